Background: an optimization exercise with open tools, aiming at small area. Do not read the settings as production practice. Where RTL was checked, it was by simulation tests only, not by an equivalence proof against the original. The runs stand in the order in which they began. Some may have run side by side, so a run need not build on the results above it, and the first need not be the original design. Some runs may be left out. An edit can pass the tests and still lose a function that they never use. No functional check of the RTL was part of runs 7 to 10. Power is estimated from default activity; no workload was simulated.

### flow/design.v
package ecgr_pkg;
  localparam logic [15:0] ALPHA_RESET    = 16'd410;
  localparam logic [15:0] THRESH_RESET   = 16'd2300;
  localparam logic [15:0] REFR_RESET     = 16'd40;
  localparam logic [15:0] NUMER_RESET    = 16'd12000;
  localparam logic [7:0]  RATE_MIN_RESET = 8'd30;
  localparam logic [7:0]  RATE_MAX_RESET = 8'd220;
  localparam logic [2:0] M_INIT = 3'd0;   
  localparam logic [2:0] M_IDLE = 3'd1;
  localparam logic [2:0] M_CFG  = 3'd2;   
  localparam logic [2:0] M_FILT = 3'd3;   
  localparam logic [2:0] M_DIV  = 3'd4;   
  localparam logic [2:0] M_HUPD = 3'd5;   
  localparam logic [2:0] M_AVG  = 3'd6;   
  localparam logic [2:0] M_GSET = 3'd7;   
endpackage
module ecgr_ring #(
  parameter int L = 16
) (
  input  logic clk,
  input  logic din,
  output logic q0
);
  logic [L-1:0] r;
  always_ff @(posedge clk) r <= {din, r[L-1:1]};
  assign q0 = r[0];
endmodule
module ecg_r_peak_heart_rate (
  input  logic        clk,
  input  logic        rst,
  input  logic        sample_valid,
  output logic        sample_stall,
  input  logic [11:0] adc_sample,
  output logic        result_valid,
  input  logic        result_stall,
  output logic [11:0] filtered_sample,
  output logic        peak_flag,
  output logic        rate_updated,
  output logic [7:0]  heart_rate,
  input  logic        cfg_valid,
  output logic        cfg_ready,
  input  logic [2:0]  cfg_index,
  input  logic [15:0] cfg_data
);
  logic [4:0] ph;
  logic [2:0] mode;
  logic [3:0] pc;
  logic       last;
  logic [3:0] j;
  assign last = (ph == 5'd31);
  assign j    = ph[3:0];
  always_ff @(posedge clk) begin
    if (rst) ph <= '0;
    else     ph <= ph + 1'b1;
  end
  logic is_init, is_cfg, is_filt, is_div, is_hupd, is_avg, is_gset;
  assign is_init = (mode == ecgr_pkg::M_INIT);
  assign is_cfg  = (mode == ecgr_pkg::M_CFG);
  assign is_filt = (mode == ecgr_pkg::M_FILT);
  assign is_div  = (mode == ecgr_pkg::M_DIV);
  assign is_hupd = (mode == ecgr_pkg::M_HUPD);
  assign is_avg  = (mode == ecgr_pkg::M_AVG);
  assign is_gset = (mode == ecgr_pkg::M_GSET);
  logic f0, f10, d0, d15;
  assign f0  = is_filt && (pc == 4'd0);
  assign f10 = is_filt && (pc == 4'd10);
  assign d0  = is_div && (pc == 4'd0);
  assign d15 = is_div && (pc == 4'd15);
  logic m16, m8;
  assign m16 = cfg_data[j];
  assign m8  = cfg_data[j[2:0]];
  logic alpha_q, thresh_q, refr_q, numer_q, rmin_q, rmax_q;
  logic alpha_d, thresh_d, refr_d, numer_d, rmin_d, rmax_d;
  logic cfg_w;
  assign cfg_w = is_cfg;
  always_comb begin
    alpha_d  = alpha_q;
    thresh_d = thresh_q;
    refr_d   = refr_q;
    numer_d  = numer_q;
    rmin_d   = rmin_q;
    rmax_d   = rmax_q;
    if (is_init) begin
      alpha_d  = ecgr_pkg::ALPHA_RESET[j];
      thresh_d = ecgr_pkg::THRESH_RESET[j];
      refr_d   = ecgr_pkg::REFR_RESET[j];
      numer_d  = ecgr_pkg::NUMER_RESET[j];
      rmin_d   = ecgr_pkg::RATE_MIN_RESET[j[2:0]];
      rmax_d   = ecgr_pkg::RATE_MAX_RESET[j[2:0]];
    end else if (cfg_w) begin
      if (cfg_index == 3'd0) alpha_d  = m16;
      if (cfg_index == 3'd1) thresh_d = m16;
      if (cfg_index == 3'd2) refr_d   = m16;
      if (cfg_index == 3'd3) numer_d  = m16;
      if (cfg_index == 3'd4) rmin_d   = m8;
      if (cfg_index == 3'd5) rmax_d   = m8;
    end
  end
  ecgr_ring #(.L(16)) u_alpha  (.clk(clk), .din(alpha_d),  .q0(alpha_q));
  ecgr_ring #(.L(16)) u_thresh (.clk(clk), .din(thresh_d), .q0(thresh_q));
  ecgr_ring #(.L(16)) u_refr   (.clk(clk), .din(refr_d),   .q0(refr_q));
  ecgr_ring #(.L(16)) u_numer  (.clk(clk), .din(numer_d),  .q0(numer_q));
  ecgr_ring #(.L(8))  u_rmin   (.clk(clk), .din(rmin_d),   .q0(rmin_q));
  ecgr_ring #(.L(8))  u_rmax   (.clk(clk), .din(rmax_d),   .q0(rmax_q));
  logic       opbit, nextbit;
  logic [3:0] pcn, tgt;
  logic       tsel;
  assign pcn = pc + 1'b1;
  always_comb begin
    tsel = 1'b0;
    tgt  = 4'd0;
    if (is_filt) begin
      if (pc == 4'd10) begin
        tsel = 1'b1;
        tgt  = 4'd15;
      end else begin
        tgt  = pcn;
      end
    end else if (is_div) begin
      tsel = 1'b1;
      tgt  = ~pcn;
    end
  end
  always_ff @(posedge clk) begin
    if ((ph[4] || is_filt || is_div) && (j == tgt)) nextbit <= tsel ? numer_q : alpha_q;
    if (last) opbit <= nextbit;
  end
  logic [21:0] s;
  logic        s0;
  logic        s_en;
  logic        s_in;
  logic        fwin;      
  logic        xbit;
  logic [15:0] xpad;
  assign s0   = s[0];
  assign fwin = (ph >= 5'd6) && (ph <= 5'd27);
  assign xpad = {4'd0, adc_sample};
  assign xbit = ph[4] ? xpad[j] : 1'b0;
  logic [31:0] t;
  logic        t0;
  logic        t30_w, t30_d, t31_d;
  assign t0 = t[0];
  logic g0, g_d;
  logic h0q, h1q, h2q, h3q;
  logic h0d, h1d, h2d, h3d;
  logic fc;                     
  logic gc;                     
  logic gr, nz, big;            
  logic gt, lt, thr;            
  logic up;                     
  logic seen;
  logic [2:0] fill;
  logic bor, dly, rpos, hi, ge, le;
  logic [1:0] cc, r3;
  logic bb, qp, c3;
  logic pk, upd, rv;
  logic [7:0] held;
  logic fa, fb, fcin, fsum, fcout;
  always_comb begin
    fa   = (pc == 4'd0) ? s0 : t0;
    fb   = opbit ? xbit : s0;
    if (ph == 5'd28) begin
      fa = 1'b0;
      fb = 1'b0;
    end
    fcin  = (ph == 5'd6) ? 1'b0 : fc;
    fsum  = fa ^ fb ^ fcin;
    fcout = (fa & fb) | (fa & fcin) | (fb & fcin);
  end
  logic snew;
  assign snew = opbit ? xbit : t0;
  logic tbit;
  assign tbit = ph[4] ? thresh_q : 1'b0;
  logic gcin, gapb, rb;
  assign gcin = (ph == 5'd0) ? 1'b1 : gc;
  assign gapb = g0 ^ gcin;
  assign rb   = ph[4] ? 1'b0 : refr_q;
  logic bin, dbit, da, dsub, db, dcin, dsum, dcout, qin;
  logic rwin, qwin;
  assign rwin = (ph <= 5'd17);
  assign qwin = (ph >= 5'd24);
  always_comb begin
    bin   = (ph == 5'd0) ? 1'b1 : bor;
    dbit  = g0 ^ bin;
    da    = (ph == 5'd0) ? opbit : (d0 ? 1'b0 : dly);
    dsub  = d0 ? 1'b1 : rpos;
    db    = dbit ^ dsub;
    dcin  = (ph == 5'd0) ? dsub : fc;
    dsum  = da ^ db ^ dcin;
    dcout = (da & db) | (da & dcin) | (db & dcin);
    qin   = (ph == 5'd24) ? (rpos & ~big) : (d0 ? 1'b0 : dly);
  end
  logic ge_n, le_n, hi_n, in_range;
  always_comb begin
    ge_n = (ph == 5'd24) ? 1'b1 : ge;
    le_n = (ph == 5'd24) ? 1'b1 : le;
    if (qin != rmin_q) ge_n = qin;
    if (qin != rmax_q) le_n = rmax_q;
    hi_n = d0 ? 1'b0 : (hi | t0);
    in_range = ~hi_n & ge_n & le_n;
  end
  logic       colmask;
  logic [2:0] tot;
  logic [1:0] ccin;
  logic       sbit;
  assign colmask = ~j[3];
  assign ccin    = (j == 4'd0) ? 2'd0 : cc;
  assign tot     = {1'b0, ccin} + {2'b0, h0q & colmask} + {2'b0, h1q & colmask} +
                   {2'b0, h2q & colmask} + {2'b0, h3q & colmask};
  assign sbit    = tot[0];
  logic [1:0] r3_n;
  always_comb begin
    r3_n = (j == 4'd0) ? 2'd0 : r3;
    if (sbit) begin
      if (j[0]) r3_n = (r3_n == 2'd0) ? 2'd2 : (r3_n == 2'd1) ? 2'd0 : 2'd1;
      else      r3_n = (r3_n == 2'd2) ? 2'd0 : r3_n + 2'd1;
    end
  end
  logic rj, bbin, ybit, qpv, c3in, qj;
  always_comb begin
    rj   = (j == 4'd0) ? r3[0] : (j == 4'd1) ? r3[1] : 1'b0;
    bbin = (j == 4'd0) ? 1'b0 : bb;
    ybit = sbit ^ rj ^ bbin;
    qpv  = (j == 4'd0) ? 1'b0 : qp;
    c3in = (j == 4'd0) ? 1'b0 : c3;
    qj   = ybit ^ qpv ^ c3in;
  end
  logic [3:0] sh_lo;
  logic       held_en, held_in;
  always_comb begin
    held_en = 1'b0;
    held_in = 1'b0;
    sh_lo   = (fill == 3'd2) ? 4'd1 : (fill == 3'd4) ? 4'd2 : 4'd0;
    if (is_init) begin
      held_en = ph[4] && !j[3];
    end else if (is_avg && ph[4]) begin
      if (fill == 3'd3) begin
        held_en = !j[3];
        held_in = qj;
      end else begin
        held_en = (j >= sh_lo) && (j < sh_lo + 4'd8);
        held_in = sbit;
      end
    end
  end
  logic peak;
  assign peak = gr & up & lt & thr;
  always_ff @(posedge clk) begin
    if (rst) begin
      mode <= ecgr_pkg::M_INIT;
      pc   <= '0;
    end else if (last) begin
      pc <= '0;
      unique case (mode)
        ecgr_pkg::M_INIT, ecgr_pkg::M_CFG, ecgr_pkg::M_GSET: mode <= ecgr_pkg::M_IDLE;
        ecgr_pkg::M_IDLE: begin
          if (sample_valid && !rv) mode <= ecgr_pkg::M_FILT;
          else if (cfg_valid)      mode <= ecgr_pkg::M_CFG;
        end
        ecgr_pkg::M_FILT: begin
          if (pc != 4'd10) begin
            pc <= pcn;
          end else if (peak) begin
            mode <= (seen && nz) ? ecgr_pkg::M_DIV : ecgr_pkg::M_GSET;
          end else begin
            mode <= ecgr_pkg::M_IDLE;
          end
        end
        ecgr_pkg::M_DIV: begin
          if (pc != 4'd15) pc <= pcn;
          else mode <= in_range ? ecgr_pkg::M_HUPD : ecgr_pkg::M_GSET;
        end
        ecgr_pkg::M_HUPD: mode <= ecgr_pkg::M_AVG;
        default: mode <= ecgr_pkg::M_GSET;   
      endcase
    end
  end
  assign sample_stall = !(f10 && last);
  assign cfg_ready    = is_cfg && last;
  always_ff @(posedge clk) begin
    if (rst) begin
      up   <= 1'b0;
      seen <= 1'b0;
      fill <= '0;
      rv   <= 1'b0;
    end else begin
      if (f10 && last) up <= gt;
      if (is_gset && last) seen <= 1'b1;
      if (is_hupd && last && fill != 3'd4) fill <= fill + 1'b1;
      if (last && ((f10 && !peak) || is_gset)) rv <= 1'b1;
      else if (!result_stall) rv <= 1'b0;
    end
  end
  assign result_valid = rv;
  always_ff @(posedge clk) begin
    if (f10 && last) begin
      pk  <= peak;
      upd <= 1'b0;
    end
    if (d15 && last) upd <= in_range;
  end
  assign peak_flag    = pk;
  assign rate_updated = upd;
  always_ff @(posedge clk) begin
    if (is_filt && (fwin || ph == 5'd28)) fc <= fcout;
    else if (is_div && rwin)             fc <= dcout;
    if (f0) begin
      gc  <= g0 & gcin;
      gr  <= (gapb ^ rb) ? gapb : ((ph == 5'd0) ? 1'b0 : gr);
      nz  <= ((ph == 5'd0) ? 1'b0 : nz) | g0;
      big <= ((ph == 5'd0) ? 1'b0 : big) | (g0 & ph[4]);
    end
    if (f10 && fwin) begin
      if (snew != s0) begin
        gt <= snew;
        lt <= s0;
      end else if (ph == 5'd6) begin
        gt <= 1'b0;
        lt <= 1'b0;
      end
      if (s0 != tbit) thr <= s0;
      else if (ph == 5'd6) thr <= 1'b0;
    end
    if (is_div) begin
      bor <= ~g0 & bin;
      dly <= t0;
      if (ph == 5'd17) rpos <= ~dsum;
      if (last) hi <= hi_n;
      if (qwin) begin
        ge <= ge_n;
        le <= le_n;
      end
    end
    if (is_avg) begin
      cc <= tot[2:1];
      if (!ph[4]) r3 <= r3_n;
      bb <= (~sbit & (rj | bbin)) | (rj & bbin);
      c3 <= (qj & qpv) | (qj & c3in) | (qpv & c3in);
      qp <= qj;
    end
  end
  always_comb begin
    s_en = 1'b0;
    s_in = s0;
    if (is_init) begin
      s_en = fwin;
      s_in = (ph == 5'd27);
    end else if (is_filt) begin
      s_en = fwin;
      s_in = (pc == 4'd10) ? snew : s0;
    end
  end
  always_ff @(posedge clk) begin
    if (s_en) s <= {s_in, s[21:1]};
  end
  assign filtered_sample = s[21:10];
  always_ff @(posedge clk) begin
    if (held_en) held <= {held_in, held[7:1]};
  end
  assign heart_rate = held;
  always_comb begin
    t30_w = 1'b0;
    t30_d = fsum;
    t31_d = t0;
    if (is_filt && pc != 4'd10 && ph >= 5'd7 && ph <= 5'd28) t30_w = 1'b1;
    if (is_div) begin
      if (rwin)      t31_d = dsum;
      else if (qwin) t31_d = qin;
    end
  end
  always_ff @(posedge clk) begin
    t[29:0] <= t[30:1];
    t[30]   <= t30_w ? t30_d : t[31];
    t[31]   <= t31_d;
  end
  always_comb begin
    g_d = g0;
    if (is_init)      g_d = 1'b0;
    else if (f0)      g_d = gapb;
    else if (is_gset) g_d = (ph == 5'd0);
  end
  ecgr_ring #(.L(32)) u_gap (.clk(clk), .din(g_d), .q0(g0));
  always_comb begin
    h0d = h0q;
    h1d = h1q;
    h2d = h2q;
    h3d = h3q;
    if (is_init) begin
      h0d = 1'b0;
      h1d = 1'b0;
      h2d = 1'b0;
      h3d = 1'b0;
    end else if (is_hupd && qwin) begin
      h0d = t0;
      h1d = h0q;
      h2d = h1q;
      h3d = h2q;
    end
  end
  ecgr_ring #(.L(8)) u_h0 (.clk(clk), .din(h0d), .q0(h0q));
  ecgr_ring #(.L(8)) u_h1 (.clk(clk), .din(h1d), .q0(h1q));
  ecgr_ring #(.L(8)) u_h2 (.clk(clk), .din(h2d), .q0(h2q));
  ecgr_ring #(.L(8)) u_h3 (.clk(clk), .din(h3d), .q0(h3q));
endmodule
### flow/run.sh
#!/bin/bash
# synth_recipe.tcl (not shown) runs the flow's synth.tcl, then flattens the netlist and writes it again
# the make line also repeats each setting of config.mk as NAME=value (left out here)
make -C /OpenROAD-flow-scripts/flow DESIGN_CONFIG=/design/flow/config.mk WORK_HOME=/design/flow/orfs CLKGATE_MAP_FILE= SYNTH_SCRIPT=/design/flow/synth_recipe.tcl finish
### flow/config.mk
export PLATFORM = sky130hd
export DESIGN_NAME = ecg_r_peak_heart_rate
export DESIGN_NICKNAME = ecg_r_peak_heart_rate
export VERILOG_FILES = /design/flow/design.v
export SDC_FILE = /design/flow/constraint.sdc
export NUM_CORES = 4
export LEC_CHECK = 0
export CAP_MARGIN = 20
export CORE_MARGIN = 2
export CORE_UTILIZATION = 40
export SLEW_MARGIN = 20
### flow/constraint.sdc
create_clock -name core_clock -period 10.0 [get_ports {clk}]
set_input_delay 2.0000 -clock core_clock [delete_from_list [all_inputs] [get_ports {clk}]]
set_output_delay 2.0000 -clock core_clock [all_outputs]
set_load 0.01 [all_outputs]
==> qor.yml, run 1 <==
status: "finished clean"
synth_top_area_cell: "dfxtp_1"
met1Wirelength_um: 7540
path_clk_slew_ns: 0.06
cpMostUsedCell: "ha_1"
place_congestion: 0.887
grt_pass1_wl_um: 25900
max_freq_ghz: 0.182
drt-pass1-iter-count: 5
final.setup.tns_ns: 0
ctsLongestPathBuffers: 3
io_buffers: 60
timing.hold.ws_ns: 0.323
final_core_util_pct: 48.6
min_path_type: "reg2reg"
ys_dominant_reg_cell: "dfxtp_1"
die_w_um: 148
dr_total_vias: 4884
ys_ff_latch: 249
cp_max_fo: 22
h-tree-depth: 1
p_int_mw: 1.68
cts_resized: 0
overflow: 0
p_comb_share_pct: 3.9
diodes: 0
fin_ws_ns: 4.52
ys_seq_area_share_pct: 67.2
tightest_slew_ns: 0.931
p_per_area_mw_per_mm2: 214
setup_viol: 0
postSynthCellCount: 652
cts_tree: "built"
via_per_inst: 4.93
start_util_pct: 40.7
num_io_pins: 61
drtIter0Drc: 285
syn2layout_area_growth_pct: 19.2
holdBufCountCts: 0
drc: 0
max_slew_margin_pct: 37.9
placed_cell_area_mm2: 0.00898
synthSimpleGateAreaFrac_pct: 11.9
clkPwrFrac_pct: 44.6
critPathSlowestCell: "dfxtp_1"
worstSetupPathType: "reg2out"
switching_power_uw: 430
report.final.hold_viol_count: 0
synthXorXnorAreaFrac_pct: 0.956
rows: 52
slew_violations: 0
clock_latency_ns: 0.52
wl_per_cell_um: 16.1
grt_pass1_vias: 4955
dieArea_mm2: 0.0218
swShare_pct: 20.4
place_ws_ns: 5.04
wl_met2_um: 6910
synth-compound-area-share_pct: 7.59
dieHeight_um: 148
pwr-share-seq_pct: 51.5
dpl.hpwl_um: 10900
fin_crit_ns: 5.48
ant_nets: 0
yosys-mux-area-fraction_pct: 4.34
fin_skew_ns: 0.0134
track_usage_pct: 14.9
synthAdderAreaFrac_pct: 4.04
syn_area_mm2: 0.00824
synth_cell_types: 68
period_share_pct: 54.8
cts_made_buffers: 25
crit_chain: "ha_1 > and3_1 > ha_1 > nor4b_1 > clkdlybuf4s50_1"
start_kind: "flop"
required_ns: 8.00
critPathArrivalTime_ns: 3.48
met3_wirelength_um: 1040
grt_max_degree: 29
layout.nets: 762
ir_worst_vdd_v: 0.000132
syn_nets: 711
slowest_delay_ns: 0.84
cts-root-buf: "clkbuf_16"
crit_path_end_kind: "primary output"
yosys_warnings: 4
layout-drive-gt1-share_pct: 10.1
ys_top_cells_by_area: "dfxtp_1, edfxtp_1, ha_1"
routed_wl_um: 15900
synth_top_area_share_pct: 47.1
post_cts_buffers: 0
synth-edff-count: 55
maxCapViolCount: 0
routed.top_layer: "met4"
rsz0062_at_grt: "false"
cts.sinks: 249
p_leak_nw: 3.75
post_synth.cell_area_avg_um2: 12.6
core_area_mm2: 0.0202
async_reset_ff_share_pct: 0
final_cell_area_mm2: 0.00983
antenna_found_initial: 0
synth_comb_area_leader: "simple AND/OR/NAND/NOR gates"
-- routing by layer --
| metal | vias up | global-route usage [%] |
|---|---|---|
| met5 | - | 0 |
| met4 | 0 | 5.43 |
| met3 | 42 | 3.02 |
| met2 | 161 | 22.4 |
| met1 | 2318 | 21.5 |
| li1 | 2363 | - |
-- power groups by stage --
stage	clock (mW)	combinational, mW	sequential, mW
2_1_floorplan	0	0.0562	1.10
4_1_cts	0.971	0.0831	1.09
3_3_place_gp	0	0.0807	1.11
6_report	0.940	0.0825	1.09
3_5_place_dp	0	0.0828	1.11
5_1_grt	1.01	0.0913	1.09
-- through the flow --
stage                     power [mW]  std cells
after floorplan                 1.15        652
after global placement          1.19        946
after detailed placement        1.19        946
after CTS                       2.14        991
after global routing            2.19        991
final                           2.11        991
-- final cells by class --
class                      count  area (um^2)
fill                        1761        10400
clock buffer                  32          693
clock inverter                13          154
timing repair buffer          63          623
inverter                      28          105
sequential                   249         5540
tap                          270          338
multi-input combinational    336         2380
-- kinds of logic after synthesis --
group	Yosys count
fa+ha+maj	23
flops	249
buf+inv	67
simple gates	183
mux	29
xor+xnor	9
compound gates	92
-- sequential cells by signal, indices dropped and copies added, names as in the netlist, 16 cells and up --
register,count
t,32
u_gap.r,32
u_thresh.r,16
s,22
u_alpha.r,16
u_numer.r,16
u_refr.r,16
-- cell usage after synthesis (all sizes together) (8+ instances only) --
master	number
clkbuf	10
inv	28
a211oi	10
o21ai	26
dfxtp	194
nor2b	11
mux2i	20
buf	29
nor2	53
nand4	8
and2	13
a21oi	18
edfxtp	55
ha	17
nor3	8
nand2	35
nand3	18
-- critical path, delay by kind of cell, from the launching register on --
family | cells | cell delay (ns)
adder cells (fa/ha/maj) | 2 | 0.92
AND/OR/NAND/NOR | 2 | 0.60
buffers and inverters | 1 | 0.61
flip-flops | 1 | 0.84
-- path summary, 6_finish.rpt --
path	startpoint	slack, ns	depth (start not counted)	to
min	u_rmin.r[4]$_DFF_P_	0.32	0	u_rmin.r[3]$_DFF_P_
min reg2reg	u_rmin.r[4]$_DFF_P_	0.32	0	u_rmin.r[3]$_DFF_P_
max reg2reg	ph[0]$_SDFF_PP0_	5.55	12	held[7]$_SDFFCE_PP0P_
max	ph[1]$_SDFF_PP0_	4.52	5	cfg_ready
-- cells in the final DEF, fill, tap and decap left out, drive strengths merged, types with 10 or more instances in the layout --
master         count
nor2              53
inv               31
clkbuf            32
mux2i             20
dfxtp            194
and2              13
nand2             35
ha                17
o21ai             26
edfxtp            55
clkdlybuf4s50     60
nand3             18
nor2b             11
a211oi            10
a21oi             18
==> run 2, diff against run 1 <==
--- a/flow/config.mk
+++ b/flow/config.mk
@@ -8,4 +8,5 @@
 export CAP_MARGIN = 20
 export CORE_MARGIN = 2
 export CORE_UTILIZATION = 40
+export CTS_BUF_LIST = sky130_fd_sc_hd__clkbuf_4
 export SLEW_MARGIN = 20
==> run 2 against run 1 <==
Effect of this change:
- final cell count rose by 6.6%
- still clean
- routed wire length up 2.0%
- die area is the same
- count of clock-buffer cells in the layout up 58
- combinational power hardly changed
- via count rose by 4.9%
- critical path depth stayed put
- highest routed layer unchanged
==> qor.yml, run 2 <==
status: "finished clean"  # unchanged
dr_total_vias: 5124  # was 4884
track_usage_pct: 15.5  # was 14.9%
cts_tree: "built"  # unchanged
hold_path_end: "u_numer.r[3]$_DFF_P_"  # was u_rmin.r[3]$_DFF_P_
cts_made_buffers: 61  # was 25
postSynthCellCount: 652  # unchanged
yosys_warnings: 4  # unchanged
ys_top_cells_by_area: "dfxtp_1, edfxtp_1, ha_1"  # unchanged
worst_r2r_endpoint: "held[7]$_SDFFCE_PP0P_"  # unchanged
holdBufCountCts: 0  # unchanged
dp.cells: 946  # unchanged
synth_top_area_cell: "dfxtp_1"  # unchanged
synth_most_common_cell: "dfxtp_1"  # unchanged
clock_latency_ns: 0.69  # was 0.52 ns
tightest_slew_ns: 0.936  # was 0.931 ns
syn_area_mm2: 0.00824  # unchanged
async_reset_ff_share_pct: 0  # unchanged
report.final.hold_viol_count: 0  # unchanged
fin_cells: 1056  # was 991
slew_violations: 0  # unchanged
num_io_pins: 61  # unchanged
drt-pass1-iter-count: 5  # unchanged
p_per_area_mw_per_mm2: 203  # was 214 mW/mm^2
largest_registers: "t: 32 flops, u_gap.r: 32 flops, s: 22 flops"  # unchanged
use_met2_pct: 22.8  # was 22.4%
nFillCells: 1810  # was 1761
cts.sinks: 249  # unchanged
min_path_type: "reg2reg"  # unchanged
fin_crit_ns: 5.65  # was 5.48 ns
drc: 0  # unchanged
cp_max_fo: 22  # unchanged
start_util_pct: 40.7  # unchanged
hold_start: "u_numer.r[4]$_DFF_P_"  # was u_rmin.r[4]$_DFF_P_
crit_path_end_kind: "primary output"  # unchanged
overflow: 0  # unchanged
routed_wl_um: 16200  # was 15900 um
antenna_found_initial: 1  # was 0
cts-root-buf: "clkbuf_4"  # was clkbuf_16
ir_worst_vdd_v: 0.000122  # was 0.000132 V
dieArea_mm2: 0.0218  # unchanged
layout_commonest_cell: "dfxtp_1"  # unchanged
required_ns: 8.00  # about the same
ctsLongestPathBuffers: 3  # unchanged
syn2layout_area_growth_pct: 18.6  # was 19.2%
regToRegStartpoint: "ph[0]$_SDFF_PP0_"  # unchanged
drtIter0Drc: 322  # was 285
layout-drive-gt1-share_pct: 16.3  # was 10.1%
ys_ff_latch: 249  # unchanged
hold_depth: 0  # unchanged
regArea_mm2: 0.00554  # unchanged
core_area_mm2: 0.0202  # unchanged
ys_seq_area_share_pct: 67.2  # unchanged
post_synth.cell_area_avg_um2: 12.6  # unchanged
start_kind: "flop"  # unchanged
multi_input_area_mm2: 0.00238  # unchanged
post_cts_buffers: 0  # unchanged
path_clk_slew_ns: 0.07  # was 0.06 ns
io_buffers: 60  # unchanged
use_met3_pct: 4.20  # was 3.02%
die_w_um: 148  # unchanged
max_freq_ghz: 0.177  # was 0.182 GHz
ys_dominant_reg_cell: "dfxtp_1"  # unchanged
max_slew_margin_pct: 37.6  # was 37.9%
final.setup.tns_ns: 0  # unchanged
grt_pass1_vias: 5265  # was 4955
dpl.hpwl_um: 10900  # unchanged
reg2reg_depth: 12  # unchanged
worstSetupPathType: "reg2out"  # unchanged
h-tree-depth: 2  # was 1
syn_nets: 711  # unchanged
power_mw: 1.99  # was 2.11 mW
synth_top_area_share_pct: 47.1  # unchanged
grt_pass1_wl_um: 26700  # was 25900 um
maxCapViolCount: 0  # unchanged
via_per_inst: 4.85  # was 4.93
grt_max_degree: 29  # unchanged
dieHeight_um: 148  # unchanged
rsz0062_at_grt: "false"  # unchanged
rrSetupSlack_ns: 5.54  # was 5.55 ns
cts_resized: 0  # unchanged
setup_viol: 0  # unchanged
period_share_pct: 56.5  # was 54.8%
fin_skew_ns: 0.0273  # was 0.0134 ns
synth_cell_types: 68  # unchanged
layout.nets: 798  # was 762
wl_per_cell_um: 15.4  # was 16.1 um
synthTopCellsByCount: "dfxtp_1, edfxtp_1, nor2_1, nand2_1, inv_1"  # unchanged
rows: 52  # unchanged
critPathArrivalTime_ns: 3.65  # was 3.48 ns
p_leak_nw: 3.80  # was 3.75 nW
place_congestion: 0.887  # unchanged
layout_common_cells: "dfxtp_1, clkbuf_4, clkdlybuf4s50_1"  # was dfxtp_1, clkdlybuf4s50_1, edfxtp_1
synth-edff-count: 55  # unchanged
grt_util_met1_pct: 21.4  # was 21.5%
ant_nets: 0  # unchanged
grt.busiest_layer: "met2"  # unchanged
[run 2: changes by cell type in the layout (fill, tap and decap cells not counted)]
cell        before  now
bufinv_16        3    1
clkbuf_1         4    0
clkbuf_16       26    0
clkbuf_8         2    0
clkbuf_4         0   90
clkinv_1         0   13
diode_2          0    1
clkinv_2         5    2
inv_8            0    1
clkinvlp_4       2    0
inv_4            1    0
[run 2: final cells by class]
class                   instances  share of cell area [%]
well taps                     270                    3.45
diodes                          1                  0.0256
inverters                      28                    1.07
multi-input cells             336                    24.4
clock buffers                  90                    6.91
clock inverters                19                    1.20
flip-flops and latches        249                    56.6
repair buffers                 63                    6.37
[run 2: power by group]
group          switching (mW)  internal, mW
Combinational          0.0421        0.0405
Sequential             0.0170          1.07
Clock                   0.376         0.441
Total                   0.435          1.55
[run 2: worst max-delay path, stage by stage, from the launching register on]
cell	delay [ns]
dfxtp_1	0.84
ha_1	0.36
and3_1	0.20
ha_1	0.56
nor4b_1	0.38
clkdlybuf4s50_1	0.61
[run 2: metal layers]
metal  routed length, um  share of wire (%)  up-vias
li1                    -                  -     2481
met1                7720                 48     2432
met2                7170                 44      175
met3                 919                5.7       36
met4                 427                2.6        0
met5                   0                  0        -
[run 2: how the worst max path moves through the flow]
| stage | cells past startpoint | endpoint | slack [ns] | start |
|---|---|---|---|---|
| after floorplan | 15 | held[7]$_SDFFCE_PP0P_ | 5.76 | ph[0]$_SDFF_PP0_ |
| after global placement | 5 | cfg_ready | 5.13 | ph[1]$_SDFF_PP0_ |
| after detailed placement | 5 | cfg_ready | 5.04 | ph[1]$_SDFF_PP0_ |
| after CTS | 5 | cfg_ready | 4.22 | ph[1]$_SDFF_PP0_ |
| after global routing | 5 | cfg_ready | 4.05 | ph[1]$_SDFF_PP0_ |
| final | 5 | cfg_ready | 4.35 | ph[1]$_SDFF_PP0_ |
[run 2: metrics by stage]
stage               cell area (um^2)  utilization (%)  setup slack, ns  hold WS (ns)
floorplan                       8240                -             5.76         0.310
global placement                8980             44.4             5.13         0.310
detailed placement              8980             44.4             5.04         0.312
CTS                             9780             48.3             4.22         0.311
global route                    9780             48.3             4.05         0.319
finish                          9780             48.3             4.35         0.319
[run 2: logic make-up (layout without fill, tap and decap cells)]
family	Yosys count	in the layout	share of synthesized area (%)
XOR/XNOR	9	9	0.956
multiplexers	29	29	4.34
AO/OA/AOI/OAI	92	92	7.59
flip-flops	249	249	67.2
adder cells (fa/ha/maj)	23	23	4.04
buffers and inverters	67	200	4.07
other	0	1	0
AND/OR/NAND/NOR	183	183	11.9
==> run 3, diff against run 2 <==
--- a/flow/config.mk
+++ b/flow/config.mk
@@ -7,6 +7,7 @@
 export LEC_CHECK = 0
 export CAP_MARGIN = 20
 export CORE_MARGIN = 2
-export CORE_UTILIZATION = 40
-export CTS_BUF_LIST = sky130_fd_sc_hd__clkbuf_4
+export CORE_UTILIZATION = 60
+export CTS_BUF_LIST = sky130_fd_sc_hd__clkbuf_2 sky130_fd_sc_hd__clkbuf_4 sky130_fd_sc_hd__clkbuf_8
+export CTS_CLUSTER_SIZE = 30
 export SLEW_MARGIN = 20
==> run 3 against run 2 <==
Effect of this change:
- setup slack gained 0.11 ns
- routed wire length rose by 1.2%
- cell area is 0.78% lower
- maximum frequency increased by 2.1%
- global-route usage is 7.8 points higher
- sequential share of layout area increased by 0.45 points
- register-to-register slack improved by 0.09 ns
- critical path type unchanged
- critical endpoint unchanged
- largest power group unchanged
==> qor.yml, run 3 <==
status: "finished clean"  # unchanged
grt_pass1_vias: 4907  # was 5265
grt_max_degree: 28  # was 29
final.setup.tns_ns: 0  # unchanged
holdBufCountCts: 0  # unchanged
h-tree-depth: 2  # unchanged
clock_latency_ns: 0.52  # was 0.69 ns
cts_made_buffers: 38  # was 61
path_clk_slew_ns: 0.07  # about the same
start_util_pct: 61.8  # was 40.7%
hold_depth: 0  # unchanged
dr_total_vias: 4949  # was 5124
cp_max_fo: 22  # unchanged
multi_input_area_mm2: 0.00238  # about the same
drt-pass1-iter-count: 5  # unchanged
cpMostUsedCell: "ha_1"  # unchanged
num_io_pins: 61  # unchanged
synth-edff-count: 55  # unchanged
fin_crit_ns: 5.54  # was 5.65 ns
ctsLongestPathBuffers: 3  # unchanged
layout.nets: 776  # was 798
cts-root-buf: "clkbuf_8"  # was clkbuf_4
synth_top_area_share_pct: 47.1  # unchanged
place_congestion: 0.896  # was 0.887
swShare_pct: 20.9  # was 21.9%
regToRegStartpoint: "ph[0]$_SDFF_PP0_"  # unchanged
p_int_mw: 1.62  # was 1.55 mW
slowest_delay_ns: 0.85  # was 0.84 ns
dpl.hpwl_um: 11200  # was 10900 um
diodes: 0  # was 1
core_area_mm2: 0.0133  # was 0.0202 mm^2
hold_path_end: "t[28]$_DFF_P_"  # was u_numer.r[3]$_DFF_P_
grt_pass1_wl_um: 26200  # was 26700 um
critPathSlowestCell: "dfxtp_1"  # unchanged
overflow: 0  # unchanged
slew_violations: 0  # unchanged
post_synth.cell_area_avg_um2: 12.6  # unchanged
met1Wirelength_um: 7460  # was 7720 um
routed.top_layer: "met4"  # unchanged
syn_nets: 711  # unchanged
setup_viol: 0  # unchanged
drtIter0Drc: 429  # was 322
post_cts_buffers: 0  # unchanged
min_path_type: "reg2reg"  # unchanged
rrSetupSlack_ns: 5.63  # was 5.54 ns
wl_met2_um: 7540  # was 7170 um
ir_worst_vdd_v: 0.000176  # was 0.000122 V
nFillCells: 906  # was 1810
tightest_slew_ns: 0.970  # was 0.936 ns
postSynthCellCount: 652  # unchanged
ys_top_cells_by_area: "dfxtp_1, edfxtp_1, ha_1"  # unchanged
rsz0062_at_grt: "false"  # unchanged
crit_chain: "ha_1 > and3_1 > ha_1 > nor4b_1 > clkdlybuf4s50_1"  # unchanged
die_w_um: 121  # was 148 um
worst_r2r_endpoint: "held[7]$_SDFFCE_PP0P_"  # unchanged
max_freq_ghz: 0.181  # was 0.177 GHz
async_reset_ff_share_pct: 0  # unchanged
ys_seq_area_share_pct: 67.2  # unchanged
ant_nets: 0  # unchanged
track_usage_pct: 23.4  # was 15.5%
layout-drive-gt1-share_pct: 13.7  # was 16.3%
cts.sinks: 249  # unchanged
dieArea_mm2: 0.0147  # was 0.0218 mm^2
placed_cell_area_mm2: 0.00887  # was 0.00898 mm^2
required_ns: 8.00  # about the same
met3_wirelength_um: 1120  # was 919 um
path_buf_inv: 1  # unchanged
worstSetupPathType: "reg2out"  # unchanged
regArea_mm2: 0.00554  # unchanged
pwr-share-seq_pct: 53.0  # was 54.6%
fin_skew_ns: 0.0161  # was 0.0273 ns
cts_tree: "built"  # unchanged
syn2layout_area_growth_pct: 17.7  # was 18.6%
ys_ff_latch: 249  # unchanged
clkPwrFrac_pct: 43.0  # was 41.2%
period_share_pct: 55.4  # was 56.5%
routed_wl_um: 16400  # was 16200 um
io_buffers: 60  # unchanged
p_leak_nw: 3.77  # was 3.80 nW
via_per_inst: 5.36  # was 4.85
syn_area_mm2: 0.00824  # unchanged
layout_commonest_cell: "dfxtp_1"  # unchanged
dieHeight_um: 121  # was 148 um
crit_family: "adder cells"  # unchanged
p_comb_share_pct: 4.0  # was 4.2%
largest_registers: "t: 32 flops, u_gap.r: 32 flops, s: 22 flops"  # unchanged
crit_path_end_kind: "primary output"  # unchanged
rows: 42  # was 52
report.final.hold_viol_count: 0  # unchanged
layout_common_cells: "dfxtp_1, clkdlybuf4s50_1, edfxtp_1"  # was dfxtp_1, clkbuf_4, clkdlybuf4s50_1
max_slew_margin_pct: 34.8  # was 37.6%
maxCapViolCount: 0  # unchanged
synth_cell_types: 68  # unchanged
start_kind: "flop"  # unchanged
antenna_found_initial: 0  # was 1
reg2reg_depth: 12  # unchanged
hold_start: "t[29]$_DFF_P_"  # was u_numer.r[4]$_DFF_P_
final_cell_area_mm2: 0.00970  # was 0.00978 mm^2
switching_power_uw: 428  # was 435 uW
synth_most_common_cell: "dfxtp_1"  # unchanged
wl_per_cell_um: 17.8  # was 15.4 um
yosys_warnings: 4  # unchanged
cts_resized: 0  # unchanged
drc: 0  # unchanged
p_per_area_mw_per_mm2: 211  # was 203 mW/mm^2
synthTopCellsByCount: "dfxtp_1, edfxtp_1, nor2_1, nand2_1, inv_1"  # unchanged
ys_dominant_reg_cell: "dfxtp_1"  # unchanged
critPathArrivalTime_ns: 3.54  # was 3.65 ns
synth_top_area_cell: "dfxtp_1"  # unchanged
run 3: cell families (layout without fill, tap and decap cells):
group,count (synthesis),after routing,synth area share [%]
and+or+nand+nor,183,183,11.9
buffers and inverters,67,162,4.07
xor gates and xnor gates,9,9,0.956
DFF,249,249,67.2
adders and majority gates,23,23,4.04
muxes,29,29,4.34
AOI/OAI and AO/OA,92,92,7.59
run 3: through the flow:
stage,utilization [%],cells,setup slack (ns),hold WS [ns],total power [mW]
3_3_place_gp,66.4,853,5.16,0.310,1.19
5_1_grt,72.7,923,4.26,0.320,2.13
2_1_floorplan,-,652,5.76,0.310,1.15
3_5_place_dp,66.4,853,5.02,0.312,1.19
6_report,72.7,923,4.46,0.318,2.05
4_1_cts,72.7,923,4.45,0.320,2.07
run 3: cell type report:
type / count / area share [%]
clock buffer: 59 / 7.40
clock inverter: 11 / 1.20
inverter: 28 / 1.08
multi-input combinational: 336 / 24.5
sequential: 249 / 57.1
tap: 176 / 2.27
timing repair buffer: 64 / 6.50
run 3: layer usage:
metal | GRT usage [%] | vias to the layer above
li1 | - | 2395
met1 | 33.0 | 2344
met2 | 35.7 | 183
met3 | 5.40 | 27
met4 | 8.12 | 0
met5 | 0 | -
run 3: worst max-delay path by stage:
stage | from | endpoint | slack, ns | cells after the start
6_report | ph[1]$_SDFF_PP0_ | cfg_ready | 4.46 | 5
5_1_grt | ph[1]$_SDFF_PP0_ | cfg_ready | 4.26 | 5
4_1_cts | ph[1]$_SDFF_PP0_ | cfg_ready | 4.45 | 5
3_5_place_dp | ph[1]$_SDFF_PP0_ | cfg_ready | 5.02 | 5
3_3_place_gp | ph[1]$_SDFF_PP0_ | cfg_ready | 5.16 | 5
2_1_floorplan | ph[0]$_SDFF_PP0_ | held[7]$_SDFFCE_PP0P_ | 5.76 | 15
run 3: power groups by stage:
stage / combinational, mW / clock [mW] / sequential (mW)
final: 0.0816 / 0.881 / 1.09
after global routing: 0.0896 / 0.948 / 1.09
after global placement: 0.0803 / 0 / 1.11
after detailed placement: 0.0813 / 0 / 1.11
after floorplan: 0.0562 / 0 / 1.10
after CTS: 0.0816 / 0.905 / 1.09
run 3: worst register-to-register path, stage by stage (launching register included):
cell	delay, ns
dfxtp_1	0.32
buf_4	0.24
inv_1	0.29
ha_1	0.37
or3b_2	0.56
and2_1	0.22
fa_1	0.50
fa_1	0.62
inv_1	0.09
fa_1	0.53
xor2_1	0.19
mux2i_1	0.13
nor2_1	0.06
==> run 4, diff against run 3 <==
--- a/flow/design.v
+++ b/flow/design.v
@@ -61,8 +61,7 @@
   assign is_hupd = (mode == ecgr_pkg::M_HUPD);
   assign is_avg  = (mode == ecgr_pkg::M_AVG);
   assign is_gset = (mode == ecgr_pkg::M_GSET);
-  logic f0, f10, d0, d15;
-  assign f0  = is_filt && (pc == 4'd0);
+  logic f10, d0, d15;
   assign f10 = is_filt && (pc == 4'd10);
   assign d0  = is_div && (pc == 4'd0);
   assign d15 = is_div && (pc == 4'd15);
@@ -143,16 +142,10 @@
   logic g0, g_d;
   logic h0q, h1q, h2q, h3q;
   logic h0d, h1d, h2d, h3d;
-  logic fc;                     
-  logic gc;                     
-  logic gr, nz, big;            
-  logic gt, lt, thr;            
+  logic [7:0] p;
   logic up;                     
   logic seen;
   logic [2:0] fill;
-  logic bor, dly, rpos, hi, ge, le;
-  logic [1:0] cc, r3;
-  logic bb, qp, c3;
   logic pk, upd, rv;
   logic [7:0] held;
   logic fa, fb, fcin, fsum, fcout;
@@ -163,40 +156,53 @@
       fa = 1'b0;
       fb = 1'b0;
     end
-    fcin  = (ph == 5'd6) ? 1'b0 : fc;
+    fcin  = (ph == 5'd6) ? 1'b0 : p[0];
     fsum  = fa ^ fb ^ fcin;
     fcout = (fa & fb) | (fa & fcin) | (fb & fcin);
   end
-  logic snew;
+  logic snew, tbit;
   assign snew = opbit ? xbit : t0;
-  logic tbit;
   assign tbit = ph[4] ? thresh_q : 1'b0;
   logic gcin, gapb, rb;
-  assign gcin = (ph == 5'd0) ? 1'b1 : gc;
+  assign gcin = (ph == 5'd0) ? 1'b1 : p[0];
   assign gapb = g0 ^ gcin;
   assign rb   = ph[4] ? 1'b0 : refr_q;
+  logic gr_n, nz_n, big_n, gt_n, lt_n, thr_n;
+  always_comb begin
+    gr_n  = (gapb ^ rb) ? gapb : ((ph == 5'd0) ? 1'b0 : p[1]);
+    nz_n  = ((ph == 5'd0) ? 1'b0 : p[2]) | g0;
+    big_n = ((ph == 5'd0) ? 1'b0 : p[3]) | (g0 & ph[4]);
+    gt_n  = (ph == 5'd6) ? 1'b0 : p[4];
+    lt_n  = (ph == 5'd6) ? 1'b0 : p[5];
+    thr_n = (ph == 5'd6) ? 1'b0 : p[6];
+    if (snew != s0) begin
+      gt_n = snew;
+      lt_n = s0;
+    end
+    if (s0 != tbit) thr_n = s0;
+  end
   logic bin, dbit, da, dsub, db, dcin, dsum, dcout, qin;
   logic rwin, qwin;
   assign rwin = (ph <= 5'd17);
   assign qwin = (ph >= 5'd24);
   always_comb begin
-    bin   = (ph == 5'd0) ? 1'b1 : bor;
+    bin   = (ph == 5'd0) ? 1'b1 : p[1];
     dbit  = g0 ^ bin;
-    da    = (ph == 5'd0) ? opbit : (d0 ? 1'b0 : dly);
-    dsub  = d0 ? 1'b1 : rpos;
+    da    = (ph == 5'd0) ? opbit : (d0 ? 1'b0 : p[2]);
+    dsub  = d0 ? 1'b1 : p[4];
     db    = dbit ^ dsub;
-    dcin  = (ph == 5'd0) ? dsub : fc;
+    dcin  = (ph == 5'd0) ? dsub : p[0];
     dsum  = da ^ db ^ dcin;
     dcout = (da & db) | (da & dcin) | (db & dcin);
-    qin   = (ph == 5'd24) ? (rpos & ~big) : (d0 ? 1'b0 : dly);
+    qin   = (ph == 5'd24) ? (p[4] & ~p[3]) : (d0 ? 1'b0 : p[2]);
   end
   logic ge_n, le_n, hi_n, in_range;
   always_comb begin
-    ge_n = (ph == 5'd24) ? 1'b1 : ge;
-    le_n = (ph == 5'd24) ? 1'b1 : le;
+    ge_n = (ph == 5'd24) ? 1'b1 : p[6];
+    le_n = (ph == 5'd24) ? 1'b1 : p[7];
     if (qin != rmin_q) ge_n = qin;
     if (qin != rmax_q) le_n = rmax_q;
-    hi_n = d0 ? 1'b0 : (hi | t0);
+    hi_n = d0 ? 1'b0 : (p[5] | t0);
     in_range = ~hi_n & ge_n & le_n;
   end
   logic       colmask;
@@ -204,11 +210,12 @@
   logic [1:0] ccin;
   logic       sbit;
   assign colmask = ~j[3];
-  assign ccin    = (j == 4'd0) ? 2'd0 : cc;
+  assign ccin    = (j == 4'd0) ? 2'd0 : p[4:3];
   assign tot     = {1'b0, ccin} + {2'b0, h0q & colmask} + {2'b0, h1q & colmask} +
                    {2'b0, h2q & colmask} + {2'b0, h3q & colmask};
   assign sbit    = tot[0];
-  logic [1:0] r3_n;
+  logic [1:0] r3, r3_n;
+  assign r3 = p[6:5];
   always_comb begin
     r3_n = (j == 4'd0) ? 2'd0 : r3;
     if (sbit) begin
@@ -216,14 +223,16 @@
       else      r3_n = (r3_n == 2'd2) ? 2'd0 : r3_n + 2'd1;
     end
   end
-  logic rj, bbin, ybit, qpv, c3in, qj;
+  logic rj, bbin, ybit, qpv, c3in, qj, bb_n, c3_n;
   always_comb begin
     rj   = (j == 4'd0) ? r3[0] : (j == 4'd1) ? r3[1] : 1'b0;
-    bbin = (j == 4'd0) ? 1'b0 : bb;
+    bbin = (j == 4'd0) ? 1'b0 : p[0];
     ybit = sbit ^ rj ^ bbin;
-    qpv  = (j == 4'd0) ? 1'b0 : qp;
-    c3in = (j == 4'd0) ? 1'b0 : c3;
+    qpv  = (j == 4'd0) ? 1'b0 : p[1];
+    c3in = (j == 4'd0) ? 1'b0 : p[2];
     qj   = ybit ^ qpv ^ c3in;
+    bb_n = (~sbit & (rj | bbin)) | (rj & bbin);
+    c3_n = (qj & qpv) | (qj & c3in) | (qpv & c3in);
   end
   logic [3:0] sh_lo;
   logic       held_en, held_in;
@@ -244,7 +253,7 @@
     end
   end
   logic peak;
-  assign peak = gr & up & lt & thr;
+  assign peak = gr_n & up & p[5] & p[6];
   always_ff @(posedge clk) begin
     if (rst) begin
       mode <= ecgr_pkg::M_INIT;
@@ -261,7 +270,7 @@
           if (pc != 4'd10) begin
             pc <= pcn;
           end else if (peak) begin
-            mode <= (seen && nz) ? ecgr_pkg::M_DIV : ecgr_pkg::M_GSET;
+            mode <= (seen && nz_n) ? ecgr_pkg::M_DIV : ecgr_pkg::M_GSET;
           end else begin
             mode <= ecgr_pkg::M_IDLE;
           end
@@ -284,7 +293,7 @@
       fill <= '0;
       rv   <= 1'b0;
     end else begin
-      if (f10 && last) up <= gt;
+      if (f10 && last) up <= p[4];
       if (is_gset && last) seen <= 1'b1;
       if (is_hupd && last && fill != 3'd4) fill <= fill + 1'b1;
       if (last && ((f10 && !peak) || is_gset)) rv <= 1'b1;
@@ -302,41 +311,32 @@
   assign peak_flag    = pk;
   assign rate_updated = upd;
   always_ff @(posedge clk) begin
-    if (is_filt && (fwin || ph == 5'd28)) fc <= fcout;
-    else if (is_div && rwin)             fc <= dcout;
-    if (f0) begin
-      gc  <= g0 & gcin;
-      gr  <= (gapb ^ rb) ? gapb : ((ph == 5'd0) ? 1'b0 : gr);
-      nz  <= ((ph == 5'd0) ? 1'b0 : nz) | g0;
-      big <= ((ph == 5'd0) ? 1'b0 : big) | (g0 & ph[4]);
-    end
-    if (f10 && fwin) begin
-      if (snew != s0) begin
-        gt <= snew;
-        lt <= s0;
-      end else if (ph == 5'd6) begin
-        gt <= 1'b0;
-        lt <= 1'b0;
-      end
-      if (s0 != tbit) thr <= s0;
-      else if (ph == 5'd6) thr <= 1'b0;
-    end
-    if (is_div) begin
-      bor <= ~g0 & bin;
-      dly <= t0;
-      if (ph == 5'd17) rpos <= ~dsum;
-      if (last) hi <= hi_n;
-      if (qwin) begin
-        ge <= ge_n;
-        le <= le_n;
+    if (is_filt && !f10) begin
+      p[0] <= fcout;
+    end else if (f10) begin
+      p[0] <= g0 & gcin;
+      p[1] <= gr_n;
+      p[2] <= nz_n;
+      p[3] <= big_n;
+      if (fwin) begin
+        p[4] <= gt_n;
+        p[5] <= lt_n;
+        p[6] <= thr_n;
       end
-    end
-    if (is_avg) begin
-      cc <= tot[2:1];
-      if (!ph[4]) r3 <= r3_n;
-      bb <= (~sbit & (rj | bbin)) | (rj & bbin);
-      c3 <= (qj & qpv) | (qj & c3in) | (qpv & c3in);
-      qp <= qj;
+    end else if (is_div) begin
+      p[0] <= dcout;
+      p[1] <= ~g0 & bin;
+      p[2] <= t0;
+      if (ph == 5'd17) p[4] <= ~dsum;
+      if (last) p[5] <= hi_n;
+      p[6] <= ge_n;
+      p[7] <= le_n;
+    end else if (is_avg) begin
+      p[0]   <= bb_n;
+      p[1]   <= qj;
+      p[2]   <= c3_n;
+      p[4:3] <= tot[2:1];
+      if (!ph[4]) p[6:5] <= r3_n;
     end
   end
   always_comb begin
@@ -376,7 +376,7 @@
   always_comb begin
     g_d = g0;
     if (is_init)      g_d = 1'b0;
-    else if (f0)      g_d = gapb;
+    else if (f10)     g_d = gapb;
     else if (is_gset) g_d = (ph == 5'd0);
   end
   ecgr_ring #(.L(32)) u_gap (.clk(clk), .din(g_d), .q0(g0));
==> flow/config.mk (replaced) <==
export PLATFORM = sky130hd
export DESIGN_NAME = ecg_r_peak_heart_rate
export DESIGN_NICKNAME = ecg_r_peak_heart_rate
export VERILOG_FILES = /design/flow/design.v
export SDC_FILE = /design/flow/constraint.sdc
export NUM_CORES = 4
export LEC_CHECK = 0
export ABC_AREA = 1
export CAP_MARGIN = 20
export CORE_MARGIN = 2
export CORE_UTILIZATION = 40
export CTS_BUF_LIST = sky130_fd_sc_hd__clkbuf_16
export SLEW_MARGIN = 20
==> run 4 against run 3 <==
Effect of this change:
- still clean on timing, DRC and antenna
- core utilization is 23 points lower
- setup slack improved by 0.28 ns
- hold slack better by 0.00063 ns
- routed wire length fell by 7.8%
- largest power group unchanged
==> qor.yml, run 4 <==
wl_per_cell_um: 14.5  # was 17.8 um
synth-edff-count: 42  # was 55
io_buffers: 60  # unchanged
status: "finished clean"  # unchanged
met1Wirelength_um: 7280  # was 7460 um
post_cts_buffers: 0  # unchanged
yosys_warnings: 4  # unchanged
max_freq_ghz: 0.190  # was 0.181 GHz
rsz0062_at_grt: "false"  # unchanged
slew_violations: 0  # unchanged
cts-root-buf: "clkbuf_16"  # was clkbuf_8
drt-pass1-iter-count: 4  # was 5
synth_top_area_share_pct: 50.6  # was 47.1%
synth_cell_types: 42  # was 68
period_share_pct: 52.6  # was 55.4%
largest_registers: "t: 32 flops, u_gap.r: 32 flops, s: 22 flops"  # unchanged
layout.nets: 852  # was 776
ys_top_cells_by_area: "dfxtp_1, edfxtp_1, nand2_1"  # was dfxtp_1, edfxtp_1, ha_1
synthAdderAreaFrac_pct: 4.83  # was 4.04%
ir_worst_vdd_v: 0.000178  # was 0.000176 V
required_ns: 8.00  # about the same
layout-drive-gt1-share_pct: 7.05  # was 13.7%
cts.sinks: 236  # was 249
routed_wl_um: 15200  # was 16400 um
ctsLongestPathBuffers: 3  # unchanged
place_congestion: 0.983  # was 0.896
start_kind: "flop"  # unchanged
num_io_pins: 61  # unchanged
report.final.hold_viol_count: 0  # unchanged
grt_max_degree: 23  # was 28
cts_resized: 0  # unchanged
cp_max_fo: 22  # unchanged
synthXorXnorAreaFrac_pct: 0.685  # was 0.956%
power_mw: 2.02  # was 2.05 mW
ys_dominant_reg_cell: "dfxtp_1"  # unchanged
antenna_found_initial: 0  # unchanged
min_path_type: "reg2reg"  # unchanged
dieArea_mm2: 0.0203  # was 0.0147 mm^2
synth_comb_area_leader: "simple AND/OR/NAND/NOR gates"  # unchanged
ys_seq_area_share_pct: 67.0  # was 67.2%
synthTopCellsByCount: "dfxtp_1, nand2_1, inv_1, nor2_1, o21ai_0"  # was dfxtp_1, edfxtp_1, nor2_1, nand2_1, inv_1
synth_most_common_cell: "dfxtp_1"  # unchanged
diodes: 0  # unchanged
cts_tree: "built"  # unchanged
fin_skew_ns: 0.00732  # was 0.0161 ns
setup_viol: 0  # unchanged
syn_area_mm2: 0.00767  # was 0.00824 mm^2
drc: 0  # unchanged
syn_nets: 787  # was 711
holdBufCountCts: 0  # unchanged
synth-compound-area-share_pct: 8.61  # was 7.59%
fin_crit_ns: 5.26  # was 5.54 ns
h-tree-depth: 1  # was 2
wl_met2_um: 6640  # was 7540 um
overflow: 0  # unchanged
dpl.hpwl_um: 10700  # was 11200 um
p_leak_nw: 3.89  # was 3.77 nW
max_slew_margin_pct: 38.6  # was 34.8%
ant_nets: 0  # unchanged
drtIter0Drc: 303  # was 429
tightest_slew_ns: 0.913  # was 0.970 ns
die_w_um: 143  # was 121 um
syn2layout_area_growth_pct: 21.1  # was 17.7%
maxCapViolCount: 0  # unchanged
dieHeight_um: 143  # was 121 um
track_usage_pct: 15.3  # was 23.4%
cts_made_buffers: 24  # was 38
postSynthCellCount: 725  # was 652
post_synth.cell_area_avg_um2: 10.6  # was 12.6 um^2
ys_ff_latch: 236  # was 249
critPathArrivalTime_ns: 3.26  # was 3.54 ns
rows: 50  # was 42
worstSetupPathType: "reg2out"  # unchanged
final.setup.tns_ns: 0  # unchanged
routed.top_layer: "met4"  # unchanged
grt_pass1_vias: 4720  # was 4907
yosys-mux-area-fraction_pct: 0  # was 4.34%
layout_commonest_cell: "dfxtp_1"  # unchanged
synth_top_area_cell: "dfxtp_1"  # unchanged
core_area_mm2: 0.0188  # was 0.0133 mm^2
start_util_pct: 40.9  # was 61.8%
rrSetupSlack_ns: 5.39  # was 5.63 ns
path_clk_slew_ns: 0.06  # was 0.07 ns
crit_path_end_kind: "primary output"  # unchanged
layout_common_cells: "dfxtp_1, nand2_1, inv_1"  # was dfxtp_1, clkdlybuf4s50_1, edfxtp_1
synthSimpleGateAreaFrac_pct: 13.0  # was 11.9%
p_per_area_mw_per_mm2: 217  # was 211 mW/mm^2
dr_total_vias: 4968  # was 4949
met3_wirelength_um: 767  # was 1120 um
clock_latency_ns: 0.51  # was 0.52 ns
async_reset_ff_share_pct: 0  # unchanged
via_per_inst: 4.77  # was 5.36
grt_pass1_wl_um: 24400  # was 26200 um
run 4: cell families (layout without fill, tap and decap cells):
logic type / after synthesis / count (layout)
DFF: 236 / 236
adders and majority gates: 26 / 26
and+or+nand+nor: 235 / 235
AOI/OAI and AO/OA: 119 / 119
xor gates and xnor gates: 6 / 6
buffers and inverters: 103 / 186
run 4: area by class of cell:
| type | instances | area (um^2) |
|---|---|---|
| multi-input combinational | 386 | 2090 |
| timing repair buffer | 63 | 623 |
| sequential | 236 | 5140 |
| inverter | 79 | 297 |
| clock buffer | 30 | 751 |
| clock inverter | 14 | 96.3 |
| tap | 234 | 293 |
| fill | 1729 | 9480 |
run 4: critical path, cell delays in order, from the launching register on:
cell,delay (ns)
dfxtp_1,0.75
ha_1,0.38
nand2_1,0.10
nor2_1,0.11
ha_1,0.37
inv_1,0.22
nor2_2,0.25
inv_1,0.08
clkdlybuf4s50_1,0.48
run 4: power by group:
part	switching (mW)	internal, mW	total (mW)
combinational	0.0475	0.0362	0.0837
sequential	0.0158	1.01	1.03
clock	0.367	0.540	0.907
run 4: final timing paths:
check / from / end / depth (start not counted)
worst max-delay path: ph[0]$_SDFF_PP0_ / sample_stall / 8
worst min-delay path: u_alpha.r[6]$_DFF_P_ / u_alpha.r[5]$_DFF_P_ / 0
worst max register to register: ph[0]$_SDFF_PP0_ / held[7]$_SDFFCE_PP0P_ / 13
worst min register to register: u_alpha.r[6]$_DFF_P_ / u_alpha.r[5]$_DFF_P_ / 0
run 4: per-layer routing:
metal	GRT usage (%)	vias up
met5	0	-
met4	5.63	0
met3	3.16	33
met2	23.4	107
met1	21.6	2339
li1	-	2489
run 4: per-stage QoR:
step | setup slack [ns] | utilization [%] | hold slack [ns] | cells | instance area (um^2)
2_1_floorplan | 6.27 | - | 0.310 | 725 | 7670
3_3_place_gp | 5.37 | 45.0 | 0.310 | 998 | 8440
3_5_place_dp | 5.30 | 45.0 | 0.312 | 998 | 8440
4_1_cts | 4.74 | 49.5 | 0.318 | 1042 | 9290
5_1_grt | 4.45 | 49.5 | 0.326 | 1042 | 9290
6_report | 4.74 | 49.5 | 0.319 | 1042 | 9290
==> run 5, diff against run 4 <==
--- a/flow/config.mk
+++ b/flow/config.mk
@@ -9,5 +9,7 @@
 export CAP_MARGIN = 20
 export CORE_MARGIN = 2
 export CORE_UTILIZATION = 40
-export CTS_BUF_LIST = sky130_fd_sc_hd__clkbuf_16
+export CTS_BUF_LIST = sky130_fd_sc_hd__clkbuf_4
+export CTS_CLUSTER_DIAMETER = 50
+export CTS_CLUSTER_SIZE = 12
 export SLEW_MARGIN = 20
==> run 5 against run 4 <==
Effect of this change:
- still clean on timing, DRC and antenna
- register-to-register slack is essentially flat
- total power shrank 19%
- non-clock buffer count unchanged
- combinational power about the same
- via count rose by 0.50%
- routed wire length shrank 1.3%
- sequential power hardly changed
- critical path depth unchanged
- sequential cell count did not move
- synthesized cell count unchanged
- die area did not move
- first-iteration DRC count is 6.6% higher
- critical path type unchanged
==> qor.yml, run 5 <==
post_synth.cell_area_avg_um2: 10.6  # unchanged
layout_common_cells: "dfxtp_1, nand2_1, inv_1"  # unchanged
post_cts_buffers: 0  # unchanged
ys_top_cells_by_area: "dfxtp_1, edfxtp_1, nand2_1"  # unchanged
synthTopCellsByCount: "dfxtp_1, nand2_1, inv_1, nor2_1, o21ai_0"  # unchanged
max_freq_ghz: 0.185  # was 0.190 GHz
max_slew_margin_pct: 42.5  # was 38.6%
rrSetupSlack_ns: 5.38  # was 5.39 ns
synth_comb_area_leader: "simple AND/OR/NAND/NOR gates"  # unchanged
place_ws_ns: 5.30  # unchanged
slew_violations: 0  # unchanged
syn_nets: 787  # unchanged
layout-drive-gt1-share_pct: 6.86  # was 7.05%
dr_total_vias: 4993  # was 4968
grt.busiest_layer: "met2"  # unchanged
placed_cell_area_mm2: 0.00844  # unchanged
cp_max_fo: 22  # unchanged
syn2layout_area_growth_pct: 14.8  # was 21.1%
synthAdderAreaFrac_pct: 4.83  # unchanged
hold_depth: 0  # unchanged
die_w_um: 143  # unchanged
grt_max_degree: 23  # unchanged
grt_util_met1_pct: 21.2  # was 21.6%
cts_tree: "built"  # unchanged
num_io_pins: 61  # unchanged
start_util_pct: 40.9  # unchanged
ant_nets: 0  # unchanged
drt-pass1-iter-count: 4  # unchanged
path_clk_slew_ns: 0.11  # was 0.06 ns
routed_wl_um: 15000  # was 15200 um
layout_commonest_cell: "dfxtp_1"  # unchanged
cts_made_buffers: 25  # was 24
path_buf_inv: 3  # unchanged
synth_top_area_cell: "dfxtp_1"  # unchanged
final_cell_area_mm2: 0.00881  # was 0.00929 mm^2
ys_ff_latch: 236  # unchanged
start_kind: "flop"  # unchanged
synthXorXnorAreaFrac_pct: 0.685  # unchanged
cts_resized: 0  # unchanged
fin_crit_ns: 5.40  # was 5.26 ns
period_share_pct: 54.0  # was 52.6%
synth-compound-area-share_pct: 8.61  # unchanged
worstSetupPathType: "reg2out"  # unchanged
track_usage_pct: 15.0  # was 15.3%
fin_ws_ns: 4.60  # was 4.74 ns
synth-edff-count: 42  # unchanged
synth_most_common_cell: "dfxtp_1"  # unchanged
via_per_inst: 4.81  # was 4.77
layout.nets: 853  # was 852
crit_family: "buffers and inverters"  # unchanged
postSynthCellCount: 725  # unchanged
min_path_type: "reg2reg"  # unchanged
status: "finished clean"  # unchanged
synth_cell_types: 42  # unchanged
async_reset_ff_share_pct: 0  # unchanged
largest_registers: "t: 32 flops, u_gap.r: 32 flops, s: 22 flops"  # unchanged
setup_viol: 0  # unchanged
slowest_delay_ns: 0.77  # was 0.75 ns
report.final.hold_viol_count: 0  # unchanged
yosys_warnings: 4  # unchanged
power_mw: 1.62  # was 2.02 mW
final.setup.tns_ns: 0  # unchanged
path_depth: 8  # unchanged
dieHeight_um: 143  # unchanged
critPathArrivalTime_ns: 3.40  # was 3.26 ns
critPathSlowestCell: "dfxtp_1"  # unchanged
holdBufCountCts: 0  # unchanged
clock_latency_ns: 0.64  # was 0.51 ns
rsz0062_at_grt: "false"  # unchanged
dieArea_mm2: 0.0203  # unchanged
synthSimpleGateAreaFrac_pct: 13.0  # unchanged
required_ns: 8.00  # about the same
wl_per_cell_um: 14.4  # was 14.5 um
yosys-mux-area-fraction_pct: 0  # unchanged
rows: 50  # unchanged
p_per_area_mw_per_mm2: 185  # was 217 mW/mm^2
use_met3_pct: 3.33  # was 3.16%
use_met2_pct: 22.8  # was 23.4%
maxCapViolCount: 0  # unchanged
io_buffers: 60  # unchanged
fin_skew_ns: 0.0196  # was 0.00732 ns
core_area_mm2: 0.0188  # unchanged
timing.hold.ws_ns: 0.328  # was 0.319 ns
place_congestion: 0.983  # unchanged
grt_pass1_wl_um: 24000  # was 24400 um
ys_seq_area_share_pct: 67.0  # unchanged
drtIter0Drc: 323  # was 303
dpl.hpwl_um: 10700  # unchanged
grt_pass1_vias: 4715  # was 4720
reg2reg_depth: 13  # unchanged
syn_area_mm2: 0.00767  # unchanged
crit_path_end_kind: "primary output"  # unchanged
antenna_found_initial: 1  # was 0
overflow: 0  # unchanged
crit_chain: "ha_1 > nand2_1 > nor2_1 > ha_1 > inv_1 > nor2_2 > inv_1 > clkdlybuf4s50_1"  # unchanged
ctsLongestPathBuffers: 3  # unchanged
tightest_slew_ns: 0.856  # was 0.913 ns
p_leak_nw: 3.65  # was 3.89 nW
ir_worst_vdd_v: 0.000163  # was 0.000178 V
cts-root-buf: "clkbuf_4"  # was clkbuf_16
ys_dominant_reg_cell: "dfxtp_1"  # unchanged
synth_top_area_share_pct: 50.6  # unchanged
cts.sinks: 236  # unchanged
drc: 0  # unchanged
h-tree-depth: 1  # unchanged
==> run 5: cell counts after synthesis <==
No cell type changed its count.
==> run 5: kinds of logic after synthesis <==
logic type                 after synthesis
AOI/OAI and AO/OA                      119
DFF                                    236
xor gates and xnor gates                 6
buffers and inverters                  103
adders and majority gates               26
and+or+nand+nor                        235
==> run 5: worst paths after layout <==
kind / start / to
min: u_alpha.r[11]$_DFF_P_ / u_alpha.r[10]$_DFF_P_
max: ph[0]$_SDFF_PP0_ / sample_stall
max reg2reg: ph[0]$_SDFF_PP0_ / held[7]$_SDFFCE_PP0P_
min reg2reg: u_alpha.r[11]$_DFF_P_ / u_alpha.r[10]$_DFF_P_
==> run 5: report_power, final <==
| group | total (mW) | internal, mW | switching (mW) | leakage (nW) |
|---|---|---|---|---|
| registers | 1.03 | 1.01 | 0.0156 | 1.97 |
| logic | 0.0837 | 0.0362 | 0.0475 | 1.49 |
| clock network | 0.516 | 0.230 | 0.286 | 0.200 |
==> run 5: per-layer routing <==
layer	up-vias	routed length, um
met5	-	0
met4	0	406
met3	34	886
met2	152	6530
met1	2311	7130
li1	2496	-
==> run 5: final cells by class <==
cell class	instances	area [um^2]
clock inverters	6	118
multi-input cells	386	2090
flip-flops and latches	236	5140
well taps	234	293
fillers	1774	9960
repair buffers	63	623
inverters	79	297
diodes	2	5.00
clock buffers	32	240
==> run 5: stage by stage <==
step	util (%)	cells
5_1_grt	46.9	1038
6_report	46.9	1038
3_5_place_dp	45.0	998
3_3_place_gp	45.0	998
4_1_cts	46.9	1036
2_1_floorplan	-	725
==> run 6, diff against run 5 <==
==> flow/flow/run.sh (new file) <==
#!/bin/bash
set -euo pipefail
export BUFFER_PORTS_ARGS="-buffer_cell sky130_fd_sc_hd__buf_1"
export CTS_ARGS="-sink_clustering_enable -repair_clock_nets -dont_use_dummy_load -buf_list sky130_fd_sc_hd__clkbuf_4 -sink_clustering_size 10 -sink_clustering_max_diameter 50"
bash standard.sh > standard.log 2>&1
==> flow/standard.sh (new file) <==
#!/bin/bash
# synth_recipe.tcl (not shown) runs the flow's synth.tcl, then flattens the netlist and writes it again
# the make line also repeats each setting of config.mk as NAME=value (left out here)
make -C /OpenROAD-flow-scripts/flow DESIGN_CONFIG=/design/flow/config.mk WORK_HOME=/design/flow/orfs CLKGATE_MAP_FILE= SYNTH_SCRIPT=/design/flow/synth_recipe.tcl "${@:-finish}"
--- a/flow/config.mk
+++ b/flow/config.mk
@@ -9,7 +9,4 @@
 export CAP_MARGIN = 20
 export CORE_MARGIN = 2
 export CORE_UTILIZATION = 40
-export CTS_BUF_LIST = sky130_fd_sc_hd__clkbuf_4
-export CTS_CLUSTER_DIAMETER = 50
-export CTS_CLUSTER_SIZE = 12
 export SLEW_MARGIN = 20
removed: flow/run.sh
==> run 6 against run 5 <==
Effect of this change:
- cell area down 5.9%
- largest cell class unchanged
- highest routed layer unchanged
- sequential share of layout area up 3.6 points
- clock skew up 0.061 ns
- die area unchanged
- core utilization down 2.7 points
- first-iteration DRC count down 12%
- still clean on timing, DRC and antenna
- register-to-register slack better by 0.02 ns
- count of clock-buffer cells in the layout down 3
- synthesized cell count unchanged
==> qor.yml, run 6 <==
period_share_pct: 51.4  # was 54.0%
path_buf_inv: 3  # unchanged
async_reset_ff_share_pct: 0  # unchanged
grt_max_degree: 23  # unchanged
layout-drive-gt1-share_pct: 5.68  # was 6.86%
p_leak_nw: 3.42  # was 3.65 nW
status: "finished clean"  # unchanged
synth-edff-count: 42  # unchanged
placed_cell_area_mm2: 0.00807  # was 0.00844 mm^2
antenna_found_initial: 1  # unchanged
synth_top_area_share_pct: 50.6  # unchanged
drt-pass1-iter-count: 4  # unchanged
dieHeight_um: 143  # unchanged
min_path_type: "reg2reg"  # unchanged
ir_worst_vdd_v: 0.000124  # was 0.000163 V
slew_violations: 0  # unchanged
drtIter0Drc: 283  # was 323
tightest_slew_ns: 0.886  # was 0.856 ns
ys_top_cells_by_area: "dfxtp_1, edfxtp_1, nand2_1"  # unchanged
final.setup.tns_ns: 0  # unchanged
report.final.hold_viol_count: 0  # unchanged
place_congestion: 0.963  # was 0.983
cts_tree: "built"  # unchanged
p_comb_share_pct: 4.9  # was 5.2%
layout.nets: 856  # was 853
dpl.hpwl_um: 10800  # was 10700 um
rrSetupSlack_ns: 5.40  # was 5.38 ns
path_clk_slew_ns: 0.10  # was 0.11 ns
pwr-share-seq_pct: 68.5  # was 63.1%
p_int_mw: 1.17  # was 1.28 mW
critPathArrivalTime_ns: 3.14  # was 3.40 ns
swShare_pct: 22.0  # was 21.5%
clock_latency_ns: 0.63  # was 0.64 ns
cts-root-buf: "clkbuf_4"  # unchanged
ys_dominant_reg_cell: "dfxtp_1"  # unchanged
crit_chain: "ha_1 > nand2_1 > nor2_1 > ha_1 > inv_1 > nor2_2 > inv_1 > buf_1"  # was ha_1 > nand2_1 > nor2_1 > ha_1 > inv_1 > nor2_2 > inv_1 > clkdlybuf4s50_1
cts.sinks: 236  # unchanged
worstSetupPathType: "reg2out"  # unchanged
core_area_mm2: 0.0188  # unchanged
slowest_delay_ns: 0.78  # was 0.77 ns
maxCapViolCount: 0  # unchanged
timing.hold.ws_ns: 0.320  # was 0.328 ns
post_synth.cell_area_avg_um2: 10.6  # unchanged
worst_r2r_endpoint: "held[7]$_SDFFCE_PP0P_"  # unchanged
grt_pass1_vias: 4760  # was 4715
synthTopCellsByCount: "dfxtp_1, nand2_1, inv_1, nor2_1, o21ai_0"  # unchanged
fin_ws_ns: 4.86  # was 4.60 ns
overflow: 0  # unchanged
crit_family: "adder cells"  # was buffers and inverters
wl_per_cell_um: 14.8  # was 14.4 um
p_per_area_mw_per_mm2: 181  # was 185 mW/mm^2
fin_skew_ns: 0.0803  # was 0.0196 ns
syn_area_mm2: 0.00767  # unchanged
rows: 50  # unchanged
final_core_util_pct: 44.2  # was 46.9%
ctsLongestPathBuffers: 3  # unchanged
cts_resized: 0  # unchanged
setup_viol: 0  # unchanged
ys_seq_area_share_pct: 67.0  # unchanged
hold_depth: 0  # unchanged
max_slew_margin_pct: 40.5  # was 42.5%
dr_total_vias: 4961  # was 4993
switching_power_uw: 329  # was 349 uW
cts_made_buffers: 29  # was 25
reg2reg_depth: 13  # unchanged
start_util_pct: 40.9  # unchanged
postSynthCellCount: 725  # unchanged
ant_nets: 0  # unchanged
critPathSlowestCell: "dfxtp_1"  # unchanged
via_per_inst: 4.83  # was 4.81
regToRegStartpoint: "ph[0]$_SDFF_PP0_"  # unchanged
required_ns: 8.00  # about the same
post_cts_buffers: 0  # unchanged
start_kind: "flop"  # unchanged
fin_crit_ns: 5.14  # was 5.40 ns
hold_path_end: "u_numer.r[10]$_DFF_P_"  # was u_alpha.r[10]$_DFF_P_
io_buffers: 60  # unchanged
final_cell_area_mm2: 0.00829  # was 0.00881 mm^2
rsz0062_at_grt: "false"  # unchanged
layout_commonest_cell: "dfxtp_1"  # unchanged
ys_ff_latch: 236  # unchanged
place_ws_ns: 5.48  # was 5.30 ns
yosys_warnings: 4  # unchanged
hold_start: "u_numer.r[11]$_DFF_P_"  # was u_alpha.r[11]$_DFF_P_
synth_cell_types: 42  # unchanged
synth_most_common_cell: "dfxtp_1"  # unchanged
routed_wl_um: 15200  # was 15000 um
h-tree-depth: 1  # unchanged
synth_top_area_cell: "dfxtp_1"  # unchanged
clkPwrFrac_pct: 26.6  # was 31.7%
dieArea_mm2: 0.0203  # unchanged
num_io_pins: 61  # unchanged
die_w_um: 143  # unchanged
cp_max_fo: 22  # unchanged
syn2layout_area_growth_pct: 8.04  # was 14.8%
syn_nets: 787  # unchanged
drc: 0  # unchanged
crit_path_end_kind: "primary output"  # unchanged
track_usage_pct: 15.6  # was 15.0%
max_freq_ghz: 0.195  # was 0.185 GHz
largest_registers: "t: 32 flops, u_gap.r: 32 flops, s: 22 flops"  # unchanged
grt_pass1_wl_um: 24800  # was 24000 um
holdBufCountCts: 0  # unchanged
layout_common_cells: "dfxtp_1, nand2_1, inv_1"  # unchanged
==> run 6: how the worst max path moves through the flow <==
stage	start	endpoint	slack [ns]	depth (start not counted)
5_1_grt	ph[0]$_SDFF_PP0_	sample_stall	4.58	8
4_1_cts	ph[0]$_SDFF_PP0_	sample_stall	4.86	8
3_3_place_gp	ph[0]$_SDFF_PP0_	held[7]$_SDFFCE_PP0P_	5.54	13
2_1_floorplan	ph[3]$_SDFF_PP0_	sample_stall	6.27	8
3_5_place_dp	ph[0]$_SDFF_PP0_	held[7]$_SDFFCE_PP0P_	5.48	13
6_report	ph[0]$_SDFF_PP0_	sample_stall	4.86	8
==> run 6: power by group through the flow <==
| stage | sequential [mW] | clock [mW] | combinational, mW |
|---|---|---|---|
| 2_1_floorplan | 1.04 | 0 | 0.0548 |
| 3_3_place_gp | 1.05 | 0 | 0.0726 |
| 3_5_place_dp | 1.05 | 0 | 0.0731 |
| 4_1_cts | 1.03 | 0.427 | 0.0734 |
| 5_1_grt | 1.03 | 0.464 | 0.0849 |
| 6_report | 1.03 | 0.398 | 0.0738 |
==> run 6: cells by family after synthesis <==
family          count (synthesis)  synth area share [%]
flops                         236                  67.0
buf+inv                       103                  5.82
xor+xnor                        6                 0.685
compound gates                119                  8.61
fa+ha+maj                      26                  4.83
simple gates                  235                  13.0
==> run 6: per-layer routing <==
| layer | share of wire (%) | track usage [%] | vias up |
|---|---|---|---|
| met5 | 0 | 0 | - |
| met4 | 2.2 | 5.21 | 0 |
| met3 | 5.2 | 3.20 | 29 |
| met2 | 44 | 23.9 | 122 |
| met1 | 49 | 22.2 | 2321 |
| li1 | - | - | 2489 |
==> run 6: metrics by stage <==
stage          instances  total power [mW]
2_1_floorplan        725              1.09
4_1_cts             1026              1.53
6_report            1028              1.50
3_5_place_dp         997              1.12
5_1_grt             1028              1.58
3_3_place_gp         997              1.12
==> run 6: layout make-up <==
| class | count | area [um^2] |
|---|---|---|
| multi-input cells | 386 | 2090 |
| clock buffers | 29 | 218 |
| flip-flops and latches | 236 | 5140 |
| fillers | 1804 | 10500 |
| inverters | 79 | 297 |
| well taps | 234 | 293 |
| diodes | 2 | 5.00 |
| repair buffers | 62 | 240 |
==> run 7, diff against run 6 <==
--- a/flow/design.v
+++ b/flow/design.v
@@ -124,22 +124,24 @@
     if ((ph[4] || is_filt || is_div) && (j == tgt)) nextbit <= tsel ? numer_q : alpha_q;
     if (last) opbit <= nextbit;
   end
-  logic [21:0] s;
-  logic        s0;
+  logic [11:0] s_hi;        
+  logic        s0;          
   logic        s_en;
   logic        s_in;
   logic        fwin;      
   logic        xbit;
   logic [15:0] xpad;
-  assign s0   = s[0];
+  assign s0   = ph[4] ? s_hi[0] : t[22];
   assign fwin = (ph >= 5'd6) && (ph <= 5'd27);
   assign xpad = {4'd0, adc_sample};
   assign xbit = ph[4] ? xpad[j] : 1'b0;
   logic [31:0] t;
   logic        t0;
-  logic        t30_w, t30_d, t31_d;
+  logic        t30_w, t30_d, t31_d, t21_w, t21_d;
   assign t0 = t[0];
-  logic g0, g_d;
+  logic [31:0] g;
+  logic        g0, g_d, g15_w;
+  assign g0 = g[0];
   logic h0q, h1q, h2q, h3q;
   logic h0d, h1d, h2d, h3d;
   logic [7:0] p;
@@ -183,27 +185,27 @@
   end
   logic bin, dbit, da, dsub, db, dcin, dsum, dcout, qin;
   logic rwin, qwin;
-  assign rwin = (ph <= 5'd17);
-  assign qwin = (ph >= 5'd24);
+  assign rwin = (ph <= 5'd16);
+  assign qwin = ph[4] && !ph[3];
   always_comb begin
     bin   = (ph == 5'd0) ? 1'b1 : p[1];
-    dbit  = g0 ^ bin;
+    dbit  = ph[4] ? 1'b0 : (g0 ^ bin);   
     da    = (ph == 5'd0) ? opbit : (d0 ? 1'b0 : p[2]);
     dsub  = d0 ? 1'b1 : p[4];
     db    = dbit ^ dsub;
     dcin  = (ph == 5'd0) ? dsub : p[0];
     dsum  = da ^ db ^ dcin;
     dcout = (da & db) | (da & dcin) | (db & dcin);
-    qin   = (ph == 5'd24) ? (p[4] & ~p[3]) : (d0 ? 1'b0 : p[2]);
+    qin   = (ph == 5'd16) ? (~dsum & ~p[3]) : (d0 ? 1'b0 : p[2]);
   end
   logic ge_n, le_n, hi_n, in_range;
   always_comb begin
-    ge_n = (ph == 5'd24) ? 1'b1 : p[6];
-    le_n = (ph == 5'd24) ? 1'b1 : p[7];
+    ge_n = (ph == 5'd16) ? 1'b1 : p[6];
+    le_n = (ph == 5'd16) ? 1'b1 : p[7];
     if (qin != rmin_q) ge_n = qin;
     if (qin != rmax_q) le_n = rmax_q;
     hi_n = d0 ? 1'b0 : (p[5] | t0);
-    in_range = ~hi_n & ge_n & le_n;
+    in_range = ~p[5] & p[6] & p[7];
   end
   logic       colmask;
   logic [2:0] tot;
@@ -326,11 +328,13 @@
     end else if (is_div) begin
       p[0] <= dcout;
       p[1] <= ~g0 & bin;
-      p[2] <= t0;
-      if (ph == 5'd17) p[4] <= ~dsum;
-      if (last) p[5] <= hi_n;
-      p[6] <= ge_n;
-      p[7] <= le_n;
+      p[2] <= ph[4] ? t0 : g[16];
+      if (ph == 5'd16) p[4] <= ~dsum;
+      if (ph == 5'd23) p[5] <= hi_n;
+      if (qwin) begin
+        p[6] <= ge_n;
+        p[7] <= le_n;
+      end
     end else if (is_avg) begin
       p[0]   <= bb_n;
       p[1]   <= qj;
@@ -343,17 +347,17 @@
     s_en = 1'b0;
     s_in = s0;
     if (is_init) begin
-      s_en = fwin;
+      s_en = fwin && ph[4];
       s_in = (ph == 5'd27);
     end else if (is_filt) begin
-      s_en = fwin;
+      s_en = fwin && ph[4];
       s_in = (pc == 4'd10) ? snew : s0;
     end
   end
   always_ff @(posedge clk) begin
-    if (s_en) s <= {s_in, s[21:1]};
+    if (s_en) s_hi <= {s_in, s_hi[11:1]};
   end
-  assign filtered_sample = s[21:10];
+  assign filtered_sample = s_hi;
   always_ff @(posedge clk) begin
     if (held_en) held <= {held_in, held[7:1]};
   end
@@ -363,14 +367,15 @@
     t30_d = fsum;
     t31_d = t0;
     if (is_filt && pc != 4'd10 && ph >= 5'd7 && ph <= 5'd28) t30_w = 1'b1;
-    if (is_div) begin
-      if (rwin)      t31_d = dsum;
-      else if (qwin) t31_d = qin;
-    end
+    if (is_div && qwin) t31_d = qin;
+    t21_w = (is_init || f10) && fwin && !ph[4];
+    t21_d = is_init ? 1'b0 : snew;
   end
   always_ff @(posedge clk) begin
-    t[29:0] <= t[30:1];
-    t[30]   <= t30_w ? t30_d : t[31];
+    t[20:0]  <= t[21:1];
+    t[21]    <= t21_w ? t21_d : t[22];
+    t[29:22] <= t[30:23];
+    t[30]    <= t30_w ? t30_d : t[31];
     t[31]   <= t31_d;
   end
   always_comb begin
@@ -379,7 +384,12 @@
     else if (f10)     g_d = gapb;
     else if (is_gset) g_d = (ph == 5'd0);
   end
-  ecgr_ring #(.L(32)) u_gap (.clk(clk), .din(g_d), .q0(g0));
+  assign g15_w = is_div && (ph <= 5'd15);
+  always_ff @(posedge clk) begin
+    g[14:0]  <= g[15:1];
+    g[15]    <= g15_w ? dsum : g[16];
+    g[31:16] <= {g_d, g[31:17]};
+  end
   always_comb begin
     h0d = h0q;
     h1d = h1q;
==> flow/flow/run.sh (replaced) <==
#!/bin/bash
# The standard layout (standard.sh) with these changes:
#  - synthesis maps the logic with an area-only ABC script (flow/area.abc) instead of ORFS's
#    abc_area.script; everything else in synthesis, the registers included, is unchanged;
#  - ports are buffered with the smallest buffer (buf_1);
#  - the clock tree is built from clkbuf_4 without dummy loads.
# Logs: own_synth.log is not separate; make's whole output goes to standard.log and ORFS
# writes each step's log under orfs/logs/.
set -euo pipefail
HERE=$(pwd)
{
  printf '%s\n' 'proc abc {args} {'
  printf '%s\n' '  set i [lsearch -exact $args -script]'
  printf '%s\n' '  if {$i >= 0} { lset args [expr {$i + 1}] $::env(OWN_ABC_SCRIPT) }'
  printf '%s\n' '  yosys abc {*}$args'
  printf '%s\n' '}'
  cat synth_recipe.tcl
} > own_synth.tcl
sed -E "s#SYNTH_SCRIPT=[^ ]+#SYNTH_SCRIPT=$HERE/own_synth.tcl#" standard.sh > own_standard.sh
export OWN_ABC_SCRIPT="$HERE/flow/area.abc"
export BUFFER_PORTS_ARGS="-buffer_cell sky130_fd_sc_hd__buf_1"
export CTS_ARGS="-sink_clustering_enable -repair_clock_nets -dont_use_dummy_load -buf_list sky130_fd_sc_hd__clkbuf_4 -sink_clustering_size 8 -sink_clustering_max_diameter 40"
bash own_standard.sh > standard.log 2>&1
==> flow/flow/area.abc (new file) <==
strash
dch
map -a
topo
==> run 7 against run 6 <==
Effect of this change:
- still clean
- cell area down 3.2%
- via count is 2.2% higher
- final cell count down 2.3%
- hold slack got worse by 0.044 ns
- clock power rose by 13%
- count of clock-buffer cells in the layout grew 10
- die area down 6.2%
- sequential power down 5%
- non-clock buffer count increased by 2
- critical path type unchanged
- critical endpoint unchanged
==> qor.yml, run 7 <==
required_ns: 8.00  # about the same
start_util_pct: 40.4  # was 40.9%
holdBufCountCts: 0  # unchanged
period_share_pct: 51.8  # was 51.4%
min_path_type: "reg2reg"  # unchanged
rows: 49  # was 50
syn_area_mm2: 0.00718  # was 0.00767 mm^2
grt_max_degree: 23  # unchanged
nFillCells: 1731  # was 1804
synthTopCellsByCount: "dfxtp_1, nor2_1, clkinv_1, nand2_1, o21ai_0"  # was dfxtp_1, nand2_1, inv_1, nor2_1, o21ai_0
cts.sinks: 226  # was 236
drtIter0Drc: 307  # was 283
dieHeight_um: 138  # was 143 um
post_synth.cell_area_avg_um2: 10.7  # was 10.6 um^2
cts_tree: "built"  # unchanged
synth_top_area_cell: "dfxtp_1"  # unchanged
clock_latency_ns: 0.60  # was 0.63 ns
synth_most_common_cell: "dfxtp_1"  # unchanged
layout.nets: 840  # was 856
grt_pass1_wl_um: 25900  # was 24800 um
core_area_mm2: 0.0178  # was 0.0188 mm^2
h-tree-depth: 2  # was 1
syn_nets: 735  # was 787
fin_skew_ns: 0.0767  # was 0.0803 ns
synth_top_area_share_pct: 54.1  # was 50.6%
ctsLongestPathBuffers: 3  # unchanged
synth_cell_types: 33  # was 42
power_mw: 1.50  # about the same
routed_wl_um: 15800  # was 15200 um
ant_nets: 0  # unchanged
rsz0062_at_grt: "false"  # unchanged
dieArea_mm2: 0.0190  # was 0.0203 mm^2
maxCapViolCount: 0  # unchanged
dr_total_vias: 5072  # was 4961
dpl.hpwl_um: 11500  # was 10800 um
largest_registers: "g: 32 flops, t: 32 flops"  # was t: 32 flops, u_gap.r: 32 flops, s: 22 flops
overflow: 0  # unchanged
async_reset_ff_share_pct: 0  # unchanged
track_usage_pct: 16.8  # was 15.6%
synth-edff-count: 32  # was 42
dp.cells: 964  # was 997
ys_dominant_reg_cell: "dfxtp_1"  # unchanged
path_buf_inv: 4  # was 3
grt_pass1_vias: 5049  # was 4760
critPathArrivalTime_ns: 3.18  # was 3.14 ns
layout_commonest_cell: "dfxtp_1"  # unchanged
tightest_slew_ns: 0.970  # was 0.886 ns
ys_top_cells_by_area: "dfxtp_1, edfxtp_1, nor2_1"  # was dfxtp_1, edfxtp_1, nand2_1
crit_chain: "ha_1 > clkinv_1 > nor2_1 > ha_1 > clkinv_1 > nor2_1 > clkinv_1 > buf_1"  # was ha_1 > nand2_1 > nor2_1 > ha_1 > inv_1 > nor2_2 > inv_1 > buf_1
setup_viol: 0  # unchanged
p_per_area_mw_per_mm2: 186  # was 181 mW/mm^2
cp_max_fo: 17  # was 22
final.setup.tns_ns: 0  # unchanged
cts-root-buf: "clkbuf_4"  # unchanged
ir_worst_vdd_v: 0.000108  # was 0.000124 V
io_buffers: 60  # unchanged
antenna_found_initial: 1  # unchanged
syn2layout_area_growth_pct: 11.7  # was 8.04%
postSynthCellCount: 671  # was 725
drc: 0  # unchanged
ys_ff_latch: 226  # was 236
regArea_mm2: 0.00484  # was 0.00514 mm^2
cpMostUsedCell: "clkinv_1"
yosys_warnings: 3  # was 4
place_ws_ns: 4.93  # was 5.48 ns
via_per_inst: 5.05  # was 4.83
report.final.hold_viol_count: 0  # unchanged
fin_cells: 1004  # was 1028
layout_common_cells: "dfxtp_1, nor2_1, clkinv_1"  # was dfxtp_1, nand2_1, inv_1
layout-drive-gt1-share_pct: 6.07  # was 5.68%
max_freq_ghz: 0.193  # was 0.195 GHz
ys_seq_area_share_pct: 67.4  # was 67.0%
start_kind: "flop"  # unchanged
cts_made_buffers: 39  # was 29
die_w_um: 138  # was 143 um
cts_resized: 0  # unchanged
slowest_delay_ns: 0.67  # was 0.78 ns
drt-pass1-iter-count: 5  # was 4
status: "finished clean"  # unchanged
fin_ws_ns: 4.82  # was 4.86 ns
slew_violations: 0  # unchanged
wl_per_cell_um: 15.8  # was 14.8 um
worstSetupPathType: "reg2out"  # unchanged
place_congestion: 0.916  # was 0.963
final_core_util_pct: 45.1  # was 44.2%
post_cts_buffers: 0  # unchanged
num_io_pins: 61  # unchanged
max_slew_margin_pct: 34.8  # was 40.5%
crit_path_end_kind: "primary output"  # unchanged
multi_input_area_mm2: 0.00207  # was 0.00209 mm^2
crit_family: "buffers and inverters"  # was adder cells
fin_crit_ns: 5.18  # was 5.14 ns
path_clk_slew_ns: 0.08  # was 0.10 ns
p_leak_nw: 3.01  # was 3.42 nW
critPathSlowestCell: "dfxtp_1"  # unchanged
-- run 7: cell count changes after synthesis, moves of 10 or more --
| cell | change |
|---|---|
| inv_1 | -76 |
| clkinv_1 | +71 |
| nand2_1 | -43 |
| nor2_1 | +31 |
| nand3_1 | -20 |
| buf_4 | -12 |
| edfxtp_1 | -10 |
-- run 7: per-layer routing --
layer  global-route usage (%)  up-vias  part of all wire [%]
met3                     4.05       29                   6.4
li1                         -     2480                     -
met5                        0        -                     0
met2                     26.2      194                    45
met1                     23.3     2369                    46
met4                     5.37        0                   2.0
-- run 7: kinds of logic after synthesis --
family          count (synthesis)  synth area share [%]
mux                             1                 0.139
buf+inv                        72                  3.76
compound gates                134                  10.9
simple gates                  205                  11.7
xor+xnor                        5                 0.610
fa+ha+maj                      28                  5.50
flops                         226                  67.4
-- run 7: cell type report --
cell class | instances | area share (%)
diodes | 1 | 0.0312
clock buffers | 39 | 3.65
inverters | 72 | 3.37
multi-input cells | 373 | 25.8
flip-flops and latches | 226 | 60.4
well taps | 229 | 3.57
repair buffers | 64 | 3.18
-- run 7: worst paths after layout --
path	from	endpoint	slack (ns)	cells after the start
setup / recovery	ph[0]$_SDFF_PP0_	sample_stall	4.82	8
setup reg to reg	ph[0]$_SDFF_PP0_	p[1]$_DFFE_PP_	4.94	13
hold reg to reg	g[11]$_DFF_P_	g[10]$_DFF_P_	0.28	0
hold / removal	g[11]$_DFF_P_	g[10]$_DFF_P_	0.28	0
-- run 7: power by group --
part / switching, mW / internal (mW) / total, mW / leakage (nW)
Combinational: 0.0461 / 0.0251 / 0.0711 / 0.953
Clock: 0.271 / 0.179 / 0.450 / 0.179
Sequential: 0.0138 / 0.960 / 0.974 / 1.87
-- run 7: metrics by stage --
step | hold slack (ns) | cell area, um^2
global route | 0.278 | 8030
finish | 0.276 | 8030
CTS | 0.280 | 8020
detailed placement | 0.312 | 7730
global placement | 0.310 | 7730
floorplan | 0.310 | 7180
==> run 8, diff against run 7 <==
--- a/flow/flow/run.sh
+++ b/flow/flow/run.sh
@@ -19,5 +19,5 @@
 sed -E "s#SYNTH_SCRIPT=[^ ]+#SYNTH_SCRIPT=$HERE/own_synth.tcl#" standard.sh > own_standard.sh
 export OWN_ABC_SCRIPT="$HERE/flow/area.abc"
 export BUFFER_PORTS_ARGS="-buffer_cell sky130_fd_sc_hd__buf_1"
-export CTS_ARGS="-sink_clustering_enable -repair_clock_nets -dont_use_dummy_load -buf_list sky130_fd_sc_hd__clkbuf_4 -sink_clustering_size 8 -sink_clustering_max_diameter 40"
+export CTS_ARGS="-sink_clustering_enable -repair_clock_nets -dont_use_dummy_load -buf_list sky130_fd_sc_hd__clkbuf_4 -sink_clustering_size 10 -sink_clustering_max_diameter 50"
 bash own_standard.sh > standard.log 2>&1
--- a/flow/config.mk
+++ b/flow/config.mk
@@ -8,5 +8,5 @@
 export ABC_AREA = 1
 export CAP_MARGIN = 20
 export CORE_MARGIN = 2
-export CORE_UTILIZATION = 40
+export CORE_UTILIZATION = 60
 export SLEW_MARGIN = 20
==> run 8 against run 7 <==
Effect of this change:
- critical path type unchanged
- maximum frequency decreased by 1.5%
- final cell count decreased by 10%
- largest power group unchanged
- global-route usage increased by 7.5 points
- total power decreased by 5.3%
- setup slack got worse by 0.080 ns
- non-clock buffer count decreased by 2
- critical endpoint unchanged
- combinational power about the same
- via count decreased by 0.55%
==> qor.yml, run 8 <==
status: "finished clean"  # unchanged
syn2layout_area_growth_pct: 8.62  # was 11.7%
path_buf_inv: 4  # unchanged
slowest_delay_ns: 0.73  # was 0.67 ns
min_path_type: "reg2reg"  # unchanged
io_buffers: 60  # unchanged
power_mw: 1.42  # was 1.50 mW
nFillCells: 892  # was 1731
worstSetupPathType: "reg2out"  # unchanged
antenna_found_initial: 0  # was 1
cts-root-buf: "clkbuf_4"  # unchanged
path_clk_slew_ns: 0.11  # was 0.08 ns
dr_total_vias: 5044  # was 5072
final_core_util_pct: 67.5  # was 45.1%
setup_viol: 0  # unchanged
synth_most_common_cell: "dfxtp_1"  # unchanged
post_synth.cell_area_avg_um2: 10.7  # unchanged
layout.nets: 825  # was 840
start_util_pct: 62.1  # was 40.4%
start_kind: "flop"  # unchanged
wl_per_cell_um: 17.0  # was 15.8 um
critPathArrivalTime_ns: 3.26  # was 3.18 ns
max_freq_ghz: 0.190  # was 0.193 GHz
p_per_area_mw_per_mm2: 181  # was 186 mW/mm^2
track_usage_pct: 24.3  # was 16.8%
synthTopCellsByCount: "dfxtp_1, nor2_1, clkinv_1, nand2_1, o21ai_0"  # unchanged
yosys_warnings: 3  # unchanged
core_area_mm2: 0.0116  # was 0.0178 mm^2
syn_nets: 735  # unchanged
fin_crit_ns: 5.26  # was 5.18 ns
ant_nets: 0  # unchanged
rsz0062_at_grt: "false"  # unchanged
crit_chain: "ha_1 > clkinv_1 > nor2_1 > ha_1 > clkinv_1 > nor2_1 > clkinv_1 > buf_1"  # unchanged
synth_top_area_cell: "dfxtp_1"  # unchanged
period_share_pct: 52.6  # was 51.8%
num_io_pins: 61  # unchanged
dieHeight_um: 113  # was 138 um
crit_path_end_kind: "primary output"  # unchanged
p_comb_share_pct: 5.0  # was 4.8%
timing.hold.ws_ns: 0.292  # was 0.276 ns
slew_violations: 0  # unchanged
maxCapViolCount: 0  # unchanged
swShare_pct: 22.0  # was 22.1%
diodes: 0  # was 1
post_cts_buffers: 0  # unchanged
critPathSlowestCell: "dfxtp_1"  # unchanged
final.setup.tns_ns: 0  # unchanged
tightest_slew_ns: 1.11  # was 0.970 ns
largest_registers: "g: 32 flops, t: 32 flops"  # unchanged
synth-edff-count: 32  # unchanged
drc: 0  # unchanged
holdBufCountCts: 0  # unchanged
grt_pass1_vias: 4994  # was 5049
placed_cell_area_mm2: 0.00761  # was 0.00773 mm^2
grt_max_degree: 23  # unchanged
drtIter0Drc: 465  # was 307
ys_ff_latch: 226  # unchanged
final_cell_area_mm2: 0.00780  # was 0.00803 mm^2
layout_commonest_cell: "dfxtp_1"  # unchanged
routed_wl_um: 15300  # was 15800 um
synth_cell_types: 33  # unchanged
cts.sinks: 226  # unchanged
p_leak_nw: 2.94  # was 3.01 nW
cts_made_buffers: 26  # was 39
ctsLongestPathBuffers: 3  # unchanged
via_per_inst: 5.59  # was 5.05
fin_skew_ns: 0.0571  # was 0.0767 ns
die_w_um: 113  # was 138 um
drt-pass1-iter-count: 6  # was 5
clkPwrFrac_pct: 26.2  # was 30.1%
h-tree-depth: 1  # was 2
ys_dominant_reg_cell: "dfxtp_1"  # unchanged
syn_area_mm2: 0.00718  # unchanged
ir_worst_vdd_v: 0.000166  # was 0.000108 V
cpMostUsedCell: "clkinv_1"  # unchanged
overflow: 0  # unchanged
ys_top_cells_by_area: "dfxtp_1, edfxtp_1, nor2_1"  # unchanged
postSynthCellCount: 671  # unchanged
grt_pass1_wl_um: 24500  # was 25900 um
max_slew_margin_pct: 26.2  # was 34.8%
required_ns: 8.00  # about the same
p_int_mw: 1.10  # was 1.16 mW
clock_latency_ns: 0.63  # was 0.60 ns
layout_common_cells: "dfxtp_1, nor2_1, clkinv_1"  # unchanged
cts_tree: "built"  # unchanged
ys_seq_area_share_pct: 67.4  # unchanged
synth_top_area_share_pct: 54.1  # unchanged
pwr-share-seq_pct: 68.8  # was 65.1%
report.final.hold_viol_count: 0  # unchanged
dieArea_mm2: 0.0129  # was 0.0190 mm^2
place_congestion: 0.896  # was 0.916
cp_max_fo: 17  # unchanged
cts_resized: 0  # unchanged
dpl.hpwl_um: 11200  # was 11500 um
switching_power_uw: 311  # was 331 uW
crit_family: "buffers and inverters"  # unchanged
layout-drive-gt1-share_pct: 4.22  # was 6.07%
rows: 39  # was 49
async_reset_ff_share_pct: 0  # unchanged
-- run 8: changes by cell type in the layout (fill, tap and decap cells not counted) --
cell      delta
diode_2      -1
clkbuf_4    -13
buf_4        -2
-- run 8: power groups by stage --
stage	sequential, mW	clock (mW)	combinational [mW]
2_1_floorplan	0.989	0	0.0472
3_3_place_gp	0.993	0	0.0668
3_5_place_dp	0.995	0	0.0694
4_1_cts	0.975	0.385	0.0699
5_1_grt	0.978	0.419	0.0802
6_report	0.974	0.370	0.0712
-- run 8: through the flow --
| stage | worst slack (ns) | instances |
|---|---|---|
| after global placement | 5.23 | 876 |
| after global routing | 4.45 | 902 |
| after floorplan | 5.59 | 671 |
| final | 4.74 | 902 |
| after CTS | 4.73 | 902 |
| after detailed placement | 4.96 | 876 |
-- run 8: path summary, 6_finish.rpt --
path,startpoint,to,slack (ns),depth (start not counted)
max,ph[0]$_SDFF_PP0_,sample_stall,4.74,8
min,u_rmin.r[2]$_DFF_P_,u_rmin.r[1]$_DFF_P_,0.29,0
max reg2reg,ph[0]$_SDFF_PP0_,p[1]$_DFFE_PP_,4.80,13
min reg2reg,u_rmin.r[2]$_DFF_P_,u_rmin.r[1]$_DFF_P_,0.29,0
-- run 8: layout make-up --
| cell class | count | area [um^2] | share of cell area (%) |
|---|---|---|---|
| multi-input combinational | 373 | 2070 | 26.6 |
| inverter | 72 | 270 | 3.46 |
| tap | 143 | 179 | 2.29 |
| timing repair buffer | 62 | 240 | 3.08 |
| clock buffer | 26 | 195 | 2.50 |
| sequential | 226 | 4840 | 62.1 |
-- run 8: cell families after synthesis --
| logic type | after synthesis | share of synthesized area [%] |
|---|---|---|
| flip-flops | 226 | 67.4 |
| multiplexers | 1 | 0.139 |
| XOR/XNOR | 5 | 0.610 |
| AND/OR/NAND/NOR | 205 | 11.7 |
| adder cells (fa/ha/maj) | 28 | 5.50 |
| AO/OA/AOI/OAI | 134 | 10.9 |
| buffers and inverters | 72 | 3.76 |
-- run 8: worst reg2reg max path: cells and delay by family, from the launching register on --
family	cells	cell delay, ns
adder cells (fa/ha/maj)	4	2.06
AO/OA/AOI/OAI	2	0.23
XOR/XNOR	1	0.22
flip-flops	1	0.73
AND/OR/NAND/NOR	5	1.02
buffers and inverters	1	0.67
-- run 8: per-layer routing --
layer  GRT usage, %  routed length (um)  part of all wire (%)
met1           32.1                6710                    44
met2           40.4                7150                    47
met3           5.42                1130                   7.4
met4           7.24                 331                   2.2
met5              0                   0                     0
==> run 9, diff against run 8 <==
--- a/flow/flow/run.sh
+++ b/flow/flow/run.sh
@@ -19,5 +19,5 @@
 sed -E "s#SYNTH_SCRIPT=[^ ]+#SYNTH_SCRIPT=$HERE/own_synth.tcl#" standard.sh > own_standard.sh
 export OWN_ABC_SCRIPT="$HERE/flow/area.abc"
 export BUFFER_PORTS_ARGS="-buffer_cell sky130_fd_sc_hd__buf_1"
-export CTS_ARGS="-sink_clustering_enable -repair_clock_nets -dont_use_dummy_load -buf_list sky130_fd_sc_hd__clkbuf_4 -sink_clustering_size 10 -sink_clustering_max_diameter 50"
+export CTS_ARGS="-sink_clustering_enable -repair_clock_nets -dont_use_dummy_load -buf_list sky130_fd_sc_hd__clkbuf_4 -sink_clustering_size 8 -sink_clustering_max_diameter 40"
 bash own_standard.sh > standard.log 2>&1
--- a/flow/config.mk
+++ b/flow/config.mk
@@ -8,5 +8,5 @@
 export ABC_AREA = 1
 export CAP_MARGIN = 20
 export CORE_MARGIN = 2
-export CORE_UTILIZATION = 60
+export CORE_UTILIZATION = 70
 export SLEW_MARGIN = 20
==> run 9 against run 8 <==
Effect of this change:
- synthesized area unchanged
- register-to-register slack hardly changed
- largest cell class unchanged
- critical endpoint unchanged
- first-iteration DRC count up 1.1%
- largest power group unchanged
==> qor.yml, run 9 <==
swShare_pct: 22.9  # was 22.0%
period_share_pct: 53.2  # was 52.6%
dr_total_vias: 5350  # was 5044
rows: 36  # was 39
place_congestion: 0.921  # was 0.896
track_usage_pct: 30.3  # was 24.3%
pwr-share-seq_pct: 65.1  # was 68.8%
die_w_um: 105  # was 113 um
ys_top_cells_by_area: "dfxtp_1, edfxtp_1, nor2_1"  # unchanged
drtIter0Drc: 470  # was 465
p_comb_share_pct: 4.9  # was 5.0%
largest_registers: "g: 32 flops, t: 32 flops"  # unchanged
required_ns: 8.00  # about the same
placed_cell_area_mm2: 0.00759  # was 0.00761 mm^2
overflow: 0  # unchanged
slew_violations: 0  # unchanged
grt_max_degree: 23  # unchanged
hold_depth: 0  # unchanged
syn2layout_area_growth_pct: 9.70  # was 8.62%
syn_nets: 735  # unchanged
ctsLongestPathBuffers: 3  # unchanged
max_freq_ghz: 0.188  # was 0.190 GHz
grt_pass1_vias: 5338  # was 4994
clkPwrFrac_pct: 30.1  # was 26.2%
layout-drive-gt1-share_pct: 5.58  # was 4.22%
layout_common_cells: "dfxtp_1, nor2_1, clkinv_1"  # unchanged
multi_input_area_mm2: 0.00208  # was 0.00207 mm^2
start_util_pct: 72.8  # was 62.1%
layout.nets: 836  # was 825
rsz0062_at_grt: "false"  # unchanged
power_mw: 1.50  # was 1.42 mW
ys_seq_area_share_pct: 67.4  # unchanged
dieHeight_um: 105  # was 113 um
drt-pass1-iter-count: 8  # was 6
via_per_inst: 5.92  # was 5.59
post_cts_buffers: 0  # unchanged
cts_tree: "built"  # unchanged
dpl.hpwl_um: 11600  # was 11200 um
cts_resized: 0  # unchanged
switching_power_uw: 344  # was 311 uW
grt_pass1_wl_um: 26300  # was 24500 um
postSynthCellCount: 671  # unchanged
diodes: 0  # unchanged
clock_latency_ns: 0.58  # was 0.63 ns
async_reset_ff_share_pct: 0  # unchanged
drc: 0  # unchanged
cts.sinks: 226  # unchanged
wl_per_cell_um: 18.3  # was 17.0 um
path_clk_slew_ns: 0.10  # was 0.11 ns
layout_commonest_cell: "dfxtp_1"  # unchanged
antenna_found_initial: 0  # unchanged
reg2reg_depth: 13  # unchanged
nFillCells: 607  # was 892
final_cell_area_mm2: 0.00788  # was 0.00780 mm^2
ant_nets: 0  # unchanged
setup_viol: 0  # unchanged
status: "finished clean"  # unchanged
max_slew_margin_pct: 28.2  # was 26.2%
synth-edff-count: 32  # unchanged
crit_path_end_kind: "primary output"  # unchanged
synth_top_area_share_pct: 54.1  # unchanged
cts-root-buf: "clkbuf_4"  # unchanged
start_kind: "flop"  # unchanged
core_area_mm2: 0.00986  # was 0.0116 mm^2
holdBufCountCts: 0  # unchanged
min_path_type: "reg2reg"  # unchanged
final.setup.tns_ns: 0  # unchanged
h-tree-depth: 2  # was 1
cts_made_buffers: 37  # was 26
tightest_slew_ns: 1.07  # was 1.11 ns
ys_ff_latch: 226  # unchanged
syn_area_mm2: 0.00718  # unchanged
num_io_pins: 61  # unchanged
io_buffers: 60  # unchanged
worstSetupPathType: "reg2out"  # unchanged
dieArea_mm2: 0.0111  # was 0.0129 mm^2
ir_worst_vdd_v: 0.000148  # was 0.000166 V
fin_skew_ns: 0.0645  # was 0.0571 ns
p_leak_nw: 2.99  # was 2.94 nW
ys_dominant_reg_cell: "dfxtp_1"  # unchanged
yosys_warnings: 3  # unchanged
synthTopCellsByCount: "dfxtp_1, nor2_1, clkinv_1, nand2_1, o21ai_0"  # unchanged
synth_most_common_cell: "dfxtp_1"  # unchanged
routed_wl_um: 16500  # was 15300 um
fin_crit_ns: 5.32  # was 5.26 ns
synth_cell_types: 33  # unchanged
report.final.hold_viol_count: 0  # unchanged
p_per_area_mw_per_mm2: 190  # was 181 mW/mm^2
maxCapViolCount: 0  # unchanged
p_int_mw: 1.16  # was 1.10 mW
synth_top_area_cell: "dfxtp_1"  # unchanged
cp_max_fo: 17  # unchanged
regArea_mm2: 0.00484  # unchanged
critPathArrivalTime_ns: 3.32  # was 3.26 ns
post_synth.cell_area_avg_um2: 10.7  # unchanged
run 9: changes by cell type in the layout (fill, tap and decap cells not counted):
cell,delta
clkbuf_4,+11
a211oi_4,+1
a211oi_2,-1
run 9: cell type report:
cell class / count / area share [%]
Inverter: 72 / 3.43
Timing Repair Buffer: 62 / 3.05
Clock buffer: 37 / 3.52
Multi-Input combinational cell: 373 / 26.4
Sequential cell: 226 / 61.5
Tap cell: 133 / 2.11
run 9: path summary, 6_finish.rpt:
check                              from                    end  slack (ns)
setup / recovery       ph[0]$_SDFF_PP0_           sample_stall        4.68
hold / removal    u_thresh.r[9]$_DFF_P_  u_thresh.r[8]$_DFF_P_        0.29
setup reg to reg       ph[0]$_SDFF_PP0_         p[1]$_DFFE_PP_        4.79
hold reg to reg   u_thresh.r[9]$_DFF_P_  u_thresh.r[8]$_DFF_P_        0.29
run 9: layer usage:
layer | vias to the layer above | share of wire (%) | routed length (um) | GRT usage [%]
met2 | 363 | 47 | 7740 | 48.3
met4 | 0 | 2.9 | 471 | 12.4
li1 | 2457 | - | - | -
met5 | - | 0 | 0 | 0
met3 | 54 | 9.9 | 1640 | 6.31
met1 | 2476 | 40 | 6660 | 40.6
run 9: cell families after synthesis:
| kind of cell | after synthesis | synth area share (%) |
|---|---|---|
| adder cells (fa/ha/maj) | 28 | 5.50 |
| flip-flops | 226 | 67.4 |
| AND/OR/NAND/NOR | 205 | 11.7 |
| multiplexers | 1 | 0.139 |
| XOR/XNOR | 5 | 0.610 |
| buffers and inverters | 72 | 3.76 |
| AO/OA/AOI/OAI | 134 | 10.9 |
run 9: power groups by stage:
stage               combinational, mW  clock, mW  sequential, mW
floorplan                      0.0472          0           0.989
global placement               0.0658          0           0.993
detailed placement             0.0698          0           0.997
CTS                            0.0704      0.458           0.976
global route                   0.0815      0.493           0.979
finish                         0.0729      0.451           0.976
run 9: metrics by stage:
step / instances / hold slack [ns] / worst slack, ns / utilization (%)
floorplan: 671 / 0.310 / 5.59 / -
global placement: 866 / 0.310 / 5.22 / 77.0
detailed placement: 866 / 0.312 / 4.91 / 77.0
CTS: 903 / 0.288 / 4.79 / 79.8
global route: 903 / 0.282 / 4.48 / 79.9
finish: 903 / 0.290 / 4.68 / 79.9
run 9: critical path: stages (launching register included):
cell and delay (ns):
dfxtp_1 0.76, ha_1 0.34, clkinv_1 0.11, nor2_1 0.17, ha_1 0.31, clkinv_1 0.32, nor2_1 0.40, clkinv_1 0.17
buf_1 0.16
==> run 10, diff against run 9 <==
--- a/flow/config.mk
+++ b/flow/config.mk
@@ -8,5 +8,5 @@
 export ABC_AREA = 1
 export CAP_MARGIN = 20
 export CORE_MARGIN = 2
-export CORE_UTILIZATION = 70
+export CORE_UTILIZATION = 80
 export SLEW_MARGIN = 20
==> run 10 against run 9 <==
Effect of this change:
- global-route usage is 8.7 points higher
- cell area down 0.68%
- combinational power is 3.0% higher
- sequential cell count is the same
- clock skew is 0.0055 ns higher
- maximum frequency up 2.7%
- sequential share of layout area increased by 0.42 points
- synthesized cell count did not move
- largest cell class unchanged
- largest power group unchanged
==> qor.yml, run 10 <==
status: "finished clean"  # unchanged
p_int_mw: 1.14  # was 1.16 mW
cp_max_fo: 17  # unchanged
num_io_pins: 61  # unchanged
cts_tree: "built"  # unchanged
maxCapViolCount: 0  # unchanged
overflow: 0  # unchanged
worstSetupPathType: "reg2out"  # unchanged
slew_violations: 0  # unchanged
layout.nets: 834  # was 836
final.setup.tns_ns: 0  # unchanged
syn2layout_area_growth_pct: 8.95  # was 9.70%
dr_total_vias: 5617  # was 5350
post_cts_buffers: 0  # unchanged
required_ns: 8.00  # about the same
place_congestion: 0.959  # was 0.921
grt.busiest_layer: "met2"  # unchanged
ys_top_cells_by_area: "dfxtp_1, edfxtp_1, nor2_1"  # unchanged
multi_input_area_mm2: 0.00207  # was 0.00208 mm^2
synth_top_area_cell: "dfxtp_1"  # unchanged
start_kind: "flop"  # unchanged
drc: 0  # unchanged
clkPwrFrac_pct: 29.5  # was 30.1%
max_slew_margin_pct: 41.4  # was 28.2%
synth_top_area_share_pct: 54.1  # unchanged
dieHeight_um: 98.8  # was 105 um
dieArea_mm2: 0.00975  # was 0.0111 mm^2
routed_wl_um: 18300  # was 16500 um
fin_crit_ns: 5.18  # was 5.32 ns
via_per_inst: 6.41  # was 5.92
layout_common_cells: "dfxtp_1, nor2_1, clkinv_1"  # unchanged
async_reset_ff_share_pct: 0  # unchanged
critPathArrivalTime_ns: 3.18  # was 3.32 ns
cts_resized: 0  # unchanged
ant_nets: 0  # unchanged
p_comb_share_pct: 5.0  # was 4.9%
swShare_pct: 23.5  # was 22.9%
layout-drive-gt1-share_pct: 5.34  # was 5.58%
post_synth.cell_area_avg_um2: 10.7  # unchanged
io_buffers: 60  # unchanged
ys_ff_latch: 226  # unchanged
track_usage_pct: 39.0  # was 30.3%
nFillCells: 370  # was 607
drtIter0Drc: 865  # was 470
start_util_pct: 82.4  # was 72.8%
synth_cell_types: 33  # unchanged
grt_pass1_vias: 5570  # was 5338
die_w_um: 98.8  # was 105 um
rows: 34  # was 36
fin_skew_ns: 0.0701  # was 0.0645 ns
syn_nets: 735  # unchanged
h-tree-depth: 2  # unchanged
grt_util_met1_pct: 48.2  # was 40.6%
max_freq_ghz: 0.193  # was 0.188 GHz
dp.cells: 841  # was 866
dpl.hpwl_um: 12600  # was 11600 um
crit_path_end_kind: "primary output"  # unchanged
path_clk_slew_ns: 0.09  # was 0.10 ns
syn_area_mm2: 0.00718  # unchanged
setup_viol: 0  # unchanged
tightest_slew_ns: 0.872  # was 1.07 ns
wl_per_cell_um: 20.9  # was 18.3 um
min_path_type: "reg2reg"  # unchanged
drt-pass1-iter-count: 7  # was 8
core_area_mm2: 0.00872  # was 0.00986 mm^2
ys_dominant_reg_cell: "dfxtp_1"  # unchanged
cts-root-buf: "clkbuf_4"  # unchanged
synthTopCellsByCount: "dfxtp_1, nor2_1, clkinv_1, nand2_1, o21ai_0"  # unchanged
synth_most_common_cell: "dfxtp_1"  # unchanged
p_leak_nw: 2.98  # was 2.99 nW
ctsLongestPathBuffers: 3  # unchanged
cts_made_buffers: 34  # was 37
use_met3_pct: 8.94  # was 6.31%
rsz0062_at_grt: "false"  # unchanged
p_per_area_mw_per_mm2: 191  # was 190 mW/mm^2
grt_pass1_wl_um: 29100  # was 26300 um
grt_max_degree: 23  # unchanged
clock_latency_ns: 0.58  # about the same
postSynthCellCount: 671  # unchanged
antenna_found_initial: 0  # unchanged
report.final.hold_viol_count: 0  # unchanged
holdBufCountCts: 0  # unchanged
switching_power_uw: 350  # was 344 uW
layout_commonest_cell: "dfxtp_1"  # unchanged
fin_cells: 876  # was 903
largest_registers: "g: 32 flops, t: 32 flops"  # unchanged
ys_seq_area_share_pct: 67.4  # unchanged
yosys_warnings: 3  # unchanged
ir_worst_vdd_v: 0.000156  # was 0.000148 V
pwr-share-seq_pct: 65.5  # was 65.1%
diodes: 0  # unchanged
cts.sinks: 226  # unchanged
use_met2_pct: 63.8  # was 48.3%
period_share_pct: 51.8  # was 53.2%
regArea_mm2: 0.00484  # unchanged
synth-edff-count: 32  # unchanged
run 10: through the flow:
| stage | hold WS (ns) | power (mW) | cell area [um^2] | worst slack (ns) | util (%) |
|---|---|---|---|---|---|
| detailed placement | 0.312 | 1.07 | 7560 | 5.02 | 86.7 |
| global placement | 0.310 | 1.06 | 7560 | 5.24 | 86.7 |
| floorplan | 0.310 | 1.04 | 7180 | 5.59 | - |
| finish | 0.299 | 1.49 | 7830 | 4.82 | 89.7 |
| CTS | 0.283 | 1.49 | 7820 | 4.92 | 89.7 |
| global route | 0.286 | 1.53 | 7830 | 4.51 | 89.7 |
run 10: power groups by stage:
stage	logic [mW]	registers [mW]	clock network, mW
after CTS	0.0716	0.977	0.439
final	0.0751	0.978	0.440
after global placement	0.0648	0.993	0
after global routing	0.0823	0.980	0.472
after floorplan	0.0472	0.989	0
after detailed placement	0.0710	0.997	0
run 10: layout make-up:
class	count	share of cell area, %
clock buffers	34	3.26
multi-input cells	373	26.5
well taps	108	1.73
repair buffers	63	3.17
flip-flops and latches	226	61.9
inverters	72	3.45
run 10: layer usage:
layer / wire length (um) / vias to the layer above
met4: 1280 / 0
met1: 6460 / 2491
met2: 8530 / 527
met5: 0 / -
li1: - / 2460
met3: 2060 / 139
run 10: final timing paths:
kind | start | to | slack [ns] | cells past startpoint
max | ph[0]$_SDFF_PP0_ | sample_stall | 4.82 | 8
min | u_rmin.r[7]$_DFF_P_ | u_rmin.r[6]$_DFF_P_ | 0.30 | 0
max reg2reg | ph[0]$_SDFF_PP0_ | p[1]$_DFFE_PP_ | 4.87 | 13
min reg2reg | u_rmin.r[7]$_DFF_P_ | u_rmin.r[6]$_DFF_P_ | 0.30 | 0
run 10: cell families (layout without fill, tap and decap cells):
| family | after synthesis | count (layout) | synth area share (%) |
|---|---|---|---|
| flops | 226 | 226 | 67.4 |
| simple gates | 205 | 205 | 11.7 |
| compound gates | 134 | 134 | 10.9 |
| buf+inv | 72 | 169 | 3.76 |
| fa+ha+maj | 28 | 28 | 5.50 |
| xor+xnor | 5 | 5 | 0.610 |
| mux | 1 | 1 | 0.139 |
run 10: critical path: stages, from the launching register on:
cell and delay, ns:
dfxtp_1 0.71, ha_1 0.33, clkinv_1 0.11, nor2_1 0.15, ha_1 0.31, clkinv_1 0.31, nor2_1 0.36, clkinv_1 0.18
buf_1 0.18
==> run 11, diff against run 10 <==
--- a/flow/design.v
+++ b/flow/design.v
@@ -213,9 +213,18 @@
   logic       sbit;
   assign colmask = ~j[3];
   assign ccin    = (j == 4'd0) ? 2'd0 : p[4:3];
-  assign tot     = {1'b0, ccin} + {2'b0, h0q & colmask} + {2'b0, h1q & colmask} +
-                   {2'b0, h2q & colmask} + {2'b0, h3q & colmask};
-  assign sbit    = tot[0];
+  logic hm0, hm1, hm2, hm3, fs1, fc1, fc2;
+  assign hm0 = h0q & colmask;
+  assign hm1 = h1q & colmask;
+  assign hm2 = h2q & colmask;
+  assign hm3 = h3q & colmask;
+  assign fs1    = hm0 ^ hm1 ^ hm2;
+  assign fc1    = (hm0 & hm1) | (hm0 & hm2) | (hm1 & hm2);
+  assign tot[0] = hm3 ^ fs1 ^ ccin[0];
+  assign fc2    = (hm3 & fs1) | (hm3 & ccin[0]) | (fs1 & ccin[0]);
+  assign tot[1] = fc1 ^ fc2 ^ ccin[1];
+  assign tot[2] = (fc1 & fc2) | (fc1 & ccin[1]) | (fc2 & ccin[1]);
+  assign sbit   = tot[0];
   logic [1:0] r3, r3_n;
   assign r3 = p[6:5];
   always_comb begin
@@ -236,22 +245,26 @@
     bb_n = (~sbit & (rj | bbin)) | (rj & bbin);
     c3_n = (qj & qpv) | (qj & c3in) | (qpv & c3in);
   end
-  logic [3:0] sh_lo;
-  logic       held_en, held_in;
+  logic held_en, held_in, win0, win1, win2;
+  assign win0 = !j[3];
+  assign win1 = (j[3:1] != 3'd0 || j[0]) && (j[3:1] == 3'd0 || !j[3] || j[2:0] == 3'd0);
+  assign win2 = (j[3:1] != 3'd0) && (!j[3] || j[2:1] == 2'd0);
   always_comb begin
     held_en = 1'b0;
     held_in = 1'b0;
-    sh_lo   = (fill == 3'd2) ? 4'd1 : (fill == 3'd4) ? 4'd2 : 4'd0;
     if (is_init) begin
-      held_en = ph[4] && !j[3];
+      held_en = ph[4] && win0;
     end else if (is_avg && ph[4]) begin
-      if (fill == 3'd3) begin
-        held_en = !j[3];
-        held_in = qj;
-      end else begin
-        held_en = (j >= sh_lo) && (j < sh_lo + 4'd8);
-        held_in = sbit;
-      end
+      held_in = sbit;
+      unique case (fill)
+        3'd2:    held_en = win1;
+        3'd3: begin
+          held_en = win0;
+          held_in = qj;
+        end
+        3'd4:    held_en = win2;
+        default: held_en = win0;
+      endcase
     end
   end
   logic peak;
--- a/flow/flow/run.sh
+++ b/flow/flow/run.sh
@@ -19,5 +19,5 @@
 sed -E "s#SYNTH_SCRIPT=[^ ]+#SYNTH_SCRIPT=$HERE/own_synth.tcl#" standard.sh > own_standard.sh
 export OWN_ABC_SCRIPT="$HERE/flow/area.abc"
 export BUFFER_PORTS_ARGS="-buffer_cell sky130_fd_sc_hd__buf_1"
-export CTS_ARGS="-sink_clustering_enable -repair_clock_nets -dont_use_dummy_load -buf_list sky130_fd_sc_hd__clkbuf_4 -sink_clustering_size 8 -sink_clustering_max_diameter 40"
+export CTS_ARGS="-sink_clustering_enable -repair_clock_nets -dont_use_dummy_load -buf_list sky130_fd_sc_hd__clkbuf_4 -sink_clustering_size 10 -sink_clustering_max_diameter 50"
 bash own_standard.sh > standard.log 2>&1
--- a/flow/config.mk
+++ b/flow/config.mk
@@ -8,5 +8,5 @@
 export ABC_AREA = 1
 export CAP_MARGIN = 20
 export CORE_MARGIN = 2
-export CORE_UTILIZATION = 80
+export CORE_UTILIZATION = 60
 export SLEW_MARGIN = 20
==> run 11 against run 10 <==
Effect of this change:
- clock skew rose by 0.010 ns
- cell area hardly changed
- core utilization is 22 points lower
- critical endpoint unchanged
- highest routed layer unchanged
==> qor.yml, run 11 <==
io_buffers: 60  # unchanged
p_leak_nw: 2.94  # was 2.98 nW
cts-root-buf: "clkbuf_4"  # unchanged
fin_ws_ns: 4.63  # was 4.82 ns
cts_tree: "built"  # unchanged
ys_seq_area_share_pct: 67.6  # was 67.4%
min_path_type: "reg2reg"  # unchanged
timing.hold.ws_ns: 0.283  # was 0.299 ns
fin_skew_ns: 0.0804  # was 0.0701 ns
syn2layout_area_growth_pct: 9.17  # was 8.95%
grt_pass1_vias: 4923  # was 5570
tightest_slew_ns: 0.898  # was 0.872 ns
period_share_pct: 53.7  # was 51.8%
worstSetupPathType: "reg2out"  # unchanged
hold_depth: 0  # unchanged
yosys_warnings: 3  # unchanged
use_met3_pct: 4.39  # was 8.94%
ir_worst_vdd_v: 0.000167  # was 0.000156 V
nFillCells: 920  # was 370
routed_wl_um: 15900  # was 18300 um
cts_resized: 0  # unchanged
ant_nets: 0  # unchanged
holdBufCountCts: 0  # unchanged
cts_made_buffers: 28  # was 34
ys_dominant_reg_cell: "dfxtp_1"  # unchanged
synth_most_common_cell: "dfxtp_1"  # unchanged
max_slew_margin_pct: 40.2  # was 41.4%
start_util_pct: 62.2  # was 82.4%
async_reset_ff_share_pct: 0  # unchanged
ctsLongestPathBuffers: 3  # unchanged
largest_registers: "g: 32 flops, t: 32 flops"  # unchanged
crit_path_end_kind: "primary output"  # unchanged
num_io_pins: 61  # unchanged
reg2reg_depth: 20  # was 13
dpl.hpwl_um: 11400  # was 12600 um
layout_commonest_cell: "dfxtp_1"  # unchanged
drt-pass1-iter-count: 5  # was 7
diodes: 0  # unchanged
maxCapViolCount: 0  # unchanged
syn_area_mm2: 0.00716  # was 0.00718 mm^2
cts.sinks: 226  # unchanged
overflow: 0  # unchanged
report.final.hold_viol_count: 0  # unchanged
dr_total_vias: 5031  # was 5617
syn_nets: 729  # was 735
rsz0062_at_grt: "false"  # unchanged
cp_max_fo: 22  # was 17
synth_cell_types: 34  # was 33
final_cell_area_mm2: 0.00782  # was 0.00783 mm^2
max_freq_ghz: 0.186  # was 0.193 GHz
h-tree-depth: 1  # was 2
synth_top_area_share_pct: 54.2  # was 54.1%
start_kind: "flop"  # unchanged
use_met2_pct: 41.9  # was 63.8%
synthTopCellsByCount: "dfxtp_1, nor2_1, clkinv_1, o21ai_0, nand2_1"  # was dfxtp_1, nor2_1, clkinv_1, nand2_1, o21ai_0
slew_violations: 0  # unchanged
grt_util_met1_pct: 33.0  # was 48.2%
die_w_um: 113  # was 98.8 um
setup_viol: 0  # unchanged
final_core_util_pct: 67.9  # was 89.7%
post_cts_buffers: 0  # unchanged
dieArea_mm2: 0.0128  # was 0.00975 mm^2
post_synth.cell_area_avg_um2: 10.8  # was 10.7 um^2
core_area_mm2: 0.0115  # was 0.00872 mm^2
grt_max_degree: 23  # unchanged
antenna_found_initial: 0  # unchanged
dieHeight_um: 113  # was 98.8 um
layout.nets: 823  # was 834
track_usage_pct: 25.1  # was 39.0%
dp.cells: 873  # was 841
grt.busiest_layer: "met2"  # unchanged
fin_cells: 901  # was 876
layout-drive-gt1-share_pct: 5.01  # was 5.34%
clock_latency_ns: 0.66  # was 0.58 ns
fin_crit_ns: 5.37  # was 5.18 ns
p_per_area_mw_per_mm2: 184  # was 191 mW/mm^2
place_ws_ns: 5.00  # was 5.02 ns
drc: 0  # unchanged
ys_top_cells_by_area: "dfxtp_1, edfxtp_1, nor2_1"  # unchanged
required_ns: 8.00  # about the same
ys_ff_latch: 226  # unchanged
synth-edff-count: 32  # unchanged
postSynthCellCount: 666  # was 671
wl_per_cell_um: 17.6  # was 20.9 um
final.setup.tns_ns: 0  # unchanged
layout_common_cells: "dfxtp_1, nor2_1, clkinv_1"  # unchanged
synth_top_area_cell: "dfxtp_1"  # unchanged
rows: 39  # was 34
power_mw: 1.44  # was 1.49 mW
placed_cell_area_mm2: 0.00760  # was 0.00756 mm^2
critPathArrivalTime_ns: 3.37  # was 3.18 ns
status: "finished clean"  # unchanged
place_congestion: 0.942  # was 0.959
via_per_inst: 5.58  # was 6.41
grt_pass1_wl_um: 24900  # was 29100 um
path_clk_slew_ns: 0.10  # was 0.09 ns
drtIter0Drc: 406  # was 865
[run 11: cell count changes after synthesis, moves of 3 or more]
cell	delta
nand2_1	-7
o22ai_1	-3
a21oi_1	-6
nor2_1	+6
clkinv_1	+3
nor3_1	-5
nand3_1	+7
[run 11: worst max-delay path, stage by stage (launching register included)]
cell and delay, ns:
dfxtp_1 0.78, ha_1 0.38, nand2_1 0.08, nor2_1 0.17
ha_1 0.40, clkinv_1 0.30, nor2_1 0.35, clkinv_1 0.14
buf_1 0.15
[run 11: path summary, 6_finish.rpt]
path	to	slack, ns	startpoint
setup reg to reg	p[6]$_DFFE_PP_	4.85	ph[0]$_SDFF_PP0_
setup / recovery	sample_stall	4.63	ph[0]$_SDFF_PP0_
hold reg to reg	u_alpha.r[13]$_DFF_P_	0.28	u_alpha.r[14]$_DFF_P_
hold / removal	u_alpha.r[13]$_DFF_P_	0.28	u_alpha.r[14]$_DFF_P_
[run 11: cell families (layout without fill, tap and decap cells)]
family / Yosys count / count (layout) / synth area share, %
flip-flops: 226 / 226 / 67.6
AND/OR/NAND/NOR: 201 / 201 / 11.3
AO/OA/AOI/OAI: 130 / 130 / 10.9
buffers and inverters: 75 / 167 / 3.93
adder cells (fa/ha/maj): 27 / 27 / 5.34
XOR/XNOR: 5 / 5 / 0.611
multiplexers: 2 / 2 / 0.314
[run 11: per-layer routing]
metal / part of all wire [%] / vias to the layer above
met2: 48 / 249
met3: 7.6 / 29
li1: - / 2429
met4: 2.2 / 0
met5: 0 / -
met1: 43 / 2324
[run 11: layout make-up]
class	instances	area, um^2	share of cell area (%)
clock buffer	28	210	2.69
inverter	75	282	3.60
multi-input combinational	365	2050	26.2
sequential	226	4840	61.9
tap	143	179	2.29
timing repair buffer	64	255	3.26
[run 11: where the power goes]
part / switching (mW) / internal (mW)
sequential: 0.0162 / 0.965
combinational: 0.0470 / 0.0260
clock: 0.255 / 0.128
==> run 12, diff against run 11 <==
--- a/flow/flow/run.sh
+++ b/flow/flow/run.sh
@@ -19,5 +19,5 @@
 sed -E "s#SYNTH_SCRIPT=[^ ]+#SYNTH_SCRIPT=$HERE/own_synth.tcl#" standard.sh > own_standard.sh
 export OWN_ABC_SCRIPT="$HERE/flow/area.abc"
 export BUFFER_PORTS_ARGS="-buffer_cell sky130_fd_sc_hd__buf_1"
-export CTS_ARGS="-sink_clustering_enable -repair_clock_nets -dont_use_dummy_load -buf_list sky130_fd_sc_hd__clkbuf_4 -sink_clustering_size 10 -sink_clustering_max_diameter 50"
+export CTS_ARGS="-sink_clustering_enable -repair_clock_nets -dont_use_dummy_load -buf_list sky130_fd_sc_hd__clkbuf_8 -sink_clustering_size 16 -sink_clustering_max_diameter 60"
 bash own_standard.sh > standard.log 2>&1
==> run 12 against run 11 <==
Effect of this change:
- still clean
- total power up 2.2%
- cell area up 0.38%
- clock power up 8.4%
- die area unchanged
- sequential share of layout area down 0.24 points
- largest power group unchanged
- highest routed layer unchanged
==> qor.yml, run 12 <==
core_area_mm2: 0.0115  # unchanged
crit_chain: "ha_1 > nand2_1 > nor2_1 > ha_1 > clkinv_1 > nor2_1 > clkinv_1 > buf_1"  # unchanged
crit_family: "flip-flops"  # unchanged
grt_pass1_vias: 4856  # was 4923
wl_per_cell_um: 17.5  # was 17.6 um
syn_area_mm2: 0.00716  # unchanged
slowest_delay_ns: 0.78  # about the same
postSynthCellCount: 666  # unchanged
synth-edff-count: 32  # unchanged
cts_made_buffers: 18  # was 28
largest_registers: "g: 32 flops, t: 32 flops"  # unchanged
cts_tree: "built"  # unchanged
rsz0062_at_grt: "false"  # unchanged
dpl.hpwl_um: 11400  # unchanged
start_util_pct: 62.2  # unchanged
diodes: 0  # unchanged
layout_commonest_cell: "dfxtp_1"  # unchanged
async_reset_ff_share_pct: 0  # unchanged
via_per_inst: 5.57  # was 5.58
post_synth.cell_area_avg_um2: 10.8  # unchanged
cts.sinks: 226  # unchanged
cp_max_fo: 22  # unchanged
layout_common_cells: "dfxtp_1, nor2_1, clkinv_1"  # unchanged
setup_viol: 0  # unchanged
track_usage_pct: 24.5  # was 25.1%
nFillCells: 920  # unchanged
p_per_area_mw_per_mm2: 187  # was 184 mW/mm^2
grt_pass1_wl_um: 24400  # was 24900 um
fin_ws_ns: 4.78  # was 4.63 ns
drc: 0  # unchanged
critPathSlowestCell: "dfxtp_1"  # unchanged
ant_nets: 0  # unchanged
path_depth: 8  # unchanged
die_w_um: 113  # unchanged
clkPwrFrac_pct: 28.3  # was 26.6%
swShare_pct: 21.5  # was 22.1%
report.final.hold_viol_count: 0  # unchanged
dieArea_mm2: 0.0128  # unchanged
place_congestion: 0.942  # unchanged
pwr-share-seq_pct: 66.8  # was 68.3%
yosys_warnings: 3  # unchanged
crit_path_end_kind: "primary output"  # unchanged
num_io_pins: 61  # unchanged
p_comb_share_pct: 4.9  # was 5.1%
status: "finished clean"  # unchanged
p_leak_nw: 2.94  # about the same
antenna_found_initial: 0  # unchanged
grt_max_degree: 23  # unchanged
switching_power_uw: 316  # was 318 uW
tightest_slew_ns: 1.05  # was 0.898 ns
worstSetupPathType: "reg2out"  # unchanged
clock_latency_ns: 0.50  # was 0.66 ns
min_path_type: "reg2reg"  # unchanged
routed_wl_um: 15600  # was 15900 um
p_int_mw: 1.15  # was 1.12 mW
ys_dominant_reg_cell: "dfxtp_1"  # unchanged
slew_violations: 0  # unchanged
ys_seq_area_share_pct: 67.6  # unchanged
h-tree-depth: 1  # unchanged
dieHeight_um: 113  # unchanged
overflow: 0  # unchanged
required_ns: 8.00  # about the same
layout.nets: 813  # was 823
drt-pass1-iter-count: 5  # unchanged
layout-drive-gt1-share_pct: 3.74  # was 5.01%
path_clk_slew_ns: 0.09  # was 0.10 ns
critPathArrivalTime_ns: 3.22  # was 3.37 ns
final.setup.tns_ns: 0  # unchanged
ir_worst_vdd_v: 0.000157  # was 0.000167 V
reg2reg_depth: 20  # unchanged
maxCapViolCount: 0  # unchanged
fin_skew_ns: 0.0226  # was 0.0804 ns
io_buffers: 60  # unchanged
power_mw: 1.47  # was 1.44 mW
rows: 39  # unchanged
ctsLongestPathBuffers: 3  # unchanged
post_cts_buffers: 0  # unchanged
start_kind: "flop"  # unchanged
path_buf_inv: 3  # unchanged
synth_cell_types: 34  # unchanged
syn_nets: 729  # unchanged
max_freq_ghz: 0.192  # was 0.186 GHz
synth_top_area_share_pct: 54.2  # unchanged
syn2layout_area_growth_pct: 9.59  # was 9.17%
hold_depth: 0  # unchanged
holdBufCountCts: 0  # unchanged
drtIter0Drc: 372  # was 406
dr_total_vias: 4961  # was 5031
fin_crit_ns: 5.22  # was 5.37 ns
synth_top_area_cell: "dfxtp_1"  # unchanged
cts_resized: 0  # unchanged
ys_top_cells_by_area: "dfxtp_1, edfxtp_1, nor2_1"  # unchanged
place_ws_ns: 5.00  # unchanged
period_share_pct: 52.2  # was 53.7%
ys_ff_latch: 226  # unchanged
cts-root-buf: "clkbuf_8"  # was clkbuf_4
synth_most_common_cell: "dfxtp_1"  # unchanged
synthTopCellsByCount: "dfxtp_1, nor2_1, clkinv_1, o21ai_0, nand2_1"  # unchanged
max_slew_margin_pct: 29.8  # was 40.2%
run 12: cell count changes in the layout (fill, tap and decap cells not counted), sizes merged:
cell | previous run | this run
clkbuf | 28 | 18
run 12: worst register-to-register path, delay by kind of cell (launching register included):
family / cells / cell delay (ns)
DFF: 1 / 0.54
AOI/OAI and AO/OA: 2 / 0.22
and+or+nand+nor: 8 / 1.46
adders and majority gates: 4 / 1.27
xor gates and xnor gates: 1 / 0.17
buffers and inverters: 5 / 1.16
run 12: layout make-up:
| cell class | count | area (um^2) | area share (%) |
|---|---|---|---|
| tap | 143 | 179 | 2.28 |
| sequential | 226 | 4840 | 61.7 |
| inverter | 75 | 282 | 3.59 |
| timing repair buffer | 64 | 255 | 3.25 |
| clock buffer | 18 | 248 | 3.16 |
| multi-input combinational | 365 | 2040 | 26.0 |
run 12: path summary, 6_finish.rpt:
path / startpoint / end / slack, ns
max: ph[0]$_SDFF_PP0_ / sample_stall / 4.78
min: u_rmin.r[4]$_DFF_P_ / u_rmin.r[3]$_DFF_P_ / 0.32
max reg2reg: ph[0]$_SDFF_PP0_ / p[6]$_DFFE_PP_ / 4.88
min reg2reg: u_rmin.r[4]$_DFF_P_ / u_rmin.r[3]$_DFF_P_ / 0.32
run 12: metrics by stage:
stage          area (um^2)  util (%)  std cells  hold slack, ns
3_3_place_gp          7600      66.0        873           0.310
5_1_grt               7850      68.2        891           0.329
6_report              7850      68.2        891           0.320
3_5_place_dp          7600      66.0        873           0.312
2_1_floorplan         7160         -        666           0.310
4_1_cts               7850      68.2        891           0.314
run 12: power by group through the flow:
stage / clock (mW) / sequential [mW] / combinational (mW)
finish: 0.415 / 0.980 / 0.0726
global route: 0.459 / 0.986 / 0.0811
CTS: 0.429 / 0.981 / 0.0713
detailed placement: 0 / 1.00 / 0.0710
global placement: 0 / 0.999 / 0.0683
floorplan: 0 / 0.994 / 0.0481
run 12: cell families (layout without fill, tap and decap cells):
| family | count (synthesis) | after routing | synth area share, % |
|---|---|---|---|
| DFF | 226 | 226 | 67.6 |
| muxes | 2 | 2 | 0.314 |
| buffers and inverters | 75 | 157 | 3.93 |
| xor gates and xnor gates | 5 | 5 | 0.611 |
| AOI/OAI and AO/OA | 130 | 130 | 10.9 |
| adders and majority gates | 27 | 27 | 5.34 |
| and+or+nand+nor | 201 | 201 | 11.3 |
run 12: per-layer routing:
| metal | track usage (%) | vias up | share of wire [%] |
|---|---|---|---|
| li1 | - | 2395 | - |
| met1 | 32.5 | 2299 | 44 |
| met2 | 40.1 | 215 | 46 |
| met3 | 3.86 | 52 | 6.6 |
| met4 | 10.7 | 0 | 3.7 |
| met5 | 0 | - | 0 |
==> run 13, diff against run 12 <==
--- a/flow/design.v
+++ b/flow/design.v
@@ -105,23 +105,12 @@
   logic [3:0] pcn, tgt;
   logic       tsel;
   assign pcn = pc + 1'b1;
-  always_comb begin
-    tsel = 1'b0;
-    tgt  = 4'd0;
-    if (is_filt) begin
-      if (pc == 4'd10) begin
-        tsel = 1'b1;
-        tgt  = 4'd15;
-      end else begin
-        tgt  = pcn;
-      end
-    end else if (is_div) begin
-      tsel = 1'b1;
-      tgt  = ~pcn;
-    end
-  end
+  logic fd;
+  assign fd   = is_filt || is_div;
+  assign tsel = is_div || f10;
+  assign tgt  = f10 ? 4'd15 : ((fd ? pcn : 4'd0) ^ {4{is_div}});
   always_ff @(posedge clk) begin
-    if ((ph[4] || is_filt || is_div) && (j == tgt)) nextbit <= tsel ? numer_q : alpha_q;
+    if ((ph[4] || fd) && (j == tgt)) nextbit <= tsel ? numer_q : alpha_q;
     if (last) opbit <= nextbit;
   end
   logic [11:0] s_hi;        
==> run 13 against run 12 <==
Effect of this change:
- setup slack got worse by 0.036 ns
- sequential cell count unchanged
- maximum frequency decreased by 0.68%
- synthesized area decreased by 0.23%
- final cell count decreased by 0.22%
- synthesized cell count fell by 0.15%
- global-route usage increased by 0.11 points
- sequential power about the same
- clock power about the same
- total power shrank 0.23%
==> qor.yml, run 13 <==
status: "finished clean"  # unchanged
drc: 0  # unchanged
max_slew_margin_pct: 31.2  # was 29.8%
synth_top_area_share_pct: 54.3  # was 54.2%
fin_cells: 889  # was 891
placed_cell_area_mm2: 0.00758  # was 0.00760 mm^2
power_mw: 1.46  # was 1.47 mW
final_core_util_pct: 68.0  # was 68.2%
fin_ws_ns: 4.75  # was 4.78 ns
place_congestion: 0.943  # was 0.942
rows: 39  # unchanged
synthTopCellsByCount: "dfxtp_1, nor2_1, clkinv_1, nand2_1, o21ai_0"  # was dfxtp_1, nor2_1, clkinv_1, o21ai_0, nand2_1
path_clk_slew_ns: 0.10  # was 0.09 ns
drtIter0Drc: 463  # was 372
swShare_pct: 21.5  # about the same
syn2layout_area_growth_pct: 9.50  # was 9.59%
via_per_inst: 5.59  # was 5.57
start_kind: "flop"  # unchanged
fin_skew_ns: 0.0829  # was 0.0226 ns
synth_most_common_cell: "dfxtp_1"  # unchanged
holdBufCountCts: 0  # unchanged
tightest_slew_ns: 1.03  # was 1.05 ns
layout_commonest_cell: "dfxtp_1"  # unchanged
wl_per_cell_um: 17.6  # was 17.5 um
diodes: 0  # unchanged
cp_max_fo: 19  # was 22
synth_top_area_cell: "dfxtp_1"  # unchanged
layout_common_cells: "dfxtp_1, nor2_1, clkinv_1"  # unchanged
core_area_mm2: 0.0115  # unchanged
cts_made_buffers: 18  # unchanged
ys_top_cells_by_area: "dfxtp_1, edfxtp_1, nor2_1"  # unchanged
largest_registers: "g: 32 flops, t: 32 flops"  # unchanged
critPathArrivalTime_ns: 3.25  # was 3.22 ns
cts_resized: 0  # unchanged
setup_viol: 0  # unchanged
num_io_pins: 61  # unchanged
dp.cells: 871  # was 873
layout.nets: 811  # was 813
h-tree-depth: 1  # unchanged
layout-drive-gt1-share_pct: 3.08  # was 3.74%
ctsLongestPathBuffers: 3  # unchanged
clkPwrFrac_pct: 28.4  # was 28.3%
p_per_area_mw_per_mm2: 187  # about the same
post_cts_buffers: 0  # unchanged
required_ns: 8.00  # about the same
dpl.hpwl_um: 11400  # about the same
pwr-share-seq_pct: 66.9  # was 66.8%
final_cell_area_mm2: 0.00783  # was 0.00785 mm^2
die_w_um: 113  # about the same
max_freq_ghz: 0.190  # was 0.192 GHz
io_buffers: 60  # unchanged
final.setup.tns_ns: 0  # unchanged
maxCapViolCount: 0  # unchanged
rsz0062_at_grt: "false"  # unchanged
period_share_pct: 52.5  # was 52.2%
switching_power_uw: 315  # was 316 uW
slew_violations: 0  # unchanged
yosys_warnings: 3  # unchanged
post_synth.cell_area_avg_um2: 10.7  # was 10.8 um^2
synth-edff-count: 32  # unchanged
grt_pass1_wl_um: 24700  # was 24400 um
routed_wl_um: 15600  # about the same
nFillCells: 888  # was 920
cts_tree: "built"  # unchanged
p_leak_nw: 2.96  # was 2.94 nW
min_path_type: "reg2reg"  # unchanged
ys_ff_latch: 226  # unchanged
regToRegStartpoint: "ph[0]$_SDFF_PP0_"  # unchanged
ir_worst_vdd_v: 0.000172  # was 0.000157 V
async_reset_ff_share_pct: 0  # unchanged
worstSetupPathType: "reg2out"  # unchanged
dieHeight_um: 113  # about the same
place_ws_ns: 5.12  # was 5.00 ns
report.final.hold_viol_count: 0  # unchanged
ys_seq_area_share_pct: 67.8  # was 67.6%
synth_cell_types: 31  # was 34
track_usage_pct: 24.6  # was 24.5%
crit_path_end_kind: "primary output"  # unchanged
clock_latency_ns: 0.52  # was 0.50 ns
ant_nets: 0  # unchanged
p_comb_share_pct: 4.7  # was 4.9%
start_util_pct: 62.1  # was 62.2%
postSynthCellCount: 665  # was 666
ys_dominant_reg_cell: "dfxtp_1"  # unchanged
grt_pass1_vias: 4850  # was 4856
syn_nets: 728  # was 729
crit_path_start: "ph[0]$_SDFF_PP0_"  # unchanged
dieArea_mm2: 0.0128  # about the same
cts.sinks: 226  # unchanged
syn_area_mm2: 0.00715  # was 0.00716 mm^2
drt-pass1-iter-count: 17  # was 5
timing.hold.ws_ns: 0.297  # was 0.320 ns
overflow: 0  # unchanged
rrSetupSlack_ns: 5.06  # was 4.88 ns
dr_total_vias: 4967  # was 4961
antenna_found_initial: 0  # unchanged
fin_crit_ns: 5.25  # was 5.22 ns
p_int_mw: 1.15  # about the same
cts-root-buf: "clkbuf_8"  # unchanged
hold_start: "u_numer.r[3]$_DFF_P_"  # was u_rmin.r[4]$_DFF_P_
grt_max_degree: 21  # was 23
[run 13: cell families (layout without fill, tap and decap cells)]
kind of cell	after synthesis	count (layout)	share of synthesized area (%)
AOI/OAI and AO/OA	130	130	10.8
xor gates and xnor gates	6	6	0.735
adders and majority gates	27	27	5.36
buffers and inverters	70	151	3.68
DFF	226	226	67.8
and+or+nand+nor	206	206	11.6
[run 13: power groups by stage]
stage | combinational, mW | clock [mW] | sequential, mW
finish | 0.0688 | 0.417 | 0.979
global route | 0.0788 | 0.454 | 0.983
CTS | 0.0679 | 0.427 | 0.980
detailed placement | 0.0671 | 0 | 1.00
global placement | 0.0663 | 0 | 0.998
floorplan | 0.0463 | 0 | 0.992
[run 13: metal layers]
| layer | track usage, % | wire (um) |
|---|---|---|
| met1 | 33.5 | 6770 |
| met2 | 38.2 | 7020 |
| met3 | 4.39 | 1090 |
| met4 | 12.3 | 730 |
| met5 | 0 | 0 |
[run 13: worst paths after layout]
path	endpoint	cells after the start
max	sample_stall	8
min	u_numer.r[2]$_DFF_P_	0
max reg2reg	p[6]$_DFFE_PP_	18
min reg2reg	u_numer.r[2]$_DFF_P_	0
[run 13: critical path, stage by stage, from the launching register on]
cell and delay, ns:
dfxtp_1 0.78, ha_1 0.38, nand2_1 0.12, nor2_1 0.19, ha_1 0.33, clkinv_1 0.33
nor2_1 0.36, clkinv_1 0.14, buf_1 0.15
[run 13: area by class of cell]
type	count	area, um^2	area share, %
clock buffer	18	248	3.16
tap	143	179	2.29
sequential	226	4840	61.9
multi-input combinational	369	2050	26.1
inverter	70	263	3.36
timing repair buffer	63	248	3.16
==> run 14, diff against run 13 <==
--- a/flow/design.v
+++ b/flow/design.v
@@ -12,7 +12,6 @@
   localparam logic [2:0] M_DIV  = 3'd4;   
   localparam logic [2:0] M_HUPD = 3'd5;   
   localparam logic [2:0] M_AVG  = 3'd6;   
-  localparam logic [2:0] M_GSET = 3'd7;   
 endpackage
 module ecgr_ring #(
   parameter int L = 16
@@ -53,14 +52,13 @@
     if (rst) ph <= '0;
     else     ph <= ph + 1'b1;
   end
-  logic is_init, is_cfg, is_filt, is_div, is_hupd, is_avg, is_gset;
+  logic is_init, is_cfg, is_filt, is_div, is_hupd, is_avg;
   assign is_init = (mode == ecgr_pkg::M_INIT);
   assign is_cfg  = (mode == ecgr_pkg::M_CFG);
   assign is_filt = (mode == ecgr_pkg::M_FILT);
   assign is_div  = (mode == ecgr_pkg::M_DIV);
   assign is_hupd = (mode == ecgr_pkg::M_HUPD);
   assign is_avg  = (mode == ecgr_pkg::M_AVG);
-  assign is_gset = (mode == ecgr_pkg::M_GSET);
   logic f10, d0, d15;
   assign f10 = is_filt && (pc == 4'd10);
   assign d0  = is_div && (pc == 4'd0);
@@ -154,15 +152,16 @@
   logic snew, tbit;
   assign snew = opbit ? xbit : t0;
   assign tbit = ph[4] ? thresh_q : 1'b0;
-  logic gcin, gapb, rb;
+  logic gcin, gapb, rb, geff;
+  assign geff = pk ? (ph == 5'd0) : g0;
   assign gcin = (ph == 5'd0) ? 1'b1 : p[0];
-  assign gapb = g0 ^ gcin;
+  assign gapb = geff ^ gcin;
   assign rb   = ph[4] ? 1'b0 : refr_q;
   logic gr_n, nz_n, big_n, gt_n, lt_n, thr_n;
   always_comb begin
     gr_n  = (gapb ^ rb) ? gapb : ((ph == 5'd0) ? 1'b0 : p[1]);
-    nz_n  = ((ph == 5'd0) ? 1'b0 : p[2]) | g0;
-    big_n = ((ph == 5'd0) ? 1'b0 : p[3]) | (g0 & ph[4]);
+    nz_n  = ((ph == 5'd0) ? 1'b0 : p[2]) | geff;
+    big_n = ((ph == 5'd0) ? 1'b0 : p[3]) | (geff & ph[4]);
     gt_n  = (ph == 5'd6) ? 1'b0 : p[4];
     lt_n  = (ph == 5'd6) ? 1'b0 : p[5];
     thr_n = (ph == 5'd6) ? 1'b0 : p[6];
@@ -256,8 +255,9 @@
       endcase
     end
   end
-  logic peak;
-  assign peak = gr_n & up & p[5] & p[6];
+  logic peak, div_go;
+  assign peak   = gr_n & up & p[5] & p[6];
+  assign div_go = peak & seen & nz_n;
   always_ff @(posedge clk) begin
     if (rst) begin
       mode <= ecgr_pkg::M_INIT;
@@ -265,7 +265,7 @@
     end else if (last) begin
       pc <= '0;
       unique case (mode)
-        ecgr_pkg::M_INIT, ecgr_pkg::M_CFG, ecgr_pkg::M_GSET: mode <= ecgr_pkg::M_IDLE;
+        ecgr_pkg::M_INIT, ecgr_pkg::M_CFG: mode <= ecgr_pkg::M_IDLE;
         ecgr_pkg::M_IDLE: begin
           if (sample_valid && !rv) mode <= ecgr_pkg::M_FILT;
           else if (cfg_valid)      mode <= ecgr_pkg::M_CFG;
@@ -273,18 +273,16 @@
         ecgr_pkg::M_FILT: begin
           if (pc != 4'd10) begin
             pc <= pcn;
-          end else if (peak) begin
-            mode <= (seen && nz_n) ? ecgr_pkg::M_DIV : ecgr_pkg::M_GSET;
           end else begin
-            mode <= ecgr_pkg::M_IDLE;
+            mode <= div_go ? ecgr_pkg::M_DIV : ecgr_pkg::M_IDLE;
           end
         end
         ecgr_pkg::M_DIV: begin
           if (pc != 4'd15) pc <= pcn;
-          else mode <= in_range ? ecgr_pkg::M_HUPD : ecgr_pkg::M_GSET;
+          else mode <= in_range ? ecgr_pkg::M_HUPD : ecgr_pkg::M_IDLE;
         end
         ecgr_pkg::M_HUPD: mode <= ecgr_pkg::M_AVG;
-        default: mode <= ecgr_pkg::M_GSET;   
+        default: mode <= ecgr_pkg::M_IDLE;   
       endcase
     end
   end
@@ -296,20 +294,21 @@
       seen <= 1'b0;
       fill <= '0;
       rv   <= 1'b0;
+      pk   <= 1'b0;
     end else begin
-      if (f10 && last) up <= p[4];
-      if (is_gset && last) seen <= 1'b1;
+      if (f10 && last) begin
+        up <= p[4];
+        pk <= peak;
+        if (peak) seen <= 1'b1;
+      end
       if (is_hupd && last && fill != 3'd4) fill <= fill + 1'b1;
-      if (last && ((f10 && !peak) || is_gset)) rv <= 1'b1;
+      if (last && ((f10 && !div_go) || (d15 && !in_range) || is_avg)) rv <= 1'b1;
       else if (!result_stall) rv <= 1'b0;
     end
   end
   assign result_valid = rv;
   always_ff @(posedge clk) begin
-    if (f10 && last) begin
-      pk  <= peak;
-      upd <= 1'b0;
-    end
+    if (f10 && last) upd <= 1'b0;
     if (d15 && last) upd <= in_range;
   end
   assign peak_flag    = pk;
@@ -318,7 +317,7 @@
     if (is_filt && !f10) begin
       p[0] <= fcout;
     end else if (f10) begin
-      p[0] <= g0 & gcin;
+      p[0] <= geff & gcin;
       p[1] <= gr_n;
       p[2] <= nz_n;
       p[3] <= big_n;
@@ -384,7 +383,6 @@
     g_d = g0;
     if (is_init)      g_d = 1'b0;
     else if (f10)     g_d = gapb;
-    else if (is_gset) g_d = (ph == 5'd0);
   end
   assign g15_w = is_div && (ph <= 5'd15);
   always_ff @(posedge clk) begin
--- a/flow/flow/run.sh
+++ b/flow/flow/run.sh
@@ -19,5 +19,5 @@
 sed -E "s#SYNTH_SCRIPT=[^ ]+#SYNTH_SCRIPT=$HERE/own_synth.tcl#" standard.sh > own_standard.sh
 export OWN_ABC_SCRIPT="$HERE/flow/area.abc"
 export BUFFER_PORTS_ARGS="-buffer_cell sky130_fd_sc_hd__buf_1"
-export CTS_ARGS="-sink_clustering_enable -repair_clock_nets -dont_use_dummy_load -buf_list sky130_fd_sc_hd__clkbuf_8 -sink_clustering_size 16 -sink_clustering_max_diameter 60"
+export CTS_ARGS="-sink_clustering_enable -repair_clock_nets -dont_use_dummy_load -buf_list sky130_fd_sc_hd__clkbuf_4 -sink_clustering_size 10 -sink_clustering_max_diameter 50"
 bash own_standard.sh > standard.log 2>&1
==> flow/flow/area.abc (replaced) <==
strash
dc2
dch -f
amap
topo
==> run 14 against run 13 <==
Effect of this change:
- core utilization shrank 0.57 points
- still clean on timing, DRC and antenna
- non-clock buffer count grew 1
- count of clock-buffer cells in the layout grew 9
- critical endpoint is now p[6]$_DFFE_PP_
- cell area shrank 1.3%
- routed wire length shrank 4.3%
- synthesized cell count shrank 6.9%
==> qor.yml, run 14 <==
status: "finished clean"  # unchanged
syn2layout_area_growth_pct: 9.17  # was 9.50%
pwr-share-seq_pct: 68.9  # was 66.9%
cts_tree: "built"  # unchanged
dieArea_mm2: 0.0127  # was 0.0128 mm^2
ant_nets: 0  # unchanged
fin_crit_ns: 5.29  # was 5.25 ns
holdBufCountCts: 0  # unchanged
final_cell_area_mm2: 0.00773  # was 0.00783 mm^2
track_usage_pct: 24.2  # was 24.6%
crit_path_end_kind: "flop"  # was primary output
die_w_um: 113  # about the same
grt_max_degree: 20  # was 21
p_per_area_mw_per_mm2: 185  # was 187 mW/mm^2
maxCapViolCount: 0  # unchanged
power_mw: 1.43  # was 1.46 mW
final_core_util_pct: 67.4  # was 68.0%
ys_dominant_reg_cell: "dfxtp_1"  # unchanged
num_io_pins: 61  # unchanged
cts_made_buffers: 27  # was 18
place_congestion: 0.923  # was 0.943
tightest_slew_ns: 0.927  # was 1.03 ns
drt-pass1-iter-count: 5  # was 17
h-tree-depth: 1  # unchanged
placed_cell_area_mm2: 0.00752  # was 0.00758 mm^2
routed_wl_um: 14900  # was 15600 um
rsz0062_at_grt: "false"  # unchanged
postSynthCellCount: 619  # was 665
worstSetupPathType: "reg2reg"  # was reg2out
post_synth.cell_area_avg_um2: 11.4  # was 10.7 um^2
p_leak_nw: 2.84  # was 2.96 nW
syn_area_mm2: 0.00708  # was 0.00715 mm^2
dp.cells: 826  # was 871
path_clk_slew_ns: 0.10  # about the same
switching_power_uw: 311  # was 315 uW
start_kind: "flop"  # unchanged
synth_top_area_share_pct: 55.1  # was 54.3%
via_per_inst: 5.73  # was 5.59
cts_resized: 0  # unchanged
layout.nets: 775  # was 811
max_freq_ghz: 0.189  # was 0.190 GHz
final.setup.tns_ns: 0  # unchanged
multi_input_area_mm2: 0.00202  # was 0.00205 mm^2
yosys_warnings: 3  # unchanged
largest_registers: "g: 32 flops, t: 32 flops"  # unchanged
timing.hold.ws_ns: 0.280  # was 0.297 ns
fin_skew_ns: 0.0488  # was 0.0829 ns
ctsLongestPathBuffers: 3  # unchanged
synth_top_area_cell: "dfxtp_1"  # unchanged
slew_violations: 0  # unchanged
ys_ff_latch: 226  # unchanged
nFillCells: 862  # was 888
drtIter0Drc: 329  # was 463
fin_cells: 853  # was 889
diodes: 0  # unchanged
min_path_type: "reg2reg"  # unchanged
report.final.hold_viol_count: 0  # unchanged
ir_worst_vdd_v: 0.000157  # was 0.000172 V
layout_common_cells: "dfxtp_1, nor2_1, clkinv_1"  # unchanged
cp_max_fo: 19  # unchanged
grt_pass1_wl_um: 24400  # was 24700 um
required_ns: 10.27  # was 8.00 ns
swShare_pct: 21.8  # was 21.5%
synth_cell_types: 41  # was 31
clock_latency_ns: 0.61  # was 0.52 ns
antenna_found_initial: 0  # unchanged
period_share_pct: 52.9  # was 52.5%
p_comb_share_pct: 4.9  # was 4.7%
overflow: 0  # unchanged
wl_per_cell_um: 17.5  # was 17.6 um
dieHeight_um: 113  # about the same
core_area_mm2: 0.0115  # about the same
layout-drive-gt1-share_pct: 4.51  # was 3.08%
rows: 39  # unchanged
cts.sinks: 226  # unchanged
synth-edff-count: 31  # was 32
fin_ws_ns: 4.71  # was 4.75 ns
layout_commonest_cell: "dfxtp_1"  # unchanged
setup_viol: 0  # unchanged
dpl.hpwl_um: 10900  # was 11400 um
io_buffers: 60  # unchanged
ys_top_cells_by_area: "dfxtp_1, edfxtp_1, nor2_1"  # unchanged
max_slew_margin_pct: 38.0  # was 31.2%
post_cts_buffers: 0  # unchanged
syn_nets: 682  # was 728
clkPwrFrac_pct: 26.2  # was 28.4%
place_ws_ns: 4.76  # was 5.12 ns
grt_pass1_vias: 4826  # was 4850
dr_total_vias: 4886  # was 4967
drc: 0  # unchanged
synthTopCellsByCount: "dfxtp_1, nor2_1, clkinv_1, nand2_1, edfxtp_1"  # was dfxtp_1, nor2_1, clkinv_1, nand2_1, o21ai_0
async_reset_ff_share_pct: 0  # unchanged
cts-root-buf: "clkbuf_4"  # was clkbuf_8
regArea_mm2: 0.00483  # was 0.00484 mm^2
critPathArrivalTime_ns: 5.56  # was 3.25 ns
p_int_mw: 1.12  # was 1.15 mW
synth_most_common_cell: "dfxtp_1"  # unchanged
ys_seq_area_share_pct: 68.3  # was 67.8%
start_util_pct: 61.7  # was 62.1%
-- run 14: cell types whose count changed after synthesis, sizes merged, moves of 6 or more --
cell    before  now
o21ai       58   21
clkinv      70   62
nand2       58   46
nor3         9   18
nor2b        0    6
nor2       110   92
nand3       21    5
-- run 14: path summary, 6_finish.rpt --
check | start | end | slack, ns | cells after the start
setup / recovery | ph[0]$_SDFF_PP0_ | p[6]$_DFFE_PP_ | 4.71 | 20
hold / removal | u_alpha.r[9]$_DFF_P_ | u_alpha.r[8]$_DFF_P_ | 0.28 | 0
setup reg to reg | ph[0]$_SDFF_PP0_ | p[6]$_DFFE_PP_ | 4.71 | 20
hold reg to reg | u_alpha.r[9]$_DFF_P_ | u_alpha.r[8]$_DFF_P_ | 0.28 | 0
-- run 14: cell families (layout without fill, tap and decap cells) --
group / Yosys count / count (layout) / synth area share (%)
flip-flops: 226 / 226 / 68.3
AND/OR/NAND/NOR: 182 / 182 / 10.8
AO/OA/AOI/OAI: 122 / 122 / 12.2
buffers and inverters: 62 / 153 / 3.29
adder cells (fa/ha/maj): 27 / 27 / 5.41
-- run 14: metal layers --
layer  GRT usage (%)  part of all wire [%]  vias to the layer above
met5               0                     0                        -
met4            7.97                   2.2                        0
met3            4.64                   6.0                       30
met2            38.5                    46                      191
met1            33.6                    45                     2318
li1                -                     -                     2347
-- run 14: area by class of cell --
| cell class | instances | area share (%) |
|---|---|---|
| Inverter | 62 | 3.01 |
| Multi-Input combinational cell | 331 | 26.2 |
| Sequential cell | 226 | 62.6 |
| Tap cell | 143 | 2.32 |
| Clock buffer | 27 | 2.62 |
| Timing Repair Buffer | 64 | 3.30 |
-- run 14: critical path: stages, from the launching register on --
cell and delay, ns:
dfxtp_1 0.52, clkinv_1 0.32, ha_1 0.23, clkinv_1 0.08, nor2_1 0.15, clkinv_1 0.11
nor2_1 0.24, clkinv_1 0.27, nor2_1 0.30, clkinv_1 0.23, nand2_1 0.12, ha_1 0.22
nor2_1 0.13, o21ai_0 0.14, fa_1 0.55, nor2_1 0.05, o22ai_1 0.28, ha_1 0.29
a32oi_1 0.18, o21ai_0 0.10, a2111oi_0 0.45
-- run 14: power groups by stage --
| stage | sequential [mW] | combinational [mW] | clock [mW] |
|---|---|---|---|
| final | 0.984 | 0.0703 | 0.374 |
| after global routing | 0.990 | 0.0786 | 0.423 |
| after CTS | 0.985 | 0.0695 | 0.391 |
| after detailed placement | 1.01 | 0.0691 | 0 |
| after global placement | 1.00 | 0.0683 | 0 |
| after floorplan | 0.996 | 0.0471 | 0 |
==> run 15, diff against run 14 <==
--- a/flow/flow/run.sh
+++ b/flow/flow/run.sh
@@ -19,5 +19,5 @@
 sed -E "s#SYNTH_SCRIPT=[^ ]+#SYNTH_SCRIPT=$HERE/own_synth.tcl#" standard.sh > own_standard.sh
 export OWN_ABC_SCRIPT="$HERE/flow/area.abc"
 export BUFFER_PORTS_ARGS="-buffer_cell sky130_fd_sc_hd__buf_1"
-export CTS_ARGS="-sink_clustering_enable -repair_clock_nets -dont_use_dummy_load -buf_list sky130_fd_sc_hd__clkbuf_4 -sink_clustering_size 10 -sink_clustering_max_diameter 50"
+export CTS_ARGS="-sink_clustering_enable -repair_clock_nets -dont_use_dummy_load -buf_list sky130_fd_sc_hd__clkbuf_2 -sink_clustering_size 6 -sink_clustering_max_diameter 30"
 bash own_standard.sh > standard.log 2>&1
==> run 15 against run 14 <==
Effect of this change:
- clock skew increased by 0.029 ns
- cell area is 0.32% higher
- count of clock-buffer cells in the layout increased by 20
- global-route usage grew 0.66 points
- largest cell class unchanged
- combinational power hardly changed
- sequential share of layout area is 0.20 points lower
- sequential power barely moved
- critical path type is now reg2out
- synthesized area unchanged
- maximum frequency fell by 1.1%
- die area did not move
- largest power group unchanged
==> qor.yml, run 15 <==
reg2reg_depth: 20  # unchanged
synth_top_area_cell: "dfxtp_1"  # unchanged
drt-pass1-iter-count: 5  # unchanged
grt_pass1_wl_um: 24700  # was 24400 um
wl_per_cell_um: 17.5  # about the same
synthTopCellsByCount: "dfxtp_1, nor2_1, clkinv_1, nand2_1, edfxtp_1"  # unchanged
layout.nets: 795  # was 775
dr_total_vias: 4927  # was 4886
crit_chain: "clkinv_1 > nor3_1 > ha_1 > clkinv_1 > nor2_1 > buf_1"  # was clkinv_1 > ha_1 > clkinv_1 > nor2_1 > clkinv_1 > nor2_1 > clkinv_1 > nor2_1 > clkinv_1 > nand2_1 > ha_1 > nor2_1 > o21ai_0 > fa_1 > nor2_1 > o22ai_1 > ha_1 > a32oi_1 > o21ai_0 > a2111oi_0
hold_path_end: "g[13]$_DFF_P_"  # was u_alpha.r[8]$_DFF_P_
rsz0062_at_grt: "false"  # unchanged
num_io_pins: 61  # unchanged
cts_made_buffers: 47  # was 27
synth_cell_types: 41  # unchanged
ys_seq_area_share_pct: 68.3  # unchanged
ys_dominant_reg_cell: "dfxtp_1"  # unchanged
rows: 39  # unchanged
ir_worst_vdd_v: 0.000153  # was 0.000157 V
fin_cells: 873  # was 853
power_mw: 1.46  # was 1.43 mW
dp.cells: 826  # unchanged
fin_skew_ns: 0.0775  # was 0.0488 ns
path_clk_slew_ns: 0.10  # about the same
h-tree-depth: 2  # was 1
ys_ff_latch: 226  # unchanged
start_kind: "flop"  # unchanged
drtIter0Drc: 390  # was 329
synth-edff-count: 31  # unchanged
post_cts_buffers: 0  # unchanged
hold_start: "g[14]$_DFF_P_"  # was u_alpha.r[9]$_DFF_P_
period_share_pct: 53.5  # was 52.9%
ctsLongestPathBuffers: 3  # unchanged
max_slew_margin_pct: 27.9  # was 38.0%
slowest_delay_ns: 0.65  # was 0.55 ns
yosys_warnings: 3  # unchanged
final.setup.tns_ns: 0  # unchanged
hold_depth: 0  # unchanged
ant_nets: 0  # unchanged
path_buf_inv: 3  # was 5
dieArea_mm2: 0.0127  # unchanged
p_per_area_mw_per_mm2: 188  # was 185 mW/mm^2
p_comb_share_pct: 4.8  # was 4.9%
diodes: 0  # unchanged
via_per_inst: 5.64  # was 5.73
io_buffers: 60  # unchanged
regToRegStartpoint: "ph[0]$_SDFF_PP0_"  # unchanged
largest_registers: "g: 32 flops, t: 32 flops"  # unchanged
grt_max_degree: 20  # unchanged
grt_pass1_vias: 4970  # was 4826
crit_family: "buffers and inverters"  # was adder cells
syn_nets: 682  # unchanged
critPathSlowestCell: "dfxtp_1"  # was fa_1
postSynthCellCount: 619  # unchanged
crit_path_end_kind: "primary output"  # was flop
ys_top_cells_by_area: "dfxtp_1, edfxtp_1, nor2_1"  # unchanged
holdBufCountCts: 0  # unchanged
syn2layout_area_growth_pct: 9.53  # was 9.17%
antenna_found_initial: 0  # unchanged
cts_tree: "built"  # unchanged
rrSetupSlack_ns: 4.72  # was 4.71 ns
cpMostUsedCell: "clkinv_1"
synth_most_common_cell: "dfxtp_1"  # unchanged
worstSetupPathType: "reg2out"  # was reg2reg
syn_area_mm2: 0.00708  # unchanged
placed_cell_area_mm2: 0.00752  # unchanged
slew_violations: 0  # unchanged
layout-drive-gt1-share_pct: 7.12  # was 4.51%
synth_top_area_share_pct: 55.1  # unchanged
critPathArrivalTime_ns: 3.35  # was 5.56 ns
core_area_mm2: 0.0115  # unchanged
layout_commonest_cell: "dfxtp_1"  # unchanged
status: "finished clean"  # unchanged
dieHeight_um: 113  # unchanged
die_w_um: 113  # unchanged
fin_crit_ns: 5.35  # was 5.29 ns
worst_r2r_endpoint: "p[6]$_DFFE_PP_"  # unchanged
drc: 0  # unchanged
async_reset_ff_share_pct: 0  # unchanged
cts.sinks: 226  # unchanged
tightest_slew_ns: 1.08  # was 0.927 ns
cp_max_fo: 14  # was 19
clkPwrFrac_pct: 27.5  # was 26.2%
layout_common_cells: "dfxtp_1, nor2_1, clkinv_1"  # unchanged
pwr-share-seq_pct: 67.6  # was 68.9%
max_freq_ghz: 0.187  # was 0.189 GHz
report.final.hold_viol_count: 0  # unchanged
post_synth.cell_area_avg_um2: 11.4  # unchanged
track_usage_pct: 24.8  # was 24.2%
switching_power_uw: 340  # was 311 uW
swShare_pct: 23.3  # was 21.8%
p_leak_nw: 2.91  # was 2.84 nW
dpl.hpwl_um: 10900  # unchanged
clock_latency_ns: 0.73  # was 0.61 ns
cts_resized: 0  # unchanged
p_int_mw: 1.12  # about the same
cts-root-buf: "clkbuf_2"  # was clkbuf_4
maxCapViolCount: 0  # unchanged
final_cell_area_mm2: 0.00775  # was 0.00773 mm^2
routed_wl_um: 15300  # was 14900 um
place_congestion: 0.923  # unchanged
min_path_type: "reg2reg"  # unchanged
setup_viol: 0  # unchanged
start_util_pct: 61.7  # unchanged
overflow: 0  # unchanged
required_ns: 8.00  # was 10.27 ns
==> run 15: cell counts after synthesis <==
Identical to the previous run, type by type.
==> run 15: layout make-up <==
type	instances	area [um^2]
Multi-Input combinational cell	331	2020
Fill cell	867	3710
Sequential cell	226	4830
Tap cell	143	179
Timing Repair Buffer	64	255
Clock buffer	47	235
Inverter	62	233
==> run 15: logic make-up after synthesis <==
group | share of synthesized area, %
flops | 68.3
simple gates | 10.8
compound gates | 12.2
buf+inv | 3.29
fa+ha+maj | 5.41
==> run 15: worst reg2reg max path, delay by kind of cell, from the launching register on <==
family,cells,cell delay [ns]
AO/OA/AOI/OAI,5,1.17
adder cells (fa/ha/maj),4,1.30
buffers and inverters,5,1.02
flip-flops,1,0.51
AND/OR/NAND/NOR,6,0.97
==> run 15: worst max-delay path by stage <==
stage          slack (ns)  cells past startpoint        startpoint        endpoint
5_1_grt              4.19                     20  ph[0]$_SDFF_PP0_  p[6]$_DFFE_PP_
2_1_floorplan        5.51                     20  ph[0]$_SDFF_PP0_  p[6]$_DFFE_PP_
3_5_place_dp         4.76                     20  ph[0]$_SDFF_PP0_  p[6]$_DFFE_PP_
6_report             4.65                      6  ph[3]$_SDFF_PP0_       cfg_ready
4_1_cts              4.65                      6  ph[3]$_SDFF_PP0_       cfg_ready
3_3_place_gp         5.04                     20  ph[0]$_SDFF_PP0_  p[6]$_DFFE_PP_
==> run 15: through the flow <==
stage | worst slack (ns) | util (%) | hold slack (ns)
floorplan | 5.51 | - | 0.310
detailed placement | 4.76 | 65.6 | 0.312
global placement | 5.04 | 65.6 | 0.311
global route | 4.19 | 67.6 | 0.275
finish | 4.65 | 67.6 | 0.277
CTS | 4.65 | 67.6 | 0.280
==> run 15: power by group through the flow <==
stage | registers, mW | logic (mW) | clock network (mW)
3_3_place_gp | 1.00 | 0.0683 | 0
4_1_cts | 0.985 | 0.0695 | 0.416
6_report | 0.984 | 0.0703 | 0.401
2_1_floorplan | 0.996 | 0.0471 | 0
5_1_grt | 0.990 | 0.0787 | 0.454
3_5_place_dp | 1.01 | 0.0691 | 0
==> run 15: metal layers <==
layer  global-route usage [%]  vias to the layer above  part of all wire [%]
li1                         -                     2383                     -
met3                     6.10                       32                   6.7
met4                     10.5                        0                   2.3
met5                        0                        -                     0
met2                     38.7                      188                    46
met1                     33.4                     2324                    45
==> run 16, diff against run 15 <==
--- a/flow/design.v
+++ b/flow/design.v
@@ -134,7 +134,7 @@
   logic [7:0] p;
   logic up;                     
   logic seen;
-  logic [2:0] fill;
+  logic [2:0] fill;             
   logic pk, upd, rv;
   logic [7:0] held;
   logic fa, fb, fcin, fsum, fcout;
@@ -235,8 +235,8 @@
   end
   logic held_en, held_in, win0, win1, win2;
   assign win0 = !j[3];
-  assign win1 = (j[3:1] != 3'd0 || j[0]) && (j[3:1] == 3'd0 || !j[3] || j[2:0] == 3'd0);
-  assign win2 = (j[3:1] != 3'd0) && (!j[3] || j[2:1] == 2'd0);
+  assign win1 = !j[3] || (j[2:0] == 3'd0);
+  assign win2 = !j[3] || (j[2:1] == 2'd0);
   always_comb begin
     held_en = 1'b0;
     held_in = 1'b0;
@@ -244,15 +244,16 @@
       held_en = ph[4] && win0;
     end else if (is_avg && ph[4]) begin
       held_in = sbit;
-      unique case (fill)
-        3'd2:    held_en = win1;
-        3'd3: begin
-          held_en = win0;
-          held_in = qj;
-        end
-        3'd4:    held_en = win2;
-        default: held_en = win0;
-      endcase
+      if (fill[2] && fill[0]) begin          
+        held_en = win0;
+        held_in = qj;
+      end else if (fill[2]) begin            
+        held_en = win2;
+      end else if (fill[1]) begin            
+        held_en = win1;
+      end else begin                         
+        held_en = win0;
+      end
     end
   end
   logic peak, div_go;
@@ -301,7 +302,7 @@
         pk <= peak;
         if (peak) seen <= 1'b1;
       end
-      if (is_hupd && last && fill != 3'd4) fill <= fill + 1'b1;
+      if (is_hupd && last) fill <= {fill[1], fill[0] | fill[2], ~fill[1] | ~fill[2]} & {3{~(fill[2] & ~fill[0])}} | {fill[2] & ~fill[0], fill[2] & ~fill[0], 1'b0};
       if (last && ((f10 && !div_go) || (d15 && !in_range) || is_avg)) rv <= 1'b1;
       else if (!result_stall) rv <= 1'b0;
     end
--- a/flow/flow/run.sh
+++ b/flow/flow/run.sh
@@ -19,5 +19,5 @@
 sed -E "s#SYNTH_SCRIPT=[^ ]+#SYNTH_SCRIPT=$HERE/own_synth.tcl#" standard.sh > own_standard.sh
 export OWN_ABC_SCRIPT="$HERE/flow/area.abc"
 export BUFFER_PORTS_ARGS="-buffer_cell sky130_fd_sc_hd__buf_1"
-export CTS_ARGS="-sink_clustering_enable -repair_clock_nets -dont_use_dummy_load -buf_list sky130_fd_sc_hd__clkbuf_2 -sink_clustering_size 6 -sink_clustering_max_diameter 30"
+export CTS_ARGS="-sink_clustering_enable -repair_clock_nets -dont_use_dummy_load -buf_list sky130_fd_sc_hd__clkbuf_4 -sink_clustering_size 10 -sink_clustering_max_diameter 50"
 bash own_standard.sh > standard.log 2>&1
==> run 16 against run 15 <==
Effect of this change:
- sequential power about the same
- clock power decreased by 6.7%
- sequential cell count unchanged
- maximum frequency decreased by 0.65%
==> qor.yml, run 16 <==
layout_common_cells: "dfxtp_1, nor2_1, clkinv_1"  # unchanged
ys_dominant_reg_cell: "dfxtp_1"  # unchanged
synth-edff-count: 31  # unchanged
dpl.hpwl_um: 10900  # about the same
fin_ws_ns: 4.61  # was 4.65 ns
grt_max_degree: 20  # unchanged
fin_cells: 852  # was 873
place_congestion: 0.881  # was 0.923
fin_skew_ns: 0.0522  # was 0.0775 ns
io_buffers: 60  # unchanged
p_leak_nw: 2.79  # was 2.91 nW
syn_area_mm2: 0.00699  # was 0.00708 mm^2
syn_nets: 676  # was 682
dp.cells: 824  # was 826
via_per_inst: 5.64  # about the same
swShare_pct: 21.8  # was 23.3%
period_share_pct: 53.9  # was 53.5%
regToRegStartpoint: "ph[0]$_SDFF_PP0_"  # unchanged
largest_registers: "g: 32 flops, t: 32 flops"  # unchanged
syn2layout_area_growth_pct: 9.11  # was 9.53%
multi_input_area_mm2: 0.00191  # was 0.00202 mm^2
clock_latency_ns: 0.63  # was 0.73 ns
layout_commonest_cell: "dfxtp_1"  # unchanged
tightest_slew_ns: 1.01  # was 1.08 ns
required_ns: 8.00  # about the same
rows: 39  # unchanged
antenna_found_initial: 1  # was 0
ctsLongestPathBuffers: 3  # unchanged
regArea_mm2: 0.00483  # unchanged
final.setup.tns_ns: 0  # unchanged
place_ws_ns: 4.94  # was 4.76 ns
start_kind: "flop"  # unchanged
synth_cell_types: 38  # was 41
drtIter0Drc: 364  # was 390
p_comb_share_pct: 4.8  # about the same
cts_made_buffers: 27  # was 47
critPathArrivalTime_ns: 3.39  # was 3.35 ns
crit_path_start: "ph[3]$_SDFF_PP0_"  # unchanged
crit_path_end_kind: "primary output"  # unchanged
layout-drive-gt1-share_pct: 4.38  # was 7.12%
synth_most_common_cell: "dfxtp_1"  # unchanged
hold_start: "u_rmin.r[5]$_DFF_P_"  # was g[14]$_DFF_P_
cts_tree: "built"  # unchanged
clkPwrFrac_pct: 26.2  # was 27.5%
max_slew_margin_pct: 32.9  # was 27.9%
post_synth.cell_area_avg_um2: 11.3  # was 11.4 um^2
max_freq_ghz: 0.186  # was 0.187 GHz
yosys_warnings: 3  # unchanged
cts.sinks: 226  # unchanged
path_clk_slew_ns: 0.11  # was 0.10 ns
num_io_pins: 61  # unchanged
min_path_type: "reg2reg"  # unchanged
pwr-share-seq_pct: 69.0  # was 67.6%
cp_max_fo: 15  # was 14
ys_ff_latch: 226  # unchanged
synth_top_area_share_pct: 55.8  # was 55.1%
p_int_mw: 1.12  # about the same
cts-root-buf: "clkbuf_4"  # was clkbuf_2
wl_per_cell_um: 17.6  # was 17.5 um
ir_worst_vdd_v: 0.000186  # was 0.000153 V
core_area_mm2: 0.0114  # was 0.0115 mm^2
postSynthCellCount: 618  # was 619
routed_wl_um: 15000  # was 15300 um
overflow: 0  # unchanged
layout.nets: 768  # was 795
dieArea_mm2: 0.0125  # was 0.0127 mm^2
ant_nets: 0  # unchanged
dieHeight_um: 112  # was 113 um
worstSetupPathType: "reg2out"  # unchanged
rsz0062_at_grt: "false"  # unchanged
ys_seq_area_share_pct: 69.1  # was 68.3%
synthTopCellsByCount: "dfxtp_1, nor2_1, clkinv_1, nand2_1, a21oi_1"  # was dfxtp_1, nor2_1, clkinv_1, nand2_1, edfxtp_1
synth_top_area_cell: "dfxtp_1"  # unchanged
async_reset_ff_share_pct: 0  # unchanged
setup_viol: 0  # unchanged
final_cell_area_mm2: 0.00763  # was 0.00775 mm^2
timing.hold.ws_ns: 0.288  # was 0.277 ns
cts_resized: 0  # unchanged
fin_crit_ns: 5.39  # was 5.35 ns
slew_violations: 0  # unchanged
die_w_um: 112  # was 113 um
nFillCells: 895  # was 867
drc: 0  # unchanged
ys_top_cells_by_area: "dfxtp_1, edfxtp_1, nor2_1"  # unchanged
maxCapViolCount: 0  # unchanged
placed_cell_area_mm2: 0.00743  # was 0.00752 mm^2
dr_total_vias: 4802  # was 4927
holdBufCountCts: 0  # unchanged
track_usage_pct: 24.6  # was 24.8%
p_per_area_mw_per_mm2: 187  # was 188 mW/mm^2
switching_power_uw: 311  # was 340 uW
grt_pass1_vias: 4671  # was 4970
post_cts_buffers: 0  # unchanged
grt_pass1_wl_um: 24300  # was 24700 um
start_util_pct: 61.3  # was 61.7%
report.final.hold_viol_count: 0  # unchanged
status: "finished clean"  # unchanged
h-tree-depth: 1  # was 2
drt-pass1-iter-count: 5  # unchanged
run 16: power by group through the flow:
stage | combinational (mW) | sequential [mW] | clock (mW)
CTS | 0.0673 | 0.986 | 0.391
global route | 0.0778 | 0.990 | 0.423
floorplan | 0.0447 | 0.997 | 0
detailed placement | 0.0667 | 1.01 | 0
global placement | 0.0657 | 1.00 | 0
finish | 0.0682 | 0.985 | 0.374
run 16: final cells by class:
cell class | count | share of cell area [%]
repair buffers | 63 | 3.25
flip-flops and latches | 226 | 63.4
inverters | 68 | 3.34
well taps | 143 | 2.34
multi-input cells | 324 | 25.0
clock buffers | 27 | 2.66
diodes | 1 | 0.0328
run 16: kinds of logic (layout without fill, tap and decap cells):
logic type / after synthesis / in the layout / synth area share [%]
AOI/OAI and AO/OA: 134 / 134 / 12.6
adders and majority gates: 22 / 22 / 4.58
buffers and inverters: 68 / 158 / 3.65
DFF: 226 / 226 / 69.1
other: 0 / 1 / 0
and+or+nand+nor: 168 / 168 / 10.1
run 16: per-stage QoR:
step	power (mW)	utilization [%]
6_report	1.43	66.8
3_5_place_dp	1.07	65.0
3_3_place_gp	1.07	65.0
5_1_grt	1.49	66.8
4_1_cts	1.44	66.8
2_1_floorplan	1.04	-
run 16: worst max-delay path, stage by stage, from the launching register on:
cell and delay, ns:
dfxtp_1 0.69, clkinv_1 0.54, nor3_1 0.38, ha_1 0.38
clkinv_1 0.31, nor2_1 0.25, buf_1 0.18
run 16: metal layers:
layer	global-route usage, %	vias to the layer above	wire [um]
li1	-	2332	-
met2	37.1	181	6610
met3	5.82	36	1080
met4	8.78	0	465
met5	0	-	0
met1	35.2	2253	6850
run 16: path summary, 6_finish.rpt:
path | end | cells after the start | slack [ns]
hold / removal | u_rmin.r[4]$_DFF_P_ | 0 | 0.29
setup reg to reg | p[6]$_DFFE_PP_ | 20 | 4.87
hold reg to reg | u_rmin.r[4]$_DFF_P_ | 0 | 0.29
setup / recovery | cfg_ready | 6 | 4.61
==> run 17, diff against run 16 <==
--- a/flow/design.v
+++ b/flow/design.v
@@ -302,7 +302,7 @@
         pk <= peak;
         if (peak) seen <= 1'b1;
       end
-      if (is_hupd && last) fill <= {fill[1], fill[0] | fill[2], ~fill[1] | ~fill[2]} & {3{~(fill[2] & ~fill[0])}} | {fill[2] & ~fill[0], fill[2] & ~fill[0], 1'b0};
+      if (is_hupd && last) fill <= {fill[1], fill[0] | fill[2], ~fill[2]};
       if (last && ((f10 && !div_go) || (d15 && !in_range) || is_avg)) rv <= 1'b1;
       else if (!result_stall) rv <= 1'b0;
     end
--- a/flow/config.mk
+++ b/flow/config.mk
@@ -8,5 +8,5 @@
 export ABC_AREA = 1
 export CAP_MARGIN = 20
 export CORE_MARGIN = 2
-export CORE_UTILIZATION = 60
+export CORE_UTILIZATION = 50
 export SLEW_MARGIN = 20
==> run 17 against run 16 <==
Effect of this change:
- sequential cell count unchanged
- highest routed layer unchanged
- sequential power about the same
- total power up 0.84%
- still clean
- first-iteration DRC count down 27%
==> qor.yml, run 17 <==
p_per_area_mw_per_mm2: 188  # was 187 mW/mm^2
min_path_type: "reg2reg"  # unchanged
io_buffers: 60  # unchanged
rsz0062_at_grt: "false"  # unchanged
antenna_found_initial: 0  # was 1
ir_worst_vdd_v: 0.000161  # was 0.000186 V
start_kind: "flop"  # unchanged
post_synth.cell_area_avg_um2: 11.5  # was 11.3 um^2
ys_seq_area_share_pct: 69.4  # was 69.1%
layout_common_cells: "dfxtp_1, nor2_1, clkinv_1"  # unchanged
ys_dominant_reg_cell: "dfxtp_1"  # unchanged
ctsLongestPathBuffers: 3  # unchanged
layout-drive-gt1-share_pct: 4.73  # was 4.38%
maxCapViolCount: 0  # unchanged
path_clk_slew_ns: 0.10  # was 0.11 ns
rows: 43  # was 39
synth_top_area_cell: "dfxtp_1"  # unchanged
track_usage_pct: 21.3  # was 24.6%
dieArea_mm2: 0.0149  # was 0.0125 mm^2
dieHeight_um: 122  # was 112 um
routed_wl_um: 15400  # was 15000 um
synth_most_common_cell: "dfxtp_1"  # unchanged
setup_viol: 0  # unchanged
place_congestion: 0.969  # was 0.881
die_w_um: 122  # was 112 um
drt-pass1-iter-count: 7  # was 5
slew_violations: 0  # unchanged
clock_latency_ns: 0.63  # about the same
via_per_inst: 5.37  # was 5.64
period_share_pct: 55.1  # was 53.9%
ant_nets: 0  # unchanged
syn_nets: 664  # was 676
overflow: 0  # unchanged
cts-root-buf: "clkbuf_4"  # unchanged
largest_registers: "g: 32 flops, t: 32 flops"  # unchanged
critPathArrivalTime_ns: 3.51  # was 3.39 ns
drc: 0  # unchanged
dr_total_vias: 4717  # was 4802
swShare_pct: 21.7  # was 21.8%
cts_tree: "built"  # unchanged
p_leak_nw: 2.80  # was 2.79 nW
crit_path_end_kind: "primary output"  # unchanged
cts_made_buffers: 29  # was 27
diodes: 0  # was 1
ys_ff_latch: 226  # unchanged
p_int_mw: 1.13  # was 1.12 mW
tightest_slew_ns: 0.894  # was 1.01 ns
wl_per_cell_um: 17.5  # was 17.6 um
core_area_mm2: 0.0137  # was 0.0114 mm^2
synthTopCellsByCount: "dfxtp_1, nor2_1, clkinv_1, nand2_1, edfxtp_1"  # was dfxtp_1, nor2_1, clkinv_1, nand2_1, a21oi_1
max_freq_ghz: 0.181  # was 0.186 GHz
layout_commonest_cell: "dfxtp_1"  # unchanged
syn2layout_area_growth_pct: 10.1  # was 9.11%
fin_crit_ns: 5.51  # was 5.39 ns
dp.cells: 849  # was 824
start_util_pct: 50.8  # was 61.3%
layout.nets: 758  # was 768
p_comb_share_pct: 4.9  # was 4.8%
fin_skew_ns: 0.0615  # was 0.0522 ns
num_io_pins: 61  # unchanged
dpl.hpwl_um: 11300  # was 10900 um
h-tree-depth: 1  # unchanged
report.final.hold_viol_count: 0  # unchanged
cts.sinks: 226  # unchanged
max_slew_margin_pct: 40.4  # was 32.9%
async_reset_ff_share_pct: 0  # unchanged
pwr-share-seq_pct: 68.3  # was 69.0%
switching_power_uw: 312  # was 311 uW
ys_top_cells_by_area: "dfxtp_1, edfxtp_1, nor2_1"  # unchanged
status: "finished clean"  # unchanged
yosys_warnings: 3  # unchanged
fin_cells: 878  # was 852
worstSetupPathType: "reg2out"  # unchanged
required_ns: 8.00  # about the same
post_cts_buffers: 0  # unchanged
grt_pass1_vias: 4601  # was 4671
holdBufCountCts: 0  # unchanged
synth_top_area_share_pct: 56.0  # was 55.8%
drtIter0Drc: 264  # was 364
grt_pass1_wl_um: 24200  # was 24300 um
postSynthCellCount: 606  # was 618
synth-edff-count: 31  # unchanged
cp_max_fo: 14  # was 15
synth_cell_types: 39  # was 38
final.setup.tns_ns: 0  # unchanged
cts_resized: 0  # unchanged
clkPwrFrac_pct: 26.8  # was 26.2%
syn_area_mm2: 0.00697  # was 0.00699 mm^2
grt_max_degree: 19  # was 20
==> run 17: power groups by stage <==
stage	Sequential [mW]	Combinational, mW	Clock [mW]
6_report	0.983	0.0709	0.385
5_1_grt	0.989	0.0803	0.443
2_1_floorplan	0.997	0.0467	0
3_3_place_gp	1.00	0.0695	0
3_5_place_dp	1.00	0.0700	0
4_1_cts	0.985	0.0704	0.405
==> run 17: cell families (layout without fill, tap and decap cells) <==
family / count (synthesis) / in the layout / share of synthesized area [%]
compound gates: 123 / 123 / 12.2
fa+ha+maj: 22 / 22 / 4.60
buf+inv: 61 / 153 / 3.29
flops: 226 / 226 / 69.4
simple gates: 174 / 174 / 10.5
==> run 17: area by class of cell <==
cell class,count,area [um^2]
fill,1233,6050
inverter,61,229
tap,180,225
sequential,226,4830
clock buffer,29,218
multi-input combinational,319,1920
timing repair buffer,63,248
==> run 17: stage by stage <==
step	setup slack (ns)	cell area [um^2]	hold WS [ns]	power (mW)	utilization (%)
5_1_grt	4.14	7670	0.271	1.51	55.9
2_1_floorplan	5.54	6970	0.310	1.04	-
6_report	4.49	7670	0.272	1.44	55.9
3_5_place_dp	5.12	7450	0.312	1.07	54.3
4_1_cts	4.54	7660	0.270	1.46	55.9
3_3_place_gp	5.32	7450	0.311	1.07	54.3
==> run 17: worst paths after layout <==
check | from | end | slack (ns) | cells past startpoint
worst max-delay path | mode[0]$_SDFFE_PP0P_ | sample_stall | 4.49 | 9
worst min-delay path | u_refr.r[12]$_DFF_P_ | u_refr.r[11]$_DFF_P_ | 0.27 | 0
worst max register to register | ph[0]$_SDFF_PP0_ | p[6]$_DFFE_PP_ | 5.00 | 16
worst min register to register | u_refr.r[12]$_DFF_P_ | u_refr.r[11]$_DFF_P_ | 0.27 | 0
==> run 17: critical path, cell delays in order, from the launching register on <==
cell	delay, ns
dfxtp_1	0.42
clkinv_1	0.23
nor3_1	0.55
clkinv_1	0.40
nor2_1	0.18
buf_4	0.24
clkinv_1	0.31
nor2_1	0.23
clkinv_1	0.19
buf_1	0.17
==> run 17: metal layers <==
layer / up-vias / GRT usage (%) / share of wire [%]
met2: 158 / 34.3 / 46
li1: 2302 / - / -
met4: 0 / 6.75 / 2.7
met3: 32 / 4.59 / 6.4
met5: - / 0 / 0
met1: 2225 / 28.9 / 45
==> run 18, diff against run 17 <==
==> flow/flow/area.abc (replaced) <==
strash
dc2
&get -n
&deepsyn -T 30
&put
dc2
dch -f
amap
topo
--- a/flow/config.mk
+++ b/flow/config.mk
@@ -8,5 +8,5 @@
 export ABC_AREA = 1
 export CAP_MARGIN = 20
 export CORE_MARGIN = 2
-export CORE_UTILIZATION = 50
+export CORE_UTILIZATION = 60
 export SLEW_MARGIN = 20
==> run 18 against run 17 <==
Effect of this change:
- non-clock buffer count fell by 1
- routed wire length fell by 1.2%
- sequential cell count did not move
- final cell count fell by 6.7%
- sequential share of layout area rose by 1.4 points
- synthesized area fell by 1.2%
- via count fell by 0.57%
- maximum frequency fell by 5.5%
- cell area fell by 2.2%
- critical path type unchanged
==> qor.yml, run 18 <==
status: "finished clean"  # unchanged
async_reset_ff_share_pct: 0  # unchanged
dieArea_mm2: 0.0123  # was 0.0149 mm^2
drt-pass1-iter-count: 7  # unchanged
diodes: 0  # unchanged
ys_dominant_reg_cell: "dfxtp_1"  # unchanged
post_cts_buffers: 0  # unchanged
p_comb_share_pct: 4.8  # was 4.9%
required_ns: 8.00  # about the same
ys_ff_latch: 226  # unchanged
final.setup.tns_ns: 0  # unchanged
p_int_mw: 1.10  # was 1.13 mW
clock_latency_ns: 0.61  # was 0.63 ns
layout-drive-gt1-share_pct: 4.14  # was 4.73%
synth_top_area_share_pct: 56.7  # was 56.0%
clkPwrFrac_pct: 26.3  # was 26.8%
ir_worst_vdd_v: 0.000168  # was 0.000161 V
overflow: 0  # unchanged
largest_registers: "g: 32 flops, t: 32 flops"  # unchanged
wl_per_cell_um: 18.6  # was 17.5 um
maxCapViolCount: 0  # unchanged
start_util_pct: 60.8  # was 50.8%
pwr-share-seq_pct: 68.9  # was 68.3%
rsz0062_at_grt: "false"  # unchanged
drc: 0  # unchanged
period_share_pct: 58.3  # was 55.1%
yosys_warnings: 3  # unchanged
core_area_mm2: 0.0113  # was 0.0137 mm^2
routed_wl_um: 15200  # was 15400 um
fin_crit_ns: 5.83  # was 5.51 ns
antenna_found_initial: 0  # unchanged
postSynthCellCount: 588  # was 606
layout.nets: 736  # was 758
max_freq_ghz: 0.171  # was 0.181 GHz
layout_common_cells: "dfxtp_1, nor2_1, clkinv_1"  # unchanged
cts_made_buffers: 26  # was 29
syn_area_mm2: 0.00689  # was 0.00697 mm^2
max_slew_margin_pct: 30.3  # was 40.4%
cp_max_fo: 10  # was 14
slowest_delay_ns: 0.73  # was 0.55 ns
post_synth.cell_area_avg_um2: 11.7  # was 11.5 um^2
num_io_pins: 61  # unchanged
placed_cell_area_mm2: 0.00730  # was 0.00745 mm^2
critPathArrivalTime_ns: 3.83  # was 3.51 ns
track_usage_pct: 24.6  # was 21.3%
slew_violations: 0  # unchanged
fin_skew_ns: 0.0308  # was 0.0615 ns
p_per_area_mw_per_mm2: 189  # was 188 mW/mm^2
ant_nets: 0  # unchanged
report.final.hold_viol_count: 0  # unchanged
drtIter0Drc: 391  # was 264
place_congestion: 0.964  # was 0.969
grt_pass1_vias: 4516  # was 4601
synthTopCellsByCount: "dfxtp_1, nor2_1, clkinv_1, nand2_1, edfxtp_1"  # unchanged
crit_chain: "clkinv_1 > nor3_1 > clkinv_1 > nor2_1 > clkinv_1 > nor2_1 > clkinv_1 > buf_1"  # was clkinv_1 > nor3_1 > clkinv_1 > nor2_1 > buf_4 > clkinv_1 > nor2_1 > clkinv_1 > buf_1
via_per_inst: 5.73  # was 5.37
syn_nets: 646  # was 664
final_cell_area_mm2: 0.00750  # was 0.00767 mm^2
synth_top_area_cell: "dfxtp_1"  # unchanged
grt_max_degree: 19  # unchanged
syn2layout_area_growth_pct: 8.92  # was 10.1%
die_w_um: 111  # was 122 um
rows: 39  # was 43
cts.sinks: 226  # unchanged
setup_viol: 0  # unchanged
start_kind: "flop"  # unchanged
layout_commonest_cell: "dfxtp_1"  # unchanged
cts-root-buf: "clkbuf_4"  # unchanged
io_buffers: 60  # unchanged
ys_seq_area_share_pct: 70.2  # was 69.4%
critPathSlowestCell: "nor3_1"  # unchanged
grt_pass1_wl_um: 24000  # was 24200 um
worstSetupPathType: "reg2out"  # unchanged
path_buf_inv: 5  # was 6
ys_top_cells_by_area: "dfxtp_1, edfxtp_1, nor2_1"  # unchanged
cts_tree: "built"  # unchanged
swShare_pct: 22.1  # was 21.7%
min_path_type: "reg2reg"  # unchanged
switching_power_uw: 313  # was 312 uW
dpl.hpwl_um: 11000  # was 11300 um
ctsLongestPathBuffers: 3  # unchanged
cts_resized: 0  # unchanged
crit_path_end_kind: "primary output"  # unchanged
crit_family: "simple AND/OR/NAND/NOR gates"  # was buffers and inverters
h-tree-depth: 1  # unchanged
synth_cell_types: 38  # was 39
synth_most_common_cell: "dfxtp_1"  # unchanged
dieHeight_um: 111  # was 122 um
cpMostUsedCell: "clkinv_1"  # unchanged
p_leak_nw: 2.75  # was 2.80 nW
tightest_slew_ns: 1.03  # was 0.894 ns
synth-edff-count: 31  # unchanged
path_clk_slew_ns: 0.12  # was 0.10 ns
dr_total_vias: 4690  # was 4717
holdBufCountCts: 0  # unchanged
-- run 18: cell types whose count changed in the layout (fill, tap and decap cells not counted), sizes merged, moves of 5 or more --
cell,delta
nor2,-23
a32o,+7
o21ai,+8
a22oi,-5
a221oi,-8
a21oi,-6
o22ai,+11
-- run 18: path summary, 6_finish.rpt --
kind	slack, ns	endpoint	start	cells after the start
hold / removal	0.32	u_alpha.r[0]$_DFF_P_	u_alpha.r[1]$_DFF_P_	0
hold reg to reg	0.32	u_alpha.r[0]$_DFF_P_	u_alpha.r[1]$_DFF_P_	0
setup / recovery	4.17	sample_stall	mode[1]$_SDFFE_PP0P_	8
setup reg to reg	5.23	p[6]$_DFFE_PP_	ph[0]$_SDFF_PP0_	19
-- run 18: area by class of cell --
class,instances,area (um^2)
repair buffers,62,240
inverters,63,236
well taps,143,179
flip-flops and latches,226,4830
clock buffers,26,195
fillers,885,3820
multi-input cells,299,1810
-- run 18: metal layers --
layer | vias up | global-route usage [%] | share of wire (%)
met5 | - | 0 | 0
met4 | 0 | 8.48 | 3.7
met3 | 45 | 3.88 | 7.4
met2 | 230 | 39.1 | 44
met1 | 2187 | 35.0 | 45
li1 | 2228 | - | -
-- run 18: cell families (layout without fill, tap and decap cells) --
logic type | after synthesis | in the layout | synth area share, %
AO/OA/AOI/OAI | 125 | 125 | 12.1
adder cells (fa/ha/maj) | 22 | 22 | 4.65
buffers and inverters | 63 | 151 | 3.43
flip-flops | 226 | 226 | 70.2
AND/OR/NAND/NOR | 152 | 152 | 9.58
-- run 18: power by group through the flow --
| stage | logic, mW | clock network (mW) | registers [mW] |
|---|---|---|---|
| after floorplan | 0.0438 | 0 | 0.988 |
| after global placement | 0.0652 | 0 | 0.994 |
| after detailed placement | 0.0657 | 0 | 0.996 |
| after CTS | 0.0664 | 0.388 | 0.976 |
| after global routing | 0.0752 | 0.418 | 0.980 |
| final | 0.0677 | 0.373 | 0.976 |
-- run 18: per-stage QoR --
step / hold WS, ns / total power [mW] / worst slack, ns / instances / utilization (%)
6_report: 0.321 / 1.42 / 4.17 / 819 / 66.2
5_1_grt: 0.334 / 1.47 / 3.82 / 819 / 66.2
4_1_cts: 0.324 / 1.43 / 4.18 / 819 / 66.2
3_5_place_dp: 0.312 / 1.06 / 4.87 / 793 / 64.5
3_3_place_gp: 0.310 / 1.06 / 5.09 / 793 / 64.5
2_1_floorplan: 0.310 / 1.03 / 5.78 / 588 / -
==> run 19, diff against run 18 <==
--- a/flow/flow/run.sh
+++ b/flow/flow/run.sh
@@ -19,5 +19,5 @@
 sed -E "s#SYNTH_SCRIPT=[^ ]+#SYNTH_SCRIPT=$HERE/own_synth.tcl#" standard.sh > own_standard.sh
 export OWN_ABC_SCRIPT="$HERE/flow/area.abc"
 export BUFFER_PORTS_ARGS="-buffer_cell sky130_fd_sc_hd__buf_1"
-export CTS_ARGS="-sink_clustering_enable -repair_clock_nets -dont_use_dummy_load -buf_list sky130_fd_sc_hd__clkbuf_4 -sink_clustering_size 10 -sink_clustering_max_diameter 50"
+export CTS_ARGS="-sink_clustering_enable -repair_clock_nets -dont_use_dummy_load -buf_list sky130_fd_sc_hd__clkbuf_4 -sink_clustering_size 8 -sink_clustering_max_diameter 40"
 bash own_standard.sh > standard.log 2>&1
==> run 19 against run 18 <==
Effect of this change:
- clock skew is 0.032 ns higher
- combinational power about the same
- cell area rose by 1.0%
- count of clock-buffer cells in the layout rose by 10
- still clean on timing, DRC and antenna
- critical path depth unchanged
- routed wire length barely moved
- sequential share of layout area is 0.64 points lower
- final cell count up 1.2%
- largest power group unchanged
- sequential cell count stayed put
==> qor.yml, run 19 <==
status: "finished clean"  # unchanged
async_reset_ff_share_pct: 0  # unchanged
worst_r2r_endpoint: "p[6]$_DFFE_PP_"  # unchanged
cts_resized: 0  # unchanged
cts_tree: "built"  # unchanged
hold_path_end: "u_rmin.r[0]$_DFF_P_"  # was u_alpha.r[0]$_DFF_P_
ctsLongestPathBuffers: 3  # unchanged
critPathSlowestCell: "nor3_1"  # unchanged
slowest_delay_ns: 0.73  # about the same
diodes: 0  # unchanged
dieArea_mm2: 0.0123  # unchanged
path_buf_inv: 5  # unchanged
synthTopCellsByCount: "dfxtp_1, nor2_1, clkinv_1, nand2_1, edfxtp_1"  # unchanged
cts-root-buf: "clkbuf_4"  # unchanged
drtIter0Drc: 349  # was 391
ir_worst_vdd_v: 0.000162  # was 0.000168 V
ys_top_cells_by_area: "dfxtp_1, edfxtp_1, nor2_1"  # unchanged
ys_ff_latch: 226  # unchanged
routed_wl_um: 15200  # about the same
critPathArrivalTime_ns: 3.79  # was 3.83 ns
antenna_found_initial: 0  # unchanged
drt-pass1-iter-count: 5  # was 7
min_path_type: "reg2reg"  # unchanged
grt_pass1_vias: 4629  # was 4516
cp_max_fo: 10  # unchanged
tightest_slew_ns: 0.986  # was 1.03 ns
drc: 0  # unchanged
max_freq_ghz: 0.173  # was 0.171 GHz
core_area_mm2: 0.0113  # unchanged
cpMostUsedCell: "clkinv_1"  # unchanged
dp.cells: 793  # unchanged
cts_made_buffers: 36  # was 26
cts.sinks: 226  # unchanged
start_kind: "flop"  # unchanged
regToRegStartpoint: "ph[0]$_SDFF_PP0_"  # unchanged
dieHeight_um: 111  # unchanged
layout_common_cells: "dfxtp_1, nor2_1, clkinv_1"  # unchanged
ys_dominant_reg_cell: "dfxtp_1"  # unchanged
dpl.hpwl_um: 11000  # unchanged
yosys_warnings: 3  # unchanged
via_per_inst: 5.75  # was 5.73
synth_top_area_share_pct: 56.7  # unchanged
rsz0062_at_grt: "false"  # unchanged
syn2layout_area_growth_pct: 10.0  # was 8.92%
overflow: 0  # unchanged
largest_registers: "g: 32 flops, t: 32 flops"  # unchanged
grt_pass1_wl_um: 24100  # was 24000 um
synth_cell_types: 38  # unchanged
path_clk_slew_ns: 0.10  # was 0.12 ns
p_per_area_mw_per_mm2: 194  # was 189 mW/mm^2
synth-edff-count: 31  # unchanged
fin_skew_ns: 0.0625  # was 0.0308 ns
ys_seq_area_share_pct: 70.2  # unchanged
crit_chain: "clkinv_1 > nor3_1 > clkinv_1 > nor2_1 > clkinv_1 > nor2_1 > clkinv_1 > buf_1"  # unchanged
syn_area_mm2: 0.00689  # unchanged
wl_per_cell_um: 18.3  # was 18.6 um
clock_latency_ns: 0.56  # was 0.61 ns
rows: 39  # unchanged
grt_max_degree: 19  # unchanged
dr_total_vias: 4770  # was 4690
fin_crit_ns: 5.79  # was 5.83 ns
place_congestion: 0.964  # unchanged
io_buffers: 60  # unchanged
p_leak_nw: 2.79  # was 2.75 nW
holdBufCountCts: 0  # unchanged
worstSetupPathType: "reg2out"  # unchanged
die_w_um: 111  # unchanged
crit_path_end_kind: "primary output"  # unchanged
maxCapViolCount: 0  # unchanged
num_io_pins: 61  # unchanged
synth_top_area_cell: "dfxtp_1"  # unchanged
h-tree-depth: 2  # was 1
period_share_pct: 57.9  # was 58.3%
setup_viol: 0  # unchanged
synth_most_common_cell: "dfxtp_1"  # unchanged
final.setup.tns_ns: 0  # unchanged
layout.nets: 746  # was 736
track_usage_pct: 24.9  # was 24.6%
hold_depth: 0  # unchanged
crit_family: "simple AND/OR/NAND/NOR gates"  # unchanged
hold_start: "u_rmin.r[1]$_DFF_P_"  # was u_alpha.r[1]$_DFF_P_
fin_cells: 829  # was 819
postSynthCellCount: 588  # unchanged
post_cts_buffers: 0  # unchanged
start_util_pct: 60.8  # unchanged
ant_nets: 0  # unchanged
syn_nets: 646  # unchanged
rrSetupSlack_ns: 5.25  # was 5.23 ns
reg2reg_depth: 19  # unchanged
slew_violations: 0  # unchanged
post_synth.cell_area_avg_um2: 11.7  # unchanged
report.final.hold_viol_count: 0  # unchanged
required_ns: 8.00  # about the same
max_slew_margin_pct: 33.4  # was 30.3%
layout-drive-gt1-share_pct: 5.54  # was 4.14%
path_depth: 8  # unchanged
layout_commonest_cell: "dfxtp_1"  # unchanged
nFillCells: 882  # was 885
[run 19: cell counts after synthesis]
No cell type changed its count.
[run 19: layout make-up]
cell class                 instances  area (um^2)  share of cell area (%)
sequential                       226         4830                    63.8
multi-input combinational        299         1810                    24.0
clock buffer                      36          270                    3.57
timing repair buffer              62          240                    3.17
inverter                          63          236                    3.12
tap                              143          179                    2.36
[run 19: kinds of logic (layout without fill, tap and decap cells)]
kind of cell	after synthesis	count (layout)	share of synthesized area, %
DFF	226	226	70.2
and+or+nand+nor	152	152	9.58
AOI/OAI and AO/OA	125	125	12.1
buffers and inverters	63	161	3.43
adders and majority gates	22	22	4.65
[run 19: per-layer routing]
layer,vias to the layer above,global-route usage [%],wire (um)
li1,2259,-,-
met1,2224,34.6,6650
met2,249,38.6,6750
met3,38,5.03,1300
met4,0,10.1,501
met5,-,0,0
[run 19: through the flow]
| stage | area [um^2] | util, % | hold slack [ns] | total power [mW] | setup slack, ns |
|---|---|---|---|---|---|
| after detailed placement | 7300 | 64.5 | 0.312 | 1.06 | 4.87 |
| final | 7570 | 66.9 | 0.286 | 1.47 | 4.21 |
| after CTS | 7570 | 66.9 | 0.275 | 1.49 | 4.26 |
| after floorplan | 6890 | - | 0.310 | 1.03 | 5.78 |
| after global routing | 7570 | 66.9 | 0.298 | 1.54 | 3.88 |
| after global placement | 7300 | 64.5 | 0.310 | 1.06 | 5.09 |
[run 19: where the power goes]
| group | switching, mW | leakage (nW) | internal [mW] |
|---|---|---|---|
| clock network | 0.262 | 0.166 | 0.166 |
| logic | 0.0428 | 0.753 | 0.0251 |
| registers | 0.0165 | 1.87 | 0.959 |
[run 19: worst max path at each step]
stage	startpoint	end	slack [ns]
floorplan	mode[0]$_SDFFE_PP0P_	sample_stall	5.78
finish	mode[1]$_SDFFE_PP0P_	sample_stall	4.21
global route	mode[1]$_SDFFE_PP0P_	sample_stall	3.88
global placement	mode[1]$_SDFFE_PP0P_	sample_stall	5.09
CTS	mode[1]$_SDFFE_PP0P_	sample_stall	4.26
detailed placement	mode[1]$_SDFFE_PP0P_	sample_stall	4.87
==> run 20, diff against run 19 <==
--- a/flow/flow/run.sh
+++ b/flow/flow/run.sh
@@ -19,5 +19,5 @@
 sed -E "s#SYNTH_SCRIPT=[^ ]+#SYNTH_SCRIPT=$HERE/own_synth.tcl#" standard.sh > own_standard.sh
 export OWN_ABC_SCRIPT="$HERE/flow/area.abc"
 export BUFFER_PORTS_ARGS="-buffer_cell sky130_fd_sc_hd__buf_1"
-export CTS_ARGS="-sink_clustering_enable -repair_clock_nets -dont_use_dummy_load -buf_list sky130_fd_sc_hd__clkbuf_4 -sink_clustering_size 8 -sink_clustering_max_diameter 40"
+export CTS_ARGS="-sink_clustering_enable -repair_clock_nets -dont_use_dummy_load -buf_list sky130_fd_sc_hd__clkbuf_4 -sink_clustering_size 10 -sink_clustering_max_diameter 35"
 bash own_standard.sh > standard.log 2>&1
==> run 20 against run 19 <==
Effect of this change:
- register-to-register slack hardly changed
- cell area stayed put
- non-clock buffer count stayed put
- setup slack better by 0.012 ns
- highest routed layer unchanged
- routed wire length is 0.29% lower
- sequential share of layout area stayed put
- first-iteration DRC count is 0.29% lower
- clock skew is 0.020 ns higher
- critical endpoint unchanged
- hold slack better by 0.0062 ns
- combinational power is 0.9% lower
- count of clock-buffer cells in the layout stayed put
- maximum frequency is 0.21% higher
==> qor.yml, run 20 <==
yosys_warnings: 3  # unchanged
tightest_slew_ns: 0.976  # was 0.986 ns
min_path_type: "reg2reg"  # unchanged
max_slew_margin_pct: 34.1  # was 33.4%
start_kind: "flop"  # unchanged
final_core_util_pct: 66.9  # unchanged
post_synth.cell_area_avg_um2: 11.7  # unchanged
drtIter0Drc: 348  # was 349
cts.sinks: 226  # unchanged
cts-root-buf: "clkbuf_4"  # unchanged
crit_chain: "clkinv_1 > nor3_1 > clkinv_1 > nor2_1 > clkinv_1 > nor2_1 > clkinv_1 > buf_1"  # unchanged
required_ns: 8.00  # about the same
postSynthCellCount: 588  # unchanged
ys_seq_area_share_pct: 70.2  # unchanged
grt_pass1_vias: 4655  # was 4629
track_usage_pct: 25.0  # was 24.9%
cts_resized: 0  # unchanged
place_congestion: 0.964  # unchanged
wl_per_cell_um: 18.3  # about the same
core_area_mm2: 0.0113  # unchanged
ys_top_cells_by_area: "dfxtp_1, edfxtp_1, nor2_1"  # unchanged
path_buf_inv: 5  # unchanged
status: "finished clean"  # unchanged
via_per_inst: 5.70  # was 5.75
dieHeight_um: 111  # unchanged
diodes: 0  # unchanged
rsz0062_at_grt: "false"  # unchanged
maxCapViolCount: 0  # unchanged
fin_crit_ns: 5.78  # was 5.79 ns
io_buffers: 60  # unchanged
critPathSlowestCell: "nor3_1"  # unchanged
ant_nets: 0  # unchanged
dieArea_mm2: 0.0123  # unchanged
syn_area_mm2: 0.00689  # unchanged
synth-edff-count: 31  # unchanged
rows: 39  # unchanged
cts_tree: "built"  # unchanged
clock_latency_ns: 0.60  # was 0.56 ns
fin_skew_ns: 0.0825  # was 0.0625 ns
cts_made_buffers: 36  # unchanged
die_w_um: 111  # unchanged
slowest_delay_ns: 0.73  # about the same
ir_worst_vdd_v: 0.000168  # was 0.000162 V
critPathArrivalTime_ns: 3.78  # was 3.79 ns
synth_cell_types: 38  # unchanged
syn_nets: 646  # unchanged
h-tree-depth: 2  # unchanged
synth_most_common_cell: "dfxtp_1"  # unchanged
grt_max_degree: 19  # unchanged
p_per_area_mw_per_mm2: 194  # about the same
async_reset_ff_share_pct: 0  # unchanged
path_clk_slew_ns: 0.10  # about the same
period_share_pct: 57.8  # was 57.9%
holdBufCountCts: 0  # unchanged
cpMostUsedCell: "clkinv_1"  # unchanged
setup_viol: 0  # unchanged
ys_dominant_reg_cell: "dfxtp_1"  # unchanged
report.final.hold_viol_count: 0  # unchanged
post_cts_buffers: 0  # unchanged
synth_top_area_share_pct: 56.7  # unchanged
ctsLongestPathBuffers: 3  # unchanged
drc: 0  # unchanged
syn2layout_area_growth_pct: 10.0  # unchanged
start_util_pct: 60.8  # unchanged
final.setup.tns_ns: 0  # unchanged
overflow: 0  # unchanged
num_io_pins: 61  # unchanged
drt-pass1-iter-count: 5  # unchanged
layout_common_cells: "dfxtp_1, nor2_1, clkinv_1"  # unchanged
layout_commonest_cell: "dfxtp_1"  # unchanged
slew_violations: 0  # unchanged
max_freq_ghz: 0.173  # about the same
antenna_found_initial: 0  # unchanged
cp_max_fo: 10  # unchanged
crit_family: "simple AND/OR/NAND/NOR gates"  # unchanged
routed_wl_um: 15200  # about the same
ys_ff_latch: 226  # unchanged
grt_pass1_wl_um: 24200  # was 24100 um
power_mw: 1.47  # about the same
crit_path_end_kind: "primary output"  # unchanged
worstSetupPathType: "reg2out"  # unchanged
dpl.hpwl_um: 11000  # unchanged
largest_registers: "g: 32 flops, t: 32 flops"  # unchanged
rrSetupSlack_ns: 5.25  # about the same
layout-drive-gt1-share_pct: 5.54  # unchanged
synthTopCellsByCount: "dfxtp_1, nor2_1, clkinv_1, nand2_1, edfxtp_1"  # unchanged
dr_total_vias: 4728  # was 4770
layout.nets: 746  # unchanged
synth_top_area_cell: "dfxtp_1"  # unchanged
p_leak_nw: 2.79  # unchanged
[run 20: stage by stage]
stage / setup WS, ns / hold slack [ns] / instances / area [um^2]
floorplan: 5.78 / 0.310 / 588 / 6890
global placement: 5.09 / 0.310 / 793 / 7300
detailed placement: 4.87 / 0.312 / 793 / 7300
CTS: 4.27 / 0.291 / 829 / 7570
global route: 3.85 / 0.292 / 829 / 7570
finish: 4.22 / 0.293 / 829 / 7570
[run 20: worst paths after layout]
path                                           start             end  depth (start not counted)
worst min register to register         g[29]$_DFF_P_   g[28]$_DFF_P_                          0
worst max-delay path            mode[1]$_SDFFE_PP0P_    sample_stall                          8
worst min-delay path                   g[29]$_DFF_P_   g[28]$_DFF_P_                          0
worst max register to register      ph[0]$_SDFF_PP0_  p[6]$_DFFE_PP_                         19
[run 20: logic make-up (layout without fill, tap and decap cells)]
logic type / after synthesis / after routing / synth area share, %
AOI/OAI and AO/OA: 125 / 125 / 12.1
adders and majority gates: 22 / 22 / 4.65
buffers and inverters: 63 / 161 / 3.43
DFF: 226 / 226 / 70.2
and+or+nand+nor: 152 / 152 / 9.58
[run 20: cell type report]
type,count,area (um^2)
fill,870,3750
sequential,226,4830
clock buffer,36,270
timing repair buffer,62,240
tap,143,179
multi-input combinational,299,1810
inverter,63,236
[run 20: worst reg2reg max path, delay by kind of cell (launching register included)]
family                     cells  cell delay [ns]
adders and majority gates      4             1.26
and+or+nand+nor                6             0.97
DFF                            1             0.43
buffers and inverters          5             1.00
AOI/OAI and AO/OA              4             0.75
[run 20: metal layers]
layer | up-vias | GRT usage, % | wire length, um
met4 | 0 | 10.3 | 511
met5 | - | 0 | 0
met1 | 2206 | 34.7 | 6700
li1 | 2256 | - | -
met2 | 225 | 38.9 | 6770
met3 | 41 | 4.81 | 1170
[run 20: where the power goes]
group          switching, mW  internal (mW)
registers             0.0166          0.959
logic                 0.0422         0.0251
clock network          0.263          0.166
total                  0.322           1.15
==> run 21, diff against run 20 <==
--- a/flow/flow/run.sh
+++ b/flow/flow/run.sh
@@ -19,5 +19,5 @@
 sed -E "s#SYNTH_SCRIPT=[^ ]+#SYNTH_SCRIPT=$HERE/own_synth.tcl#" standard.sh > own_standard.sh
 export OWN_ABC_SCRIPT="$HERE/flow/area.abc"
 export BUFFER_PORTS_ARGS="-buffer_cell sky130_fd_sc_hd__buf_1"
-export CTS_ARGS="-sink_clustering_enable -repair_clock_nets -dont_use_dummy_load -buf_list sky130_fd_sc_hd__clkbuf_4 -sink_clustering_size 10 -sink_clustering_max_diameter 35"
+export CTS_ARGS="-sink_clustering_enable -repair_clock_nets -dont_use_dummy_load -buf_list sky130_fd_sc_hd__clkbuf_4 -sink_clustering_size 9 -sink_clustering_max_diameter 45"
 bash own_standard.sh > standard.log 2>&1
==> run 21 against run 20 <==
Effect of this change:
- still clean
- total power down 2.6%
- cell area down 0.69%
- sequential cell count unchanged
- first-iteration DRC count up 4.0%
- via count down 1.0%
- non-clock buffer count unchanged
- register-to-register slack worse by 0.05 ns
- global-route usage down 0.15 points
- die area unchanged
- sequential share of layout area up 0.45 points
- hold slack better by 0.013 ns
==> qor.yml, run 21 <==
p_int_mw: 1.12  # was 1.15 mW
maxCapViolCount: 0  # unchanged
crit_chain: "clkinv_1 > nor3_1 > clkinv_1 > nor2_1 > clkinv_1 > nor2_1 > clkinv_1 > buf_1"  # unchanged
synth_most_common_cell: "dfxtp_1"  # unchanged
largest_registers: "g: 32 flops, t: 32 flops"  # unchanged
holdBufCountCts: 0  # unchanged
setup_viol: 0  # unchanged
dr_total_vias: 4679  # was 4728
start_kind: "flop"  # unchanged
track_usage_pct: 24.8  # was 25.0%
report.final.hold_viol_count: 0  # unchanged
synth_top_area_share_pct: 56.7  # unchanged
antenna_found_initial: 0  # unchanged
cts_tree: "built"  # unchanged
dieHeight_um: 111  # unchanged
clkPwrFrac_pct: 27.3  # was 29.1%
layout-drive-gt1-share_pct: 4.57  # was 5.54%
rsz0062_at_grt: "false"  # unchanged
syn2layout_area_growth_pct: 9.25  # was 10.0%
max_slew_margin_pct: 28.9  # was 34.1%
synthTopCellsByCount: "dfxtp_1, nor2_1, clkinv_1, nand2_1, edfxtp_1"  # unchanged
core_area_mm2: 0.0113  # unchanged
fin_crit_ns: 5.83  # was 5.78 ns
ctsLongestPathBuffers: 3  # unchanged
syn_area_mm2: 0.00689  # unchanged
h-tree-depth: 1  # was 2
required_ns: 8.00  # about the same
die_w_um: 111  # unchanged
cts_made_buffers: 29  # was 36
swShare_pct: 22.1  # was 21.9%
async_reset_ff_share_pct: 0  # unchanged
postSynthCellCount: 588  # unchanged
routed_wl_um: 15100  # was 15200 um
period_share_pct: 58.3  # was 57.8%
num_io_pins: 61  # unchanged
diodes: 0  # unchanged
grt_pass1_vias: 4561  # was 4655
dpl.hpwl_um: 11000  # unchanged
cp_max_fo: 10  # unchanged
place_congestion: 0.964  # unchanged
synth_top_area_cell: "dfxtp_1"  # unchanged
cts-root-buf: "clkbuf_4"  # unchanged
rows: 39  # unchanged
tightest_slew_ns: 1.05  # was 0.976 ns
hold_depth: 0  # unchanged
cts.sinks: 226  # unchanged
status: "finished clean"  # unchanged
grt_pass1_wl_um: 24000  # was 24200 um
crit_family: "simple AND/OR/NAND/NOR gates"  # unchanged
worstSetupPathType: "reg2out"  # unchanged
drtIter0Drc: 362  # was 348
cpMostUsedCell: "clkinv_1"  # unchanged
via_per_inst: 5.69  # was 5.70
p_comb_share_pct: 4.7  # was 4.6%
path_depth: 8  # unchanged
slew_violations: 0  # unchanged
dieArea_mm2: 0.0123  # unchanged
start_util_pct: 60.8  # unchanged
wl_per_cell_um: 18.4  # was 18.3 um
layout_commonest_cell: "dfxtp_1"  # unchanged
synth_cell_types: 38  # unchanged
clock_latency_ns: 0.65  # was 0.60 ns
ys_dominant_reg_cell: "dfxtp_1"  # unchanged
nFillCells: 878  # was 870
final_cell_area_mm2: 0.00752  # was 0.00757 mm^2
final.setup.tns_ns: 0  # unchanged
syn_nets: 646  # unchanged
yosys_warnings: 3  # unchanged
drt-pass1-iter-count: 5  # unchanged
ys_top_cells_by_area: "dfxtp_1, edfxtp_1, nor2_1"  # unchanged
timing.hold.ws_ns: 0.306  # was 0.293 ns
layout_common_cells: "dfxtp_1, nor2_1, clkinv_1"  # unchanged
fin_skew_ns: 0.0545  # was 0.0825 ns
layout.nets: 739  # was 746
placed_cell_area_mm2: 0.00730  # unchanged
post_cts_buffers: 0  # unchanged
overflow: 0  # unchanged
crit_path_end_kind: "primary output"  # unchanged
reg2reg_depth: 19  # unchanged
ir_worst_vdd_v: 0.000176  # was 0.000168 V
pwr-share-seq_pct: 68.0  # was 66.3%
switching_power_uw: 317  # was 322 uW
ys_ff_latch: 226  # unchanged
p_per_area_mw_per_mm2: 191  # was 194 mW/mm^2
critPathArrivalTime_ns: 3.83  # was 3.78 ns
drc: 0  # unchanged
slowest_delay_ns: 0.73  # about the same
multi_input_area_mm2: 0.00181  # unchanged
ys_seq_area_share_pct: 70.2  # unchanged
io_buffers: 60  # unchanged
synth-edff-count: 31  # unchanged
ant_nets: 0  # unchanged
max_freq_ghz: 0.172  # was 0.173 GHz
critPathSlowestCell: "nor3_1"  # unchanged
grt_max_degree: 19  # unchanged
regArea_mm2: 0.00483  # unchanged
p_leak_nw: 2.76  # was 2.79 nW
min_path_type: "reg2reg"  # unchanged
cts_resized: 0  # unchanged
path_clk_slew_ns: 0.11  # was 0.10 ns
path_buf_inv: 5  # unchanged
post_synth.cell_area_avg_um2: 11.7  # unchanged
[run 21: cell counts after synthesis]
Identical to the previous run, type by type.
[run 21: power by group through the flow]
stage	Combinational [mW]	Sequential, mW	Clock, mW
3_5_place_dp	0.0657	0.996	0
4_1_cts	0.0662	0.976	0.409
3_3_place_gp	0.0652	0.994	0
6_report	0.0674	0.975	0.391
5_1_grt	0.0751	0.980	0.439
2_1_floorplan	0.0438	0.988	0
[run 21: worst reg2reg max path: stages, from the launching register on]
cell and delay (ns):
dfxtp_1 0.46, clkinv_1 0.24, ha_1 0.22, clkinv_1 0.12, nor2_1 0.14, clkinv_1 0.14, nor2_1 0.23, clkinv_1 0.28
nor2_1 0.29, clkinv_1 0.23, nand2_1 0.12, ha_1 0.22, nor2_1 0.12, nand2_1 0.06, o21ai_0 0.12, fa_1 0.48
o21ai_0 0.16, o21ai_0 0.21, ha_1 0.34, a311oi_1 0.26
[run 21: path summary, 6_finish.rpt]
path                                to  slack [ns]            startpoint
setup / recovery          sample_stall        4.17  mode[1]$_SDFFE_PP0P_
setup reg to reg        p[6]$_DFFE_PP_        5.20      ph[0]$_SDFF_PP0_
hold reg to reg   u_alpha.r[0]$_DFF_P_        0.31  u_alpha.r[1]$_DFF_P_
hold / removal    u_alpha.r[0]$_DFF_P_        0.31  u_alpha.r[1]$_DFF_P_
[run 21: layout make-up]
class	instances	area share [%]
Tap cell	143	2.38
Clock buffer	29	2.89
Multi-Input combinational cell	299	24.1
Inverter	63	3.14
Timing Repair Buffer	62	3.19
Sequential cell	226	64.3
[run 21: logic make-up (layout without fill, tap and decap cells)]
kind of cell               after synthesis  count (layout)  share of synthesized area (%)
AOI/OAI and AO/OA                      125             125                           12.1
adders and majority gates               22              22                           4.65
buffers and inverters                   63             154                           3.43
DFF                                    226             226                           70.2
and+or+nand+nor                        152             152                           9.58
[run 21: per-layer routing]
metal  part of all wire [%]  wire (um)  global-route usage [%]  vias up
li1                       -          -                       -     2240
met3                    8.0       1200                    4.37       37
met2                     45       6730                    38.9      225
met5                      0          0                       0        -
met4                    3.5        529                    9.22        0
met1                     44       6640                    35.0     2177
[run 21: metrics by stage]
step / worst slack, ns / util, % / power (mW) / instances
after detailed placement: 4.87 / 64.5 / 1.06 / 793
after global routing: 3.79 / 66.4 / 1.49 / 822
final: 4.17 / 66.4 / 1.43 / 822
after floorplan: 5.78 / - / 1.03 / 588
after CTS: 4.19 / 66.4 / 1.45 / 822
after global placement: 5.09 / 64.5 / 1.06 / 793
==> run 22, diff against run 21 <==
--- a/flow/flow/run.sh
+++ b/flow/flow/run.sh
@@ -1,9 +1,10 @@
 #!/bin/bash
 # The standard layout (standard.sh) with these changes:
-#  - synthesis maps the logic with an area-only ABC script (flow/area.abc) instead of ORFS's
+#  - synthesis maps the logic with an area-oriented ABC script (flow/area.abc) instead of ORFS's
 #    abc_area.script; everything else in synthesis, the registers included, is unchanged;
 #  - ports are buffered with the smallest buffer (buf_1);
-#  - the clock tree is built from clkbuf_4 without dummy loads.
+#  - the clock tree is built from clkbuf_4 without dummy loads, at most 9 sinks per
+#    leaf buffer.
 # Logs: own_synth.log is not separate; make's whole output goes to standard.log and ORFS
 # writes each step's log under orfs/logs/.
 set -euo pipefail
==> run 22 against run 21 <==
Effect of this change:
- largest cell class unchanged
- critical endpoint unchanged
- sequential power is essentially flat
- combinational power is essentially flat
- routed wire length is the same
- cell area is the same
- still clean on timing, DRC and antenna
- first-iteration DRC count is the same
- die area is the same
- final cell count is the same
- clock skew is the same
- synthesized cell count is the same
==> qor.yml, run 22 <==
dieArea_mm2: 0.0123  # unchanged
status: "finished clean"  # unchanged
postSynthCellCount: 588  # unchanged
cts_resized: 0  # unchanged
p_per_area_mw_per_mm2: 191  # unchanged
grt_max_degree: 19  # unchanged
maxCapViolCount: 0  # unchanged
die_w_um: 111  # unchanged
ys_ff_latch: 226  # unchanged
rows: 39  # unchanged
drt-pass1-iter-count: 5  # unchanged
synthSimpleGateAreaFrac_pct: 9.58  # unchanged
reg2reg_depth: 19  # unchanged
hold_path_end: "u_alpha.r[0]$_DFF_P_"  # unchanged
period_share_pct: 58.3  # unchanged
ctsLongestPathBuffers: 3  # unchanged
via_per_inst: 5.69  # unchanged
dr_total_vias: 4679  # unchanged
synth-edff-count: 31  # unchanged
num_io_pins: 61  # unchanged
ys_dominant_reg_cell: "dfxtp_1"  # unchanged
post_cts_buffers: 0  # unchanged
place_congestion: 0.964  # unchanged
grt_pass1_wl_um: 24000  # unchanged
layout.nets: 739  # unchanged
hold_start: "u_alpha.r[1]$_DFF_P_"  # unchanged
path_clk_slew_ns: 0.11  # about the same
synth_most_common_cell: "dfxtp_1"  # unchanged
max_slew_margin_pct: 28.9  # unchanged
syn_area_mm2: 0.00689  # unchanged
crit_path_end_kind: "primary output"  # unchanged
fin_skew_ns: 0.0545  # unchanged
start_kind: "flop"  # unchanged
setup_viol: 0  # unchanged
layout_common_cells: "dfxtp_1, nor2_1, clkinv_1"  # unchanged
synth_top_area_cell: "dfxtp_1"  # unchanged
nFillCells: 878  # unchanged
ant_nets: 0  # unchanged
ir_worst_vdd_v: 0.000176  # unchanged
start_util_pct: 60.8  # unchanged
ys_top_cells_by_area: "dfxtp_1, edfxtp_1, nor2_1"  # unchanged
place_ws_ns: 4.87  # unchanged
layout_commonest_cell: "dfxtp_1"  # unchanged
synth_comb_area_leader: "compound AO/OA/AOI/OAI gates"  # unchanged
p_leak_nw: 2.76  # unchanged
holdBufCountCts: 0  # unchanged
max_freq_ghz: 0.172  # unchanged
layout-drive-gt1-share_pct: 4.57  # unchanged
rrSetupSlack_ns: 5.20  # about the same
hold_depth: 0  # unchanged
yosys-mux-area-fraction_pct: 0  # unchanged
track_usage_pct: 24.8  # unchanged
syn2layout_area_growth_pct: 9.25  # unchanged
post_synth.cell_area_avg_um2: 11.7  # unchanged
yosys_warnings: 3  # unchanged
cts_made_buffers: 29  # unchanged
fin_ws_ns: 4.17  # unchanged
final.setup.tns_ns: 0  # unchanged
synth_top_area_share_pct: 56.7  # unchanged
routed_wl_um: 15100  # unchanged
synth_cell_types: 38  # unchanged
fin_crit_ns: 5.83  # unchanged
diodes: 0  # unchanged
cts-root-buf: "clkbuf_4"  # unchanged
synthTopCellsByCount: "dfxtp_1, nor2_1, clkinv_1, nand2_1, edfxtp_1"  # unchanged
cp_max_fo: 10  # unchanged
critPathArrivalTime_ns: 3.83  # about the same
overflow: 0  # unchanged
drtIter0Drc: 362  # unchanged
io_buffers: 60  # unchanged
antenna_found_initial: 0  # unchanged
slew_violations: 0  # unchanged
worst_r2r_endpoint: "p[6]$_DFFE_PP_"  # unchanged
largest_registers: "g: 32 flops, t: 32 flops"  # unchanged
h-tree-depth: 1  # unchanged
dp.cells: 793  # unchanged
dieHeight_um: 111  # unchanged
clock_latency_ns: 0.65  # about the same
min_path_type: "reg2reg"  # unchanged
async_reset_ff_share_pct: 0  # unchanged
required_ns: 8.00  # about the same
regToRegStartpoint: "ph[0]$_SDFF_PP0_"  # unchanged
ys_seq_area_share_pct: 70.2  # unchanged
report.final.hold_viol_count: 0  # unchanged
tightest_slew_ns: 1.05  # unchanged
dpl.hpwl_um: 11000  # unchanged
core_area_mm2: 0.0113  # unchanged
synthXorXnorAreaFrac_pct: 0  # unchanged
fin_cells: 822  # unchanged
worstSetupPathType: "reg2out"  # unchanged
cts_tree: "built"  # unchanged
drc: 0  # unchanged
cts.sinks: 226  # unchanged
syn_nets: 646  # unchanged
wl_per_cell_um: 18.4  # unchanged
synth-compound-area-share_pct: 12.1  # unchanged
rsz0062_at_grt: "false"  # unchanged
synthAdderAreaFrac_pct: 4.65  # unchanged
grt_pass1_vias: 4561  # unchanged
## run 22: report_power, final
group          internal (mW)  switching, mW
combinational         0.0251         0.0423
clock                  0.133          0.258
sequential             0.959         0.0166
## run 22: area by class of cell
cell class                      instances  area (um^2)  area share (%)
Sequential cell                       226         4830            64.3
Multi-Input combinational cell        299         1810            24.1
Timing Repair Buffer                   62          240            3.19
Inverter                               63          236            3.14
Clock buffer                           29          218            2.89
Tap cell                              143          179            2.38
## run 22: through the flow
step	total power [mW]	util [%]	area [um^2]	hold slack, ns
3_5_place_dp	1.06	64.5	7300	0.312
2_1_floorplan	1.03	-	6890	0.310
3_3_place_gp	1.06	64.5	7300	0.310
6_report	1.43	66.4	7520	0.306
4_1_cts	1.45	66.4	7520	0.316
5_1_grt	1.49	66.4	7520	0.318
## run 22: how the worst max path moves through the flow
stage / endpoint / from / depth (start not counted)
floorplan: sample_stall / mode[0]$_SDFFE_PP0P_ / 7
finish: sample_stall / mode[1]$_SDFFE_PP0P_ / 8
global placement: sample_stall / mode[1]$_SDFFE_PP0P_ / 8
global route: sample_stall / mode[1]$_SDFFE_PP0P_ / 8
detailed placement: sample_stall / mode[1]$_SDFFE_PP0P_ / 8
CTS: sample_stall / mode[1]$_SDFFE_PP0P_ / 8
## run 22: routing by layer
layer / global-route usage (%) / share of wire [%] / vias to the layer above
li1: - / - / 2240
met1: 35.0 / 44 / 2177
met2: 38.9 / 45 / 225
met3: 4.37 / 8.0 / 37
met4: 9.22 / 3.5 / 0
met5: 0 / 0 / -
## run 22: worst max-delay path, stage by stage, from the launching register on
cell and delay [ns]:
dfxtp_1 0.40, clkinv_1 0.18, nor3_1 0.73, clkinv_1 0.32, nor2_1 0.54, clkinv_1 0.43, nor2_1 0.24, clkinv_1 0.19
buf_1 0.18
## run 22: logic make-up (layout without fill, tap and decap cells)
logic type               after synthesis  in the layout
AND/OR/NAND/NOR                      152            152
flip-flops                           226            226
AO/OA/AOI/OAI                        125            125
adder cells (fa/ha/maj)               22             22
buffers and inverters                 63            154

-- afterwards: timing with drivers on the ports --
The flow's constraints put no driver on any port. The routed layouts listed below were extracted and timed again, unchanged, in two steps. Step 1 (the two cells are an assumption about what drives the block):
set clk [get_ports {clk}]
set_driving_cell -lib_cell sky130_fd_sc_hd__clkbuf_16 $clk
set_driving_cell -lib_cell sky130_fd_sc_hd__buf_2 [delete_from_list [all_inputs] $clk]
Step 2 adds t to the input delays and takes it off the output delays; t is the mean of the earliest and latest rising clock arrival at the registers after step 1. Input paths then give back, and output paths get back, about the clock's delay inside the block. Slacks: ideal ports / drivers / drivers and shift; pairs: ideal ports / drivers.
| run | shift t [ns] | slack for setup (ns) | clock arrival spread, ns | slew at the worst register clock pin (ns) |
|---|---|---|---|---|
| run 1 | 0.556 | 4.519 / 4.473 / 5.029 | 0.014 / 0.014 | 0.06 / 0.06 |
| run 2 | 0.720 | 4.347 / 4.306 / 5.026 | 0.028 / 0.028 | 0.07 / 0.07 |
| run 3 | 0.547 | 4.461 / 4.422 / 4.969 | 0.016 / 0.016 | 0.07 / 0.07 |
| run 4 | 0.556 | 4.745 / 4.698 / 5.254 | 0.008 / 0.008 | 0.07 / 0.07 |
| run 5 | 0.664 | 4.601 / 4.566 / 5.230 | 0.021 / 0.020 | 0.12 / 0.12 |
| run 6 | 0.627 | 4.862 / 4.827 / 5.399 | 0.083 / 0.083 | 0.10 / 0.10 |
| run 7 | 0.601 | 4.816 / 4.778 / 4.944 | 0.077 / 0.077 | 0.08 / 0.08 |
| run 8 | 0.631 | 4.736 / 4.703 / 4.797 | 0.057 / 0.057 | 0.11 / 0.11 |
| run 9 | 0.577 | 4.679 / 4.646 / 4.793 | 0.065 / 0.065 | 0.11 / 0.11 |
| run 10 | 0.584 | 4.818 / 4.784 / 4.873 | 0.077 / 0.077 | 0.10 / 0.10 |
| run 11 | 0.654 | 4.625 / 4.590 / 4.850 | 0.080 / 0.080 | 0.11 / 0.11 |
| run 12 | 0.520 | 4.782 / 4.747 / 4.879 | 0.025 / 0.025 | 0.09 / 0.09 |
| run 13 | 0.521 | 4.747 / 4.706 / 5.059 | 0.083 / 0.084 | 0.10 / 0.10 |
| run 14 | 0.611 | 4.706 / 4.706 / 4.706 | 0.076 / 0.077 | 0.11 / 0.11 |
| run 15 | 0.726 | 4.646 / 4.610 / 4.723 | 0.078 / 0.078 | 0.11 / 0.11 |
| run 16 | 0.641 | 4.611 / 4.575 / 4.869 | 0.052 / 0.052 | 0.11 / 0.11 |
| run 17 | 0.629 | 4.490 / 4.455 / 4.996 | 0.061 / 0.061 | 0.12 / 0.12 |
| run 18 | 0.625 | 4.168 / 4.136 / 4.761 | 0.031 / 0.031 | 0.12 / 0.12 |
| run 19 | 0.566 | 4.205 / 4.171 / 4.736 | 0.063 / 0.063 | 0.10 / 0.10 |
| run 20 | 0.589 | 4.217 / 4.184 / 4.772 | 0.083 / 0.083 | 0.11 / 0.11 |
| run 21 | 0.655 | 4.173 / 4.140 / 4.795 | 0.056 / 0.056 | 0.11 / 0.11 |
| run 22 | 0.655 | 4.173 / 4.140 / 4.795 | 0.056 / 0.056 | 0.11 / 0.11 |
After both steps setup and hold are still met in every run listed.
